This is an optimization exercise on Yosys and OpenROAD, whose aim is small area, a short achievable clock period and few clock cycles, not a production implementation.
Where RTL was checked, it was by simulation tests only, not by an equivalence proof against the original.
Order is by start time. A run may have started before the one above it ended, and the first run may already hold edits.
Not every run is shown, and edits may drop behaviour that the tests do not exercise.
The RTL of runs 8 to 10, 13, 14, 18, 19 and 22 to 24 was laid out without a check of its function.
Power is estimated from default activity; no workload was simulated.

<file path="design/flow/design.v">
package clex_pkg;
    localparam int POSITION_WIDTH = 24;
    localparam int LENGTH_WIDTH   = 16;
    localparam int KEYWORD_CHARS  = 6;
    localparam int LINE_W  = 24;
    localparam int VALUE_W = 31;
    localparam int KIND_W  = 5;
    localparam int PFX_IDX_W = $clog2(KEYWORD_CHARS);
    localparam logic [VALUE_W-1:0] VALUE_LIMIT = 31'h7FFF_FFFF;
    localparam int TOK_W   = KIND_W + POSITION_WIDTH + LENGTH_WIDTH + LINE_W + VALUE_W + 1;
    localparam int FIFO_DEPTH = 4;
    localparam int FIFO_PTR_W = $clog2(FIFO_DEPTH);
    localparam int FIFO_CNT_W = $clog2(FIFO_DEPTH + 1);
    localparam logic [7:0] CH_NUL = 8'h00;
    typedef enum logic [KIND_W-1:0] {
        K_EOF    = 5'd0,
        K_ERROR  = 5'd1,
        K_IDENT  = 5'd2,
        K_NUMBER = 5'd3,
        K_LPAREN = 5'd4,
        K_RPAREN = 5'd5,
        K_LBRACE = 5'd6,
        K_RBRACE = 5'd7,
        K_SEMI   = 5'd8,
        K_COMMA  = 5'd9,
        K_PLUS   = 5'd10,
        K_MINUS  = 5'd11,
        K_STAR   = 5'd12,
        K_SLASH  = 5'd13,
        K_BANG   = 5'd14,
        K_NE     = 5'd15,
        K_ASSIGN = 5'd16,
        K_EQ     = 5'd17,
        K_LT     = 5'd18,
        K_LE     = 5'd19,
        K_GT     = 5'd20,
        K_GE     = 5'd21,
        K_IF     = 5'd22,
        K_ELSE   = 5'd23,
        K_INT    = 5'd24,
        K_WHILE  = 5'd25,
        K_RETURN = 5'd26
    } kind_t;
    typedef enum logic [1:0] {
        OP_BANG    = 2'd0,
        OP_ASSIGN  = 2'd1,
        OP_LESS    = 2'd2,
        OP_GREATER = 2'd3
    } op_t;
    typedef logic [KEYWORD_CHARS-1:0][7:0] prefix_t;
    typedef struct packed {
        kind_t                     kind;
        logic [POSITION_WIDTH-1:0] start;
        logic [LENGTH_WIDTH-1:0]   length;
        logic [LINE_W-1:0]         line;
        logic [VALUE_W-1:0]        value;
        logic                      last;
    } tok_t;
    typedef struct packed {
        tok_t       tok0;
        tok_t       tok1;
        logic [1:0] count;
    } emit_t;
endpackage
module clex_step (
    input  logic                 clk,
    input  logic                 rst_n,
    input  logic                 fire,
    input  logic [7:0]           char_code,
    output clex_pkg::emit_t      emit
);
    typedef enum logic [5:0] {
        MODE_IDLE    = 6'b000001,
        MODE_WORD    = 6'b000010,
        MODE_NUM     = 6'b000100,
        MODE_SLASH   = 6'b001000,
        MODE_COMMENT = 6'b010000,
        MODE_OP      = 6'b100000
    } mode_t;
    typedef struct packed {
        mode_t                     mode;
        logic [clex_pkg::POSITION_WIDTH-1:0] pos;
        logic [clex_pkg::POSITION_WIDTH-1:0] begin_pos;
        logic [clex_pkg::LENGTH_WIDTH-1:0]   len;
        logic [clex_pkg::LINE_W-1:0]         line;
        logic [clex_pkg::VALUE_W-1:0]        acc;
        logic                      digits_done;
        clex_pkg::op_t                       op;
    } scan_t;
    scan_t   st_reg, st_next;
    function automatic clex_pkg::tok_t make_tok(
        input clex_pkg::kind_t                     kind,
        input logic [clex_pkg::POSITION_WIDTH-1:0] start,
        input logic [clex_pkg::LENGTH_WIDTH-1:0]   length,
        input logic [clex_pkg::LINE_W-1:0]         line,
        input logic [clex_pkg::VALUE_W-1:0]        value
    );
        clex_pkg::tok_t t;
        t.kind   = kind;
        t.start  = start;
        t.length = length;
        t.line   = line;
        t.value  = value;
        t.last   = 1'b0;
        make_tok = t;
    endfunction
    function automatic logic is_letter(input logic [7:0] c);
        is_letter = ((c >= "A") && (c <= "Z")) || ((c >= "a") && (c <= "z"));
    endfunction
    function automatic logic is_digit(input logic [7:0] c);
        is_digit = (c >= "0") && (c <= "9");
    endfunction
    function automatic clex_pkg::kind_t word_kind(
        input logic [8*clex_pkg::KEYWORD_CHARS-1:0] p,
        input logic [clex_pkg::LENGTH_WIDTH-1:0] len
    );
        clex_pkg::kind_t k;
        k = clex_pkg::K_IDENT;
        if ((len == clex_pkg::LENGTH_WIDTH'(2)) && ({p[7:0], p[15:8]} == "if")) begin
            k = clex_pkg::K_IF;
        end
        else if ((len == clex_pkg::LENGTH_WIDTH'(4)) && ({p[7:0], p[15:8], p[23:16], p[31:24]} == "else")) begin
            k = clex_pkg::K_ELSE;
        end
        else if ((len == clex_pkg::LENGTH_WIDTH'(3)) && ({p[7:0], p[15:8], p[23:16]} == "int")) begin
            k = clex_pkg::K_INT;
        end
        else if ((len == clex_pkg::LENGTH_WIDTH'(5)) &&
                 ({p[7:0], p[15:8], p[23:16], p[31:24], p[39:32]} == "while")) begin
            k = clex_pkg::K_WHILE;
        end
        else if ((len == clex_pkg::LENGTH_WIDTH'(6)) &&
                 ({p[7:0], p[15:8], p[23:16], p[31:24], p[39:32], p[47:40]} == "return")) begin
            k = clex_pkg::K_RETURN;
        end
        word_kind = k;
    endfunction
    function automatic clex_pkg::kind_t op_kind(input clex_pkg::op_t op, input logic two);
        clex_pkg::kind_t k;
        case (op)
            clex_pkg::OP_BANG:   k = two ? clex_pkg::K_NE : clex_pkg::K_BANG;
            clex_pkg::OP_ASSIGN: k = two ? clex_pkg::K_EQ : clex_pkg::K_ASSIGN;
            clex_pkg::OP_LESS:   k = two ? clex_pkg::K_LE : clex_pkg::K_LT;
            default:   k = two ? clex_pkg::K_GE : clex_pkg::K_GT;
        endcase
        op_kind = k;
    endfunction
    logic [8*clex_pkg::KEYWORD_CHARS-1:0] pfx_reg, pfx_next;
    logic [clex_pkg::POSITION_WIDTH-1:0] pos_inc;
    logic [clex_pkg::LENGTH_WIDTH-1:0]   len_inc;
    logic [clex_pkg::LINE_W-1:0]         line_inc;
    logic [clex_pkg::VALUE_W+3:0]        acc_wide;
    logic [clex_pkg::VALUE_W-1:0]        acc_step;
    logic                      run_idle;
    logic                      a_hit, b_hit;
    clex_pkg::tok_t                      tok_a, tok_b;
    assign pos_inc  = st_reg.pos + clex_pkg::POSITION_WIDTH'(1);
    assign len_inc  = (st_reg.len == '1) ? st_reg.len : st_reg.len + clex_pkg::LENGTH_WIDTH'(1);
    assign line_inc = (st_reg.line == '1) ? st_reg.line : st_reg.line + clex_pkg::LINE_W'(1);
    assign acc_wide = ({4'b0, st_reg.acc} << 3) + ({4'b0, st_reg.acc} << 1)
                    + (clex_pkg::VALUE_W + 4)'(char_code[3:0] - 4'd0);
    assign acc_step = (acc_wide > {4'b0, clex_pkg::VALUE_LIMIT}) ? clex_pkg::VALUE_LIMIT : acc_wide[clex_pkg::VALUE_W-1:0];
    always_comb
    begin
        st_next  = st_reg;
        pfx_next = pfx_reg;
        run_idle = 1'b0;
        a_hit    = 1'b0;
        b_hit    = 1'b0;
        tok_a    = '0;
        tok_b    = '0;
        case (st_reg.mode)
            MODE_WORD:
            begin
                if (is_letter(char_code) || is_digit(char_code) || (char_code == "_")) begin
                    if (st_reg.len < clex_pkg::LENGTH_WIDTH'(clex_pkg::KEYWORD_CHARS)) begin
                        pfx_next[{st_reg.len[clex_pkg::PFX_IDX_W-1:0], 3'b000} +: 8] = char_code;
                    end
                    st_next.len = len_inc;
                    st_next.pos = pos_inc;
                end
                else begin
                    a_hit    = 1'b1;
                    tok_a    = make_tok(word_kind(pfx_reg, st_reg.len), st_reg.begin_pos,
                                        st_reg.len, st_reg.line, '0);
                    run_idle = 1'b1;
                end
            end
            MODE_NUM:
            begin
                if (is_letter(char_code) || is_digit(char_code)) begin
                    if (is_digit(char_code) && !st_reg.digits_done) begin
                        st_next.acc = acc_step;
                    end
                    else begin
                        st_next.digits_done = 1'b1;
                    end
                    st_next.len = len_inc;
                    st_next.pos = pos_inc;
                end
                else begin
                    a_hit    = 1'b1;
                    tok_a    = make_tok(clex_pkg::K_NUMBER, st_reg.begin_pos, st_reg.len,
                                        st_reg.line, st_reg.acc);
                    run_idle = 1'b1;
                end
            end
            MODE_SLASH:
            begin
                if (char_code == "/") begin
                    st_next.mode = MODE_COMMENT;
                    st_next.pos  = pos_inc;
                end
                else begin
                    a_hit    = 1'b1;
                    tok_a    = make_tok(clex_pkg::K_SLASH, st_reg.begin_pos, clex_pkg::LENGTH_WIDTH'(1),
                                        st_reg.line, '0);
                    run_idle = 1'b1;
                end
            end
            MODE_COMMENT:
            begin
                if ((char_code == clex_pkg::CH_NUL) || (char_code == "\n")) begin
                    run_idle = 1'b1;
                end
                else begin
                    st_next.pos = pos_inc;
                end
            end
            MODE_OP:
            begin
                a_hit = 1'b1;
                if (char_code == "=") begin
                    tok_a        = make_tok(op_kind(st_reg.op, 1'b1), st_reg.begin_pos,
                                            clex_pkg::LENGTH_WIDTH'(2), st_reg.line, '0);
                    st_next.mode = MODE_IDLE;
                    st_next.pos  = pos_inc;
                end
                else begin
                    tok_a    = make_tok(op_kind(st_reg.op, 1'b0), st_reg.begin_pos,
                                        clex_pkg::LENGTH_WIDTH'(1), st_reg.line, '0);
                    run_idle = 1'b1;
                end
            end
            default:
            begin
                run_idle = 1'b1;
            end
        endcase
        if (run_idle) begin
            st_next.mode = MODE_IDLE;
            st_next.pos  = pos_inc;
            case (char_code)
                clex_pkg::CH_NUL:
                begin
                    b_hit        = 1'b1;
                    tok_b        = make_tok(clex_pkg::K_EOF, st_reg.pos, '0, st_reg.line, '0);
                    st_next.pos  = '0;
                    st_next.line = clex_pkg::LINE_W'(1);
                end
                " ", "\t", "\r":
                begin
                end
                "\n":
                begin
                    st_next.line = line_inc;
                end
                "/":
                begin
                    st_next.begin_pos = st_reg.pos;
                    st_next.mode      = MODE_SLASH;
                end
                "!", "=", "<", ">":
                begin
                    st_next.begin_pos = st_reg.pos;
                    st_next.mode      = MODE_OP;
                    case (char_code)
                        "!":     st_next.op = clex_pkg::OP_BANG;
                        "=":     st_next.op = clex_pkg::OP_ASSIGN;
                        "<":     st_next.op = clex_pkg::OP_LESS;
                        default: st_next.op = clex_pkg::OP_GREATER;
                    endcase
                end
                "(":
                begin
                    b_hit = 1'b1;
                    tok_b = make_tok(clex_pkg::K_LPAREN, st_reg.pos, clex_pkg::LENGTH_WIDTH'(1), st_reg.line, '0);
                end
                ")":
                begin
                    b_hit = 1'b1;
                    tok_b = make_tok(clex_pkg::K_RPAREN, st_reg.pos, clex_pkg::LENGTH_WIDTH'(1), st_reg.line, '0);
                end
                "{":
                begin
                    b_hit = 1'b1;
                    tok_b = make_tok(clex_pkg::K_LBRACE, st_reg.pos, clex_pkg::LENGTH_WIDTH'(1), st_reg.line, '0);
                end
                "}":
                begin
                    b_hit = 1'b1;
                    tok_b = make_tok(clex_pkg::K_RBRACE, st_reg.pos, clex_pkg::LENGTH_WIDTH'(1), st_reg.line, '0);
                end
                ";":
                begin
                    b_hit = 1'b1;
                    tok_b = make_tok(clex_pkg::K_SEMI, st_reg.pos, clex_pkg::LENGTH_WIDTH'(1), st_reg.line, '0);
                end
                ",":
                begin
                    b_hit = 1'b1;
                    tok_b = make_tok(clex_pkg::K_COMMA, st_reg.pos, clex_pkg::LENGTH_WIDTH'(1), st_reg.line, '0);
                end
                "+":
                begin
                    b_hit = 1'b1;
                    tok_b = make_tok(clex_pkg::K_PLUS, st_reg.pos, clex_pkg::LENGTH_WIDTH'(1), st_reg.line, '0);
                end
                "-":
                begin
                    b_hit = 1'b1;
                    tok_b = make_tok(clex_pkg::K_MINUS, st_reg.pos, clex_pkg::LENGTH_WIDTH'(1), st_reg.line, '0);
                end
                "*":
                begin
                    b_hit = 1'b1;
                    tok_b = make_tok(clex_pkg::K_STAR, st_reg.pos, clex_pkg::LENGTH_WIDTH'(1), st_reg.line, '0);
                end
                default:
                begin
                    if (is_letter(char_code) || (char_code == "_")) begin
                        st_next.begin_pos = st_reg.pos;
                        st_next.len       = clex_pkg::LENGTH_WIDTH'(1);
                        st_next.mode      = MODE_WORD;
                        pfx_next[7:0]     = char_code;
                    end
                    else if (is_digit(char_code)) begin
                        st_next.begin_pos   = st_reg.pos;
                        st_next.len         = clex_pkg::LENGTH_WIDTH'(1);
                        st_next.acc         = clex_pkg::VALUE_W'(char_code[3:0]);
                        st_next.digits_done = 1'b0;
                        st_next.mode        = MODE_NUM;
                    end
                    else begin
                        b_hit = 1'b1;
                        tok_b = make_tok(clex_pkg::K_ERROR, st_reg.pos, clex_pkg::LENGTH_WIDTH'(1), st_reg.line,
                                         clex_pkg::VALUE_W'(char_code));
                    end
                end
            endcase
        end
        emit.count     = {1'b0, a_hit} + {1'b0, b_hit};
        emit.tok0      = a_hit ? tok_a : tok_b;
        emit.tok0.last = !(a_hit && b_hit);
        emit.tok1      = tok_b;
        emit.tok1.last = 1'b1;
    end
    always_ff @(posedge clk or negedge rst_n)
    begin
        if (!rst_n) begin
            st_reg.mode        <= MODE_IDLE;
            st_reg.pos         <= '0;
            st_reg.begin_pos   <= '0;
            st_reg.len         <= '0;
            st_reg.line        <= clex_pkg::LINE_W'(1);
            st_reg.acc         <= '0;
            st_reg.digits_done <= 1'b0;
            st_reg.op          <= clex_pkg::OP_BANG;
        end
        else if (fire) begin
            st_reg <= st_next;
        end
    end
    always_ff @(posedge clk)
    begin
        if (fire) begin
            pfx_reg <= pfx_next;
        end
    end
endmodule
module clex_fifo (
    input  logic                              clk,
    input  logic                              rst_n,
    input  logic                              push,
    input  clex_pkg::emit_t                   wr,
    input  logic                              pop,
    output clex_pkg::tok_t                    head,
    output logic [clex_pkg::FIFO_CNT_W-1:0]   count
);
    logic [clex_pkg::TOK_W-1:0]               mem_reg [clex_pkg::FIFO_DEPTH];
    logic [clex_pkg::FIFO_PTR_W-1:0] wptr_reg, wptr_next;
    logic [clex_pkg::FIFO_PTR_W-1:0] rptr_reg, rptr_next;
    logic [clex_pkg::FIFO_CNT_W-1:0] count_reg, count_next;
    logic [1:0]            n_wr;
    assign n_wr       = push ? wr.count : 2'd0;
    assign wptr_next  = wptr_reg + clex_pkg::FIFO_PTR_W'(n_wr);
    assign rptr_next  = rptr_reg + clex_pkg::FIFO_PTR_W'(pop);
    assign count_next = count_reg + clex_pkg::FIFO_CNT_W'(n_wr) - clex_pkg::FIFO_CNT_W'(pop);
    assign head  = mem_reg[rptr_reg];
    assign count = count_reg;
    always_ff @(posedge clk)
    begin
        if (n_wr != 2'd0) begin
            mem_reg[wptr_reg] <= wr.tok0;
        end
        if (n_wr == 2'd2) begin
            mem_reg[wptr_reg + clex_pkg::FIFO_PTR_W'(1)] <= wr.tok1;
        end
    end
    always_ff @(posedge clk or negedge rst_n)
    begin
        if (!rst_n) begin
            wptr_reg  <= '0;
            rptr_reg  <= '0;
            count_reg <= '0;
        end
        else begin
            wptr_reg  <= wptr_next;
            rptr_reg  <= rptr_next;
            count_reg <= count_next;
        end
    end
endmodule
module c_subset_lexer (
    input  logic                                clk,
    input  logic                                rst_n,
    input  logic                                char_valid,
    output logic                                char_stall,
    input  logic [7:0]                          char_code,
    output logic                                token_valid,
    input  logic                                token_stall,
    output logic [clex_pkg::KIND_W-1:0]         token_kind,
    output logic [clex_pkg::POSITION_WIDTH-1:0] token_start,
    output logic [clex_pkg::LENGTH_WIDTH-1:0]   token_length,
    output logic [clex_pkg::LINE_W-1:0]         line_number,
    output logic [clex_pkg::VALUE_W-1:0]        token_value,
    output logic                                last_of_run
);
    logic                  in_valid_reg, in_valid_next;
    logic [7:0]            in_char_reg;
    logic                  room;
    logic                  fire;
    logic                  accept;
    logic                  pop;
    clex_pkg::emit_t                 emit;
    clex_pkg::tok_t                  head;
    logic [clex_pkg::FIFO_CNT_W-1:0] q_count;
    assign room       = q_count <= clex_pkg::FIFO_CNT_W'(clex_pkg::FIFO_DEPTH - 2);
    assign fire       = in_valid_reg && room;
    assign char_stall = in_valid_reg && !room;
    assign accept     = char_valid && !char_stall;
    always_comb
    begin
        in_valid_next = in_valid_reg;
        if (accept) begin
            in_valid_next = 1'b1;
        end
        else if (fire) begin
            in_valid_next = 1'b0;
        end
    end
    always_ff @(posedge clk or negedge rst_n)
    begin
        if (!rst_n) begin
            in_valid_reg <= 1'b0;
        end
        else begin
            in_valid_reg <= in_valid_next;
        end
    end
    always_ff @(posedge clk)
    begin
        if (accept) begin
            in_char_reg <= char_code;
        end
    end
    clex_step u_step (
        .clk       (clk),
        .rst_n     (rst_n),
        .fire      (fire),
        .char_code (in_char_reg),
        .emit      (emit)
    );
    clex_fifo u_fifo (
        .clk   (clk),
        .rst_n (rst_n),
        .push  (fire),
        .wr    (emit),
        .pop   (pop),
        .head  (head),
        .count (q_count)
    );
    assign token_valid  = q_count != '0;
    assign pop          = token_valid && !token_stall;
    assign token_kind   = head.kind;
    assign token_start  = head.start;
    assign token_length = head.length;
    assign line_number  = head.line;
    assign token_value  = head.value;
    assign last_of_run  = head.last;
endmodule
</file>
<file path="design/flow/run.sh">
#!/bin/bash
# synth_recipe.tcl (not shown) runs the flow's synth.tcl, then flattens the netlist and writes it again
# the make line also repeats each setting of config.mk as NAME=value (left out here)
make -C /OpenROAD-flow-scripts/flow DESIGN_CONFIG=/design/flow/config.mk WORK_HOME=/design/flow/orfs CLKGATE_MAP_FILE= SYNTH_SCRIPT=/design/flow/synth_recipe.tcl finish
</file>
<file path="design/flow/config.mk">
export PLATFORM = sky130hd
export DESIGN_NAME = c_subset_lexer
export DESIGN_NICKNAME = c_subset_lexer
export VERILOG_FILES = /design/flow/design.v
export SDC_FILE = /design/flow/constraint.sdc
export NUM_CORES = 4
export LEC_CHECK = 0
export CAP_MARGIN = 20
export CORE_MARGIN = 2
export CORE_UTILIZATION = 40
export SLEW_MARGIN = 20
</file>
<file path="design/flow/constraint.sdc">
create_clock -name core_clock -period 6.5 [get_ports {clk}]
set_input_delay 1.3000 -clock core_clock [delete_from_list [all_inputs] [get_ports {clk}]]
set_output_delay 1.3000 -clock core_clock [all_outputs]
set_load 0.01 [all_outputs]
</file>
==> results of run 1 <==
-- cells in the mapped netlist, drive strengths merged (51+ instances only) --
cell type  number  area, µm²
mux4          101       2270
and2          108        676
o21ai          79        395
nor2          119        457
a32o          151       1510
nand3          58        290
a21oi          91        470
dfxtp         160       3200
nand2         134        503
edfxtp        300       9010
ha             78        976
clkbuf        157        589
xor2           51        447
dfrtp         134       3350
a22o          169       1480
-- cells by family after synthesis --
family	Yosys count	share of synthesized area, %
AOI/OAI and AO/OA	640	17.2
xor gates and xnor gates	73	2.19
adders and majority gates	81	3.55
buffers and inverters	243	3.19
DFF	596	53.6
muxes	126	8.76
and+or+nand+nor	633	11.5
-- layer usage --
| layer | vias up | part of all wire, % | GRT usage [%] |
|---|---|---|---|
| li1 | 9460 | - | - |
| met1 | 10900 | 43 | 29.3 |
| met2 | 775 | 49 | 35.9 |
| met3 | 140 | 5.8 | 2.74 |
| met4 | 0 | 2.4 | 6.52 |
| met5 | - | 0 | 0 |
-- metrics by stage --
stage / worst slack (ps) / utilization [%] / area [µm²]
floorplan: 968 / - / 29200
global placement: 931 / 43.5 / 31300
detailed placement: 895 / 43.5 / 31300
CTS: 787 / 46.5 / 33400
global route: 425 / 46.5 / 33400
finish: 689 / 46.5 / 33400
-- area by class of cell --
cell class / count / area, µm² / area share, %
multi-input cells: 1553 / 12700 / 38.0
flip-flops and latches: 596 / 15600 / 46.7
clock buffers: 105 / 1940 / 5.81
inverters: 43 / 161 / 0.483
well taps: 950 / 1190 / 3.56
clock inverters: 20 / 214 / 0.640
repair buffers: 165 / 1600 / 4.79
-- final timing paths --
kind | from | end | slack [ps] | cells past startpoint
min reg2reg | u_fifo.mem_reg[2][100] | u_fifo.mem_reg[2][100] | 450 | 2
max | in_char_reg[5] | u_fifo.mem_reg[0][33] | 690 | 16
max in group asynchronous | rst_n | u_fifo.rptr_reg[1] | 4320 | 2
max reg2reg | in_char_reg[5] | u_fifo.mem_reg[0][33] | 690 | 16
min | u_fifo.mem_reg[2][100] | u_fifo.mem_reg[2][100] | 450 | 2
min in group asynchronous | rst_n | u_step.st_reg[84] | 730 | 1
-- tightest hold or removal path: cells and delay by family (launching register included) --
kind | cells | cell delay (ps)
DFF | 1 | 320
AOI/OAI and AO/OA | 1 | 60
and+or+nand+nor | 1 | 40
-- where the power goes --
part	internal [mW]	leakage [nW]	total [mW]	switching [mW]
sequential	4.51	5.90	4.97	0.456
combinational	1.61	5.46	3.91	2.31
clock	2.17	1.05	3.74	1.57
total	8.28	12.4	12.6	4.34
==> results_dict.tcl, run 1 <==
set metrics [dict create \
    outcome "finished clean" \
    num_antenna_cells 0 \
    root_buffer "clkbuf_16" \
    max_slew_margin_pct 28.3 \
    drt_iter0_drc 1852 \
    insertion_delay_ps 620 \
    cpPeakStageDelay_ps 800 \
    worstPathCellList "or2_2 -> a21oi_1 -> o21ai_0 -> a311oi_4 -> nor3_1 -> o41ai_4 -> inv_1 -> ha_1 -> o21ai_1 -> buf_4 -> nor3_2 -> buf_4 -> nand2_1 -> a21oi_2 -> buf_4 -> and2_1" \
    hold_path_class "flop to flop" \
    die_area_um2 75100 \
    num_rows 98 \
    hpwl_um 50300 \
    crit_family "compound AO/OA/AOI/OAI gates" \
    mostFrequentLayoutCells "300 x edfxtp_1, 169 x a22o_1, 160 x dfxtp_1, 151 x a32o_1, 133 x nand2_1" \
    maxCapViolCount 0 \
    hold_violations 0 \
    worst-path-buf-inv 4 \
    htreeDepth 3 \
    seq_area_frac_synth_pct 53.6 \
    dieWidth_um 274 \
    setup_tns_ps 0 \
    start_util_pct 40.6 \
    num-nets-final 2520 \
    synth_cell_types 82 \
    cts_resized 0 \
    clockBufferDepth 3 \
    setup.worst_path.class "flop to flop" \
    firstDrtPassIters 5 \
    finalWeightedCongestion 0.922 \
    postCtsSetupBuffers 0 \
    drc 0 \
    grt_max_degree 95 \
    synth_area_um2 29200 \
    hold-worst-slack_ps 453 \
    instances_no_fill 3432 \
    final_common_cell "edfxtp_1" \
    largest_reg_flops 404 \
    boundaryPins 115 \
    port_buffers 114 \
    peakVddDrop_mv 0.270 \
    yosysWarningCount 3 \
    cts_sinks 596 \
    area_growth_pct 14.6 \
    syn_avg_cell_area_um2 12.2 \
    grt_pass1_vias 21200 \
    ys_ff_latch 596 \
    cp_max_fo 39 \
    synth_edf_count 300 \
    end_kind "flop" \
    fin_crit_ps 5810 \
    cts_buffers 68 \
    power_mw 12.6 \
    fmax_mhz 172 \
    worstMarginPinSlew_ps 1080 \
    synth_fp_nets 2485 \
    final_max_slew_viol_count 0 \
    arrival_ps 6280 \
    slowest_stage "o41ai_4" \
    rsz0062_at_grt "false" \
    finClkSkew_ps 20.8 \
    drive_above_1_share_pct 12.9 \
    die_h_um 274 \
    core_area_um2 71900 \
    postSynthCellCount 2392 \
    cp.required_ps 6970 \
    gr-usage-all-layers_pct 21.5 \
    grt_pass1_wl_um 126000 \
    start_kind "flop" \
    clk_pin_slew_ps 50 \
    p_per_area_nw_per_um2 377 \
    drtAntennaViolNets 0 \
    dr_total_vias 21300 \
    async_flop_share_pct 22.8 \
    finalCritPeriodShare_pct 89.4 \
    cts_tree "done" \
    antenna_found_initial 0 \
    holdBufCountCts 0 \
    total_leakage_power_nw 12.4 \
    routed_via_density 6.19 \
    routed_wl_um 81100 \
    setup_violations 0 \
    ys.flop_type "edfxtp_1" \
    dp_cells 3307 \
    gr-total-overflow 0 \
    cp_common_cell "buf_4" \
    fillCellCount 6395 \
    post_drt_wl_per_cell_um 23.6 \
]
Testbench counts, summed over its fixed seeds: cycles 24,150.
==> inputs of run 2 (changes only) <==
==> design/flow/design.v (replaced) <==
module c_subset_lexer (
    input  logic        clk,
    input  logic        rst_n,
    input  logic        char_valid,
    output logic        char_stall,
    input  logic [7:0]  char_code,
    output logic        token_valid,
    input  logic        token_stall,
    output logic [4:0]  token_kind,
    output logic [23:0] token_start,
    output logic [15:0] token_length,
    output logic [23:0] line_number,
    output logic [30:0] token_value,
    output logic        last_of_run
);
    localparam logic [4:0] K_EOF = 5'd0, K_ERROR = 5'd1, K_IDENT = 5'd2, K_NUMBER = 5'd3,
                           K_LPAREN = 5'd4, K_RPAREN = 5'd5, K_LBRACE = 5'd6, K_RBRACE = 5'd7,
                           K_SEMI = 5'd8, K_COMMA = 5'd9, K_PLUS = 5'd10, K_MINUS = 5'd11,
                           K_STAR = 5'd12, K_SLASH = 5'd13, K_BANG = 5'd14, K_NE = 5'd15,
                           K_ASSIGN = 5'd16, K_EQ = 5'd17, K_LT = 5'd18, K_LE = 5'd19,
                           K_GT = 5'd20, K_GE = 5'd21;
    localparam logic [3:0] M_IDLE = 4'd0, M_WORD = 4'd1, M_NUM = 4'd2, M_NUMX = 4'd3,
                           M_SLASH = 4'd4, M_COMMENT = 4'd5,
                           M_BANG = 4'd8, M_ASSIGN = 4'd9, M_LT = 4'd10, M_GT = 4'd11;
    localparam logic [4:0] W_NONE = 5'd0, W_I = 5'd1, W_IN = 5'd2, W_E = 5'd3, W_EL = 5'd4,
                           W_ELS = 5'd5, W_W = 5'd6, W_WH = 5'd7, W_WHI = 5'd8, W_WHIL = 5'd9,
                           W_R = 5'd10, W_RE = 5'd11, W_RET = 5'd12, W_RETU = 5'd13,
                           W_RETUR = 5'd14, W_IF = 5'd22, W_ELSE = 5'd23, W_INT = 5'd24,
                           W_WHILE = 5'd25, W_RETURN = 5'd26;
    localparam logic [30:0] VALUE_LIMIT = 31'h7FFF_FFFF;
    logic        va, vb;           
    logic [7:0]  ca, cb;           
    logic [3:0]  mode;
    logic        eof_pend;         
    logic        nl_pend;          
    logic [23:0] pos_last;         
    logic [23:0] line_last;        
    logic [15:0] len;              
    logic [30:0] acc;              
    logic        hs_pend;          
    logic        hv;               
    logic [4:0]  hkind;
    logic        hlast;
    logic        hvm;              
    logic [23:0] hs;               
    logic        sv;               
    logic [7:0]  sb;               
    function automatic logic is_letter(input logic [7:0] c);
        is_letter = ((c >= "A") && (c <= "Z")) || ((c >= "a") && (c <= "z"));
    endfunction
    function automatic logic is_digit(input logic [7:0] c);
        is_digit = (c >= "0") && (c <= "9");
    endfunction
    function automatic logic [4:0] imm_kind(input logic [7:0] c);
        case (c)
            8'h00:   imm_kind = K_EOF;
            "(":     imm_kind = K_LPAREN;
            ")":     imm_kind = K_RPAREN;
            "{":     imm_kind = K_LBRACE;
            "}":     imm_kind = K_RBRACE;
            ";":     imm_kind = K_SEMI;
            ",":     imm_kind = K_COMMA;
            "+":     imm_kind = K_PLUS;
            "-":     imm_kind = K_MINUS;
            "*":     imm_kind = K_STAR;
            default: imm_kind = K_ERROR;
        endcase
    endfunction
    function automatic logic [4:0] kw_init(input logic [7:0] c);
        case (c)
            "i":     kw_init = W_I;
            "e":     kw_init = W_E;
            "w":     kw_init = W_W;
            "r":     kw_init = W_R;
            default: kw_init = W_NONE;
        endcase
    endfunction
    function automatic logic [4:0] kw_step(input logic [4:0] s, input logic [7:0] c);
        kw_step = W_NONE;
        case (s)
            W_I:     if (c == "f") kw_step = W_IF; else if (c == "n") kw_step = W_IN;
            W_IN:    if (c == "t") kw_step = W_INT;
            W_E:     if (c == "l") kw_step = W_EL;
            W_EL:    if (c == "s") kw_step = W_ELS;
            W_ELS:   if (c == "e") kw_step = W_ELSE;
            W_W:     if (c == "h") kw_step = W_WH;
            W_WH:    if (c == "i") kw_step = W_WHI;
            W_WHI:   if (c == "l") kw_step = W_WHIL;
            W_WHIL:  if (c == "e") kw_step = W_WHILE;
            W_R:     if (c == "e") kw_step = W_RE;
            W_RE:    if (c == "t") kw_step = W_RET;
            W_RET:   if (c == "u") kw_step = W_RETU;
            W_RETU:  if (c == "r") kw_step = W_RETUR;
            W_RETUR: if (c == "n") kw_step = W_RETURN;
            default: kw_step = W_NONE;
        endcase
    endfunction
    logic c_letter, c_digit, c_us, c_nul, c_nl, c_ws, c_slash, c_eq, c_opch, c_imm;
    assign c_letter = is_letter(ca);
    assign c_digit  = is_digit(ca);
    assign c_us     = (ca == "_");
    assign c_nul    = (ca == 8'h00);
    assign c_nl     = (ca == 8'h0A);
    assign c_ws     = (ca == " ") || (ca == 8'h09) || (ca == 8'h0D);
    assign c_slash  = (ca == "/");
    assign c_eq     = (ca == "=");
    assign c_opch   = (ca == "!") || c_eq || (ca == "<") || (ca == ">");
    assign c_imm    = !(c_letter || c_digit || c_us || c_nl || c_ws || c_slash || c_opch);
    logic pop, accept, fire, adv, sblock;
    assign pop        = hv && !token_stall;
    assign sblock     = sv && ((sb == 8'h00) || (imm_kind(sb) == K_ERROR));
    assign fire       = va && !(hv && token_stall) && !sblock;
    assign adv        = fire && !(((mode == M_NUM) || (mode == M_NUMX)) && c_us);
    assign char_stall = vb;
    assign accept     = char_valid && !vb;
    logic        run_idle;         
    logic        pend_tok;         
    logic        pend_pos;         
    logic        pend_two;         
    logic [4:0]  pend_kind;
    logic        word_cont, num_cont, num_acc;
    logic        st_word, st_num;
    logic        imm_tok;
    logic [3:0]  mode_idle;
    always_comb
    begin
        run_idle  = 1'b0;
        pend_tok  = 1'b0;
        pend_pos  = 1'b0;
        pend_two  = 1'b0;
        pend_kind = K_IDENT;
        word_cont = 1'b0;
        num_cont  = 1'b0;
        num_acc   = 1'b0;
        case (mode)
            M_WORD:
            begin
                if (c_letter || c_digit || c_us) begin
                    word_cont = 1'b1;
                end
                else begin
                    pend_tok  = 1'b1;
                    pend_kind = acc[4] ? acc[4:0] : K_IDENT;
                    run_idle  = 1'b1;
                end
            end
            M_NUM, M_NUMX:
            begin
                if (c_letter || c_digit) begin
                    num_cont = 1'b1;
                    num_acc  = c_digit && (mode == M_NUM);
                end
                else begin
                    pend_tok  = 1'b1;
                    pend_kind = K_NUMBER;
                    run_idle  = !c_us;
                end
            end
            M_SLASH:
            begin
                if (!c_slash) begin
                    pend_tok  = 1'b1;
                    pend_pos  = 1'b1;
                    pend_kind = K_SLASH;
                    run_idle  = 1'b1;
                end
            end
            M_COMMENT:
            begin
                run_idle = c_nul || c_nl;
            end
            M_BANG, M_ASSIGN, M_LT, M_GT:
            begin
                pend_tok  = 1'b1;
                pend_pos  = 1'b1;
                pend_two  = c_eq;
                case (mode)
                    M_BANG:   pend_kind = c_eq ? K_NE : K_BANG;
                    M_ASSIGN: pend_kind = c_eq ? K_EQ : K_ASSIGN;
                    M_LT:     pend_kind = c_eq ? K_LE : K_LT;
                    default:  pend_kind = c_eq ? K_GE : K_GT;
                endcase
                run_idle  = !c_eq;
            end
            default:
            begin
                run_idle = 1'b1;
            end
        endcase
        st_word   = run_idle && (c_letter || c_us);
        st_num    = run_idle && c_digit;
        imm_tok   = run_idle && c_imm;
        mode_idle = M_IDLE;
        if (c_letter || c_us)  mode_idle = M_WORD;
        else if (c_digit)      mode_idle = M_NUM;
        else if (c_slash)      mode_idle = M_SLASH;
        else if (ca == "!")    mode_idle = M_BANG;
        else if (c_eq)         mode_idle = M_ASSIGN;
        else if (ca == "<")    mode_idle = M_LT;
        else if (ca == ">")    mode_idle = M_GT;
    end
    logic [3:0]  mode_next;
    always_comb
    begin
        if (word_cont || num_cont) begin
            mode_next = (num_cont && c_letter) ? M_NUMX : mode;
        end
        else if (mode == M_SLASH && c_slash) begin
            mode_next = M_COMMENT;
        end
        else if (mode == M_COMMENT && !run_idle) begin
            mode_next = M_COMMENT;
        end
        else if (run_idle) begin
            mode_next = mode_idle;
        end
        else begin
            mode_next = M_IDLE;
        end
    end
    logic [23:0] pos_cur, line_cur, pos_inc;
    assign pos_inc  = pos_last + 24'd1;
    assign pos_cur  = eof_pend ? 24'd0 : pos_inc;
    assign line_cur = eof_pend ? 24'd1 :
                      (nl_pend && (line_last != 24'hFF_FFFF)) ? line_last + 24'd1 : line_last;
    logic [30:0] acc_step;
    logic        acc_sat;
    assign acc_sat  = (acc > 31'd214748364) || ((acc == 31'd214748364) && (ca[3:0] > 4'd7));
    assign acc_step = acc_sat ? VALUE_LIMIT : ((acc << 3) + (acc << 1) + {27'd0, ca[3:0]});
    logic xfer;         
    logic to_head;      
    logic to_spare;     
    logic imm_head;     
    logic [7:0] kb;     
    assign xfer     = sv && pop;
    assign to_head  = fire && !sv && (pend_tok || imm_tok);
    assign imm_head = fire && !sv && !pend_tok && imm_tok;
    assign to_spare = fire && imm_tok && (sv || pend_tok);
    assign kb       = sv ? sb : ca;
    always_ff @(posedge clk or negedge rst_n)
    begin
        if (!rst_n) begin
            va       <= 1'b0;
            vb       <= 1'b0;
            mode     <= M_IDLE;
            eof_pend <= 1'b1;
            nl_pend  <= 1'b0;
            hs_pend  <= 1'b0;
            hv       <= 1'b0;
            sv       <= 1'b0;
        end
        else begin
            va <= adv ? (vb || accept) : (va || accept);
            vb <= !adv && (vb || (va && accept));
            if (fire) begin
                mode     <= mode_next;
                eof_pend <= c_nul;
                nl_pend  <= c_nl;
            end
            if (fire && (st_word || st_num) && (sv || pend_tok)) begin
                hs_pend <= 1'b1;
            end
            else if (!(hv && token_stall)) begin
                hs_pend <= 1'b0;
            end
            if (xfer || to_head) begin
                hv <= 1'b1;
            end
            else if (pop) begin
                hv <= 1'b0;
            end
            if (to_spare) begin
                sv <= 1'b1;
            end
            else if (xfer) begin
                sv <= 1'b0;
            end
        end
    end
    always_ff @(posedge clk)
    begin
        if (adv ? !vb : !va) begin
            ca <= char_code;
        end
        else if (adv) begin
            ca <= cb;
        end
        if (!adv && va && !vb) begin
            cb <= char_code;
        end
        if (adv) begin
            pos_last  <= pos_cur;
            line_last <= line_cur;
        end
        if (fire && (word_cont || num_cont)) begin
            len <= (len == 16'hFFFF) ? len : len + 16'd1;
        end
        else if (fire && (st_word || st_num || (pend_tok && pend_pos && !pend_two))) begin
            len <= 16'd1;
        end
        else if (fire && pend_two) begin
            len <= 16'd2;
        end
        else if (imm_head) begin
            len <= {15'd0, !c_nul};
        end
        else if (xfer) begin
            len <= {15'd0, sb != 8'h00};
        end
        if (fire && st_num) begin
            acc <= {27'd0, ca[3:0]};
        end
        else if (fire && num_acc) begin
            acc <= acc_step;
        end
        else if (fire && st_word) begin
            acc <= {26'd0, kw_init(ca)};
        end
        else if (fire && word_cont) begin
            acc <= {26'd0, kw_step(acc[4:0], ca)};
        end
        else if (imm_head) begin
            acc <= {23'd0, ca};
        end
        else if (xfer && (imm_kind(sb) == K_ERROR)) begin
            acc <= {23'd0, sb};
        end
        if (xfer || to_head) begin
            hkind <= (to_head && pend_tok) ? pend_kind : imm_kind(kb);
            hlast <= !to_spare || xfer;
            hvm   <= (to_head && pend_tok) ? (pend_kind == K_NUMBER) : (imm_kind(kb) == K_ERROR);
        end
        if (xfer || (to_head && pend_pos) || (hs_pend && !(hv && token_stall))) begin
            hs <= pos_last;
        end
        else if (imm_head || (fire && (st_word || st_num))) begin
            hs <= pos_cur;
        end
        if (to_spare) begin
            sb <= ca;
        end
    end
    assign token_valid  = hv;
    assign token_kind   = hkind;
    assign token_start  = hs;
    assign token_length = len;
    assign line_number  = line_last;
    assign token_value  = hvm ? acc : 31'd0;
    assign last_of_run  = hlast;
endmodule
==> results_dict.tcl, run 2 <==
set metrics [dict create \
    postSynthCellCount 1142 \
    grt_pass1_vias 8293 \
    finClkSkew_ps 20.5 \
    maxCapViolCount 0 \
    fin_crit_ps 4140 \
    worst_slack_ps 2360 \
    hold-worst-slack_ps 484 \
    num_antenna_cells 0 \
    mostFrequentLayoutCells "136 x nand2_1, 123 x edfxtp_1, 119 x nor2_1, 114 x clkdlybuf4s50_1, 70 x o21ai_0" \
    num_rows 59 \
    routed_via_density 5.64 \
    ys_ff_latch 161 \
    dr_total_vias 8939 \
    firstDrtPassIters 16 \
    num-nets-final 1310 \
    cp_common_cell "a21oi_1" \
    grt_max_degree 56 \
    r2r-end "acc[27]" \
    antenna_found_initial 0 \
    gr-total-overflow 0 \
    drc 0 \
    setup_tns_ps 0 \
    rsz0062_at_grt "false" \
    cts_tree "done" \
    cpPeakStageDelay_ps 670 \
    holdBufCountCts 0 \
    end_kind "flop" \
    cp_max_fo 14 \
    clockBufferDepth 2 \
    die_h_um 167 \
    ys.flop_type "edfxtp_1" \
    outcome "finished clean" \
    post_drt_wl_per_cell_um 17.1 \
    start_util_pct 40.9 \
    cp.required_ps 6820 \
    fmax_mhz 242 \
    area_growth_pct 19.0 \
    die_area_um2 28100 \
    syn_avg_cell_area_um2 9.36 \
    synth_area_leaders "edfxtp_1 35%, ha_1 6.9%, dfxtp_1 5.1%, nand2_1 4.8%, nor2_1 4.2%" \
    synth_cell_types 83 \
    holdPathStages 2 \
    crit_family "compound AO/OA/AOI/OAI gates" \
    boundaryPins 115 \
    synthDominantCellAreaShare_pct 34.5 \
    peakVddDrop_mv 0.201 \
    setup.worst_path.class "flop to flop" \
    final_max_slew_viol_count 0 \
    insertion_delay_ps 440 \
    rr_worst_depth 12 \
    root_buffer "clkbuf_16" \
    postCtsSetupBuffers 0 \
    worstReg2RegStart "acc[2]" \
    synth_edf_count 123 \
    synth_fp_nets 1215 \
    seq_area_frac_synth_pct 42.2 \
    cts_buffers 17 \
    start_kind "flop" \
    drtAntennaViolNets 0 \
    largest_reg_flops 31 \
    p_per_area_nw_per_um2 472 \
    gr-usage-all-layers_pct 19.4 \
    hold_end "nl_pend" \
    place_ws_ps 2020 \
    synth_area_um2 10700 \
    dieWidth_um 167 \
    cts_resized 0 \
    cts_sinks 161 \
    finalWeightedCongestion 0.941 \
    reg2reg_slack_ps 2360 \
    clk_pin_slew_ps 80 \
    async_flop_share_pct 6.83 \
    setup_violations 0 \
    synth.most_common_cell "nand2_1" \
    yosys-top-cells-count "136 x nand2_1, 123 x edfxtp_1, 120 x nor2_1" \
    total_leakage_power_nw 4.78 \
    worstPathCellList "fa_1 -> ha_1 -> a211oi_1 -> o21bai_1 -> a21oi_1 -> o21ai_0 -> a21oi_1 -> o21ai_0 -> a21oi_1 -> nand2b_1 -> xor2_1 -> a221o_1" \
    final_common_cell "nand2_1" \
    worst-path-buf-inv 0 \
    synth_area_leader_cell "edfxtp_1" \
    slowest_stage "edfxtp_1" \
    arrival_ps 4460 \
    hold_path_class "flop to flop" \
    hold_violations 0 \
    finalCritPeriodShare_pct 63.6 \
    drt_iter0_drc 665 \
    worstMarginPinSlew_ps 997 \
    htreeDepth 4 \
    port_buffers 114 \
    power_mw 6.01 \
    drive_above_1_share_pct 8.08 \
    hpwl_um 19500 \
    yosysWarningCount 1 \
    routed_wl_um 27100 \
    hp-start "nl_pend" \
    core_area_um2 26100 \
    grt_pass1_wl_um 44100 \
    max_slew_margin_pct 33.5 \
]
run 2: how the worst max path moves through the flow:
stage	from	to	slack, ps	cells after the start
floorplan	ca[4]	len[0]	2970	8
global placement	token_stall	ca[0]	2140	8
detailed placement	token_stall	ca[5]	2020	8
CTS	ca[1]	hs[1]	2170	7
global route	acc[2]	acc[27]	2110	12
finish	acc[2]	acc[27]	2360	12
run 2: cells by family (layout without fill, tap and decap cells):
| family | Yosys count | in the layout | synth area share, % |
|---|---|---|---|
| buffers and inverters | 70 | 178 | 2.64 |
| muxes | 40 | 40 | 4.12 |
| xor gates and xnor gates | 75 | 75 | 6.14 |
| and+or+nand+nor | 487 | 487 | 22.8 |
| adders and majority gates | 61 | 61 | 7.28 |
| DFF | 161 | 161 | 42.2 |
| AOI/OAI and AO/OA | 248 | 248 | 14.9 |
run 2: where the power goes:
group | switching [mW] | leakage (nW) | internal (mW)
clock | 0.492 | 0.281 | 0.517
combinational | 1.57 | 2.98 | 1.21
sequential | 0.503 | 1.52 | 1.72
run 2: layout make-up:
class	instances	area, µm²
fillers	2462	13400
multi-input cells	911	5910
well taps	335	419
repair buffers	122	1210
clock inverters	15	156
inverters	24	90.1
clock buffers	17	425
flip-flops and latches	161	4510
run 2: through the flow:
step | util, % | instance area, µm² | std cells
3_5_place_dp | 46.4 | 12100 | 1552
4_1_cts | 48.6 | 12700 | 1584
2_1_floorplan | - | 10700 | 1142
5_1_grt | 48.7 | 12700 | 1585
3_3_place_gp | 46.4 | 12100 | 1552
6_report | 48.7 | 12700 | 1585
run 2: metal layers:
metal	share of wire, %	wire length (µm)	vias to the layer above	track usage [%]
li1	-	-	4393	-
met3	5.4	1450	32	3.10
met5	0	0	-	0
met2	45	12100	276	29.7
met4	1.5	403	0	5.56
met1	49	13200	4238	28.4
run 2: worst register-to-register path: cells and delay by family (launching register included):
family	cells	cell delay [ps]
xor+xnor	1	140
simple gates	1	100
compound gates	8	2240
flops	1	670
fa+ha+maj	2	870
Testbench counts for the RTL of run 2, summed over its fixed seeds: cycles 24,152.
==> inputs of run 3 (changes only) <==
--- a/design/flow/config.mk
+++ b/design/flow/config.mk
@@ -6,6 +6,8 @@
 export NUM_CORES = 4
 export LEC_CHECK = 0
+export ABC_CLOCK_PERIOD_IN_PS = 2000
 export CAP_MARGIN = 20
 export CORE_MARGIN = 2
 export CORE_UTILIZATION = 40
+export SETUP_SLACK_MARGIN = 4.3
 export SLEW_MARGIN = 20
==> results_dict.tcl, run 3 <==
set metrics [dict create \
    drc 0 \
    fillCellCount 2137 \
    worstReg2RegStart "ca[3]" \
    final_max_slew_viol_count 0 \
    num-nets-final 1566 \
    hold_end "acc[11]" \
    synth_area_leaders "edfxtp_1 35%, ha_1 6.9%, dfxtp_1 5.1%, nand2_1 4.8%, nor2_1 4.2%" \
    end_kind "flop" \
    holdPathStages 2 \
    grt_pass1_vias 9406 \
    fin_crit_ps 3360 \
    cpPeakStageDelay_ps 520 \
    dr_total_vias 10400 \
    synth_area_leader_cell "edfxtp_1" \
    cp_common_cell "buf_4" \
    insertion_delay_ps 440 \
    dieWidth_um 167 \
    p_per_area_nw_per_um2 529 \
    cts_buffers 17 \
    yosysWarningCount 1 \
    power_mw 8.48 \
    swShare_pct 40.8 \
    root_buffer "clkbuf_16" \
    holdBufCountCts 0 \
    slowest_stage "or4_4" \
    syn_avg_cell_area_um2 9.36 \
    num_antenna_cells 0 \
    worst_slack_ps 3140 \
    async_flop_share_pct 6.83 \
    power.share.clock_pct 11.6 \
    final_common_cell "buf_4" \
    drt_iter0_drc 887 \
    seq_area_frac_synth_pct 42.2 \
    rsz0062_at_grt "true" \
    die_area_um2 28100 \
    num_rows 59 \
    outcome "finished clean" \
    post_drt_wl_per_cell_um 18.3 \
    drive_above_1_share_pct 41.4 \
    max_slew_margin_pct 52.4 \
    start_util_pct 40.9 \
    hold_violations 0 \
    setup_tns_ps 0 \
    core_area_um2 26100 \
    routed_via_density 5.64 \
    power.internal_mw 5.02 \
    clk_pin_slew_ps 70 \
    cts_tree "done" \
    routed_wl_um 33600 \
    ys_ff_latch 161 \
    cts_sinks 161 \
    cp_max_fo 8 \
    place_ws_ps 2330 \
    gr-total-overflow 0 \
    drtAntennaViolNets 0 \
    synth_cell_types 83 \
    area_growth_pct 50.0 \
    start_kind "flop" \
    htreeDepth 4 \
    peakVddDrop_mv 0.237 \
    synth_edf_count 123 \
    hpwl_um 19400 \
    synth.most_common_cell "nand2_1" \
    grt_max_degree 55 \
    hold-worst-slack_ps 520 \
    p_switching_mw 3.46 \
    worst-path-buf-inv 5 \
    cp.required_ps 6820 \
    antenna_found_initial 0 \
    port_buffers 114 \
    boundaryPins 115 \
    rr_worst_depth 13 \
    hold_path_class "flop to flop" \
    finalCritPeriodShare_pct 51.6 \
    maxCapViolCount 0 \
    yosys-top-cells-count "136 x nand2_1, 123 x edfxtp_1, 120 x nor2_1" \
    r2r-end "acc[6]" \
    total_leakage_power_nw 6.68 \
    grt_pass1_wl_um 50600 \
    fmax_mhz 298 \
    synth_fp_nets 1215 \
    fin_util_pct 61.4 \
    worstMarginPinSlew_ps 707 \
    finClkSkew_ps 12.5 \
    finalWeightedCongestion 0.894 \
    firstDrtPassIters 18 \
    setup.worst_path.class "flop to flop" \
    p_comb_share_pct 63.8 \
    hp-start "acc[11]" \
    seqPwrFrac_pct 24.6 \
    postSynthCellCount 1142 \
    gr-usage-all-layers_pct 22.6 \
    arrival_ps 3670 \
    crit_family "simple AND/OR/NAND/NOR gates" \
    synth_area_um2 10700 \
    worstPathCellList "buf_4 -> buf_6 -> or4_4 -> a21oi_4 -> or2_4 -> nand4_1 -> nor4_4 -> buf_4 -> buf_4 -> buf_6 -> mux2_1 -> o21ai_2 -> a21oi_1" \
    reg2reg_slack_ps 3140 \
    synthDominantCellAreaShare_pct 34.5 \
    largest_reg_flops 31 \
    setup_violations 0 \
    ys.flop_type "edfxtp_1" \
    mostFrequentLayoutCells "167 x buf_4, 123 x edfxtp_1, 111 x nand2_1, 104 x buf_6, 103 x nor2_1" \
    clockBufferDepth 2 \
    die_h_um 167 \
]
==> run 3: cell counts after synthesis <==
No cell type changed its count.
==> run 3: cell families after synthesis <==
logic type / Yosys count / synth area share [%]
and+or+nand+nor: 487 / 22.8
AOI/OAI and AO/OA: 248 / 14.9
DFF: 161 / 42.2
xor gates and xnor gates: 75 / 6.14
buffers and inverters: 70 / 2.64
adders and majority gates: 61 / 7.28
muxes: 40 / 4.12
==> run 3: final cells by class <==
class	instances	area, µm²	area share (%)
Clock buffer	20	467	2.91
Timing Repair inverter	1	8.76	0.0546
Timing Repair Buffer	369	3300	20.6
Multi-Input combinational cell	919	7110	44.3
Tap cell	335	419	2.61
Clock inverter	12	106	0.663
Sequential cell	161	4520	28.2
Inverter	24	100	0.624
==> run 3: power groups by stage <==
stage	Combinational, mW	Sequential, mW	Clock (mW)
6_report	5.41	2.09	0.984
5_1_grt	5.73	2.13	1.04
4_1_cts	4.39	2.06	0.996
3_5_place_dp	2.96	2.28	0
3_3_place_gp	2.94	2.28	0
2_1_floorplan	2.24	2.08	0
==> run 3: worst min-delay path, cell delays in order, from the launching register on <==
cell and delay [ps]:
dfxtp_1 370, nand2_2 70, nand2_1 40
==> run 3: worst max-delay path by stage <==
stage,from,cells after the start,to
2_1_floorplan,acc[0],12,acc[27]
3_3_place_gp,token_stall,10,acc[0]
3_5_place_dp,token_stall,10,acc[1]
4_1_cts,ca[3],14,acc[30]
5_1_grt,ca[3],12,acc[1]
6_report,ca[3],13,acc[6]
==> run 3: routing by layer <==
metal / wire, µm / vias up / track usage (%)
met4: 587 / 0 / 5.48
met3: 2310 / 55 / 4.94
met5: 0 / - / 0
met2: 15700 / 385 / 35.2
met1: 15000 / 5020 / 32.0
li1: - / 4930 / -
==> run 3: what timing repair did <==
item / CTS / global route
cloned: 17 / 1
pin swaps: 53 / 84
endpoints found under the setup margin: 328 / 314
gates resized for setup: 576 / 172
setup buffers: 161 / 81
==> run 3: through the flow <==
step / instance area (µm²) / cells
after floorplan: 11200 / 1142
after global placement: 12500 / 1549
after detailed placement: 12500 / 1549
after CTS: 14700 / 1759
after global routing: 16000 / 1841
final: 16000 / 1841
==> inputs of run 4 (changes only) <==
--- a/design/flow/config.mk
+++ b/design/flow/config.mk
@@ -6,8 +6,8 @@
 export NUM_CORES = 4
 export LEC_CHECK = 0
-export ABC_CLOCK_PERIOD_IN_PS = 2000
+export ABC_CLOCK_PERIOD_IN_PS = 3000
 export CAP_MARGIN = 20
 export CORE_MARGIN = 2
 export CORE_UTILIZATION = 40
-export SETUP_SLACK_MARGIN = 4.3
+export SETUP_SLACK_MARGIN = 3.5
 export SLEW_MARGIN = 20
==> results_dict.tcl, run 4 <==
set metrics [dict create \
    outcome "finished clean" \
    p_per_area_nw_per_um2 515 \
    setup.worst_path.class "flop to flop" \
    area_growth_pct 36.6 \
    synthDominantCellAreaShare_pct 34.5 \
    port_buffers 114 \
    hold_violations 0 \
    routed_via_density 5.73 \
    async_flop_share_pct 6.83 \
    swShare_pct 41.6 \
    ys.flop_type "edfxtp_1" \
    fin_util_pct 55.9 \
    synth_area_leader_cell "edfxtp_1" \
    synth_area_um2 10700 \
    end_kind "flop" \
    setup_violations 0 \
    grt_busiest_layer "met2" \
    worstMarginPinSlew_ps 981 \
    root_buffer "clkbuf_16" \
    drc 0 \
    cp.required_ps 6670 \
    total_leakage_power_nw 6.10 \
    post_drt_wl_per_cell_um 18.3 \
    postSynthCellCount 1142 \
    p_switching_mw 3.13 \
    finalWeightedCongestion 0.894 \
    gr-usage-all-layers_pct 21.3 \
    rsz0062_at_grt "true" \
    largest_reg_flops 31 \
    yosys-top-cells-count "136 x nand2_1, 123 x edfxtp_1, 120 x nor2_1" \
    fmax_mhz 306 \
    synth_fp_nets 1215 \
    firstDrtPassIters 16 \
    routed_wl_um 31200 \
    grt_max_degree 55 \
    dieWidth_um 167 \
    power.internal_mw 4.40 \
    gr-usage-met3_pct 3.73 \
    cp_max_fo 4 \
    clk_pin_slew_ps 70 \
    ys_ff_latch 161 \
    placed_area_um2 12200 \
    holdBufCountCts 0 \
    synth.most_common_cell "nand2_1" \
    boundaryPins 115 \
    drtAntennaViolNets 0 \
    num-nets-final 1433 \
    mostFrequentLayoutCells "123 x edfxtp_1, 114 x nand2_1, 109 x nor2_1, 86 x buf_4, 82 x clkdlybuf4s50_1" \
    clockBufferDepth 2 \
    synth_edf_count 123 \
    yosysWarningCount 1 \
    insertion_delay_ps 440 \
    use_met2_pct 35.2 \
    core_area_um2 26100 \
    power.share.clock_pct 13.2 \
    hpwl_um 19500 \
    num_rows 59 \
    fillCellCount 2268 \
    power_mw 7.52 \
    seq_area_frac_synth_pct 42.2 \
    finalCritPeriodShare_pct 50.3 \
    dr_total_vias 9791 \
    syn_avg_cell_area_um2 9.36 \
    cts_sinks 161 \
    seqPwrFrac_pct 28.2 \
    grt.met1_usage_pct 28.6 \
    htreeDepth 4 \
    grt_pass1_vias 8989 \
    hold_path_class "flop to flop" \
    peakVddDrop_mv 0.232 \
    grt_pass1_wl_um 48000 \
    postLayoutCellArea_um2 14600 \
    max_slew_margin_pct 34.6 \
    synth_area_leaders "edfxtp_1 35%, ha_1 6.9%, dfxtp_1 5.1%, nand2_1 4.8%, nor2_1 4.2%" \
    die_h_um 167 \
    maxCapViolCount 0 \
    synth_cell_types 83 \
    cts_buffers 17 \
    cts_tree "done" \
    p_comb_share_pct 58.6 \
    antenna_found_initial 0 \
    setup_tns_ps 0 \
    finClkSkew_ps 15.4 \
    arrival_ps 3440 \
    gr-total-overflow 0 \
    drive_above_1_share_pct 23.1 \
    die_area_um2 28100 \
    drt_iter0_drc 988 \
    final_common_cell "edfxtp_1" \
    start_util_pct 40.9 \
    final_max_slew_viol_count 0 \
    start_kind "flop" \
    fin_crit_ps 3270 \
]
## run 4: cell counts after synthesis
No cell type changed its count.
## run 4: what timing repair did
action,in CTS,in global routing
setup buffers,77,35
resized for setup,95,113
setup endpoints to repair,210,179
gates cloned,8,5
pin swaps,49,44
## run 4: path summary, 6_finish.rpt
check / cells past startpoint / from / endpoint / slack, ps
setup / recovery: 12 / ca[3] / acc[1] / 3230
min in group asynchronous: 1 / rst_n / va / 1220
hold reg to reg: 2 / acc[8] / acc[8] / 500
max in group asynchronous: 1 / rst_n / eof_pend / 4910
setup reg to reg: 12 / ca[3] / acc[1] / 3230
hold / removal: 2 / acc[8] / acc[8] / 500
## run 4: routing by layer
layer	routed length, µm	vias to the layer above	part of all wire [%]
met5	0	-	0
met2	15000	374	48
met1	13400	4684	43
li1	-	4666	-
met4	740	0	2.4
met3	2030	67	6.5
## run 4: layout make-up
class                           count  area, µm²  area share [%]
Multi-Input combinational cell    918       6560            44.9
Inverter                           24        100           0.685
Sequential cell                   161       4520            30.9
Timing Repair Buffer              238       2420            16.6
Tap cell                          335        419            2.87
Clock buffer                       17        425            2.91
Clock inverter                     15        159            1.09
Antenna cell                        1       2.50          0.0171
## run 4: critical path, stage by stage (launching register included)
cell and delay (ps):
edfxtp_1 430, buf_12 160, or4_4 530, a21oi_4 210
o21ai_4 80, o41a_4 490, buf_6 140, buf_6 110
nor3_4 210, buf_4 180, o211ai_1 130, o221ai_1 230
a21oi_1 100
## run 4: power groups by stage
stage | Sequential, mW | Clock [mW] | Combinational (mW)
floorplan | 2.06 | 0 | 1.96
global placement | 2.22 | 0 | 2.73
detailed placement | 2.22 | 0 | 2.76
CTS | 2.12 | 1.01 | 3.75
global route | 2.18 | 1.05 | 4.71
finish | 2.12 | 0.992 | 4.41
## run 4: kinds of logic after synthesis
group,count (synthesis),share of synthesized area (%)
AOI/OAI and AO/OA,248,14.9
muxes,40,4.12
xor gates and xnor gates,75,6.14
and+or+nand+nor,487,22.8
adders and majority gates,61,7.28
DFF,161,42.2
buffers and inverters,70,2.64
## run 4: metrics by stage
step                setup WS (ps)  cells  hold WS (ps)
floorplan                    3430   1142           439
global placement             2270   1551           502
detailed placement           2210   1551           509
CTS                          3320   1668           517
global route                 3130   1708           521
finish                       3230   1709           495
==> inputs of run 5 (changes only) <==
--- a/design/flow/design.v
+++ b/design/flow/design.v
@@ -46,4 +46,5 @@
     logic        sv;               
     logic [7:0]  sb;               
+    logic        sblk;             
     function automatic logic is_letter(input logic [7:0] c);
         is_letter = ((c >= "A") && (c <= "Z")) || ((c >= "a") && (c <= "z"));
@@ -96,18 +97,42 @@
         endcase
     endfunction
-    logic c_letter, c_digit, c_us, c_nul, c_nl, c_ws, c_slash, c_eq, c_opch, c_imm;
-    assign c_letter = is_letter(ca);
-    assign c_digit  = is_digit(ca);
-    assign c_us     = (ca == "_");
-    assign c_nul    = (ca == 8'h00);
-    assign c_nl     = (ca == 8'h0A);
-    assign c_ws     = (ca == " ") || (ca == 8'h09) || (ca == 8'h0D);
-    assign c_slash  = (ca == "/");
-    assign c_eq     = (ca == "=");
-    assign c_opch   = (ca == "!") || c_eq || (ca == "<") || (ca == ">");
-    assign c_imm    = !(c_letter || c_digit || c_us || c_nl || c_ws || c_slash || c_opch);
+    localparam int CF_W = 9;
+    localparam int CF_WC = 0, CF_DG = 1, CF_US = 2, CF_NUL = 3, CF_NL = 4, CF_SL = 5,
+                   CF_EQ = 6, CF_OP = 7, CF_IM = 8;
+    function automatic logic [CF_W-1:0] classify(input logic [7:0] c);
+        logic ltr, dg, us, nl, ws, sl, eq, op;
+        ltr = is_letter(c);
+        dg  = is_digit(c);
+        us  = (c == "_");
+        nl  = (c == 8'h0A);
+        ws  = (c == " ") || (c == 8'h09) || (c == 8'h0D);
+        sl  = (c == "/");
+        eq  = (c == "=");
+        op  = (c == "!") || eq || (c == "<") || (c == ">");
+        classify = '0;
+        classify[CF_WC]  = ltr || dg || us;
+        classify[CF_DG]  = dg;
+        classify[CF_US]  = us;
+        classify[CF_NUL] = (c == 8'h00);
+        classify[CF_NL]  = nl;
+        classify[CF_SL]  = sl;
+        classify[CF_EQ]  = eq;
+        classify[CF_OP]  = op;
+        classify[CF_IM]  = !(ltr || dg || us || nl || ws || sl || op);
+    endfunction
+    logic [CF_W-1:0] cf;           
+    logic c_letter, c_digit, c_us, c_nul, c_nl, c_slash, c_eq, c_opch, c_imm;
+    assign c_letter = cf[CF_WC] && !cf[CF_DG] && !cf[CF_US];
+    assign c_digit  = cf[CF_DG];
+    assign c_us     = cf[CF_US];
+    assign c_nul    = cf[CF_NUL];
+    assign c_nl     = cf[CF_NL];
+    assign c_slash  = cf[CF_SL];
+    assign c_eq     = cf[CF_EQ];
+    assign c_opch   = cf[CF_OP];
+    assign c_imm    = cf[CF_IM];
     logic pop, accept, fire, adv, sblock;
     assign pop        = hv && !token_stall;
-    assign sblock     = sv && ((sb == 8'h00) || (imm_kind(sb) == K_ERROR));
+    assign sblock     = sv && sblk;
     assign fire       = va && !(hv && token_stall) && !sblock;
     assign adv        = fire && !(((mode == M_NUM) || (mode == M_NUMX)) && c_us);
@@ -136,5 +161,5 @@
             M_WORD:
             begin
-                if (c_letter || c_digit || c_us) begin
+                if (cf[CF_WC]) begin
                     word_cont = 1'b1;
                 end
@@ -147,5 +172,5 @@
             M_NUM, M_NUMX:
             begin
-                if (c_letter || c_digit) begin
+                if (cf[CF_WC] && !c_us) begin
                     num_cont = 1'b1;
                     num_acc  = c_digit && (mode == M_NUM);
@@ -188,15 +213,12 @@
             end
         endcase
-        st_word   = run_idle && (c_letter || c_us);
+        st_word   = run_idle && cf[CF_WC] && !c_digit;
         st_num    = run_idle && c_digit;
         imm_tok   = run_idle && c_imm;
         mode_idle = M_IDLE;
-        if (c_letter || c_us)  mode_idle = M_WORD;
-        else if (c_digit)      mode_idle = M_NUM;
-        else if (c_slash)      mode_idle = M_SLASH;
-        else if (ca == "!")    mode_idle = M_BANG;
-        else if (c_eq)         mode_idle = M_ASSIGN;
-        else if (ca == "<")    mode_idle = M_LT;
-        else if (ca == ">")    mode_idle = M_GT;
+        if (cf[CF_WC] && !c_digit) mode_idle = M_WORD;
+        else if (c_digit)          mode_idle = M_NUM;
+        else if (c_slash)          mode_idle = M_SLASH;
+        else if (c_opch)           mode_idle = !ca[4] ? M_BANG : c_eq ? M_ASSIGN : ca[1] ? M_GT : M_LT;
     end
     logic [3:0]  mode_next;
@@ -282,7 +304,9 @@
         if (adv ? !vb : !va) begin
             ca <= char_code;
+            cf <= classify(char_code);
         end
         else if (adv) begin
             ca <= cb;
+            cf <= classify(cb);
         end
         if (!adv && va && !vb) begin
@@ -338,5 +362,6 @@
         end
         if (to_spare) begin
-            sb <= ca;
+            sb   <= ca;
+            sblk <= (imm_kind(ca) == K_EOF) || (imm_kind(ca) == K_ERROR);
         end
     end
--- a/design/flow/config.mk
+++ b/design/flow/config.mk
@@ -6,8 +6,7 @@
 export NUM_CORES = 4
 export LEC_CHECK = 0
-export ABC_CLOCK_PERIOD_IN_PS = 3000
 export CAP_MARGIN = 20
-export CORE_MARGIN = 2
+export CORE_MARGIN = 4
 export CORE_UTILIZATION = 40
-export SETUP_SLACK_MARGIN = 3.5
+export SETUP_SLACK_MARGIN = 3.8
 export SLEW_MARGIN = 20
==> results_dict.tcl, run 5 <==
set metrics [dict create \
    p_comb_share_pct 56.8 \
    mostFrequentLayoutCells "133 x edfxtp_1, 123 x nor2_1, 109 x buf_4, 106 x nand2_1, 64 x buf_6" \
    grt_max_degree 54 \
    largest_reg_flops 31 \
    synth_area_leader_cell "edfxtp_1" \
    routed_via_density 5.63 \
    hold_end "acc[9]" \
    die_h_um 176 \
    worstReg2RegStart "acc[2]" \
    post_drt_wl_per_cell_um 18.6 \
    arrival_ps 3460 \
    holdPathStages 2 \
    max_slew_margin_pct 27.7 \
    grt_busiest_layer "met2" \
    drc 0 \
    grt_pass1_wl_um 52100 \
    finClkSkew_ps 18.9 \
    insertion_delay_ps 450 \
    postSynthCellCount 1201 \
    drt_iter0_drc 857 \
    drive_above_1_share_pct 28.5 \
    p_per_area_nw_per_um2 510 \
    synth.most_common_cell "edfxtp_1" \
    num_antenna_cells 0 \
    worst_slack_ps 3380 \
    finalWeightedCongestion 0.921 \
    synth_edf_count 133 \
    synth_area_leaders "edfxtp_1 35%, ha_1 6.5%, dfxtp_1 4.8%, nor2_1 4.3%, nand2_1 3.9%" \
    hold_path_class "flop to flop" \
    outcome "finished clean" \
    holdBufCountCts 0 \
    dieWidth_um 176 \
    swShare_pct 41.6 \
    setup_violations 0 \
    start_kind "flop" \
    seqPwrFrac_pct 30.3 \
    final_max_slew_viol_count 0 \
    rsz0062_at_grt "true" \
    fmax_mhz 320 \
    power_mw 8.08 \
    cp.required_ps 6840 \
    peakVddDrop_mv 0.217 \
    clk_pin_slew_ps 80 \
    r2r-end "acc[24]" \
    reg2reg_slack_ps 3380 \
    instances_no_fill 1839 \
    synthDominantCellAreaShare_pct 35.3 \
    syn_avg_cell_area_um2 9.42 \
    final_common_cell "edfxtp_1" \
    end_kind "flop" \
    boundaryPins 115 \
    seq_area_frac_synth_pct 42.5 \
    start_util_pct 40.6 \
    cts_sinks 171 \
    num-nets-final 1521 \
    ys.flop_type "edfxtp_1" \
    maxCapViolCount 0 \
    gr-usage-all-layers_pct 20.7 \
    clockBufferDepth 2 \
    cts_tree "done" \
    hold_violations 0 \
    ys_ff_latch 171 \
    hp-start "acc[9]" \
    total_leakage_power_nw 6.45 \
    firstDrtPassIters 8 \
    area_growth_pct 40.0 \
    hpwl_um 21000 \
    setup_tns_ps 0 \
    gr-usage-met3_pct 3.13 \
    hold-worst-slack_ps 493 \
    drtAntennaViolNets 0 \
    finalCritPeriodShare_pct 48.1 \
    fin_crit_ps 3120 \
    worstMarginPinSlew_ps 1090 \
    async_flop_share_pct 6.43 \
    antenna_found_initial 0 \
    gr-total-overflow 0 \
    place_ws_ps 2170 \
    port_buffers 114 \
    cts_buffers 17 \
    htreeDepth 4 \
    yosysWarningCount 1 \
    rr_worst_depth 12 \
    num_rows 61 \
    setup.worst_path.class "flop to flop" \
    routed_wl_um 34300 \
    die_area_um2 31000 \
    grt_pass1_vias 9618 \
    synth_area_um2 11300 \
    power.share.clock_pct 12.8 \
    cp_max_fo 3 \
    yosys-top-cells-count "133 x edfxtp_1, 130 x nor2_1, 117 x nand2_1" \
    grt.met1_usage_pct 29.2 \
    dp_cells 1638 \
    p_switching_mw 3.36 \
    use_met2_pct 33.5 \
    fillCellCount 2384 \
    root_buffer "clkbuf_16" \
    synth_fp_nets 1274 \
    synth_cell_types 77 \
    core_area_um2 27900 \
    dr_total_vias 10400 \
    power.internal_mw 4.72 \
]
[run 5: cell types whose count changed in the layout (fill, tap and decap cells not counted), sizes merged, moves of 7 or more]
cell           previous run  this run
dlymetal6s2s             28        21
nor2                    122       132
nand4                    16        24
dlygate4sd2               4        27
edfxtp                  123       133
a21oi                    64        71
clkdlybuf4s50            82        40
buf                     121       186
nand2                   141       118
nor2b                    10        18
[run 5: per-layer routing]
| metal | share of wire [%] | vias up |
|---|---|---|
| met5 | 0 | - |
| met4 | 1.8 | 0 |
| met3 | 5.4 | 40 |
| met2 | 47 | 347 |
| met1 | 46 | 5013 |
| li1 | - | 4957 |
[run 5: layout make-up]
| class | count | area [µm²] | share of cell area [%] |
|---|---|---|---|
| Clock buffer | 17 | 425 | 2.69 |
| Clock inverter | 15 | 190 | 1.20 |
| Inverter | 23 | 98.8 | 0.624 |
| Multi-Input combinational cell | 956 | 7140 | 45.1 |
| Sequential cell | 171 | 4830 | 30.5 |
| Tap cell | 378 | 473 | 2.99 |
| Timing Repair Buffer | 278 | 2680 | 16.9 |
| Timing Repair inverter | 1 | 6.26 | 0.0395 |
[run 5: how the worst max path moves through the flow]
stage | start | cells after the start | end | slack [ps]
floorplan | acc[0] | 13 | acc[21] | 3430
global placement | token_stall | 9 | acc[27] | 2290
detailed placement | token_stall | 9 | acc[27] | 2170
CTS | acc[3] | 11 | acc[21] | 3410
global route | acc[0] | 13 | acc[30] | 3270
finish | acc[2] | 12 | acc[24] | 3380
[run 5: worst max-delay path, stage by stage, from the launching register on]
cell,delay (ps)
edfxtp_1,420
inv_2,80
fa_1,570
buf_4,120
fa_2,200
nor2b_2,50
o211ai_1,290
a21oi_2,160
o21a_2,270
a2111oi_4,310
nor2_1,100
xor2_1,160
a221o_1,300
[run 5: power groups by stage]
stage / Clock (mW) / Sequential (mW) / Combinational (mW)
2_1_floorplan: 0 / 2.31 / 2.25
3_3_place_gp: 0 / 2.59 / 2.94
3_5_place_dp: 0 / 2.59 / 2.96
4_1_cts: 1.05 / 2.44 / 3.95
5_1_grt: 1.10 / 2.51 / 4.94
6_report: 1.04 / 2.45 / 4.59
[run 5: kinds of logic after synthesis]
logic type	count (synthesis)	share of synthesized area, %
compound gates	273	15.6
simple gates	490	21.6
xor+xnor	79	6.12
buf+inv	81	2.84
flops	171	42.5
fa+ha+maj	61	6.88
mux	46	4.44
[run 5: repair_timing]
item                       CTS  global route
pin swaps                   47            56
hold endpoints to repair     0             0
cloned                       8             5
setup endpoints to repair  247           185
setup buffers              111            45
resized for setup          158           221
[run 5: per-stage QoR]
stage	utilization [%]	instance area, µm²
floorplan	-	11700
global placement	46.7	13000
detailed placement	46.7	13000
CTS	53.3	14800
global route	56.9	15800
finish	56.9	15800
Testbench counts for the RTL of run 5, summed over its fixed seeds: cycles 24,152.
==> inputs of run 6 (changes only) <==
--- a/design/flow/config.mk
+++ b/design/flow/config.mk
@@ -9,4 +9,5 @@
 export CORE_MARGIN = 4
 export CORE_UTILIZATION = 40
-export SETUP_SLACK_MARGIN = 3.8
+export SETUP_SLACK_MARGIN = 3.5
 export SLEW_MARGIN = 20
+export TNS_END_PERCENT = 5
==> results_dict.tcl, run 6 <==
set metrics [dict create \
    outcome "finished clean" \
    core_area_um2 27900 \
    cts_tree "done" \
    fillCellCount 2479 \
    yosys-top-cells-count "133 x edfxtp_1, 130 x nor2_1, 117 x nand2_1" \
    dieWidth_um 176 \
    maxCapViolCount 0 \
    slowest_stage "clkdlybuf4s50_1" \
    htreeDepth 4 \
    finalCritPeriodShare_pct 48.4 \
    post_drt_wl_per_cell_um 17.6 \
    worstMarginPinSlew_ps 972 \
    synth.most_common_cell "edfxtp_1" \
    synth_area_leader_cell "edfxtp_1" \
    synth_fp_nets 1274 \
    total_leakage_power_nw 5.31 \
    drc 0 \
    peakVddDrop_mv 0.209 \
    hp-start "acc[10]" \
    mostFrequentLayoutCells "133 x edfxtp_1, 126 x nor2_1, 115 x nand2_1, 109 x clkdlybuf4s50_1, 76 x o21ai_0" \
    num_rows 61 \
    cp-startpoint "acc[3]" \
    firstDrtPassIters 8 \
    hold-worst-slack_ps 487 \
    ys_ff_latch 171 \
    num-nets-final 1408 \
    syn_avg_cell_area_um2 9.42 \
    cp_max_fo 8 \
    end_kind "output pin" \
    hold_path_class "flop to flop" \
    synth_area_um2 11300 \
    start_util_pct 40.6 \
    arrival_ps 1850 \
    p_per_area_nw_per_um2 495 \
    largest_reg_flops 31 \
    cts_buffers 17 \
    power.internal_mw 4.11 \
    holdBufCountCts 0 \
    clk_pin_slew_ps 70 \
    setup_violations 0 \
    drive_above_1_share_pct 15.0 \
    die_h_um 176 \
    postLayoutCellArea_um2 14200 \
    die_area_um2 31000 \
    antenna_found_initial 0 \
    postSynthCellCount 1201 \
    root_buffer "clkbuf_16" \
    cts_sinks 171 \
    seq_area_frac_synth_pct 42.5 \
    routed_via_density 5.60 \
    p_switching_mw 2.91 \
    clockBufferDepth 2 \
    grt_pass1_wl_um 48600 \
    routed_wl_um 30400 \
    rsz0062_at_grt "true" \
    fmax_mhz 318 \
    dr_total_vias 9662 \
    gr-usage-all-layers_pct 19.2 \
    cp_common_cell "buf_4" \
    synth_edf_count 133 \
    synthDominantCellAreaShare_pct 35.3 \
    insertion_delay_ps 440 \
    cpPeakStageDelay_ps 530 \
    synth_area_leaders "edfxtp_1 35%, ha_1 6.5%, dfxtp_1 4.8%, nor2_1 4.3%, nand2_1 3.9%" \
    seqCellArea_um2 4820 \
    multi_input_area_um2 6540 \
    ys.flop_type "edfxtp_1" \
    grt_pass1_vias 9071 \
    hold_violations 0 \
    boundaryPins 115 \
    synth_cell_types 77 \
    fin_crit_ps 3150 \
    final_common_cell "edfxtp_1" \
    area_growth_pct 25.5 \
    port_buffers 114 \
    worstPathCellList "buf_4 -> buf_4 -> and2_1 -> clkdlybuf4s50_1" \
    final_max_slew_viol_count 0 \
    seqPwrFrac_pct 35.3 \
    gr-total-overflow 0 \
    finalWeightedCongestion 0.884 \
    worstReg2RegStart "acc[2]" \
    drtAntennaViolNets 0 \
    worst-path-buf-inv 3 \
    fin_util_pct 50.9 \
    power_mw 7.02 \
    yosysWarningCount 1 \
    num_antenna_cells 0 \
    start_kind "flop" \
    crit_family "buffers and inverters" \
    power.share.clock_pct 15.0 \
    swShare_pct 41.4 \
    hpwl_um 21200 \
    setup.worst_path.class "flop to output pin" \
    drt_iter0_drc 781 \
    async_flop_share_pct 6.43 \
    grt_max_degree 54 \
    placed_area_um2 12800 \
    max_slew_margin_pct 35.2 \
    cp.required_ps 5200 \
    finClkSkew_ps 17.7 \
    p_comb_share_pct 49.6 \
    setup_tns_ps 0 \
]
-- run 6: cell counts after synthesis --
Identical to the previous run, type by type.
-- run 6: cell type report --
class / count / area share (%)
clock inverter: 15 / 1.38
clock buffer: 17 / 3.00
tap: 378 / 3.33
multi-input combinational: 951 / 46.1
timing repair buffer: 171 / 11.6
inverter: 23 / 0.661
sequential: 171 / 34.0
-- run 6: logic make-up after synthesis --
logic type	synth area share, %
AO/OA/AOI/OAI	15.6
XOR/XNOR	6.12
adder cells (fa/ha/maj)	6.88
buffers and inverters	2.84
flip-flops	42.5
multiplexers	4.44
AND/OR/NAND/NOR	21.6
-- run 6: metrics by stage --
step / setup slack [ps] / std cells
6_report: 3350 / 1726
5_1_grt: 3250 / 1726
4_1_cts: 3330 / 1713
3_5_place_dp: 2210 / 1640
3_3_place_gp: 2320 / 1640
2_1_floorplan: 3410 / 1201
-- run 6: worst reg2reg max path, cell delays in order (launching register included) --
cell and delay, ps:
edfxtp_1 470, buf_4 190, ha_2 210, ha_2 320, a2111oi_4 380, o21ai_2 130, a21oi_2 180, o31ai_2 110
a221o_1 360, a311oi_2 290, xor2_1 260, o21ai_0 110
-- run 6: power by group through the flow --
stage / combinational, mW / sequential (mW) / clock (mW)
after floorplan: 2.08 / 2.30 / 0
after CTS: 3.38 / 2.48 / 1.07
after detailed placement: 2.85 / 2.58 / 0
after global routing: 3.81 / 2.56 / 1.13
final: 3.49 / 2.48 / 1.06
after global placement: 2.83 / 2.58 / 0
-- run 6: worst paths after layout --
| kind | endpoint | slack, ps | cells past startpoint |
|---|---|---|---|
| min in group asynchronous | mode[0] | 1260 | 1 |
| hold / removal | acc[10] | 490 | 2 |
| setup reg to reg | acc[23] | 3370 | 11 |
| setup / recovery | token_value[3] | 3350 | 4 |
| hold reg to reg | acc[10] | 490 | 2 |
| max in group asynchronous | mode[1] | 4800 | 1 |
-- run 6: metal layers --
layer | routed length (µm) | vias to the layer above | track usage (%)
li1 | - | 4726 | -
met1 | 13700 | 4577 | 26.6
met2 | 14600 | 306 | 31.7
met3 | 1610 | 53 | 3.10
met4 | 542 | 0 | 4.91
met5 | 0 | - | 0
-- run 6: timing repair --
action	4_1_cts	5_1_grt
resized for setup	44	24
setup buffers	39	13
gates cloned	2	0
pin swaps	19	17
endpoints found under the setup margin	176	152
hold endpoints to repair	0	0
==> inputs of run 7 (changes only) <==
==> design/flow/flow/run.sh (new file) <==
#!/bin/bash
# Layout flow: the standard synthesis unchanged, then the standard ORFS layout with
# plain buffers (not delay cells) on the ports and for timing repair.
set -euo pipefail
bash standard.sh synth > synth.log 2>&1
export BUFFER_PORTS_ARGS="-buffer_cell sky130_fd_sc_hd__buf_2"
export DONT_USE_CELLS="sky130_fd_sc_hd__clkdlybuf4s15_1 sky130_fd_sc_hd__clkdlybuf4s15_2 sky130_fd_sc_hd__clkdlybuf4s18_1 sky130_fd_sc_hd__clkdlybuf4s18_2 sky130_fd_sc_hd__clkdlybuf4s25_1 sky130_fd_sc_hd__clkdlybuf4s25_2 sky130_fd_sc_hd__clkdlybuf4s50_1 sky130_fd_sc_hd__clkdlybuf4s50_2 sky130_fd_sc_hd__dlygate4sd1_1 sky130_fd_sc_hd__dlygate4sd2_1 sky130_fd_sc_hd__dlygate4sd3_1 sky130_fd_sc_hd__dlymetal6s2s_1 sky130_fd_sc_hd__dlymetal6s4s_1 sky130_fd_sc_hd__dlymetal6s6s_1"
bash standard.sh > layout.log 2>&1
==> design/flow/standard.sh (new file) <==
#!/bin/bash
# synth_recipe.tcl (not shown) runs the flow's synth.tcl, then flattens the netlist and writes it again
# the make line also repeats each setting of config.mk as NAME=value (left out here)
make -C /OpenROAD-flow-scripts/flow DESIGN_CONFIG=/design/flow/config.mk WORK_HOME=/design/flow/orfs CLKGATE_MAP_FILE= SYNTH_SCRIPT=/design/flow/synth_recipe.tcl "${@:-finish}"
removed: design/flow/run.sh
==> results_dict.tcl, run 7 <==
set metrics [dict create \
    fin_crit_ps 3190 \
    num-nets-final 1388 \
    holdBufCountCts 0 \
    firstDrtPassIters 5 \
    synth_area_leaders "edfxtp_1 35%, ha_1 6.5%, dfxtp_1 4.8%, nor2_1 4.3%, nand2_1 3.9%" \
    synthDominantCellAreaShare_pct 35.3 \
    peakVddDrop_mv 0.225 \
    setup_violations 0 \
    num_rows 61 \
    hold_path_class "flop to flop" \
    boundaryPins 115 \
    setup.worst_path.class "flop to flop" \
    mostFrequentLayoutCells "133 x edfxtp_1, 127 x nor2_1, 115 x nand2_1, 114 x buf_2, 75 x o21ai_0" \
    grt_pass1_wl_um 47000 \
    area_growth_pct 17.9 \
    port_buffers 114 \
    total_leakage_power_nw 5.20 \
    max_slew_margin_pct 35.8 \
    gr-usage-all-layers_pct 18.4 \
    cp.required_ps 6830 \
    yosys-mux-area-fraction_pct 4.44 \
    p_comb_share_pct 47.0 \
    ys_ff_latch 171 \
    die_h_um 176 \
    syn_avg_cell_area_um2 9.42 \
    power_mw 6.60 \
    fillCellCount 2592 \
    synth_fp_nets 1274 \
    power.share.clock_pct 15.4 \
    synth_cell_types 77 \
    rsz0062_at_grt "true" \
    hold_violations 0 \
    synthAdderAreaFrac_pct 6.88 \
    maxCapViolCount 0 \
    dieWidth_um 176 \
    start_kind "flop" \
    fmax_mhz 314 \
    power.internal_mw 3.75 \
    arrival_ps 3510 \
    synth_area_um2 11300 \
    finalCritPeriodShare_pct 49.0 \
    yosys-top-cells-count "133 x edfxtp_1, 130 x nor2_1, 117 x nand2_1" \
    cts_tree "done" \
    dr_total_vias 9564 \
    clockBufferDepth 2 \
    drc 0 \
    start_util_pct 40.6 \
    core_area_um2 27900 \
    synth_simple_gate_area_share_pct 21.6 \
    seq_area_frac_synth_pct 42.5 \
    yosysWarningCount 1 \
    cts_sinks 171 \
    clk_pin_slew_ps 80 \
    antenna_found_initial 0 \
    worstMarginPinSlew_ps 963 \
    routed_via_density 5.61 \
    grt_pass1_vias 8770 \
    finClkSkew_ps 20.0 \
    synth_area_leader_cell "edfxtp_1" \
    outcome "finished clean" \
    seqPwrFrac_pct 37.6 \
    num_antenna_cells 0 \
    grt_max_degree 54 \
    die_area_um2 31000 \
    drtAntennaViolNets 0 \
    ys.flop_type "edfxtp_1" \
    hpwl_um 20800 \
    gr-total-overflow 0 \
    final_common_cell "edfxtp_1" \
    postLayoutCellArea_um2 13300 \
    cts_buffers 17 \
    postSynthCellCount 1201 \
    setup_tns_ps 0 \
    async_flop_share_pct 6.43 \
    cp_max_fo 3 \
    end_kind "flop" \
    synth_edf_count 133 \
    synth_compound_area_share_pct 15.6 \
    htreeDepth 4 \
    drt_iter0_drc 789 \
    routed_wl_um 29700 \
    root_buffer "clkbuf_16" \
    post_drt_wl_per_cell_um 17.4 \
    synth_comb_area_leader "simple AND/OR/NAND/NOR gates" \
    p_switching_mw 2.85 \
    drive_above_1_share_pct 21.6 \
    final_max_slew_viol_count 0 \
    synth.most_common_cell "edfxtp_1" \
    p_per_area_nw_per_um2 495 \
    placed_area_um2 12300 \
    finalWeightedCongestion 0.930 \
    swShare_pct 43.2 \
    synth_xor_area_share_pct 6.12 \
    hold-worst-slack_ps 490 \
    insertion_delay_ps 430 \
    largest_reg_flops 31 \
]
## run 7: through the flow
step,util [%],setup slack (ps),std cells
global placement,44.0,2680,1640
detailed placement,44.0,2540,1640
finish,47.9,3310,1706
floorplan,-,3410,1201
CTS,46.8,3280,1687
global route,47.9,3180,1706
## run 7: final timing paths
path | startpoint | to | slack [ps] | depth (start not counted)
worst max-delay path | acc[2] | acc[21] | 3310 | 12
worst min-delay path | nl_pend | nl_pend | 490 | 2
worst max register to register | acc[2] | acc[21] | 3310 | 12
worst min register to register | nl_pend | nl_pend | 490 | 2
max in group asynchronous | rst_n | eof_pend | 5470 | 1
min in group asynchronous | rst_n | mode[0] | 760 | 1
## run 7: what timing repair did
action	in CTS	in global routing
resized for setup	14	35
pin swaps	2	24
cloned	1	0
setup buffers	14	19
endpoints found under the setup margin	98	124
## run 7: routing by layer
layer | up-vias | track usage, % | share of wire (%)
li1 | 4672 | - | -
met5 | - | 0 | 0
met1 | 4588 | 26.1 | 46
met2 | 274 | 30.0 | 47
met4 | 0 | 4.22 | 1.2
met3 | 30 | 2.61 | 5.4
## run 7: worst max-delay path, cell delays in order, from the launching register on
cell      delay [ps]
edfxtp_1         420
inv_2             70
fa_2             600
inv_2             50
ha_4             220
a211oi_4         270
o21ai_2          120
a21oi_2          250
o31ai_4           90
a221o_1          380
o31ai_2          230
xnor2_1          120
a221o_1          290
## run 7: kinds of logic (layout without fill, tap and decap cells)
kind of cell / count (synthesis) / after routing
and+or+nand+nor: 490 / 490
AOI/OAI and AO/OA: 273 / 274
xor gates and xnor gates: 79 / 79
muxes: 46 / 46
adders and majority gates: 61 / 61
buffers and inverters: 81 / 207
DFF: 171 / 171
## run 7: final cells by class
class                      instances  area (µm²)  share of cell area (%)
multi-input combinational        950        6490                    48.6
sequential                       171        4820                    36.2
timing repair buffer             152         885                    6.63
tap                              378         473                    3.55
clock buffer                      18         429                    3.22
clock inverter                    14         154                    1.15
inverter                          23        88.8                   0.666
## run 7: power by group through the flow
stage	clock network, mW	registers (mW)	logic [mW]
finish	1.02	2.48	3.10
global route	1.08	2.55	3.43
CTS	1.03	2.48	2.92
detailed placement	0	2.56	2.65
global placement	0	2.55	2.62
floorplan	0	2.30	2.08
==> inputs of run 8 (changes only) <==
--- a/design/flow/design.v
+++ b/design/flow/design.v
@@ -20,7 +20,4 @@
                            K_ASSIGN = 5'd16, K_EQ = 5'd17, K_LT = 5'd18, K_LE = 5'd19,
                            K_GT = 5'd20, K_GE = 5'd21;
-    localparam logic [3:0] M_IDLE = 4'd0, M_WORD = 4'd1, M_NUM = 4'd2, M_NUMX = 4'd3,
-                           M_SLASH = 4'd4, M_COMMENT = 4'd5,
-                           M_BANG = 4'd8, M_ASSIGN = 4'd9, M_LT = 4'd10, M_GT = 4'd11;
     localparam logic [4:0] W_NONE = 5'd0, W_I = 5'd1, W_IN = 5'd2, W_E = 5'd3, W_EL = 5'd4,
                            W_ELS = 5'd5, W_W = 5'd6, W_WH = 5'd7, W_WHI = 5'd8, W_WHIL = 5'd9,
@@ -29,22 +26,4 @@
                            W_WHILE = 5'd25, W_RETURN = 5'd26;
     localparam logic [30:0] VALUE_LIMIT = 31'h7FFF_FFFF;
-    logic        va, vb;           
-    logic [7:0]  ca, cb;           
-    logic [3:0]  mode;
-    logic        eof_pend;         
-    logic        nl_pend;          
-    logic [23:0] pos_last;         
-    logic [23:0] line_last;        
-    logic [15:0] len;              
-    logic [30:0] acc;              
-    logic        hs_pend;          
-    logic        hv;               
-    logic [4:0]  hkind;
-    logic        hlast;
-    logic        hvm;              
-    logic [23:0] hs;               
-    logic        sv;               
-    logic [7:0]  sb;               
-    logic        sblk;             
     function automatic logic is_letter(input logic [7:0] c);
         is_letter = ((c >= "A") && (c <= "Z")) || ((c >= "a") && (c <= "z"));
@@ -121,9 +100,31 @@
         classify[CF_IM]  = !(ltr || dg || us || nl || ws || sl || op);
     endfunction
+    logic        va, vb;           
+    logic [7:0]  ca, cb;           
     logic [CF_W-1:0] cf;           
-    logic c_letter, c_digit, c_us, c_nul, c_nl, c_slash, c_eq, c_opch, c_imm;
-    assign c_letter = cf[CF_WC] && !cf[CF_DG] && !cf[CF_US];
+    logic        m_word, m_num, m_numx, m_slash, m_comm, m_op;
+    logic [1:0]  op;               
+    logic [4:0]  kw;               
+    logic        eof_pend;         
+    logic        nl_pend;          
+    logic [23:0] pos_last;         
+    logic [23:0] line_last;        
+    logic [15:0] len;              
+    logic [30:0] acc;              
+    logic        hs_pend;          
+    logic        hv;               
+    logic [4:0]  hkind;
+    logic        hlast;
+    logic        hvm;              
+    logic [23:0] hs;               
+    logic        sv;               
+    logic [7:0]  sb;               
+    logic        seof;             
+    logic        sblk;             
+    logic c_letter, c_digit, c_us, c_nul, c_nl, c_slash, c_eq, c_opch, c_imm, c_wc;
+    assign c_wc     = cf[CF_WC];
     assign c_digit  = cf[CF_DG];
     assign c_us     = cf[CF_US];
+    assign c_letter = c_wc && !c_digit && !c_us;
     assign c_nul    = cf[CF_NUL];
     assign c_nl     = cf[CF_NL];
@@ -132,116 +133,47 @@
     assign c_opch   = cf[CF_OP];
     assign c_imm    = cf[CF_IM];
-    logic pop, accept, fire, adv, sblock;
+    logic pop, accept, fire, adv, split, m_idle, m_numa;
+    assign m_idle     = !(m_word || m_num || m_numx || m_slash || m_comm || m_op);
+    assign m_numa     = m_num || m_numx;
+    assign split      = m_numa && c_us;
     assign pop        = hv && !token_stall;
-    assign sblock     = sv && sblk;
-    assign fire       = va && !(hv && token_stall) && !sblock;
-    assign adv        = fire && !(((mode == M_NUM) || (mode == M_NUMX)) && c_us);
+    assign fire       = va && !(sv && sblk) && !(hv && token_stall);
+    assign adv        = va && !(sv && sblk) && !split && !(hv && token_stall);
     assign char_stall = vb;
     assign accept     = char_valid && !vb;
-    logic        run_idle;         
-    logic        pend_tok;         
-    logic        pend_pos;         
-    logic        pend_two;         
-    logic [4:0]  pend_kind;
-    logic        word_cont, num_cont, num_acc;
-    logic        st_word, st_num;
-    logic        imm_tok;
-    logic [3:0]  mode_idle;
-    always_comb
-    begin
-        run_idle  = 1'b0;
-        pend_tok  = 1'b0;
-        pend_pos  = 1'b0;
-        pend_two  = 1'b0;
-        pend_kind = K_IDENT;
-        word_cont = 1'b0;
-        num_cont  = 1'b0;
-        num_acc   = 1'b0;
-        case (mode)
-            M_WORD:
-            begin
-                if (cf[CF_WC]) begin
-                    word_cont = 1'b1;
-                end
-                else begin
-                    pend_tok  = 1'b1;
-                    pend_kind = acc[4] ? acc[4:0] : K_IDENT;
-                    run_idle  = 1'b1;
-                end
-            end
-            M_NUM, M_NUMX:
-            begin
-                if (cf[CF_WC] && !c_us) begin
-                    num_cont = 1'b1;
-                    num_acc  = c_digit && (mode == M_NUM);
-                end
-                else begin
-                    pend_tok  = 1'b1;
-                    pend_kind = K_NUMBER;
-                    run_idle  = !c_us;
-                end
-            end
-            M_SLASH:
-            begin
-                if (!c_slash) begin
-                    pend_tok  = 1'b1;
-                    pend_pos  = 1'b1;
-                    pend_kind = K_SLASH;
-                    run_idle  = 1'b1;
-                end
-            end
-            M_COMMENT:
-            begin
-                run_idle = c_nul || c_nl;
-            end
-            M_BANG, M_ASSIGN, M_LT, M_GT:
-            begin
-                pend_tok  = 1'b1;
-                pend_pos  = 1'b1;
-                pend_two  = c_eq;
-                case (mode)
-                    M_BANG:   pend_kind = c_eq ? K_NE : K_BANG;
-                    M_ASSIGN: pend_kind = c_eq ? K_EQ : K_ASSIGN;
-                    M_LT:     pend_kind = c_eq ? K_LE : K_LT;
-                    default:  pend_kind = c_eq ? K_GE : K_GT;
-                endcase
-                run_idle  = !c_eq;
-            end
-            default:
-            begin
-                run_idle = 1'b1;
-            end
-        endcase
-        st_word   = run_idle && cf[CF_WC] && !c_digit;
-        st_num    = run_idle && c_digit;
-        imm_tok   = run_idle && c_imm;
-        mode_idle = M_IDLE;
-        if (cf[CF_WC] && !c_digit) mode_idle = M_WORD;
-        else if (c_digit)          mode_idle = M_NUM;
-        else if (c_slash)          mode_idle = M_SLASH;
-        else if (c_opch)           mode_idle = !ca[4] ? M_BANG : c_eq ? M_ASSIGN : ca[1] ? M_GT : M_LT;
-    end
-    logic [3:0]  mode_next;
+    logic word_cont, num_cont, num_acc;
+    logic pend_word, pend_num, pend_slash, pend_tok, pend_pos, pend_two;
+    logic run_idle, st_word, st_num, imm_tok;
+    logic [4:0] pend_kind;
+    assign word_cont  = m_word && c_wc;
+    assign num_cont   = m_numa && c_wc && !c_us;
+    assign num_acc    = m_num && c_digit;
+    assign pend_word  = m_word && !c_wc;
+    assign pend_num   = m_numa && !(c_wc && !c_us);
+    assign pend_slash = m_slash && !c_slash;
+    assign pend_pos   = pend_slash || m_op;
+    assign pend_two   = m_op && c_eq;
+    assign pend_tok   = pend_word || pend_num || pend_pos;
+    assign run_idle   = m_idle || pend_word || (pend_num && !c_us) || pend_slash ||
+                        (m_op && !c_eq) || (m_comm && (c_nul || c_nl));
+    assign st_word    = run_idle && c_wc && !c_digit;
+    assign st_num     = run_idle && c_digit;
+    assign imm_tok    = run_idle && c_imm;
     always_comb
     begin
-        if (word_cont || num_cont) begin
-            mode_next = (num_cont && c_letter) ? M_NUMX : mode;
-        end
-        else if (mode == M_SLASH && c_slash) begin
-            mode_next = M_COMMENT;
-        end
-        else if (mode == M_COMMENT && !run_idle) begin
-            mode_next = M_COMMENT;
-        end
-        else if (run_idle) begin
-            mode_next = mode_idle;
-        end
+        if (m_word)      pend_kind = kw[4] ? kw : K_IDENT;
+        else if (m_numa) pend_kind = K_NUMBER;
+        else if (m_slash) pend_kind = K_SLASH;
         else begin
-            mode_next = M_IDLE;
+            case (op)
+                2'd0:    pend_kind = c_eq ? K_NE : K_BANG;
+                2'd1:    pend_kind = c_eq ? K_EQ : K_ASSIGN;
+                2'd2:    pend_kind = c_eq ? K_LE : K_LT;
+                default: pend_kind = c_eq ? K_GE : K_GT;
+            endcase
         end
     end
-    logic [23:0] pos_cur, line_cur, pos_inc;
-    assign pos_inc  = pos_last + 24'd1;
-    assign pos_cur  = eof_pend ? 24'd0 : pos_inc;
+    logic [23:0] pos_cur, line_cur;
+    assign pos_cur  = eof_pend ? 24'd0 : pos_last + 24'd1;
     assign line_cur = eof_pend ? 24'd1 :
                       (nl_pend && (line_last != 24'hFF_FFFF)) ? line_last + 24'd1 : line_last;
@@ -249,5 +181,5 @@
     logic        acc_sat;
     assign acc_sat  = (acc > 31'd214748364) || ((acc == 31'd214748364) && (ca[3:0] > 4'd7));
-    assign acc_step = acc_sat ? VALUE_LIMIT : ((acc << 3) + (acc << 1) + {27'd0, ca[3:0]});
+    assign acc_step = ((acc << 3) + (acc << 1) + {27'd0, ca[3:0]}) | {31{acc_sat}};
     logic xfer;         
     logic to_head;      
@@ -265,5 +197,10 @@
             va       <= 1'b0;
             vb       <= 1'b0;
-            mode     <= M_IDLE;
+            m_word   <= 1'b0;
+            m_num    <= 1'b0;
+            m_numx   <= 1'b0;
+            m_slash  <= 1'b0;
+            m_comm   <= 1'b0;
+            m_op     <= 1'b0;
             eof_pend <= 1'b1;
             nl_pend  <= 1'b0;
@@ -276,5 +213,12 @@
             vb <= !adv && (vb || (va && accept));
             if (fire) begin
-                mode     <= mode_next;
+                m_word  <= word_cont || st_word;
+                m_num   <= (m_num && c_digit) || st_num;
+                m_numx  <= num_cont && (m_numx || c_letter);
+                m_slash <= run_idle && c_slash;
+                m_comm  <= (m_slash && c_slash) || (m_comm && !(c_nul || c_nl));
+                m_op    <= run_idle && c_opch;
+            end
+            if (adv) begin
                 eof_pend <= c_nul;
                 nl_pend  <= c_nl;
@@ -317,8 +261,17 @@
             line_last <= line_cur;
         end
+        if (fire && run_idle && c_opch) begin
+            op <= !ca[4] ? 2'd0 : c_eq ? 2'd1 : ca[1] ? 2'd3 : 2'd2;
+        end
+        if (fire && st_word) begin
+            kw <= kw_init(ca);
+        end
+        else if (fire && word_cont) begin
+            kw <= kw_step(kw, ca);
+        end
         if (fire && (word_cont || num_cont)) begin
             len <= (len == 16'hFFFF) ? len : len + 16'd1;
         end
-        else if (fire && (st_word || st_num || (pend_tok && pend_pos && !pend_two))) begin
+        else if (fire && (st_word || st_num || pend_slash || (m_op && !c_eq))) begin
             len <= 16'd1;
         end
@@ -330,5 +283,5 @@
         end
         else if (xfer) begin
-            len <= {15'd0, sb != 8'h00};
+            len <= {15'd0, !seof};
         end
         if (fire && st_num) begin
@@ -338,14 +291,8 @@
             acc <= acc_step;
         end
-        else if (fire && st_word) begin
-            acc <= {26'd0, kw_init(ca)};
-        end
-        else if (fire && word_cont) begin
-            acc <= {26'd0, kw_step(acc[4:0], ca)};
-        end
         else if (imm_head) begin
             acc <= {23'd0, ca};
         end
-        else if (xfer && (imm_kind(sb) == K_ERROR)) begin
+        else if (xfer) begin
             acc <= {23'd0, sb};
         end
@@ -353,5 +300,5 @@
             hkind <= (to_head && pend_tok) ? pend_kind : imm_kind(kb);
             hlast <= !to_spare || xfer;
-            hvm   <= (to_head && pend_tok) ? (pend_kind == K_NUMBER) : (imm_kind(kb) == K_ERROR);
+            hvm   <= (to_head && pend_tok) ? m_numa : (imm_kind(kb) == K_ERROR);
         end
         if (xfer || (to_head && pend_pos) || (hs_pend && !(hv && token_stall))) begin
@@ -363,5 +310,6 @@
         if (to_spare) begin
             sb   <= ca;
-            sblk <= (imm_kind(ca) == K_EOF) || (imm_kind(ca) == K_ERROR);
+            seof <= c_nul;
+            sblk <= c_nul || (imm_kind(ca) == K_ERROR);
         end
     end
==> results_dict.tcl, run 8 <==
set metrics [dict create \
    drt_iter0_drc 774 \
    worstMarginPinSlew_ps 1060 \
    synthDominantCellAreaShare_pct 37.1 \
    ys.flop_type "edfxtp_1" \
    hold_violations 0 \
    num_rows 61 \
    drtAntennaViolNets 0 \
    postSynthCellCount 1192 \
    setup_tns_ps 0 \
    htreeDepth 4 \
    placed_area_um2 12300 \
    use_met2_pct 29.3 \
    end_kind "flop" \
    cp.required_ps 6650 \
    outcome "finished clean" \
    num-nets-final 1368 \
    place_ws_ps 2310 \
    drive_above_1_share_pct 18.9 \
    gr-usage-all-layers_pct 18.8 \
    finClkSkew_ps 16.3 \
    synth_edf_count 141 \
    postLayoutCellArea_um2 13300 \
    fin_util_pct 47.7 \
    fmax_mhz 319 \
    setup_violations 0 \
    antenna_found_initial 0 \
    gr-total-overflow 0 \
    largest_reg_flops 31 \
    post_drt_wl_per_cell_um 17.9 \
    start_kind "input port" \
    dp_cells 1635 \
    synth_area_um2 11400 \
    routed_via_density 5.69 \
    worst_slack_ps 3370 \
    grt_pass1_vias 8938 \
    total_leakage_power_nw 5.31 \
    core_area_um2 27900 \
    rr_worst_depth 11 \
    num_antenna_cells 0 \
    instances_no_fill 1685 \
    synth_cell_types 76 \
    boundaryPins 115 \
    yosys-top-cells-count "141 x edfxtp_1, 132 x nor2_1, 121 x nand2_1" \
    seq_area_frac_synth_pct 44.7 \
    drc 0 \
    cts_sinks 181 \
    arrival_ps 3290 \
    maxCapViolCount 0 \
    synth_area_leaders "edfxtp_1 37%, ha_1 6.6%, dfxtp_1 4.7%, nor2_1 4.3%, nand2_1 4.0%" \
    cts_tree "done" \
    grt_pass1_wl_um 47600 \
    cts_buffers 17 \
    grt_max_degree 49 \
    final_max_slew_viol_count 0 \
    async_flop_share_pct 7.18 \
    hpwl_um 20500 \
    setup.worst_path.class "input port to flop" \
    grt_busiest_layer "met2" \
    max_slew_margin_pct 28.9 \
    synth_fp_nets 1266 \
    synth.most_common_cell "edfxtp_1" \
    insertion_delay_ps 450 \
    p_per_area_nw_per_um2 515 \
    syn_avg_cell_area_um2 9.57 \
    routed_wl_um 30200 \
    die_area_um2 31300 \
    finalCritPeriodShare_pct 48.2 \
    clockBufferDepth 2 \
    mostFrequentLayoutCells "141 x edfxtp_1, 129 x nor2_1, 117 x nand2_1, 114 x buf_2, 75 x a21oi_1" \
    grt.met1_usage_pct 27.1 \
    die_h_um 177 \
    finalWeightedCongestion 0.900 \
    root_buffer "clkbuf_16" \
    dieWidth_um 177 \
    firstDrtPassIters 7 \
    start_util_pct 40.8 \
    cp_max_fo 33 \
    dr_total_vias 9581 \
    final_common_cell "edfxtp_1" \
    rsz0062_at_grt "true" \
    port_buffers 114 \
    yosysWarningCount 1 \
    clk_pin_slew_ps 80 \
    peakVddDrop_mv 0.293 \
    synth_area_leader_cell "edfxtp_1" \
    area_growth_pct 16.8 \
    holdPathStages 1 \
    ys_ff_latch 181 \
    fin_crit_ps 3130 \
    hold_path_class "flop to flop" \
    gr-usage-met3_pct 2.69 \
]
run 8: area by class of cell:
class / instances / area, µm²
multi-input combinational: 930 / 6210
inverter: 26 / 101
sequential: 181 / 5100
timing repair buffer: 137 / 776
clock inverter: 15 / 230
tap: 378 / 473
timing repair inverter: 1 / 5.00
fill: 2674 / 14600
clock buffer: 17 / 425
run 8: timing repair:
| item | CTS | global route |
|---|---|---|
| setup buffers | 10 | 6 |
| hold buffers | 0 | 0 |
| setup endpoints to repair | 112 | 166 |
| cloned | 2 | 0 |
| pin swaps | 9 | 18 |
| gates resized for setup | 22 | 23 |
run 8: cell families (layout without fill, tap and decap cells):
group                      after synthesis  count (layout)  share of synthesized area (%)
and+or+nand+nor                        495             495                           21.2
buffers and inverters                   82             196                           3.18
DFF                                    181             181                           44.7
adders and majority gates               62              62                           6.93
xor gates and xnor gates                74              74                           5.68
muxes                                   29              29                           2.81
AOI/OAI and AO/OA                      269             270                           15.5
run 8: stage by stage:
stage,power (mW),hold slack (ps)
global placement,5.37,497
floorplan,4.50,424
global route,7.33,548
CTS,6.80,516
finish,6.86,511
detailed placement,5.40,496
run 8: worst paths after layout:
check / startpoint / slack [ps] / end
setup / recovery: token_stall / 3370 / len[14]
hold / removal: nl_pend / 510 / nl_pend
setup reg to reg: acc[6] / 3460 / acc[30]
hold reg to reg: nl_pend / 510 / nl_pend
max in group asynchronous: rst_n / 5460 / eof_pend
min in group asynchronous: rst_n / 750 / hv
run 8: power by group:
group / internal [mW] / leakage, nW / switching (mW)
Sequential: 2.03 / 1.73 / 0.599
Combinational: 1.24 / 3.27 / 1.85
Clock: 0.556 / 0.315 / 0.586
run 8: critical path: stages:
cell and delay (ps):
buf_2 140, nand2_8 120, nand3_4 120, a41oi_4 350, and2_1 200, buf_6 280, nor2_2 130, o211ai_1 180
nor2_1 120, a21oi_4 150, buf_12 170
run 8: metal layers:
metal | vias up | routed length, µm | share of wire, %
li1 | 4637 | - | -
met1 | 4626 | 14300 | 47
met2 | 285 | 14100 | 47
met3 | 33 | 1380 | 4.6
met4 | 0 | 475 | 1.6
met5 | - | 0 | 0
==> inputs of run 9 (changes only) <==
--- a/design/flow/config.mk
+++ b/design/flow/config.mk
@@ -9,5 +9,5 @@
 export CORE_MARGIN = 4
 export CORE_UTILIZATION = 40
-export SETUP_SLACK_MARGIN = 3.5
+export SETUP_SLACK_MARGIN = 4.0
 export SLEW_MARGIN = 20
 export TNS_END_PERCENT = 5
==> results_dict.tcl, run 9 <==
set metrics [dict create \
    start_util_pct 40.8 \
    seqPwrFrac_pct 37.8 \
    yosysWarningCount 1 \
    grt_pass1_vias 9118 \
    largest_reg_flops 31 \
    area_growth_pct 18.3 \
    synth_area_um2 11400 \
    synth_area_leader_cell "edfxtp_1" \
    place_ws_ps 2660 \
    setup_violations 0 \
    dr_total_vias 9723 \
    num_rows 61 \
    fin_util_pct 48.3 \
    synth_area_leaders "edfxtp_1 37%, ha_1 6.6%, dfxtp_1 4.7%, nor2_1 4.3%, nand2_1 4.0%" \
    synth_cell_types 76 \
    ys_ff_latch 181 \
    end_kind "flop" \
    hpwl_um 20800 \
    start_kind "flop" \
    swShare_pct 43.3 \
    outcome "finished clean" \
    syn_avg_cell_area_um2 9.57 \
    grt_max_degree 49 \
    htreeDepth 4 \
    fillCellCount 2650 \
    final_common_cell "edfxtp_1" \
    routed_wl_um 31200 \
    rsz0062_at_grt "true" \
    synth.most_common_cell "edfxtp_1" \
    synth_fp_nets 1266 \
    cts_sinks 181 \
    hold_violations 0 \
    total_leakage_power_nw 5.40 \
    drc 0 \
    cts_tree "done" \
    setup_tns_ps 0 \
    worst_slack_ps 3420 \
    final_max_slew_viol_count 0 \
    dieWidth_um 177 \
    clockBufferDepth 2 \
    fmax_mhz 325 \
    max_slew_margin_pct 30.0 \
    multi_input_area_um2 6260 \
    postSynthCellCount 1192 \
    boundaryPins 115 \
    p_switching_mw 3.01 \
    peakVddDrop_mv 0.259 \
    worstMarginPinSlew_ps 1050 \
    fin_crit_ps 3080 \
    hold_path_class "flop to flop" \
    die_h_um 177 \
    power.internal_mw 3.94 \
    async_flop_share_pct 7.18 \
    antenna_found_initial 0 \
    power.share.clock_pct 14.7 \
    insertion_delay_ps 440 \
    routed_via_density 5.70 \
    synthDominantCellAreaShare_pct 37.1 \
    drt_iter0_drc 852 \
    port_buffers 114 \
    instances_no_fill 1705 \
    p_comb_share_pct 47.5 \
    dp_cells 1633 \
    arrival_ps 3390 \
    drtAntennaViolNets 0 \
    root_buffer "clkbuf_16" \
    clk_pin_slew_ps 70 \
    gr-usage-all-layers_pct 19.5 \
    finalWeightedCongestion 0.936 \
    grt_pass1_wl_um 49200 \
    num-nets-final 1388 \
    cp.required_ps 6810 \
    cp_max_fo 3 \
    finClkSkew_ps 11.8 \
    ys.flop_type "edfxtp_1" \
    firstDrtPassIters 5 \
    synth_edf_count 141 \
    mostFrequentLayoutCells "141 x edfxtp_1, 128 x nor2_1, 116 x nand2_1, 113 x buf_2, 72 x a21oi_1" \
    holdBufCountCts 0 \
    die_area_um2 31300 \
    p_per_area_nw_per_um2 516 \
    cts_buffers 17 \
    yosys-top-cells-count "141 x edfxtp_1, 132 x nor2_1, 121 x nand2_1" \
    finalCritPeriodShare_pct 47.3 \
    seqCellArea_um2 5100 \
    num_antenna_cells 0 \
    setup.worst_path.class "flop to flop" \
    post_drt_wl_per_cell_um 18.3 \
    maxCapViolCount 0 \
    seq_area_frac_synth_pct 44.7 \
    core_area_um2 27900 \
    drive_above_1_share_pct 20.9 \
    gr-total-overflow 0 \
]
-- run 9: changes by cell type in the layout (fill, tap and decap cells not counted), moves of 2 or more --
cell        change
buf_4          +14
inv_12          -9
inv_6           +4
a21oi_1         -3
a21oi_2         +3
buf_12          +3
clkinvlp_4      +3
clkinv_4        +2
clkinv_8        -2
ha_1            +2
-- run 9: cells by family (layout without fill, tap and decap cells) --
group           Yosys count  in the layout  share of synthesized area, %
buf+inv                  82            215                          3.18
simple gates            495            496                          21.2
compound gates          269            270                          15.5
mux                      29             29                          2.81
flops                   181            181                          44.7
xor+xnor                 74             74                          5.68
fa+ha+maj                62             62                          6.93
-- run 9: power by group through the flow --
stage / Sequential (mW) / Clock (mW) / Combinational [mW]
after floorplan: 2.48 / 0 / 2.07
after CTS: 2.62 / 1.04 / 3.19
after global placement: 2.69 / 0 / 2.71
after detailed placement: 2.70 / 0 / 2.75
after global routing: 2.70 / 1.10 / 3.64
final: 2.63 / 1.03 / 3.31
-- run 9: final timing paths --
kind                        start       end  slack (ps)  depth (start not counted)
min                        m_comm    m_comm         520                          1
min in group asynchronous   rst_n      m_op         770                          1
max in group asynchronous   rst_n  eof_pend        5420                          1
max reg2reg                acc[0]   acc[25]        3420                          9
min reg2reg                m_comm    m_comm         520                          1
max                        acc[0]   acc[25]        3420                          9
-- run 9: timing repair --
item / 4_1_cts / 5_1_grt
setup buffers: 22 / 14
cloned: 3 / 1
gates resized for setup: 35 / 16
pin swaps: 31 / 9
setup endpoints to repair: 234 / 231
-- run 9: cell type report --
cell class | instances | share of cell area (%)
timing repair inverter | 1 | 0.0371
multi-input combinational | 931 | 46.4
inverter | 26 | 0.751
clock buffer | 17 | 3.15
clock inverter | 15 | 1.08
tap | 378 | 3.50
timing repair buffer | 156 | 7.32
sequential | 181 | 37.8
-- run 9: metal layers --
layer | routed length [µm] | global-route usage, %
met4 | 559 | 5.00
met5 | 0 | 0
met3 | 1420 | 3.85
met2 | 15200 | 32.3
met1 | 14100 | 26.5
-- run 9: stage by stage --
step	cell area [µm²]	hold slack, ps	power, mW
finish	13500	525	6.96
global route	13500	550	7.43
CTS	13300	523	6.86
detailed placement	12300	507	5.44
global placement	12300	501	5.41
floorplan	11500	424	4.55
-- run 9: critical path: stages, from the launching register on --
cell      delay (ps)
edfxtp_1         490
fa_2             630
ha_4             220
a211oi_4         270
o21ai_2          120
a311oi_2         410
a211oi_2         170
nor3_1           270
xor2_1           250
o22ai_1          110
==> inputs of run 10 (changes only) <==
--- a/design/flow/design.v
+++ b/design/flow/design.v
@@ -133,11 +133,11 @@
     assign c_opch   = cf[CF_OP];
     assign c_imm    = cf[CF_IM];
-    logic pop, accept, fire, adv, split, m_idle, m_numa;
+    logic accept, go, fire, adv, split, m_idle, m_numa;
     assign m_idle     = !(m_word || m_num || m_numx || m_slash || m_comm || m_op);
     assign m_numa     = m_num || m_numx;
     assign split      = m_numa && c_us;
-    assign pop        = hv && !token_stall;
-    assign fire       = va && !(sv && sblk) && !(hv && token_stall);
-    assign adv        = va && !(sv && sblk) && !split && !(hv && token_stall);
+    assign go         = !(hv && token_stall);
+    assign fire       = va && !(sv && sblk);
+    assign adv        = fire && !split;
     assign char_stall = vb;
     assign accept     = char_valid && !vb;
@@ -187,5 +187,5 @@
     logic imm_head;     
     logic [7:0] kb;     
-    assign xfer     = sv && pop;
+    assign xfer     = sv;
     assign to_head  = fire && !sv && (pend_tok || imm_tok);
     assign imm_head = fire && !sv && !pend_tok && imm_tok;
@@ -210,7 +210,13 @@
         end
         else begin
-            va <= adv ? (vb || accept) : (va || accept);
-            vb <= !adv && (vb || (va && accept));
-            if (fire) begin
+            if (go) begin
+                va <= adv ? (vb || accept) : (va || accept);
+                vb <= !adv && (vb || (va && accept));
+            end
+            else begin
+                va <= va || accept;
+                vb <= vb || (va && accept);
+            end
+            if (go && fire) begin
                 m_word  <= word_cont || st_word;
                 m_num   <= (m_num && c_digit) || st_num;
@@ -220,25 +226,12 @@
                 m_op    <= run_idle && c_opch;
             end
-            if (adv) begin
+            if (go && adv) begin
                 eof_pend <= c_nul;
                 nl_pend  <= c_nl;
             end
-            if (fire && (st_word || st_num) && (sv || pend_tok)) begin
-                hs_pend <= 1'b1;
-            end
-            else if (!(hv && token_stall)) begin
-                hs_pend <= 1'b0;
-            end
-            if (xfer || to_head) begin
-                hv <= 1'b1;
-            end
-            else if (pop) begin
-                hv <= 1'b0;
-            end
-            if (to_spare) begin
-                sv <= 1'b1;
-            end
-            else if (xfer) begin
-                sv <= 1'b0;
+            if (go) begin
+                hs_pend <= fire && (st_word || st_num) && (sv || pend_tok);
+                hv      <= xfer || to_head;
+                sv      <= to_spare;
             end
         end
@@ -246,70 +239,72 @@
     always_ff @(posedge clk)
     begin
-        if (adv ? !vb : !va) begin
+        if (go ? (adv ? !vb : !va) : !va) begin
             ca <= char_code;
             cf <= classify(char_code);
         end
-        else if (adv) begin
+        else if (go && adv) begin
             ca <= cb;
             cf <= classify(cb);
         end
-        if (!adv && va && !vb) begin
+        if ((go ? !adv : 1'b1) && va && !vb) begin
             cb <= char_code;
         end
-        if (adv) begin
-            pos_last  <= pos_cur;
-            line_last <= line_cur;
-        end
-        if (fire && run_idle && c_opch) begin
-            op <= !ca[4] ? 2'd0 : c_eq ? 2'd1 : ca[1] ? 2'd3 : 2'd2;
-        end
-        if (fire && st_word) begin
-            kw <= kw_init(ca);
-        end
-        else if (fire && word_cont) begin
-            kw <= kw_step(kw, ca);
-        end
-        if (fire && (word_cont || num_cont)) begin
-            len <= (len == 16'hFFFF) ? len : len + 16'd1;
-        end
-        else if (fire && (st_word || st_num || pend_slash || (m_op && !c_eq))) begin
-            len <= 16'd1;
-        end
-        else if (fire && pend_two) begin
-            len <= 16'd2;
-        end
-        else if (imm_head) begin
-            len <= {15'd0, !c_nul};
-        end
-        else if (xfer) begin
-            len <= {15'd0, !seof};
-        end
-        if (fire && st_num) begin
-            acc <= {27'd0, ca[3:0]};
-        end
-        else if (fire && num_acc) begin
-            acc <= acc_step;
-        end
-        else if (imm_head) begin
-            acc <= {23'd0, ca};
-        end
-        else if (xfer) begin
-            acc <= {23'd0, sb};
-        end
-        if (xfer || to_head) begin
-            hkind <= (to_head && pend_tok) ? pend_kind : imm_kind(kb);
-            hlast <= !to_spare || xfer;
-            hvm   <= (to_head && pend_tok) ? m_numa : (imm_kind(kb) == K_ERROR);
-        end
-        if (xfer || (to_head && pend_pos) || (hs_pend && !(hv && token_stall))) begin
-            hs <= pos_last;
-        end
-        else if (imm_head || (fire && (st_word || st_num))) begin
-            hs <= pos_cur;
-        end
-        if (to_spare) begin
-            sb   <= ca;
-            seof <= c_nul;
-            sblk <= c_nul || (imm_kind(ca) == K_ERROR);
+        if (go) begin
+            if (adv) begin
+                pos_last  <= pos_cur;
+                line_last <= line_cur;
+            end
+            if (fire && run_idle && c_opch) begin
+                op <= !ca[4] ? 2'd0 : c_eq ? 2'd1 : ca[1] ? 2'd3 : 2'd2;
+            end
+            if (fire && st_word) begin
+                kw <= kw_init(ca);
+            end
+            else if (fire && word_cont) begin
+                kw <= kw_step(kw, ca);
+            end
+            if (fire && (word_cont || num_cont)) begin
+                len <= (len == 16'hFFFF) ? len : len + 16'd1;
+            end
+            else if (fire && (st_word || st_num || pend_slash || (m_op && !c_eq))) begin
+                len <= 16'd1;
+            end
+            else if (fire && pend_two) begin
+                len <= 16'd2;
+            end
+            else if (imm_head) begin
+                len <= {15'd0, !c_nul};
+            end
+            else if (xfer) begin
+                len <= {15'd0, !seof};
+            end
+            if (fire && st_num) begin
+                acc <= {27'd0, ca[3:0]};
+            end
+            else if (fire && num_acc) begin
+                acc <= acc_step;
+            end
+            else if (imm_head) begin
+                acc <= {23'd0, ca};
+            end
+            else if (xfer) begin
+                acc <= {23'd0, sb};
+            end
+            if (xfer || to_head) begin
+                hkind <= (to_head && pend_tok) ? pend_kind : imm_kind(kb);
+                hlast <= !to_spare || xfer;
+                hvm   <= (to_head && pend_tok) ? m_numa : (imm_kind(kb) == K_ERROR);
+            end
+            if (xfer || (to_head && pend_pos) || hs_pend) begin
+                hs <= pos_last;
+            end
+            else if (imm_head || (fire && (st_word || st_num))) begin
+                hs <= pos_cur;
+            end
+            if (to_spare) begin
+                sb   <= ca;
+                seof <= c_nul;
+                sblk <= c_nul || (imm_kind(ca) == K_ERROR);
+            end
         end
     end
--- a/design/flow/config.mk
+++ b/design/flow/config.mk
@@ -9,5 +9,5 @@
 export CORE_MARGIN = 4
 export CORE_UTILIZATION = 40
-export SETUP_SLACK_MARGIN = 4.0
+export SETUP_SLACK_MARGIN = 3.5
 export SLEW_MARGIN = 20
 export TNS_END_PERCENT = 5
==> results_dict.tcl, run 10 <==
set metrics [dict create \
    fillCellCount 2841 \
    outcome "finished clean" \
    drc 0 \
    setup_tns_ps 0 \
    fin_crit_ps 3090 \
    boundaryPins 115 \
    die_area_um2 33100 \
    firstDrtPassIters 5 \
    antenna_found_initial 0 \
    p_per_area_nw_per_um2 612 \
    synth_area_leaders "edfxtp_1 42%, ha_1 6.2%, nor2_1 3.9%, a21oi_1 3.1%, xor2_1 2.7%" \
    routed_wl_um 31800 \
    cp.required_ps 6760 \
    hold-worst-slack_ps 496 \
    largest_reg_flops 31 \
    start_util_pct 40.7 \
    gr-usage-all-layers_pct 18.7 \
    grt_pass1_wl_um 51300 \
    hold_violations 0 \
    drive_above_1_share_pct 17.1 \
    yosysWarningCount 1 \
    hold_path_class "flop to flop" \
    core_area_um2 29700 \
    cts_tree "done" \
    yosys-top-cells-count "168 x edfxtp_1, 127 x nor2_1, 83 x nand2_1" \
    setup.worst_path.class "flop to flop" \
    max_slew_margin_pct 30.0 \
    clk_pin_slew_ps 80 \
    synth_area_leader_cell "edfxtp_1" \
    hpwl_um 22500 \
    cts_sinks 181 \
    placed_area_um2 13000 \
    end_kind "flop" \
    num_antenna_cells 0 \
    holdBufCountCts 0 \
    root_buffer "clkbuf_16" \
    finClkSkew_ps 13.5 \
    synthDominantCellAreaShare_pct 41.7 \
    num_rows 63 \
    final_max_slew_viol_count 0 \
    finalWeightedCongestion 0.905 \
    ys.flop_type "edfxtp_1" \
    area_growth_pct 13.6 \
    routed_via_density 5.79 \
    synth_edf_count 168 \
    seq_area_frac_synth_pct 44.4 \
    drtAntennaViolNets 0 \
    synth_fp_nets 1296 \
    peakVddDrop_mv 0.233 \
    num-nets-final 1386 \
    start_kind "flop" \
    mostFrequentLayoutCells "168 x edfxtp_1, 127 x nor2_1, 114 x buf_2, 82 x nand2_1, 72 x a21oi_1" \
    rsz0062_at_grt "true" \
    grt_max_degree 41 \
    synth.most_common_cell "edfxtp_1" \
    cts_buffers 17 \
    postSynthCellCount 1222 \
    clockBufferDepth 2 \
    final_common_cell "edfxtp_1" \
    setup_violations 0 \
    post_drt_wl_per_cell_um 18.5 \
    synth_cell_types 82 \
    finalCritPeriodShare_pct 47.6 \
    cp_max_fo 6 \
    total_leakage_power_nw 5.21 \
    maxCapViolCount 0 \
    arrival_ps 3360 \
    syn_avg_cell_area_um2 9.90 \
    drt_iter0_drc 902 \
    postLayoutCellArea_um2 13700 \
    gr-total-overflow 0 \
    htreeDepth 4 \
    die_h_um 182 \
    async_flop_share_pct 7.18 \
    ys_ff_latch 181 \
    worstMarginPinSlew_ps 1040 \
    port_buffers 114 \
    insertion_delay_ps 450 \
    dr_total_vias 9937 \
    grt_pass1_vias 9469 \
    synth_area_um2 12100 \
    dieWidth_um 182 \
    fmax_mhz 323 \
]
## run 10: changes by cell type in the layout (fill, tap and decap cells not counted), sizes merged, moves of 10 or more
cell,change
a221o,+11
a221oi,-19
and2,+10
buf,-24
dfxtp,-27
edfxtp,+27
nand2,-38
nor3,+12
nor3b,+10
nor4,+10
## run 10: final cells by class
class	count	area [µm²]	share of cell area, %
Clock buffer	18	439	3.20
Clock inverter	14	159	1.16
Inverter	17	63.8	0.464
Multi-Input combinational cell	964	6490	47.2
Sequential cell	181	5370	39.1
Tap cell	390	488	3.55
Timing Repair Buffer	131	734	5.34
## run 10: routing by layer
metal,vias to the layer above,share of wire (%),global-route usage (%)
li1,4818,-,-
met1,4805,48,26.9
met2,275,46,29.9
met3,39,4.4,2.94
met4,0,1.4,4.26
met5,-,0,0
## run 10: path summary, 6_finish.rpt
| path | start | endpoint | slack (ps) | depth (start not counted) |
|---|---|---|---|---|
| worst min-delay path | hs_pend | hs_pend | 500 | 2 |
| worst max register to register | ca[3] | acc[27] | 3410 | 8 |
| min in group asynchronous | rst_n | vb | 740 | 1 |
| worst min register to register | hs_pend | hs_pend | 500 | 2 |
| worst max-delay path | ca[3] | acc[27] | 3410 | 8 |
| max in group asynchronous | rst_n | eof_pend | 5460 | 1 |
## run 10: kinds of logic after synthesis
logic type	count (synthesis)	share of synthesized area, %
buffers and inverters	77	2.67
AOI/OAI and AO/OA	280	15.7
muxes	35	3.11
adders and majority gates	62	6.53
and+or+nand+nor	518	22.6
DFF	181	44.4
xor gates and xnor gates	69	4.99
## run 10: critical path, cell delays in order (launching register included)
cell      delay, ps
edfxtp_1        470
fa_1            550
ha_1            300
a21o_1          130
nand4_1         190
a211oi_1        450
nor3_2          160
o311a_1         370
o32ai_1         280
## run 10: timing repair
action | CTS | global route
resized for setup | 5 | 2
setup buffers | 6 | 2
endpoints found under the setup margin | 91 | 103
pin swaps | 2 | 1
## run 10: metrics by stage
step / util (%) / power [mW] / std cells / worst slack [ps]
floorplan: - / 5.85 / 1222 / 2890
global placement: 43.8 / 7.17 / 1674 / 3180
detailed placement: 43.9 / 7.24 / 1675 / 3140
CTS: 46.1 / 8.37 / 1713 / 3350
global route: 46.2 / 9.08 / 1715 / 3250
finish: 46.2 / 8.41 / 1715 / 3410
## run 10: power breakdown
part / internal, mW / switching, mW / total, mW
clock network: 0.526 / 0.529 / 1.06
registers: 2.14 / 0.673 / 2.81
logic: 1.82 / 2.73 / 4.55
total: 4.48 / 3.93 / 8.41
==> inputs of run 11 (changes only) <==
--- a/design/flow/design.v
+++ b/design/flow/design.v
@@ -133,11 +133,11 @@
     assign c_opch   = cf[CF_OP];
     assign c_imm    = cf[CF_IM];
-    logic accept, go, fire, adv, split, m_idle, m_numa;
+    logic pop, accept, fire, adv, split, m_idle, m_numa;
     assign m_idle     = !(m_word || m_num || m_numx || m_slash || m_comm || m_op);
     assign m_numa     = m_num || m_numx;
     assign split      = m_numa && c_us;
-    assign go         = !(hv && token_stall);
-    assign fire       = va && !(sv && sblk);
-    assign adv        = fire && !split;
+    assign pop        = hv && !token_stall;
+    assign fire       = va && !(sv && sblk) && !(hv && token_stall);
+    assign adv        = va && !(sv && sblk) && !split && !(hv && token_stall);
     assign char_stall = vb;
     assign accept     = char_valid && !vb;
@@ -181,5 +181,9 @@
     logic        acc_sat;
     assign acc_sat  = (acc > 31'd214748364) || ((acc == 31'd214748364) && (ca[3:0] > 4'd7));
-    assign acc_step = ((acc << 3) + (acc << 1) + {27'd0, ca[3:0]}) | {31{acc_sat}};
+    logic [2:0]  acc_lo;
+    logic [27:0] acc_hi;
+    assign acc_lo   = {1'b0, ca[2:1]} + {1'b0, acc[1:0]};
+    assign acc_hi   = acc[27:0] + acc[29:2] + {27'd0, ca[3] || acc_lo[2]};
+    assign acc_step = {acc_hi, acc_lo[1:0], ca[0]} | {31{acc_sat}};
     logic xfer;         
     logic to_head;      
@@ -187,5 +191,5 @@
     logic imm_head;     
     logic [7:0] kb;     
-    assign xfer     = sv;
+    assign xfer     = sv && pop;
     assign to_head  = fire && !sv && (pend_tok || imm_tok);
     assign imm_head = fire && !sv && !pend_tok && imm_tok;
@@ -210,13 +214,7 @@
         end
         else begin
-            if (go) begin
-                va <= adv ? (vb || accept) : (va || accept);
-                vb <= !adv && (vb || (va && accept));
-            end
-            else begin
-                va <= va || accept;
-                vb <= vb || (va && accept);
-            end
-            if (go && fire) begin
+            va <= adv ? (vb || accept) : (va || accept);
+            vb <= !adv && (vb || (va && accept));
+            if (fire) begin
                 m_word  <= word_cont || st_word;
                 m_num   <= (m_num && c_digit) || st_num;
@@ -226,12 +224,25 @@
                 m_op    <= run_idle && c_opch;
             end
-            if (go && adv) begin
+            if (adv) begin
                 eof_pend <= c_nul;
                 nl_pend  <= c_nl;
             end
-            if (go) begin
-                hs_pend <= fire && (st_word || st_num) && (sv || pend_tok);
-                hv      <= xfer || to_head;
-                sv      <= to_spare;
+            if (fire && (st_word || st_num) && (sv || pend_tok)) begin
+                hs_pend <= 1'b1;
+            end
+            else if (!(hv && token_stall)) begin
+                hs_pend <= 1'b0;
+            end
+            if (xfer || to_head) begin
+                hv <= 1'b1;
+            end
+            else if (pop) begin
+                hv <= 1'b0;
+            end
+            if (to_spare) begin
+                sv <= 1'b1;
+            end
+            else if (xfer) begin
+                sv <= 1'b0;
             end
         end
@@ -239,72 +250,70 @@
     always_ff @(posedge clk)
     begin
-        if (go ? (adv ? !vb : !va) : !va) begin
+        if (adv ? !vb : !va) begin
             ca <= char_code;
             cf <= classify(char_code);
         end
-        else if (go && adv) begin
+        else if (adv) begin
             ca <= cb;
             cf <= classify(cb);
         end
-        if ((go ? !adv : 1'b1) && va && !vb) begin
+        if (!adv && va && !vb) begin
             cb <= char_code;
         end
-        if (go) begin
-            if (adv) begin
-                pos_last  <= pos_cur;
-                line_last <= line_cur;
-            end
-            if (fire && run_idle && c_opch) begin
-                op <= !ca[4] ? 2'd0 : c_eq ? 2'd1 : ca[1] ? 2'd3 : 2'd2;
-            end
-            if (fire && st_word) begin
-                kw <= kw_init(ca);
-            end
-            else if (fire && word_cont) begin
-                kw <= kw_step(kw, ca);
-            end
-            if (fire && (word_cont || num_cont)) begin
-                len <= (len == 16'hFFFF) ? len : len + 16'd1;
-            end
-            else if (fire && (st_word || st_num || pend_slash || (m_op && !c_eq))) begin
-                len <= 16'd1;
-            end
-            else if (fire && pend_two) begin
-                len <= 16'd2;
-            end
-            else if (imm_head) begin
-                len <= {15'd0, !c_nul};
-            end
-            else if (xfer) begin
-                len <= {15'd0, !seof};
-            end
-            if (fire && st_num) begin
-                acc <= {27'd0, ca[3:0]};
-            end
-            else if (fire && num_acc) begin
-                acc <= acc_step;
-            end
-            else if (imm_head) begin
-                acc <= {23'd0, ca};
-            end
-            else if (xfer) begin
-                acc <= {23'd0, sb};
-            end
-            if (xfer || to_head) begin
-                hkind <= (to_head && pend_tok) ? pend_kind : imm_kind(kb);
-                hlast <= !to_spare || xfer;
-                hvm   <= (to_head && pend_tok) ? m_numa : (imm_kind(kb) == K_ERROR);
-            end
-            if (xfer || (to_head && pend_pos) || hs_pend) begin
-                hs <= pos_last;
-            end
-            else if (imm_head || (fire && (st_word || st_num))) begin
-                hs <= pos_cur;
-            end
-            if (to_spare) begin
-                sb   <= ca;
-                seof <= c_nul;
-                sblk <= c_nul || (imm_kind(ca) == K_ERROR);
-            end
+        if (adv) begin
+            pos_last  <= pos_cur;
+            line_last <= line_cur;
+        end
+        if (fire && run_idle && c_opch) begin
+            op <= !ca[4] ? 2'd0 : c_eq ? 2'd1 : ca[1] ? 2'd3 : 2'd2;
+        end
+        if (fire && st_word) begin
+            kw <= kw_init(ca);
+        end
+        else if (fire && word_cont) begin
+            kw <= kw_step(kw, ca);
+        end
+        if (fire && (word_cont || num_cont)) begin
+            len <= (len == 16'hFFFF) ? len : len + 16'd1;
+        end
+        else if (fire && (st_word || st_num || pend_slash || (m_op && !c_eq))) begin
+            len <= 16'd1;
+        end
+        else if (fire && pend_two) begin
+            len <= 16'd2;
+        end
+        else if (imm_head) begin
+            len <= {15'd0, !c_nul};
+        end
+        else if (xfer) begin
+            len <= {15'd0, !seof};
+        end
+        if (fire && st_num) begin
+            acc <= {27'd0, ca[3:0]};
+        end
+        else if (fire && num_acc) begin
+            acc <= acc_step;
+        end
+        else if (imm_head) begin
+            acc <= {23'd0, ca};
+        end
+        else if (xfer) begin
+            acc <= {23'd0, sb};
+        end
+        if (xfer || to_head) begin
+            hkind <= (to_head && pend_tok) ? pend_kind : imm_kind(kb);
+            hlast <= !to_spare || xfer;
+            hvm   <= (to_head && pend_tok) ? m_numa : (imm_kind(kb) == K_ERROR);
+        end
+        if (xfer || (to_head && pend_pos) || (hs_pend && !(hv && token_stall))) begin
+            hs <= pos_last;
+        end
+        else if (imm_head || (fire && (st_word || st_num))) begin
+            hs <= pos_cur;
+        end
+        if (to_spare) begin
+            sb   <= ca;
+            seof <= c_nul;
+            sblk <= c_nul || (imm_kind(ca) == K_ERROR);
         end
     end
--- a/design/flow/config.mk
+++ b/design/flow/config.mk
@@ -9,5 +9,5 @@
 export CORE_MARGIN = 4
 export CORE_UTILIZATION = 40
-export SETUP_SLACK_MARGIN = 3.5
+export SETUP_SLACK_MARGIN = 4.0
 export SLEW_MARGIN = 20
 export TNS_END_PERCENT = 5
==> results_dict.tcl, run 11 <==
set metrics [dict create \
    cp.required_ps 6820 \
    grt_max_degree 53 \
    hpwl_um 19200 \
    synth_edf_count 141 \
    clockBufferDepth 2 \
    finalCritPeriodShare_pct 50.2 \
    dp_cells 1527 \
    holdBufCountCts 0 \
    maxCapViolCount 0 \
    hold-worst-slack_ps 533 \
    gr-usage-all-layers_pct 18.0 \
    power_mw 6.52 \
    yosysWarningCount 1 \
    drive_above_1_share_pct 22.3 \
    final_max_slew_viol_count 0 \
    postSynthCellCount 1115 \
    cp_common_cell "fa_2" \
    end_kind "flop" \
    instances_no_fill 1592 \
    worst_slack_ps 3240 \
    cts_buffers 17 \
    yosys-top-cells-count "142 x nor2_1, 141 x edfxtp_1, 87 x nand2_1" \
    clk_pin_slew_ps 80 \
    num_rows 60 \
    core_area_um2 26900 \
    place_ws_ps 2600 \
    async_flop_share_pct 7.18 \
    p_per_area_nw_per_um2 502 \
    routed_via_density 5.69 \
    total_leakage_power_nw 5.13 \
    boundaryPins 115 \
    die_area_um2 30000 \
    worstMarginPinSlew_ps 1000 \
    grt_pass1_wl_um 45100 \
    cts_sinks 181 \
    antenna_found_initial 0 \
    worstPathCellList "ha_2 -> inv_2 -> fa_2 -> nor2b_4 -> fa_2 -> fa_2 -> nand2b_4 -> a21oi_4 -> o221ai_2 -> nand2_2 -> nand3_2 -> a41oi_2 -> xor2_1 -> a221oi_1 -> nor2_1" \
    root_buffer "clkbuf_16" \
    hold_path_class "flop to flop" \
    outcome "finished clean" \
    drc 0 \
    port_buffers 114 \
    arrival_ps 3580 \
    fmax_mhz 307 \
    dieWidth_um 173 \
    start_kind "flop" \
    grt_pass1_vias 8624 \
    cpPeakStageDelay_ps 410 \
    rsz0062_at_grt "true" \
    final_common_cell "edfxtp_1" \
    syn_avg_cell_area_um2 9.79 \
    max_slew_margin_pct 33.1 \
    num_antenna_cells 0 \
    post_drt_wl_per_cell_um 17.8 \
    ys.flop_type "edfxtp_1" \
    ys_ff_latch 181 \
    num-nets-final 1286 \
    hold_violations 0 \
    gr-total-overflow 0 \
    area_growth_pct 18.9 \
    setup_tns_ps 0 \
    dr_total_vias 9060 \
    slowest_stage "edfxtp_1" \
    cts_tree "done" \
    synthDominantCellAreaShare_pct 38.8 \
    firstDrtPassIters 6 \
    peakVddDrop_mv 0.247 \
    cp_max_fo 4 \
    worst-path-buf-inv 1 \
    synth.most_common_cell "nor2_1" \
    mostFrequentLayoutCells "141 x edfxtp_1, 139 x nor2_1, 113 x buf_2, 83 x nand2_1, 57 x nand3_1" \
    htreeDepth 4 \
    insertion_delay_ps 440 \
    drt_iter0_drc 669 \
    synth_area_leaders "edfxtp_1 39%, dfxtp_1 5.0%, nor2_1 4.9%, xor2_1 4.3%, ha_1 3.8%" \
    die_h_um 173 \
    setup.worst_path.class "flop to flop" \
    synth_fp_nets 1163 \
    routed_wl_um 28300 \
    drtAntennaViolNets 0 \
    largest_reg_flops 31 \
    setup_violations 0 \
    finalWeightedCongestion 0.902 \
    crit_family "adder cells" \
    synth_cell_types 74 \
    synth_area_leader_cell "edfxtp_1" \
    seq_area_frac_synth_pct 46.7 \
    fin_crit_ps 3260 \
    finClkSkew_ps 16.0 \
    synth_area_um2 10900 \
    start_util_pct 40.6 \
]
## run 11: cell count changes after synthesis, moves of 11 or more
cell and delta:
edfxtp_1 -27, nor4_1 -13, dfxtp_1 +27, nor2_1 +15, ha_1 -27, clkbuf_1 -14
a221oi_1 +15, nor3_1 -16, xor2_1 +16, a21oi_1 -17, inv_1 +12, a221o_1 -11
mux2_2 +13
## run 11: metal layers
metal	global-route usage [%]	vias to the layer above	part of all wire, %
li1	-	4399	-
met1	24.5	4396	46
met2	29.7	230	48
met3	3.59	35	4.8
met4	4.52	0	1.4
met5	0	-	0
## run 11: cell type report
class | instances | area (µm²)
clock buffers | 17 | 425
clock inverters | 15 | 214
fillers | 2544 | 13900
inverters | 29 | 113
multi-input cells | 859 | 5820
flip-flops and latches | 181 | 5100
well taps | 341 | 427
repair buffers | 149 | 875
repair inverters | 1 | 5.00
## run 11: cells by family (layout without fill, tap and decap cells)
family,Yosys count,count (layout),synth area share [%]
flip-flops,181,181,46.7
multiplexers,40,40,4.06
AO/OA/AOI/OAI,248,250,15.2
adder cells (fa/ha/maj),36,36,4.33
buffers and inverters,79,211,3.07
XOR/XNOR,76,76,6.10
AND/OR/NAND/NOR,455,457,20.5
## run 11: final timing paths
kind                       startpoint        to  slack, ps  cells after the start
min in group asynchronous       rst_n    m_comm        760                      1
min                           nl_pend   nl_pend        530                      1
min reg2reg                   nl_pend   nl_pend        530                      1
max reg2reg                     ca[1]   acc[17]       3240                     15
max in group asynchronous       rst_n  eof_pend       5430                      1
max                             ca[1]   acc[17]       3240                     15
## run 11: repair_timing
item | CTS | global route
gates cloned | 1 | 4
pin swaps | 13 | 25
setup endpoints to repair | 216 | 244
resized for setup | 13 | 27
setup buffers | 9 | 19
## run 11: report_power, final
part           switching (mW)  total, mW  internal, mW  leakage [nW]
Clock                   0.561       1.10         0.537         0.305
Sequential              0.614       2.64          2.02          1.73
Combinational            1.60       2.78          1.18          3.10
## run 11: per-stage QoR
step	utilization, %	area (µm²)
2_1_floorplan	-	11100
3_3_place_gp	44.2	11900
3_5_place_dp	44.2	11900
4_1_cts	47.1	12700
5_1_grt	48.3	13000
6_report	48.3	13000
Testbench counts for the RTL of run 11, summed over its fixed seeds: cycles 24,152.
==> inputs of run 12 (changes only) <==
--- a/design/flow/config.mk
+++ b/design/flow/config.mk
@@ -9,5 +9,5 @@
 export CORE_MARGIN = 4
 export CORE_UTILIZATION = 40
-export SETUP_SLACK_MARGIN = 4.0
+export SETUP_SLACK_MARGIN = 4.4
 export SLEW_MARGIN = 20
 export TNS_END_PERCENT = 5
==> results_dict.tcl, run 12 <==
set metrics [dict create \
    outcome "finished clean" \
    setup_violations 0 \
    dieWidth_um 173 \
    port_buffers 114 \
    die_h_um 173 \
    synth_edf_count 141 \
    synth_cell_types 74 \
    synth_area_leaders "edfxtp_1 39%, dfxtp_1 5.0%, nor2_1 4.9%, xor2_1 4.3%, ha_1 3.8%" \
    syn_avg_cell_area_um2 9.79 \
    r2r-end "acc[29]" \
    die_area_um2 30000 \
    worst-path-buf-inv 1 \
    drt_iter0_drc 712 \
    drc 0 \
    area_growth_pct 21.9 \
    num-nets-final 1307 \
    drive_above_1_share_pct 25.2 \
    placed_area_um2 11900 \
    synthDominantCellAreaShare_pct 38.8 \
    rsz0062_at_grt "true" \
    end_kind "flop" \
    finalWeightedCongestion 0.902 \
    mostFrequentLayoutCells "141 x edfxtp_1, 136 x nor2_1, 113 x buf_2, 83 x nand2_1, 55 x nand3_1" \
    routed_via_density 5.69 \
    p_per_area_nw_per_um2 506 \
    fillCellCount 2514 \
    peakVddDrop_mv 0.246 \
    worstReg2RegStart "ca[1]" \
    post_drt_wl_per_cell_um 17.8 \
    cp.required_ps 6810 \
    gr-total-overflow 0 \
    insertion_delay_ps 450 \
    num_rows 60 \
    firstDrtPassIters 5 \
    instances_no_fill 1613 \
    dr_total_vias 9178 \
    ys_ff_latch 181 \
    cts_sinks 181 \
    root_buffer "clkbuf_16" \
    hold-worst-slack_ps 530 \
    cp_max_fo 4 \
    dp_cells 1527 \
    holdPathStages 1 \
    synth_fp_nets 1163 \
    rr_worst_depth 15 \
    arrival_ps 3560 \
    holdBufCountCts 0 \
    async_flop_share_pct 7.18 \
    setup_tns_ps 0 \
    yosys-top-cells-count "142 x nor2_1, 141 x edfxtp_1, 87 x nand2_1" \
    largest_reg_flops 31 \
    grt_max_degree 53 \
    grt_pass1_wl_um 46000 \
    ys.flop_type "edfxtp_1" \
    reg2reg_slack_ps 3250 \
    crit_family "adder cells" \
    setup.worst_path.class "flop to flop" \
    start_kind "flop" \
    finalCritPeriodShare_pct 50.0 \
    antenna_found_initial 0 \
    boundaryPins 115 \
    core_area_um2 26900 \
    grt_pass1_vias 8749 \
    seq_area_frac_synth_pct 46.7 \
    synth_area_leader_cell "edfxtp_1" \
    clockBufferDepth 2 \
    num_antenna_cells 0 \
    synth_area_um2 10900 \
    slowest_stage "edfxtp_1" \
    postLayoutCellArea_um2 13300 \
    synth.most_common_cell "nor2_1" \
    start_util_pct 40.6 \
    cpPeakStageDelay_ps 400 \
    drtAntennaViolNets 0 \
    gr-usage-all-layers_pct 18.4 \
    hold_end "nl_pend" \
    cts_buffers 17 \
    postSynthCellCount 1115 \
    path_depth 15 \
    worstMarginPinSlew_ps 986 \
    cp_common_cell "fa_2" \
    hold_violations 0 \
    yosysWarningCount 1 \
    maxCapViolCount 0 \
    hpwl_um 19200 \
    hold_path_class "flop to flop" \
    worstPathCellList "ha_2 -> inv_2 -> fa_2 -> nor2b_4 -> fa_2 -> fa_2 -> nand2b_4 -> a21oi_4 -> o221ai_2 -> nand2_2 -> a21oi_4 -> o21ai_2 -> a41oi_2 -> mux2i_1 -> o211ai_2" \
    routed_wl_um 28800 \
    clk_pin_slew_ps 70 \
    final_max_slew_viol_count 0 \
    final_common_cell "edfxtp_1" \
    hp-start "nl_pend" \
    fmax_mhz 308 \
    htreeDepth 4 \
    total_leakage_power_nw 5.25 \
    cts_tree "done" \
    fin_crit_ps 3250 \
    finClkSkew_ps 23.2 \
    max_slew_margin_pct 34.0 \
]
[run 12: worst max-delay path by stage]
stage,endpoint,start
3_3_place_gp,cf[2],token_stall
2_1_floorplan,ca[1],token_stall
4_1_cts,acc[29],ca[1]
6_report,acc[29],ca[1]
5_1_grt,acc[17],ca[1]
3_5_place_dp,acc[29],ca[2]
[run 12: what timing repair did]
| action | CTS | global route |
|---|---|---|
| gates cloned | 3 | 2 |
| gates resized for setup | 26 | 46 |
| setup buffers | 31 | 18 |
| endpoints found under the setup margin | 358 | 352 |
| hold endpoints to repair | 0 | 0 |
| pin swaps | 21 | 28 |
[run 12: routing by layer]
metal  track usage, %  wire length [µm]
met1             25.1             12800
met2             30.3             13900
met3             3.45              1570
met4             4.72               425
met5                0                 0
[run 12: final cells by class]
type | count | area, µm² | area share [%]
multi-input cells | 857 | 5890 | 44.2
flip-flops and latches | 181 | 5110 | 38.4
repair buffers | 172 | 1130 | 8.51
well taps | 341 | 427 | 3.21
clock buffers | 17 | 425 | 3.20
clock inverters | 15 | 214 | 1.61
inverters | 29 | 113 | 0.846
repair inverters | 1 | 5.00 | 0.0376
[run 12: cells by family after synthesis]
kind of cell    count (synthesis)  synth area share (%)
compound gates                248                  15.2
xor+xnor                       76                  6.10
fa+ha+maj                      36                  4.33
buf+inv                        79                  3.07
flops                         181                  46.7
mux                            40                  4.06
simple gates                  455                  20.5
[run 12: where the power goes]
part / switching [mW] / total, mW / internal (mW) / leakage, nW
clock network: 0.559 / 1.10 / 0.537 / 0.305
logic: 1.68 / 3.01 / 1.33 / 3.22
registers: 0.605 / 2.63 / 2.02 / 1.72
[run 12: metrics by stage]
step | total power, mW | utilization, % | worst slack, ps
finish | 6.73 | 49.5 | 3250
global route | 7.20 | 49.5 | 3110
global placement | 5.11 | 44.2 | 2660
floorplan | 4.34 | - | 3340
detailed placement | 5.15 | 44.2 | 2600
CTS | 6.55 | 48.1 | 3290
==> inputs of run 13 (changes only) <==
--- a/design/flow/design.v
+++ b/design/flow/design.v
@@ -184,5 +184,30 @@
     logic [27:0] acc_hi;
     assign acc_lo   = {1'b0, ca[2:1]} + {1'b0, acc[1:0]};
-    assign acc_hi   = acc[27:0] + acc[29:2] + {27'd0, ca[3] || acc_lo[2]};
+    logic [27:0] ks_p, ks_g;
+    logic [27:0] ks_gg [0:5];
+    logic [27:0] ks_pp [0:5];
+    logic        ks_ci;
+    assign ks_ci = ca[3] || acc_lo[2];
+    assign ks_p  = acc[27:0] ^ acc[29:2];
+    assign ks_g  = acc[27:0] & acc[29:2];
+    always_comb
+    begin
+        ks_gg[0]    = ks_g;
+        ks_pp[0]    = ks_p;
+        ks_gg[0][0] = ks_g[0] | (ks_p[0] & ks_ci);
+        for (int l = 0; l < 5; l++) begin
+            for (int i = 0; i < 28; i++) begin
+                if (i >= (1 << l)) begin
+                    ks_gg[l+1][i] = ks_gg[l][i] | (ks_pp[l][i] & ks_gg[l][i - (1 << l)]);
+                    ks_pp[l+1][i] = ks_pp[l][i] & ks_pp[l][i - (1 << l)];
+                end
+                else begin
+                    ks_gg[l+1][i] = ks_gg[l][i];
+                    ks_pp[l+1][i] = ks_pp[l][i];
+                end
+            end
+        end
+    end
+    assign acc_hi = ks_p ^ {ks_gg[5][26:0], ks_ci};
     assign acc_step = {acc_hi, acc_lo[1:0], ca[0]} | {31{acc_sat}};
     logic xfer;         
--- a/design/flow/config.mk
+++ b/design/flow/config.mk
@@ -9,5 +9,5 @@
 export CORE_MARGIN = 4
 export CORE_UTILIZATION = 40
-export SETUP_SLACK_MARGIN = 4.4
+export SETUP_SLACK_MARGIN = 4.0
 export SLEW_MARGIN = 20
 export TNS_END_PERCENT = 5
==> results_dict.tcl, run 13 <==
set metrics [dict create \
    start_util_pct 41.0 \
    finalWeightedCongestion 0.933 \
    async_flop_share_pct 7.18 \
    yosys-top-cells-count "141 x edfxtp_1, 139 x nand2_1, 129 x nor2_1" \
    synth_cell_types 84 \
    die_area_um2 30600 \
    slowest_stage "edfxtp_1" \
    setup_tns_ps 0 \
    syn_avg_cell_area_um2 9.40 \
    cts_sinks 181 \
    final_common_cell "edfxtp_1" \
    ys_ff_latch 181 \
    power.internal_mw 3.73 \
    drt_iter0_drc 860 \
    finalCritPeriodShare_pct 52.4 \
    gr-usage-all-layers_pct 18.6 \
    max_slew_margin_pct 34.5 \
    synthDominantCellAreaShare_pct 38.0 \
    drc 0 \
    synth_area_um2 11100 \
    grt_max_degree 65 \
    fillCellCount 2629 \
    seqPwrFrac_pct 40.1 \
    rsz0062_at_grt "true" \
    ys.flop_type "edfxtp_1" \
    firstDrtPassIters 5 \
    cts_tree "done" \
    synth_edf_count 141 \
    routed_via_density 5.48 \
    power.share.clock_pct 16.6 \
    clk_pin_slew_ps 70 \
    htreeDepth 4 \
    num_rows 60 \
    hold_violations 0 \
    peakVddDrop_mv 0.207 \
    finClkSkew_ps 8.84 \
    drive_above_1_share_pct 18.9 \
    outcome "finished clean" \
    post_drt_wl_per_cell_um 17.3 \
    postSynthCellCount 1185 \
    grt_pass1_wl_um 46300 \
    dieWidth_um 175 \
    num_antenna_cells 0 \
    total_leakage_power_nw 5.00 \
    antenna_found_initial 0 \
    worstMarginPinSlew_ps 983 \
    core_area_um2 27200 \
    power_mw 6.41 \
    insertion_delay_ps 420 \
    die_h_um 175 \
    worstPathCellList "ha_2 -> inv_2 -> fa_2 -> nand2b_1 -> fa_2 -> fa_2 -> a21o_1 -> a31o_4 -> a2111oi_4 -> nor2_2 -> a221oi_2 -> o21bai_1 -> a211oi_2 -> o41ai_2" \
    setup.worst_path.class "flop to flop" \
    synth_area_leaders "edfxtp_1 38%, dfxtp_1 4.9%, nand2_1 4.7%, nor2_1 4.3%, ha_1 3.7%" \
    fmax_mhz 294 \
    drtAntennaViolNets 0 \
    num-nets-final 1342 \
    port_buffers 114 \
    cts_buffers 17 \
    cp.required_ps 6810 \
    arrival_ps 3710 \
    holdBufCountCts 0 \
    boundaryPins 115 \
    synth.most_common_cell "edfxtp_1" \
    yosysWarningCount 3 \
    fin_crit_ps 3400 \
    area_growth_pct 16.8 \
    swShare_pct 41.9 \
    maxCapViolCount 0 \
    p_per_area_nw_per_um2 492 \
    dr_total_vias 9201 \
    clockBufferDepth 2 \
    seq_area_frac_synth_pct 45.8 \
    p_comb_share_pct 43.3 \
    synth_area_leader_cell "edfxtp_1" \
    root_buffer "clkbuf_16" \
    p_switching_mw 2.68 \
    rr_worst_depth 14 \
    cp_max_fo 3 \
    start_kind "flop" \
    grt_pass1_vias 8518 \
    final_max_slew_viol_count 0 \
    gr-total-overflow 0 \
    mostFrequentLayoutCells "141 x edfxtp_1, 136 x nand2_1, 124 x nor2_1, 113 x buf_2" \
    end_kind "flop" \
    hpwl_um 20700 \
    setup_violations 0 \
    cpPeakStageDelay_ps 430 \
    hold_path_class "flop to flop" \
    synth_fp_nets 1233 \
    largest_reg_flops 31 \
    routed_wl_um 29000 \
    holdPathStages 2 \
    cp_common_cell "fa_2" \
]
## run 13: cell types whose count changed in the layout (fill, tap and decap cells not counted), moves of 9 or more
cell,change
a21oi_1,+18
a221oi_1,-9
buf_4,-23
nand2_1,+53
nor2_1,-12
nor2b_1,+12
nor3_1,+10
o21ai_0,+22
xnor2_1,+14
xor2_1,-12
## run 13: path summary, 6_finish.rpt
check / startpoint / endpoint / slack (ps)
setup / recovery: ca[1] / acc[23] / 3100
hold / removal: nl_pend / nl_pend / 490
setup reg to reg: ca[1] / acc[23] / 3100
hold reg to reg: nl_pend / nl_pend / 490
max in group asynchronous: rst_n / eof_pend / 5430
min in group asynchronous: rst_n / vb / 770
## run 13: what timing repair did
| action | CTS | global route |
|---|---|---|
| setup buffers | 12 | 5 |
| gates cloned | 3 | 0 |
| setup endpoints to repair | 206 | 212 |
| hold endpoints to repair | 0 | 0 |
| resized for setup | 13 | 22 |
| pin swaps | 6 | 10 |
## run 13: cells by family (layout without fill, tap and decap cells)
logic type / Yosys count / after routing / share of synthesized area (%)
compound gates: 265 / 266 / 15.2
xor+xnor: 78 / 78 / 6.13
flops: 181 / 181 / 45.8
fa+ha+maj: 36 / 36 / 4.24
simple gates: 510 / 511 / 22.3
buf+inv: 82 / 202 / 3.11
mux: 33 / 33 / 3.19
## run 13: final cells by class
cell class                 count  area [µm²]  area share [%]
multi-input combinational    924        5950            45.7
sequential                   181        5100            39.2
timing repair buffer         139         781            6.00
tap                          372         465            3.58
clock buffer                  18         429            3.30
clock inverter                14         171            1.32
inverter                      30         116           0.894
timing repair inverter         1        5.00          0.0384
## run 13: layer usage
| metal | vias to the layer above | track usage (%) | part of all wire, % |
|---|---|---|---|
| met5 | - | 0 | 0 |
| met4 | 0 | 5.86 | 2.6 |
| met3 | 61 | 2.57 | 4.4 |
| met2 | 288 | 29.7 | 46 |
| met1 | 4299 | 26.3 | 47 |
| li1 | 4553 | - | - |
## run 13: stage by stage
step / area, µm² / std cells / hold WS (ps) / utilization (%) / worst slack, ps
2_1_floorplan: 11200 / 1185 / 424 / - / 3220
5_1_grt: 13000 / 1679 / 526 / 47.9 / 2920
4_1_cts: 12900 / 1674 / 491 / 47.4 / 3140
3_3_place_gp: 12100 / 1626 / 473 / 44.5 / 2600
6_report: 13000 / 1679 / 489 / 47.9 / 3100
3_5_place_dp: 12100 / 1627 / 476 / 44.5 / 2520
## run 13: power by group through the flow
stage	Sequential [mW]	Clock, mW	Combinational (mW)
floorplan	2.44	0	1.84
global placement	2.60	0	2.49
detailed placement	2.61	0	2.54
CTS	2.57	1.09	2.72
global route	2.65	1.14	3.08
finish	2.57	1.06	2.77
## run 13: critical path, delay by kind of cell, from the launching register on
family | cells | cell delay [ps]
adder cells (fa/ha/maj) | 4 | 1080
flip-flops | 1 | 430
buffers and inverters | 1 | 50
AND/OR/NAND/NOR | 2 | 150
AO/OA/AOI/OAI | 7 | 1570
==> inputs of run 14 (changes only) <==
==> design/flow/flow/run.sh (replaced) <==
#!/bin/bash
# Layout flow: the standard synthesis unchanged, then the standard ORFS layout with
# plain buffers (not delay cells) on the ports and for timing repair, and a clock
# tree without dummy loads.
set -euo pipefail
bash standard.sh synth > synth.log 2>&1
export BUFFER_PORTS_ARGS="-buffer_cell sky130_fd_sc_hd__buf_1"
export DONT_USE_CELLS="sky130_fd_sc_hd__clkdlybuf4s15_1 sky130_fd_sc_hd__clkdlybuf4s15_2 sky130_fd_sc_hd__clkdlybuf4s18_1 sky130_fd_sc_hd__clkdlybuf4s18_2 sky130_fd_sc_hd__clkdlybuf4s25_1 sky130_fd_sc_hd__clkdlybuf4s25_2 sky130_fd_sc_hd__clkdlybuf4s50_1 sky130_fd_sc_hd__clkdlybuf4s50_2 sky130_fd_sc_hd__dlygate4sd1_1 sky130_fd_sc_hd__dlygate4sd2_1 sky130_fd_sc_hd__dlygate4sd3_1 sky130_fd_sc_hd__dlymetal6s2s_1 sky130_fd_sc_hd__dlymetal6s4s_1 sky130_fd_sc_hd__dlymetal6s6s_1"
export CTS_ARGS="-sink_clustering_enable -repair_clock_nets -dont_use_dummy_load -sink_clustering_size 24 -sink_clustering_max_diameter 80 -buf_list {sky130_fd_sc_hd__clkbuf_4 sky130_fd_sc_hd__clkbuf_8}"
bash standard.sh > layout.log 2>&1
==> results_dict.tcl, run 14 <==
set metrics [dict create \
    cp_common_cell "fa_2" \
    synth_fp_nets 1233 \
    maxCapViolCount 0 \
    synth.most_common_cell "edfxtp_1" \
    setup_violations 0 \
    postLayoutCellArea_um2 12700 \
    synth_edf_count 141 \
    dp_cells 1626 \
    max_slew_margin_pct 36.1 \
    grt_max_degree 65 \
    gr-usage-all-layers_pct 18.7 \
    syn_avg_cell_area_um2 9.40 \
    synth_cell_types 84 \
    hold_violations 0 \
    antenna_found_initial 0 \
    grt_pass1_wl_um 46900 \
    finClkSkew_ps 24.7 \
    gr-total-overflow 0 \
    cp_max_fo 3 \
    seqPwrFrac_pct 43.0 \
    root_buffer "clkbuf_8" \
    slowest_stage "edfxtp_1" \
    placed_area_um2 11900 \
    post_drt_wl_per_cell_um 17.4 \
    finalCritPeriodShare_pct 51.7 \
    seq_area_frac_synth_pct 45.8 \
    area_growth_pct 13.7 \
    p_per_area_nw_per_um2 473 \
    num_rows 60 \
    hold-worst-slack_ps 482 \
    cpPeakStageDelay_ps 420 \
    drc 0 \
    drtAntennaViolNets 0 \
    setup_tns_ps 0 \
    die_h_um 175 \
    start_util_pct 41.0 \
    cp.required_ps 6860 \
    die_area_um2 30600 \
    boundaryPins 115 \
    fmax_mhz 298 \
    total_leakage_power_nw 4.58 \
    multi_input_area_um2 5980 \
    holdBufCountCts 0 \
    dieWidth_um 175 \
    final_common_cell "edfxtp_1" \
    firstDrtPassIters 5 \
    htreeDepth 4 \
    swShare_pct 43.8 \
    port_buffers 114 \
    synth_area_um2 11100 \
    final_max_slew_viol_count 0 \
    synth_area_leader_cell "edfxtp_1" \
    async_flop_share_pct 7.18 \
    cts_buffers 17 \
    start_kind "flop" \
    place_ws_ps 2390 \
    insertion_delay_ps 460 \
    yosys-top-cells-count "141 x edfxtp_1, 139 x nand2_1, 129 x nor2_1" \
    ys.flop_type "edfxtp_1" \
    hold_path_class "flop to flop" \
    fin_crit_ps 3360 \
    p_comb_share_pct 47.1 \
    core_area_um2 27200 \
    fillCellCount 2669 \
    instances_no_fill 1673 \
    hpwl_um 20500 \
    setup.worst_path.class "flop to flop" \
    power.internal_mw 3.37 \
    power.share.clock_pct 9.9 \
    cts_sinks 181 \
    worst_slack_ps 3140 \
    clockBufferDepth 2 \
    mostFrequentLayoutCells "141 x edfxtp_1, 136 x nand2_1, 124 x nor2_1, 112 x buf_1, 71 x a21oi_1" \
    seqCellArea_um2 5100 \
    peakVddDrop_mv 0.195 \
    outcome "finished clean" \
    routed_via_density 5.53 \
    p_switching_mw 2.62 \
    ys_ff_latch 181 \
    clk_pin_slew_ps 90 \
    drive_above_1_share_pct 10.1 \
    worstMarginPinSlew_ps 952 \
    rsz0062_at_grt "true" \
    postSynthCellCount 1185 \
    drt_iter0_drc 871 \
    num_antenna_cells 0 \
    synthDominantCellAreaShare_pct 38.0 \
    worstPathCellList "ha_2 -> inv_2 -> fa_2 -> nand2b_1 -> fa_2 -> fa_2 -> a21o_1 -> a31o_4 -> a2111oi_4 -> nor2_2 -> a221oi_4 -> buf_4 -> buf_6 -> xnor2_2 -> o21ai_1 -> nand2_1" \
    synth_area_leaders "edfxtp_1 38%, dfxtp_1 4.9%, nand2_1 4.7%, nor2_1 4.3%, ha_1 3.7%" \
    routed_wl_um 29100 \
    yosysWarningCount 3 \
    cts_tree "done" \
    arrival_ps 3720 \
    dr_total_vias 9245 \
    end_kind "flop" \
    finalWeightedCongestion 0.890 \
    largest_reg_flops 31 \
    grt_pass1_vias 8652 \
    num-nets-final 1351 \
]
run 14: cell counts after synthesis:
No cell type changed its count.
run 14: final cells by class:
type	count	area share, %
clock buffer	17	1.85
multi-input combinational	924	47.2
inverter	30	0.918
sequential	181	40.3
timing repair inverter	1	0.0395
tap	372	3.67
timing repair buffer	148	6.06
run 14: what timing repair did:
action                                  4_1_cts  5_1_grt
gates resized for setup                      28       25
setup buffers                                21        5
endpoints found under the setup margin      208      193
gates cloned                                  4        0
pin swaps                                    13       16
run 14: power by group through the flow:
| stage | sequential (mW) | combinational, mW | clock [mW] |
|---|---|---|---|
| after floorplan | 2.44 | 1.84 | 0 |
| after global placement | 2.61 | 2.42 | 0 |
| after detailed placement | 2.61 | 2.46 | 0 |
| after CTS | 2.57 | 2.75 | 0.608 |
| after global routing | 2.65 | 3.12 | 0.659 |
| final | 2.57 | 2.82 | 0.594 |
run 14: per-layer routing:
metal  vias to the layer above  track usage, %  part of all wire (%)
met4                         0            4.84                   1.5
met1                      4435            26.8                    48
met2                       239            30.1                    46
met5                         -               0                     0
met3                        33            2.64                   3.7
li1                       4538               -                     -
run 14: path summary, 6_finish.rpt:
check                      startpoint  endpoint  slack (ps)  cells after the start
min in group asynchronous       rst_n    m_numx         890                      1
setup / recovery               acc[0]   acc[21]        3140                     16
hold reg to reg               nl_pend   nl_pend         480                      2
hold / removal                nl_pend   nl_pend         480                      2
max in group asynchronous       rst_n        sv        5080                      1
setup reg to reg               acc[0]   acc[21]        3140                     16
run 14: kinds of logic (layout without fill, tap and decap cells):
| kind of cell | after synthesis | in the layout | share of synthesized area [%] |
|---|---|---|---|
| and+or+nand+nor | 510 | 511 | 22.3 |
| AOI/OAI and AO/OA | 265 | 266 | 15.2 |
| DFF | 181 | 181 | 45.8 |
| buffers and inverters | 82 | 196 | 3.11 |
| xor gates and xnor gates | 78 | 78 | 6.13 |
| adders and majority gates | 36 | 36 | 4.24 |
| muxes | 33 | 33 | 3.19 |
run 14: critical path, delay by kind of cell (launching register included):
kind	cells	cell delay [ps]
xor+xnor	1	50
buf+inv	3	310
compound gates	5	1160
simple gates	3	220
flops	1	420
fa+ha+maj	4	1120
run 14: through the flow:
step	util, %	power (mW)
after floorplan	-	4.28
after global placement	43.9	5.03
after detailed placement	44.0	5.08
after CTS	46.1	5.93
after global routing	46.6	6.43
final	46.6	5.99
==> inputs of run 15 (changes only) <==
--- a/design/flow/design.v
+++ b/design/flow/design.v
@@ -184,30 +184,5 @@
     logic [27:0] acc_hi;
     assign acc_lo   = {1'b0, ca[2:1]} + {1'b0, acc[1:0]};
-    logic [27:0] ks_p, ks_g;
-    logic [27:0] ks_gg [0:5];
-    logic [27:0] ks_pp [0:5];
-    logic        ks_ci;
-    assign ks_ci = ca[3] || acc_lo[2];
-    assign ks_p  = acc[27:0] ^ acc[29:2];
-    assign ks_g  = acc[27:0] & acc[29:2];
-    always_comb
-    begin
-        ks_gg[0]    = ks_g;
-        ks_pp[0]    = ks_p;
-        ks_gg[0][0] = ks_g[0] | (ks_p[0] & ks_ci);
-        for (int l = 0; l < 5; l++) begin
-            for (int i = 0; i < 28; i++) begin
-                if (i >= (1 << l)) begin
-                    ks_gg[l+1][i] = ks_gg[l][i] | (ks_pp[l][i] & ks_gg[l][i - (1 << l)]);
-                    ks_pp[l+1][i] = ks_pp[l][i] & ks_pp[l][i - (1 << l)];
-                end
-                else begin
-                    ks_gg[l+1][i] = ks_gg[l][i];
-                    ks_pp[l+1][i] = ks_pp[l][i];
-                end
-            end
-        end
-    end
-    assign acc_hi = ks_p ^ {ks_gg[5][26:0], ks_ci};
+    assign acc_hi   = acc[27:0] + acc[29:2] + {27'd0, ca[3] || acc_lo[2]};
     assign acc_step = {acc_hi, acc_lo[1:0], ca[0]} | {31{acc_sat}};
     logic xfer;         
==> design/flow/flow/run.sh (replaced) <==
#!/bin/bash
# Layout flow: the standard synthesis unchanged, then the standard ORFS layout with
# plain buffers (not delay cells) on the ports and for timing repair, and a clock
# tree without dummy loads.
set -euo pipefail
bash standard.sh synth > synth.log 2>&1
export BUFFER_PORTS_ARGS="-buffer_cell sky130_fd_sc_hd__buf_2"
export DONT_USE_CELLS="sky130_fd_sc_hd__clkdlybuf4s15_1 sky130_fd_sc_hd__clkdlybuf4s15_2 sky130_fd_sc_hd__clkdlybuf4s18_1 sky130_fd_sc_hd__clkdlybuf4s18_2 sky130_fd_sc_hd__clkdlybuf4s25_1 sky130_fd_sc_hd__clkdlybuf4s25_2 sky130_fd_sc_hd__clkdlybuf4s50_1 sky130_fd_sc_hd__clkdlybuf4s50_2 sky130_fd_sc_hd__dlygate4sd1_1 sky130_fd_sc_hd__dlygate4sd2_1 sky130_fd_sc_hd__dlygate4sd3_1 sky130_fd_sc_hd__dlymetal6s2s_1 sky130_fd_sc_hd__dlymetal6s4s_1 sky130_fd_sc_hd__dlymetal6s6s_1"
export CTS_ARGS="-sink_clustering_enable -repair_clock_nets -dont_use_dummy_load -sink_clustering_size 24 -sink_clustering_max_diameter 80 -buf_list {sky130_fd_sc_hd__clkbuf_8 sky130_fd_sc_hd__clkbuf_16}"
bash standard.sh > layout.log 2>&1
==> results_dict.tcl, run 15 <==
set metrics [dict create \
    synth_cell_types 74 \
    final_max_slew_viol_count 0 \
    crit_family "compound AO/OA/AOI/OAI gates" \
    worstMarginPinSlew_ps 1020 \
    async_flop_share_pct 7.18 \
    gr-usage-all-layers_pct 18.1 \
    grt_pass1_vias 8594 \
    finClkSkew_ps 37.9 \
    ys.flop_type "edfxtp_1" \
    synth_area_leader_cell "edfxtp_1" \
    htreeDepth 4 \
    fmax_mhz 308 \
    hold_violations 0 \
    synthDominantCellAreaShare_pct 38.8 \
    rsz0062_at_grt "true" \
    worst_slack_ps 3250 \
    dp_cells 1527 \
    r2r-end "acc[30]" \
    synth.most_common_cell "nor2_1" \
    p_per_area_nw_per_um2 489 \
    end_kind "flop" \
    die_area_um2 30000 \
    total_leakage_power_nw 4.93 \
    maxCapViolCount 0 \
    synth_edf_count 141 \
    drtAntennaViolNets 0 \
    largest_reg_flops 31 \
    die_h_um 173 \
    syn_avg_cell_area_um2 9.79 \
    worst-path-buf-inv 1 \
    routed_via_density 5.71 \
    synth_fp_nets 1163 \
    dr_total_vias 8904 \
    seq_area_frac_synth_pct 46.7 \
    synth_area_um2 10900 \
    cts_sinks 181 \
    yosysWarningCount 1 \
    cts_buffers 17 \
    firstDrtPassIters 6 \
    hp-start "nl_pend" \
    yosys-top-cells-count "142 x nor2_1, 141 x edfxtp_1, 87 x nand2_1" \
    port_buffers 114 \
    cp.required_ps 6770 \
    setup.worst_path.class "flop to flop" \
    place_ws_ps 2600 \
    grt_max_degree 53 \
    routed_wl_um 27800 \
    fin_util_pct 46.7 \
    clk_pin_slew_ps 60 \
    antenna_found_initial 1 \
    finalCritPeriodShare_pct 50.0 \
    peakVddDrop_mv 0.247 \
    instances_no_fill 1560 \
    holdPathStages 1 \
    final_common_cell "edfxtp_1" \
    synth_area_leaders "edfxtp_1 39%, dfxtp_1 5.0%, nor2_1 4.9%, xor2_1 4.3%, ha_1 3.8%" \
    hold_end "nl_pend" \
    reg2reg_slack_ps 3250 \
    worstPathCellList "ha_2 -> inv_2 -> fa_2 -> nor2b_4 -> fa_2 -> nor2b_1 -> o31a_1 -> o211ai_1 -> a31o_2 -> nand3_1 -> a31o_2 -> a21oi_1 -> mux2i_1 -> a31oi_1" \
    path_depth 14 \
    fin_crit_ps 3250 \
    insertion_delay_ps 440 \
    hpwl_um 19200 \
    cpPeakStageDelay_ps 430 \
    gr-total-overflow 0 \
    mostFrequentLayoutCells "141 x edfxtp_1, 140 x nor2_1, 114 x buf_2, 83 x nand2_1, 59 x nand3_1" \
    slowest_stage "edfxtp_1" \
    setup_violations 0 \
    boundaryPins 115 \
    drive_above_1_share_pct 19.9 \
    max_slew_margin_pct 31.5 \
    num-nets-final 1269 \
    area_growth_pct 15.0 \
    root_buffer "clkbuf_16" \
    start_util_pct 40.6 \
    outcome "finished clean" \
    postSynthCellCount 1115 \
    ys_ff_latch 181 \
    num_antenna_cells 0 \
    power_mw 6.13 \
    drc 0 \
    start_kind "flop" \
    worstReg2RegStart "ca[1]" \
    setup_tns_ps 0 \
    core_area_um2 26900 \
    rr_worst_depth 14 \
    grt_pass1_wl_um 45300 \
    post_drt_wl_per_cell_um 17.8 \
    finalWeightedCongestion 0.902 \
    cp_max_fo 3 \
    dieWidth_um 173 \
    hold_path_class "flop to flop" \
    drt_iter0_drc 669 \
    cts_tree "done" \
    num_rows 60 \
    arrival_ps 3520 \
    clockBufferDepth 2 \
]
==> run 15: cell count changes after synthesis, sizes merged, moves of 11 or more <==
cell,previous run,this run
a21oi,77,58
a221oi,4,16
mux2,20,34
nand2,139,87
nor2,131,142
nor2b,20,9
o21ai,75,55
xnor2,37,23
xor2,41,53
==> run 15: layout make-up <==
type / instances / area, µm²
tap: 341 / 427
clock buffer: 17 / 425
timing repair buffer: 136 / 759
multi-input combinational: 856 / 5720
inverter: 29 / 113
fill: 2580 / 14300
sequential: 181 / 5100
==> run 15: through the flow <==
step	hold slack (ps)	area (µm²)
final	540	12500
after global routing	551	12500
after CTS	545	12500
after detailed placement	514	11900
after global placement	496	11900
after floorplan	424	11100
==> run 15: cells by family (layout without fill, tap and decap cells) <==
kind of cell / Yosys count / after routing / synth area share [%]
compound gates: 248 / 249 / 15.2
mux: 40 / 40 / 4.06
simple gates: 455 / 455 / 20.5
xor+xnor: 76 / 76 / 6.10
flops: 181 / 181 / 46.7
buf+inv: 79 / 182 / 3.07
fa+ha+maj: 36 / 36 / 4.33
==> run 15: timing repair <==
item / 4_1_cts / 5_1_grt
gates resized for setup: 14 / 10
cloned: 1 / 0
setup buffers: 9 / 6
setup endpoints to repair: 216 / 243
pin swaps: 20 / 22
hold buffers: 0 / 0
==> run 15: layer usage <==
layer / routed length [µm] / vias to the layer above / share of wire (%) / track usage (%)
met4: 320 / 2 / 1.2 / 4.09
met3: 1390 / 31 / 5.0 / 3.52
li1: - / 4330 / - / -
met1: 12700 / 4294 / 46 / 24.7
met5: 13 / - / 0.047 / 0
met2: 13300 / 247 / 48 / 30.1
==> run 15: worst max path at each step <==
stage                 from  endpoint  slack [ps]
6_report             ca[1]   acc[30]        3250
5_1_grt              ca[1]   acc[15]        3110
4_1_cts              ca[1]   acc[29]        3230
3_5_place_dp         ca[2]   acc[29]        2600
3_3_place_gp   token_stall     cf[2]        2660
2_1_floorplan  token_stall     ca[1]        3340
==> run 15: where the power goes <==
| part | switching [mW] | leakage (nW) | internal (mW) | total (mW) |
|---|---|---|---|---|
| Combinational | 1.56 | 2.99 | 1.10 | 2.65 |
| Clock | 0.402 | 0.209 | 0.456 | 0.858 |
| Sequential | 0.596 | 1.73 | 2.03 | 2.62 |
| Total | 2.55 | 4.93 | 3.58 | 6.13 |
Testbench counts for the RTL of run 15, summed over its fixed seeds: cycles 24,152.
==> inputs of run 16 (changes only) <==
==> design/flow/flow/run.sh (replaced) <==
#!/bin/bash
# Layout flow: the standard synthesis unchanged, then the standard ORFS layout with
# plain buffers (not delay cells) on the ports and for timing repair, and a clock
# tree without dummy loads.
set -euo pipefail
bash standard.sh synth > synth.log 2>&1
export BUFFER_PORTS_ARGS="-buffer_cell sky130_fd_sc_hd__buf_1"
export DONT_USE_CELLS="sky130_fd_sc_hd__clkdlybuf4s15_1 sky130_fd_sc_hd__clkdlybuf4s15_2 sky130_fd_sc_hd__clkdlybuf4s18_1 sky130_fd_sc_hd__clkdlybuf4s18_2 sky130_fd_sc_hd__clkdlybuf4s25_1 sky130_fd_sc_hd__clkdlybuf4s25_2 sky130_fd_sc_hd__clkdlybuf4s50_1 sky130_fd_sc_hd__clkdlybuf4s50_2 sky130_fd_sc_hd__dlygate4sd1_1 sky130_fd_sc_hd__dlygate4sd2_1 sky130_fd_sc_hd__dlygate4sd3_1 sky130_fd_sc_hd__dlymetal6s2s_1 sky130_fd_sc_hd__dlymetal6s4s_1 sky130_fd_sc_hd__dlymetal6s6s_1"
export CTS_ARGS="-sink_clustering_enable -repair_clock_nets -dont_use_dummy_load -sink_clustering_size 24 -sink_clustering_max_diameter 80 -buf_list {sky130_fd_sc_hd__clkbuf_4 sky130_fd_sc_hd__clkbuf_8}"
bash standard.sh > layout.log 2>&1
--- a/design/flow/config.mk
+++ b/design/flow/config.mk
@@ -8,5 +8,6 @@
 export CAP_MARGIN = 20
 export CORE_MARGIN = 4
-export CORE_UTILIZATION = 40
+export CORE_UTILIZATION = 60
+export GPL_TIMING_DRIVEN = 1
 export SETUP_SLACK_MARGIN = 4.0
 export SLEW_MARGIN = 20
==> results_dict.tcl, run 16 <==
set metrics [dict create \
    gr-total-overflow 0 \
    synth_cell_types 74 \
    num_rows 49 \
    yosysWarningCount 1 \
    outcome "finished clean" \
    synth_area_leaders "edfxtp_1 39%, dfxtp_1 5.0%, nor2_1 4.9%, xor2_1 4.3%, ha_1 3.8%" \
    ys_ff_latch 181 \
    num-nets-final 1281 \
    antenna_found_initial 0 \
    yosys-top-cells-count "142 x nor2_1, 141 x edfxtp_1, 87 x nand2_1" \
    start_kind "flop" \
    fin_crit_ps 3370 \
    final_max_slew_viol_count 0 \
    routed_wl_um 27100 \
    postLayoutCellArea_um2 12200 \
    boundaryPins 115 \
    finalWeightedCongestion 0.926 \
    p_comb_share_pct 45.7 \
    synth_area_leader_cell "edfxtp_1" \
    grt_max_degree 53 \
    synth_fp_nets 1163 \
    cts_buffers 17 \
    synth.most_common_cell "nor2_1" \
    power.share.clock_pct 9.9 \
    setup_violations 0 \
    area_growth_pct 12.2 \
    seqPwrFrac_pct 44.4 \
    hold_path_class "flop to flop" \
    die_area_um2 20400 \
    peakVddDrop_mv 0.310 \
    grt.met1_usage_pct 38.4 \
    power.internal_mw 3.39 \
    hold_violations 0 \
    clockBufferDepth 2 \
    grt_pass1_vias 8451 \
    async_flop_share_pct 7.18 \
    port_buffers 114 \
    dr_total_vias 9133 \
    dieWidth_um 143 \
    drc 0 \
    rsz0062_at_grt "true" \
    synth_area_um2 10900 \
    cts_sinks 181 \
    max_slew_margin_pct 31.4 \
    setup_tns_ps 0 \
    grt_busiest_layer "met2" \
    holdBufCountCts 0 \
    rr_worst_depth 15 \
    htreeDepth 4 \
    finClkSkew_ps 40.6 \
    syn_avg_cell_area_um2 9.79 \
    holdPathStages 1 \
    insertion_delay_ps 480 \
    drtAntennaViolNets 0 \
    gr-usage-all-layers_pct 26.5 \
    start_util_pct 61.0 \
    placed_area_um2 11600 \
    total_leakage_power_nw 4.54 \
    post_drt_wl_per_cell_um 18.5 \
    maxCapViolCount 0 \
    seq_area_frac_synth_pct 46.7 \
    postSynthCellCount 1115 \
    cts_tree "done" \
    end_kind "flop" \
    core_area_um2 17900 \
    firstDrtPassIters 10 \
    arrival_ps 3700 \
    worstMarginPinSlew_ps 1030 \
    clk_pin_slew_ps 80 \
    use_met2_pct 41.2 \
    cp_max_fo 4 \
    fmax_mhz 296 \
    routed_via_density 6.26 \
    drt_iter0_drc 982 \
    ys.flop_type "edfxtp_1" \
    gr-usage-met3_pct 4.62 \
    largest_reg_flops 31 \
    num_antenna_cells 0 \
    swShare_pct 43.1 \
    drive_above_1_share_pct 12.1 \
    hpwl_um 18100 \
    die_h_um 143 \
    final_common_cell "edfxtp_1" \
    p_switching_mw 2.57 \
    fillCellCount 1432 \
    synth_edf_count 141 \
    finalCritPeriodShare_pct 51.9 \
    p_per_area_nw_per_um2 486 \
    synthDominantCellAreaShare_pct 38.8 \
    setup.worst_path.class "flop to flop" \
    grt_pass1_wl_um 43500 \
    cp.required_ps 6830 \
    mostFrequentLayoutCells "141 x edfxtp_1, 137 x nor2_1, 113 x buf_1, 83 x nand2_1, 58 x nand3_1" \
    root_buffer "clkbuf_8" \
]
[run 16: cell counts after synthesis]
No cell type changed its count.
[run 16: per-stage QoR]
stage / worst slack [ps] / util [%] / hold slack (ps) / cells / power [mW]
2_1_floorplan: 3340 / - / 424 / 1115 / 4.34
3_3_place_gp: 2360 / 64.6 / 493 / 1412 / 5.00
3_5_place_dp: 2360 / 64.6 / 501 / 1412 / 5.05
4_1_cts: 3100 / 66.9 / 519 / 1440 / 5.74
5_1_grt: 3000 / 68.4 / 535 / 1460 / 6.37
6_report: 3130 / 68.4 / 516 / 1460 / 5.95
[run 16: cell families (layout without fill, tap and decap cells)]
group	Yosys count	count (layout)	synth area share (%)
AND/OR/NAND/NOR	455	456	20.5
AO/OA/AOI/OAI	248	249	15.2
flip-flops	181	181	46.7
buffers and inverters	79	193	3.07
XOR/XNOR	76	76	6.10
multiplexers	40	40	4.06
adder cells (fa/ha/maj)	36	36	4.33
[run 16: what timing repair did]
item / CTS / global route
setup buffers: 9 / 18
endpoints found under the setup margin: 214 / 260
pin swaps: 20 / 11
resized for setup: 22 / 22
gates cloned: 2 / 2
[run 16: layout make-up]
cell class	count	area [µm²]	area share, %
Timing Repair inverter	1	5.00	0.0409
Inverter	29	113	0.919
Sequential cell	181	5100	41.7
Clock buffer	17	234	1.91
Timing Repair Buffer	146	742	6.06
Multi-Input combinational cell	857	5760	47.0
Tap cell	229	287	2.34
[run 16: final timing paths]
path | startpoint | end | slack (ps)
worst max-delay path | ca[1] | acc[29] | 3130
max in group asynchronous | rst_n | sv | 5050
worst min register to register | nl_pend | nl_pend | 520
min in group asynchronous | rst_n | nl_pend | 900
worst max register to register | ca[1] | acc[29] | 3130
worst min-delay path | nl_pend | nl_pend | 520
[run 16: worst max-delay path, stage by stage (launching register included)]
cell,delay (ps)
edfxtp_1,470
ha_2,220
inv_2,40
fa_2,330
nor2b_4,130
fa_2,380
fa_2,370
nand2b_4,160
a21oi_4,130
o221ai_2,120
nand2_2,160
a21oi_4,100
o21ai_2,190
a41oi_2,130
mux2i_1,200
o211ai_2,110
[run 16: routing by layer]
metal  wire length (µm)  up-vias
li1                   -     4357
met1              12300     4326
met2              12400      403
met3               1910       47
met4                474        0
met5                  0        -
[run 16: power by group through the flow]
stage	clock [mW]	sequential, mW	combinational, mW
3_3_place_gp	0	2.66	2.34
4_1_cts	0.601	2.62	2.52
5_1_grt	0.651	2.72	3.00
6_report	0.591	2.64	2.72
2_1_floorplan	0	2.47	1.87
3_5_place_dp	0	2.66	2.39
==> inputs of run 17 (changes only) <==
--- a/design/flow/design.v
+++ b/design/flow/design.v
@@ -183,6 +183,7 @@
     logic [2:0]  acc_lo;
     logic [27:0] acc_hi;
+    logic        acc_ci;
     assign acc_lo   = {1'b0, ca[2:1]} + {1'b0, acc[1:0]};
-    assign acc_hi   = acc[27:0] + acc[29:2] + {27'd0, ca[3] || acc_lo[2]};
+    assign acc_hi   = acc[27:0] + acc[29:2] + {27'd0, acc_ci};
     assign acc_step = {acc_hi, acc_lo[1:0], ca[0]} | {31{acc_sat}};
     logic xfer;         
@@ -248,13 +249,21 @@
         end
     end
+    logic [7:0] ca_n;
+    logic [1:0] acc_n;
+    assign ca_n = (adv || !va) ? (vb ? cb : char_code) : ca;
+    always_comb
+    begin
+        if (fire && st_num)       acc_n = ca[1:0];
+        else if (fire && num_acc) acc_n = {acc_lo[0], ca[0]} | {2{acc_sat}};
+        else if (imm_head)        acc_n = ca[1:0];
+        else if (xfer)            acc_n = sb[1:0];
+        else                      acc_n = acc[1:0];
+    end
     always_ff @(posedge clk)
     begin
-        if (adv ? !vb : !va) begin
-            ca <= char_code;
-            cf <= classify(char_code);
-        end
-        else if (adv) begin
-            ca <= cb;
-            cf <= classify(cb);
+        acc_ci <= ca_n[3] || (ca_n[2] && acc_n[1]) || ((ca_n[2] || acc_n[1]) && ca_n[1] && acc_n[0]);
+        if (adv || !va) begin
+            ca <= vb ? cb : char_code;
+            cf <= vb ? classify(cb) : classify(char_code);
         end
         if (!adv && va && !vb) begin
==> design/flow/flow/run.sh (replaced) <==
#!/bin/bash
# Layout flow: the standard synthesis unchanged, then the standard ORFS layout with
# plain buffers (not delay cells) on the ports and for timing repair, and a clock
# tree without dummy loads.
set -euo pipefail
bash standard.sh synth > synth.log 2>&1
export BUFFER_PORTS_ARGS="-buffer_cell sky130_fd_sc_hd__buf_1"
export DONT_USE_CELLS="sky130_fd_sc_hd__clkdlybuf4s15_1 sky130_fd_sc_hd__clkdlybuf4s15_2 sky130_fd_sc_hd__clkdlybuf4s18_1 sky130_fd_sc_hd__clkdlybuf4s18_2 sky130_fd_sc_hd__clkdlybuf4s25_1 sky130_fd_sc_hd__clkdlybuf4s25_2 sky130_fd_sc_hd__clkdlybuf4s50_1 sky130_fd_sc_hd__clkdlybuf4s50_2 sky130_fd_sc_hd__dlygate4sd1_1 sky130_fd_sc_hd__dlygate4sd2_1 sky130_fd_sc_hd__dlygate4sd3_1 sky130_fd_sc_hd__dlymetal6s2s_1 sky130_fd_sc_hd__dlymetal6s4s_1 sky130_fd_sc_hd__dlymetal6s6s_1"
export CTS_ARGS="-sink_clustering_enable -repair_clock_nets -dont_use_dummy_load -sink_clustering_size 24 -sink_clustering_max_diameter 80 -buf_list {sky130_fd_sc_hd__clkbuf_8}"
bash standard.sh > layout.log 2>&1
--- a/design/flow/config.mk
+++ b/design/flow/config.mk
@@ -8,6 +8,5 @@
 export CAP_MARGIN = 20
 export CORE_MARGIN = 4
-export CORE_UTILIZATION = 60
-export GPL_TIMING_DRIVEN = 1
+export CORE_UTILIZATION = 40
 export SETUP_SLACK_MARGIN = 4.0
 export SLEW_MARGIN = 20
==> results_dict.tcl, run 17 <==
set metrics [dict create \
    outcome "finished clean" \
    yosys-top-cells-count "138 x edfxtp_1, 132 x nor2_1, 129 x nand2_1" \
    grt_max_degree 59 \
    dr_total_vias 9343 \
    insertion_delay_ps 460 \
    final_common_cell "edfxtp_1" \
    seq_area_frac_synth_pct 45.7 \
    setup_tns_ps 0 \
    cp.required_ps 6830 \
    synthDominantCellAreaShare_pct 37.2 \
    cts_sinks 182 \
    final_max_slew_viol_count 0 \
    place_ws_ps 2610 \
    postLayoutCellArea_um2 12500 \
    boundaryPins 115 \
    worst_slack_ps 3520 \
    syn_avg_cell_area_um2 9.53 \
    postSynthCellCount 1169 \
    mostFrequentLayoutCells "138 x edfxtp_1, 128 x nand2_1, 127 x nor2_1, 114 x buf_1, 70 x o21ai_0" \
    power_mw 4.02 \
    hold-worst-slack_ps 490 \
    clk_pin_slew_ps 70 \
    cp_max_fo 3 \
    core_area_um2 27200 \
    placed_area_um2 11900 \
    die_area_um2 30600 \
    hpwl_um 20300 \
    rsz0062_at_grt "true" \
    setup_violations 0 \
    max_slew_margin_pct 41.4 \
    finalWeightedCongestion 0.920 \
    dieWidth_um 175 \
    gr-usage-all-layers_pct 18.2 \
    synth_edf_count 138 \
    cts_buffers 17 \
    cts_tree "done" \
    holdBufCountCts 0 \
    dp_cells 1607 \
    grt_pass1_vias 8620 \
    gr-total-overflow 0 \
    routed_wl_um 28800 \
    hold_path_class "flop to flop" \
    drc 0 \
    hold_violations 0 \
    area_growth_pct 12.2 \
    synth_area_leader_cell "edfxtp_1" \
    grt_pass1_wl_um 45900 \
    yosysWarningCount 1 \
    drive_above_1_share_pct 9.73 \
    finClkSkew_ps 35.4 \
    worstMarginPinSlew_ps 879 \
    num_antenna_cells 0 \
    fin_crit_ps 2980 \
    start_kind "flop" \
    total_leakage_power_nw 4.54 \
    async_flop_share_pct 7.14 \
    p_per_area_nw_per_um2 322 \
    antenna_found_initial 0 \
    post_drt_wl_per_cell_um 17.5 \
    fin_util_pct 46.0 \
    synth_fp_nets 1216 \
    drtAntennaViolNets 0 \
    synth_cell_types 81 \
    die_h_um 175 \
    synth.most_common_cell "edfxtp_1" \
    num-nets-final 1324 \
    setup.worst_path.class "flop to flop" \
    drt_iter0_drc 698 \
    clockBufferDepth 2 \
    port_buffers 114 \
    routed_via_density 5.67 \
    fmax_mhz 336 \
    finalCritPeriodShare_pct 45.8 \
    maxCapViolCount 0 \
    ys.flop_type "edfxtp_1" \
    htreeDepth 4 \
    synth_area_leaders "edfxtp_1 37%, dfxtp_1 5.6%, nor2_1 4.4%, nand2_1 4.3%, ha_1 3.7%" \
    largest_reg_flops 31 \
    end_kind "flop" \
    ys_ff_latch 182 \
    instances_no_fill 1647 \
    root_buffer "clkbuf_8" \
    num_rows 60 \
    synth_area_um2 11100 \
    start_util_pct 41.0 \
    peakVddDrop_mv 0.142 \
    arrival_ps 3300 \
    firstDrtPassIters 5 \
]
-- run 17: cell types whose count changed after synthesis, moves of 7 or more --
cell	before	now
nand2_1	87	129
o21ai_0	55	72
a221o_1	0	13
a221oi_1	15	3
mux2_2	34	24
nand3_1	61	51
nor2_1	142	132
o22ai_1	18	10
xnor2_1	23	31
xor2_1	53	45
a311oi_1	7	0
inv_1	29	22
mux2i_1	6	13
nor2b_1	9	16
-- run 17: report_power, final --
part	switching, mW	internal (mW)	total, mW
clock	0.360	0.232	0.592
combinational	0.795	0.556	1.35
sequential	0.432	1.65	2.08
total	1.59	2.44	4.02
-- run 17: kinds of logic (layout without fill, tap and decap cells) --
group                      count (synthesis)  after routing  share of synthesized area [%]
buffers and inverters                     75            179                           2.69
DFF                                      182            182                           45.7
AOI/OAI and AO/OA                        262            262                           15.8
xor gates and xnor gates                  76             76                           5.98
and+or+nand+nor                          502            504                           22.2
adders and majority gates                 35             35                           4.07
muxes                                     37             37                           3.60
-- run 17: layout make-up --
cell class / count / area (µm²)
fill: 2627 / 14700
multi-input combinational: 914 / 5940
sequential: 182 / 5110
timing repair buffer: 140 / 661
tap: 372 / 465
clock buffer: 17 / 234
inverter: 22 / 86.3
-- run 17: path summary, 6_finish.rpt --
path | start | endpoint | slack (ps) | cells after the start
max | acc[0] | acc[25] | 3520 | 12
min | nl_pend | nl_pend | 490 | 2
max reg2reg | acc[0] | acc[25] | 3520 | 12
min reg2reg | nl_pend | nl_pend | 490 | 2
max in group asynchronous | rst_n | sv | 5060 | 1
min in group asynchronous | rst_n | hv | 890 | 1
-- run 17: metal layers --
layer / wire (µm) / global-route usage (%) / vias to the layer above
met3: 1480 / 3.59 / 31
li1: - / - / 4525
met1: 13900 / 26.5 / 4516
met5: 0 / 0 / -
met4: 379 / 4.58 / 0
met2: 13100 / 28.1 / 271
-- run 17: critical path: stages (launching register included) --
cell and delay (ps):
edfxtp_1 430, inv_2 100, fa_2 210, inv_2 40, fa_2 370, a211oi_2 190, o21bai_1 110, a221o_2 440
a41oi_4 230, nor3_2 100, a31oi_1 210, xnor2_1 110, a221o_1 300
-- run 17: timing repair --
action	in CTS	in global routing
setup buffers	8	13
endpoints found under the setup margin	212	221
hold endpoints to repair	0	0
gates cloned	2	0
gates resized for setup	17	24
pin swaps	8	12
Testbench counts for the RTL of run 17, summed over its fixed seeds: cycles 24,152.
==> inputs of run 18 (changes only) <==
--- a/design/flow/design.v
+++ b/design/flow/design.v
@@ -267,5 +267,5 @@
             cf <= vb ? classify(cb) : classify(char_code);
         end
-        if (!adv && va && !vb) begin
+        if (!vb) begin
             cb <= char_code;
         end
==> results_dict.tcl, run 18 <==
set metrics [dict create \
    postLayoutCellArea_um2 12400 \
    start_kind "flop" \
    drc 0 \
    largest_reg_flops 31 \
    holdBufCountCts 0 \
    area_growth_pct 11.1 \
    start_util_pct 41.0 \
    grt_max_degree 63 \
    setup_violations 0 \
    rsz0062_at_grt "true" \
    num_antenna_cells 0 \
    htreeDepth 4 \
    placed_area_um2 11900 \
    antenna_found_initial 1 \
    post_drt_wl_per_cell_um 17.2 \
    gr-usage-all-layers_pct 18.0 \
    cp_max_fo 4 \
    p_per_area_nw_per_um2 491 \
    async_flop_share_pct 7.14 \
    final_max_slew_viol_count 0 \
    postSynthCellCount 1187 \
    hold-worst-slack_ps 504 \
    grt_pass1_vias 8579 \
    cts_tree "done" \
    fin_crit_ps 2940 \
    arrival_ps 3310 \
    mostFrequentLayoutCells "133 x nand2_1, 130 x edfxtp_1, 124 x nor2_1, 113 x buf_1, 74 x o21ai_0" \
    grt_pass1_wl_um 45300 \
    synth_area_leader_cell "edfxtp_1" \
    synthDominantCellAreaShare_pct 35.0 \
    gr-total-overflow 0 \
    seq_area_frac_synth_pct 45.0 \
    maxCapViolCount 0 \
    peakVddDrop_mv 0.184 \
    synth_area_leaders "edfxtp_1 35%, dfxtp_1 7.0%, nand2_1 4.5%, nor2_1 4.3%, ha_1 3.7%" \
    final_common_cell "nand2_1" \
    die_area_um2 30600 \
    drive_above_1_share_pct 9.95 \
    clockBufferDepth 2 \
    finalWeightedCongestion 0.911 \
    finClkSkew_ps 54.6 \
    clk_pin_slew_ps 70 \
    cts_buffers 17 \
    routed_wl_um 28500 \
    dieWidth_um 175 \
    max_slew_margin_pct 37.4 \
    fin_util_pct 45.6 \
    fillCellCount 2652 \
    end_kind "flop" \
    outcome "finished clean" \
    hold_violations 0 \
    die_h_um 175 \
    hpwl_um 20100 \
    routed_via_density 5.60 \
    setup.worst_path.class "flop to flop" \
    cts_sinks 182 \
    num_rows 60 \
    total_leakage_power_nw 4.55 \
    synth_edf_count 130 \
    hold_path_class "flop to flop" \
    cp.required_ps 6870 \
    insertion_delay_ps 480 \
    port_buffers 114 \
    root_buffer "clkbuf_8" \
    ys.flop_type "edfxtp_1" \
    num-nets-final 1335 \
    yosys-top-cells-count "135 x nand2_1, 130 x edfxtp_1, 127 x nor2_1" \
    fmax_mhz 340 \
    synth_cell_types 80 \
    finalCritPeriodShare_pct 45.2 \
    firstDrtPassIters 6 \
    drtAntennaViolNets 0 \
    syn_avg_cell_area_um2 9.39 \
    synth_fp_nets 1234 \
    drt_iter0_drc 707 \
    synth_area_um2 11100 \
    core_area_um2 27200 \
    dr_total_vias 9293 \
    boundaryPins 115 \
    yosysWarningCount 1 \
    ys_ff_latch 182 \
    synth.most_common_cell "nand2_1" \
    worstMarginPinSlew_ps 934 \
    setup_tns_ps 0 \
]
## run 18: worst max-delay path, stage by stage, from the launching register on
cell and delay (ps):
edfxtp_1 460, ha_1 390, a21oi_1 210, a21oi_1 150, o41ai_4 300, nor3_2 110, o31a_1 300, o31a_1 300
o21ai_0 200, mux2_2 360, o21ai_1 110
## run 18: metrics by stage
step / cells / setup WS [ps] / power (mW)
floorplan: 1187 / 3400 / 4.47
global placement: 1618 / 2560 / 5.27
detailed placement: 1618 / 2480 / 5.31
CTS: 1642 / 3470 / 5.99
global route: 1658 / 3420 / 6.53
finish: 1658 / 3560 / 6.08
## run 18: final timing paths
check                             start       to  slack (ps)  cells after the start
worst max-delay path             acc[2]  acc[26]        3560                     10
worst min register to register  acc[14]  acc[14]         500                      2
worst max register to register   acc[2]  acc[26]        3560                     10
worst min-delay path            acc[14]  acc[14]         500                      2
max in group asynchronous         rst_n       sv        5080                      1
min in group asynchronous         rst_n       vb         870                      1
## run 18: repair_timing
action,in CTS,in global routing
pin swaps,3,8
resized for setup,11,26
cloned,3,0
setup buffers,4,16
setup endpoints to repair,199,197
## run 18: cell families after synthesis
group	synth area share [%]
compound gates	15.7
xor+xnor	5.58
fa+ha+maj	4.07
buf+inv	3.04
flops	45.0
mux	4.03
simple gates	22.6
## run 18: area by class of cell
| cell class | instances | area (µm²) | area share, % |
|---|---|---|---|
| Inverter | 24 | 93.8 | 0.758 |
| Multi-Input combinational cell | 926 | 5950 | 48.1 |
| Sequential cell | 182 | 5020 | 40.5 |
| Tap cell | 372 | 465 | 3.76 |
| Timing Repair Buffer | 137 | 614 | 4.96 |
| Clock buffer | 17 | 234 | 1.89 |
## run 18: report_power, final
group / total [mW] / switching, mW / leakage, nW / internal (mW)
clock: 0.580 / 0.349 / 0.122 / 0.232
combinational: 2.85 / 1.73 / 2.70 / 1.12
sequential: 2.64 / 0.617 / 1.73 / 2.02
total: 6.08 / 2.70 / 4.55 / 3.38
## run 18: metal layers
metal	up-vias	global-route usage, %	share of wire, %
met3	46	2.47	5.0
li1	4535	-	-
met2	272	28.8	45
met4	2	5.30	2.0
met5	-	0	0.046
met1	4438	25.5	48
==> inputs of run 19 (changes only) <==
--- a/design/flow/config.mk
+++ b/design/flow/config.mk
@@ -9,5 +9,5 @@
 export CORE_MARGIN = 4
 export CORE_UTILIZATION = 40
-export SETUP_SLACK_MARGIN = 4.0
+export SETUP_SLACK_MARGIN = 4.4
 export SLEW_MARGIN = 20
 export TNS_END_PERCENT = 5
==> results_dict.tcl, run 19 <==
set metrics [dict create \
    syn_avg_cell_area_um2 9.39 \
    setup_tns_ps 0 \
    dieWidth_um 175 \
    fin_util_pct 46.3 \
    port_buffers 114 \
    final_max_slew_viol_count 0 \
    instances_no_fill 1674 \
    area_growth_pct 12.9 \
    holdPathStages 2 \
    die_area_um2 30600 \
    synth_edf_count 130 \
    finClkSkew_ps 50.7 \
    yosysWarningCount 1 \
    rsz0062_at_grt "true" \
    gr-total-overflow 0 \
    cp_max_fo 3 \
    synth_fp_nets 1234 \
    setup.worst_path.class "flop to flop" \
    async_flop_share_pct 7.14 \
    fmax_mhz 340 \
    synthDominantCellAreaShare_pct 35.0 \
    cp_common_cell "o21ai_2" \
    post_drt_wl_per_cell_um 17.2 \
    slowest_stage "edfxtp_1" \
    drive_above_1_share_pct 11.6 \
    drt_iter0_drc 741 \
    p_per_area_nw_per_um2 494 \
    clockBufferDepth 2 \
    multi_input_area_um2 5990 \
    firstDrtPassIters 5 \
    grt_max_degree 63 \
    cts_tree "done" \
    routed_wl_um 28800 \
    rr_worst_depth 12 \
    num-nets-final 1351 \
    peakVddDrop_mv 0.181 \
    worstReg2RegStart "acc[2]" \
    outcome "finished clean" \
    dr_total_vias 9360 \
    antenna_found_initial 0 \
    final_common_cell "nand2_1" \
    gr-usage-all-layers_pct 18.1 \
    drtAntennaViolNets 0 \
    synth_cell_types 80 \
    largest_reg_flops 31 \
    num_rows 60 \
    p_comb_share_pct 48.2 \
    swShare_pct 44.0 \
    synth.most_common_cell "nand2_1" \
    worst-path-buf-inv 2 \
    seqPwrFrac_pct 42.4 \
    cts_sinks 182 \
    fillCellCount 2629 \
    hold_end "acc[14]" \
    total_leakage_power_nw 4.66 \
    drc 0 \
    fin_crit_ps 2940 \
    finalCritPeriodShare_pct 45.3 \
    setup_violations 0 \
    insertion_delay_ps 470 \
    yosys-top-cells-count "135 x nand2_1, 130 x edfxtp_1, 127 x nor2_1" \
    grt_pass1_vias 8645 \
    postSynthCellCount 1187 \
    cpPeakStageDelay_ps 460 \
    hold_violations 0 \
    start_util_pct 41.0 \
    dp_cells 1618 \
    root_buffer "clkbuf_8" \
    finalWeightedCongestion 0.911 \
    core_area_um2 27200 \
    htreeDepth 4 \
    grt_pass1_wl_um 45500 \
    arrival_ps 3270 \
    mostFrequentLayoutCells "132 x nand2_1, 130 x edfxtp_1, 123 x nor2_1, 113 x buf_1, 72 x o21ai_0" \
    boundaryPins 115 \
    die_h_um 175 \
    power.share.clock_pct 9.4 \
    seqCellArea_um2 5020 \
    seq_area_frac_synth_pct 45.0 \
    cts_buffers 17 \
    p_switching_mw 2.74 \
    r2r-end "acc[25]" \
    max_slew_margin_pct 38.5 \
    hp-start "acc[14]" \
    routed_via_density 5.59 \
    synth_area_um2 11100 \
    worstPathCellList "inv_2 -> fa_1 -> inv_1 -> fa_2 -> a21oi_2 -> o21ai_2 -> a31o_4 -> o31ai_4 -> o21ai_2 -> o41ai_4 -> xnor2_1 -> a221o_1" \
    maxCapViolCount 0 \
    reg2reg_slack_ps 3560 \
    power.internal_mw 3.47 \
    synth_area_leader_cell "edfxtp_1" \
    hold_path_class "flop to flop" \
    crit_family "compound AO/OA/AOI/OAI gates" \
    worstMarginPinSlew_ps 917 \
    synth_area_leaders "edfxtp_1 35%, dfxtp_1 7.0%, nand2_1 4.5%, nor2_1 4.3%, ha_1 3.7%" \
    ys_ff_latch 182 \
    hpwl_um 20100 \
    cp.required_ps 6820 \
    power_mw 6.21 \
    clk_pin_slew_ps 70 \
    ys.flop_type "edfxtp_1" \
    end_kind "flop" \
    start_kind "flop" \
    num_antenna_cells 0 \
]
run 19: worst min-delay path: cells and delay by family (launching register included):
kind / cells / cell delay, ps
and+or+nand+nor: 2 / 110
DFF: 1 / 350
run 19: layout make-up:
type                            instances  share of cell area (%)
Clock buffer                           17                    1.86
Inverter                               24                   0.746
Multi-Input combinational cell        927                    47.6
Sequential cell                       182                    39.9
Tap cell                              372                    3.70
Timing Repair Buffer                  152                    6.15
run 19: how the worst max path moves through the flow:
stage / from / slack [ps] / to / cells past startpoint
5_1_grt: acc[18] / 3420 / acc[28] / 9
3_5_place_dp: token_stall / 2480 / hs[17] / 7
3_3_place_gp: token_stall / 2560 / hs[17] / 7
2_1_floorplan: token_stall / 3400 / len[0] / 9
4_1_cts: acc[2] / 3470 / acc[26] / 10
6_report: acc[2] / 3560 / acc[25] / 12
run 19: cells by family (layout without fill, tap and decap cells):
kind of cell | count (synthesis) | in the layout | synth area share, %
xor gates and xnor gates | 71 | 71 | 5.58
AOI/OAI and AO/OA | 268 | 268 | 15.7
adders and majority gates | 35 | 35 | 4.07
buffers and inverters | 82 | 193 | 3.04
DFF | 182 | 182 | 45.0
and+or+nand+nor | 508 | 512 | 22.6
muxes | 41 | 41 | 4.03
run 19: routing by layer:
| metal | vias up | global-route usage, % | wire, µm |
|---|---|---|---|
| li1 | 4575 | - | - |
| met1 | 4447 | 25.7 | 13600 |
| met2 | 292 | 28.9 | 13100 |
| met3 | 46 | 2.47 | 1530 |
| met4 | 0 | 5.30 | 579 |
| met5 | - | 0 | 0 |
run 19: through the flow:
step           area [µm²]  hold WS, ps  setup slack (ps)
2_1_floorplan       11200          406              3400
3_3_place_gp        11900          492              2560
3_5_place_dp        11900          502              2480
4_1_cts             12300          512              3470
5_1_grt             12600          540              3420
6_report            12600          504              3560
run 19: timing repair:
action                     in CTS  in global routing
setup endpoints to repair     332                351
hold buffers                    0                  0
pin swaps                       7                 12
cloned                          4                  0
setup buffers                  14                 21
gates resized for setup        22                 32
run 19: power by group through the flow:
stage               Sequential [mW]  Combinational (mW)  Clock, mW
global placement               2.67                2.60          0
CTS                            2.64                2.85      0.599
floorplan                      2.47                2.00          0
detailed placement             2.68                2.63          0
global route                   2.71                3.31      0.642
finish                         2.63                2.99      0.583
==> inputs of run 20 (changes only) <==
--- a/design/flow/design.v
+++ b/design/flow/design.v
@@ -143,4 +143,6 @@
     assign accept     = char_valid && !vb;
     logic word_cont, num_cont, num_acc;
+    logic len_small;
+    assign len_small = (len[15:3] == 13'd0);
     logic pend_word, pend_num, pend_slash, pend_tok, pend_pos, pend_two;
     logic run_idle, st_word, st_num, imm_tok;
@@ -162,5 +164,14 @@
     always_comb
     begin
-        if (m_word)      pend_kind = kw[4] ? kw : K_IDENT;
+        if (m_word) begin
+            pend_kind = K_IDENT;
+            if (len_small) begin
+                if (kw[0] && (len[2:0] == 3'd2)) pend_kind = W_IF;
+                if (kw[1] && (len[2:0] == 3'd3)) pend_kind = W_INT;
+                if (kw[2] && (len[2:0] == 3'd4)) pend_kind = W_ELSE;
+                if (kw[3] && (len[2:0] == 3'd5)) pend_kind = W_WHILE;
+                if (kw[4] && (len[2:0] == 3'd6)) pend_kind = W_RETURN;
+            end
+        end
         else if (m_numa) pend_kind = K_NUMBER;
         else if (m_slash) pend_kind = K_SLASH;
@@ -278,8 +289,16 @@
         end
         if (fire && st_word) begin
-            kw <= kw_init(ca);
+            kw <= {ca == "r", ca == "w", ca == "e", ca == "i", ca == "i"};
         end
         else if (fire && word_cont) begin
-            kw <= kw_step(kw, ca);
+            kw[0] <= kw[0] && len_small && (len[2:0] == 3'd1) && (ca == "f");
+            kw[1] <= kw[1] && len_small && (((len[2:0] == 3'd1) && (ca == "n")) || ((len[2:0] == 3'd2) && (ca == "t")));
+            kw[2] <= kw[2] && len_small && (((len[2:0] == 3'd1) && (ca == "l")) || ((len[2:0] == 3'd2) && (ca == "s")) ||
+                                            ((len[2:0] == 3'd3) && (ca == "e")));
+            kw[3] <= kw[3] && len_small && (((len[2:0] == 3'd1) && (ca == "h")) || ((len[2:0] == 3'd2) && (ca == "i")) ||
+                                            ((len[2:0] == 3'd3) && (ca == "l")) || ((len[2:0] == 3'd4) && (ca == "e")));
+            kw[4] <= kw[4] && len_small && (((len[2:0] == 3'd1) && (ca == "e")) || ((len[2:0] == 3'd2) && (ca == "t")) ||
+                                            ((len[2:0] == 3'd3) && (ca == "u")) || ((len[2:0] == 3'd4) && (ca == "r")) ||
+                                            ((len[2:0] == 3'd5) && (ca == "n")));
         end
         if (fire && (word_cont || num_cont)) begin
--- a/design/flow/config.mk
+++ b/design/flow/config.mk
@@ -9,5 +9,5 @@
 export CORE_MARGIN = 4
 export CORE_UTILIZATION = 40
-export SETUP_SLACK_MARGIN = 4.4
+export SETUP_SLACK_MARGIN = 4.0
 export SLEW_MARGIN = 20
 export TNS_END_PERCENT = 5
==> results_dict.tcl, run 20 <==
set metrics [dict create \
    outcome "finished clean" \
    seq_area_frac_synth_pct 45.7 \
    mostFrequentLayoutCells "133 x nand2_1, 130 x edfxtp_1, 113 x nor2_1, 113 x buf_1, 66 x a21oi_1" \
    ys_ff_latch 182 \
    root_buffer "clkbuf_8" \
    clk_pin_slew_ps 70 \
    routed_wl_um 27800 \
    drtAntennaViolNets 0 \
    clockBufferDepth 2 \
    finalCritPeriodShare_pct 44.5 \
    die_h_um 174 \
    cp.required_ps 6830 \
    postSynthCellCount 1167 \
    drive_above_1_share_pct 10.7 \
    arrival_ps 3220 \
    yosys-mux-area-fraction_pct 3.28 \
    place_ws_ps 2450 \
    gr-total-overflow 0 \
    worstPathCellList "inv_2 -> fa_2 -> inv_2 -> fa_2 -> a21o_1 -> a211o_1 -> nand3_4 -> nor2_4 -> o21bai_1 -> a311oi_2 -> a221oi_2 -> xor2_1 -> o21ai_1" \
    core_area_um2 27000 \
    dieWidth_um 174 \
    worst-path-buf-inv 2 \
    largest_reg_flops 31 \
    finalWeightedCongestion 0.894 \
    grt_pass1_vias 8591 \
    yosys-top-cells-count "139 x nand2_1, 130 x edfxtp_1, 117 x nor2_1" \
    cts_sinks 182 \
    worst_slack_ps 3610 \
    drc 0 \
    num_antenna_cells 0 \
    peakVddDrop_mv 0.256 \
    setup.worst_path.class "flop to flop" \
    worstMarginPinSlew_ps 960 \
    holdPathStages 2 \
    port_buffers 114 \
    hpwl_um 19900 \
    grt_pass1_wl_um 45000 \
    routed_via_density 5.59 \
    end_kind "flop" \
    drt_iter0_drc 730 \
    synth_area_um2 11000 \
    start_util_pct 40.7 \
    gr-usage-all-layers_pct 18.0 \
    die_area_um2 30100 \
    synthAdderAreaFrac_pct 4.36 \
    synth_area_leaders "edfxtp_1 36%, dfxtp_1 7.1%, nand2_1 4.8%, nor2_1 4.0%, ha_1 4.0%" \
    path_depth 13 \
    power_mw 6.16 \
    rr_worst_depth 13 \
    p_per_area_nw_per_um2 494 \
    start_kind "flop" \
    post_drt_wl_per_cell_um 17.0 \
    hold_violations 0 \
    finClkSkew_ps 43.2 \
    area_growth_pct 13.4 \
    rsz0062_at_grt "true" \
    cts_tree "done" \
    synth_cell_types 81 \
    fmax_mhz 346 \
    antenna_found_initial 0 \
    syn_avg_cell_area_um2 9.40 \
    setup_tns_ps 0 \
    setup_violations 0 \
    synth.most_common_cell "nand2_1" \
    boundaryPins 115 \
    cts_buffers 17 \
    cpPeakStageDelay_ps 420 \
    final_max_slew_viol_count 0 \
    num_rows 60 \
    crit_family "compound AO/OA/AOI/OAI gates" \
    yosysWarningCount 1 \
    synthDominantCellAreaShare_pct 35.6 \
    synth_edf_count 130 \
    synth_comb_area_leader "simple AND/OR/NAND/NOR gates" \
    synth_fp_nets 1216 \
    num-nets-final 1348 \
    firstDrtPassIters 5 \
    synth_xor_area_share_pct 6.07 \
    hold_path_class "flop to flop" \
    final_common_cell "nand2_1" \
    maxCapViolCount 0 \
    multi_input_area_um2 5870 \
    synth_area_leader_cell "edfxtp_1" \
    fin_crit_ps 2890 \
    async_flop_share_pct 7.14 \
    total_leakage_power_nw 4.68 \
    dr_total_vias 9156 \
    insertion_delay_ps 480 \
    slowest_stage "edfxtp_1" \
    ys.flop_type "edfxtp_1" \
    htreeDepth 4 \
    synth_simple_gate_area_share_pct 22.4 \
    max_slew_margin_pct 36.0 \
    cp_max_fo 3 \
    grt_max_degree 49 \
    fillCellCount 2569 \
    seqCellArea_um2 5010 \
    synth_compound_area_share_pct 15.6 \
]
## run 20: worst paths after layout
| kind | start | to | slack, ps |
|---|---|---|---|
| min in group asynchronous | rst_n | hv | 910 |
| max in group asynchronous | rst_n | m_comm | 5060 |
| min | acc[10] | acc[10] | 510 |
| max reg2reg | acc[2] | acc[29] | 3610 |
| min reg2reg | acc[10] | acc[10] | 510 |
| max | acc[2] | acc[29] | 3610 |
## run 20: worst min-delay path: stages (launching register included)
cell and delay, ps:
dfxtp_2 370, nand2_1 70, nand2_1 40
## run 20: power by group
part	switching, mW	leakage [nW]	internal [mW]
Combinational	1.72	2.83	1.18
Clock	0.362	0.122	0.232
Sequential	0.638	1.73	2.02
Total	2.72	4.68	3.43
## run 20: per-stage QoR
stage / hold WS (ps) / cell area, µm² / util (%) / std cells
final: 513 / 12400 / 46.2 / 1638
after floorplan: 424 / 11000 / - / 1167
after CTS: 508 / 12200 / 45.4 / 1619
after global placement: 496 / 11800 / 43.6 / 1585
after detailed placement: 503 / 11800 / 43.6 / 1585
after global routing: 532 / 12400 / 46.2 / 1638
## run 20: per-layer routing
metal / track usage (%) / part of all wire (%)
met1: 24.8 / 47
met2: 29.3 / 47
met3: 3.36 / 4.5
met4: 4.85 / 1.5
met5: 0 / 0
## run 20: cells by family after synthesis
logic type,after synthesis
AO/OA/AOI/OAI,267
XOR/XNOR,76
adder cells (fa/ha/maj),37
buffers and inverters,72
flip-flops,182
multiplexers,33
AND/OR/NAND/NOR,500
## run 20: cell type report
| cell class | instances | area share [%] |
|---|---|---|
| multi-input combinational | 913 | 47.2 |
| sequential | 182 | 40.3 |
| timing repair buffer | 156 | 6.34 |
| tap | 341 | 3.43 |
| clock buffer | 17 | 1.88 |
| inverter | 29 | 0.905 |
## run 20: repair_timing
item | CTS | global route
gates cloned | 0 | 1
endpoints found under the setup margin | 212 | 209
pin swaps | 13 | 17
hold buffers | 0 | 0
resized for setup | 24 | 21
setup buffers | 17 | 18
Testbench counts for the RTL of run 20, summed over its fixed seeds: cycles 24,152.
==> inputs of run 21 (changes only) <==
--- a/design/flow/flow/run.sh
+++ b/design/flow/flow/run.sh
@@ -7,4 +7,4 @@
 export BUFFER_PORTS_ARGS="-buffer_cell sky130_fd_sc_hd__buf_1"
 export DONT_USE_CELLS="sky130_fd_sc_hd__clkdlybuf4s15_1 sky130_fd_sc_hd__clkdlybuf4s15_2 sky130_fd_sc_hd__clkdlybuf4s18_1 sky130_fd_sc_hd__clkdlybuf4s18_2 sky130_fd_sc_hd__clkdlybuf4s25_1 sky130_fd_sc_hd__clkdlybuf4s25_2 sky130_fd_sc_hd__clkdlybuf4s50_1 sky130_fd_sc_hd__clkdlybuf4s50_2 sky130_fd_sc_hd__dlygate4sd1_1 sky130_fd_sc_hd__dlygate4sd2_1 sky130_fd_sc_hd__dlygate4sd3_1 sky130_fd_sc_hd__dlymetal6s2s_1 sky130_fd_sc_hd__dlymetal6s4s_1 sky130_fd_sc_hd__dlymetal6s6s_1"
-export CTS_ARGS="-sink_clustering_enable -repair_clock_nets -dont_use_dummy_load -sink_clustering_size 24 -sink_clustering_max_diameter 80 -buf_list {sky130_fd_sc_hd__clkbuf_8}"
+export CTS_ARGS="-sink_clustering_enable -repair_clock_nets -dont_use_dummy_load -sink_clustering_size 24 -sink_clustering_max_diameter 80 -buf_list {sky130_fd_sc_hd__clkbuf_8 sky130_fd_sc_hd__clkbuf_16}"
 bash standard.sh > layout.log 2>&1
==> results_dict.tcl, run 21 <==
set metrics [dict create \
    cts_buffers 17 \
    cts_tree "done" \
    synth_fp_nets 1216 \
    gr-usage-all-layers_pct 18.0 \
    power.internal_mw 3.66 \
    peakVddDrop_mv 0.259 \
    finClkSkew_ps 27.8 \
    num-nets-final 1349 \
    p_switching_mw 2.76 \
    seq_area_frac_synth_pct 45.7 \
    mostFrequentLayoutCells "133 x nand2_1, 130 x edfxtp_1, 113 x nor2_1, 113 x buf_1, 66 x a21oi_1" \
    synthDominantCellAreaShare_pct 35.6 \
    worst_slack_ps 3610 \
    start_util_pct 40.7 \
    fin_crit_ps 2890 \
    dp_cells 1585 \
    synth_area_um2 11000 \
    ys_ff_latch 182 \
    async_flop_share_pct 7.14 \
    rsz0062_at_grt "true" \
    worst-path-buf-inv 0 \
    dr_total_vias 9217 \
    grt_max_degree 49 \
    num_antenna_cells 0 \
    drt_iter0_drc 680 \
    hold_violations 0 \
    drive_above_1_share_pct 10.8 \
    postSynthCellCount 1167 \
    post_drt_wl_per_cell_um 17.0 \
    drtAntennaViolNets 0 \
    root_buffer "clkbuf_16" \
    finalWeightedCongestion 0.894 \
    final_common_cell "nand2_1" \
    cts_sinks 182 \
    synth_area_leaders "edfxtp_1 36%, dfxtp_1 7.1%, nand2_1 4.8%, nor2_1 4.0%, ha_1 4.0%" \
    worstMarginPinSlew_ps 1010 \
    clockBufferDepth 2 \
    synth_cell_types 81 \
    synth_edf_count 130 \
    synth_area_leader_cell "edfxtp_1" \
    crit_family "compound AO/OA/AOI/OAI gates" \
    slowest_stage "a2111o_1" \
    fmax_mhz 346 \
    antenna_found_initial 0 \
    cpPeakStageDelay_ps 490 \
    hold-worst-slack_ps 515 \
    max_slew_margin_pct 32.8 \
    yosysWarningCount 1 \
    p_per_area_nw_per_um2 507 \
    fin_util_pct 46.9 \
    hold_path_class "flop to flop" \
    start_kind "flop" \
    seqPwrFrac_pct 41.5 \
    port_buffers 114 \
    area_growth_pct 15.3 \
    instances_no_fill 1639 \
    maxCapViolCount 0 \
    end_kind "flop" \
    routed_wl_um 27800 \
    firstDrtPassIters 5 \
    synth.most_common_cell "nand2_1" \
    fillCellCount 2546 \
    power_mw 6.42 \
    grt_pass1_vias 8636 \
    arrival_ps 3190 \
    power.share.clock_pct 13.2 \
    cp.required_ps 6800 \
    dieWidth_um 174 \
    placed_area_um2 11800 \
    grt_pass1_wl_um 45100 \
    gr-total-overflow 0 \
    routed_via_density 5.62 \
    die_h_um 174 \
    largest_reg_flops 31 \
    worstPathCellList "ha_1 -> a21oi_1 -> nor2_1 -> a2111oi_1 -> nor2_1 -> a2111o_1 -> and3b_1 -> or3_1 -> a21oi_1 -> o21ai_1" \
    holdBufCountCts 0 \
    place_ws_ps 2450 \
    cp_max_fo 6 \
    insertion_delay_ps 430 \
    drc 0 \
    num_rows 60 \
    postLayoutCellArea_um2 12600 \
    syn_avg_cell_area_um2 9.40 \
    total_leakage_power_nw 4.77 \
    ys.flop_type "edfxtp_1" \
    hpwl_um 19900 \
    outcome "finished clean" \
    setup.worst_path.class "flop to flop" \
    clk_pin_slew_ps 60 \
    core_area_um2 27000 \
    p_comb_share_pct 45.3 \
    yosys-top-cells-count "139 x nand2_1, 130 x edfxtp_1, 117 x nor2_1" \
    htreeDepth 4 \
    finalCritPeriodShare_pct 44.4 \
    boundaryPins 115 \
    setup_violations 0 \
    swShare_pct 42.9 \
    die_area_um2 30100 \
    final_max_slew_viol_count 0 \
    setup_tns_ps 0 \
]
-- run 21: final cells by class --
class                   instances  area (µm²)  share of cell area [%]
clock buffers                  17         425                    3.36
flip-flops and latches        182        5010                    39.6
repair buffers                157         801                    6.33
well taps                     341         427                    3.37
inverters                      29         113                   0.890
multi-input cells             913        5870                    46.4
-- run 21: what timing repair did --
action / 4_1_cts / 5_1_grt
setup endpoints to repair: 212 / 203
setup buffers: 17 / 19
hold endpoints to repair: 0 / 0
gates resized for setup: 26 / 18
gates cloned: 0 / 1
pin swaps: 13 / 19
-- run 21: power by group through the flow --
stage	clock (mW)	sequential, mW	combinational, mW
3_3_place_gp	0	2.69	2.55
3_5_place_dp	0	2.71	2.58
2_1_floorplan	0	2.51	1.93
4_1_cts	0.866	2.65	2.79
5_1_grt	0.914	2.75	3.24
6_report	0.849	2.66	2.91
-- run 21: metal layers --
layer  global-route usage [%]  wire length (µm)  share of wire [%]
met3                     2.90              1420                5.1
met2                     29.6             13200                 47
met5                        0                 0                  0
met1                     24.9             12800                 46
met4                     4.65               407                1.5
-- run 21: worst min-delay path: cells and delay by family (launching register included) --
| family | cells | cell delay (ps) |
|---|---|---|
| DFF | 1 | 360 |
| and+or+nand+nor | 2 | 110 |
-- run 21: final timing paths --
kind | startpoint | end | slack (ps) | cells after the start
max | acc[10] | acc[28] | 3610 | 10
min | acc[10] | acc[10] | 510 | 2
max in group asynchronous | rst_n | m_slash | 5010 | 1
min reg2reg | acc[10] | acc[10] | 510 | 2
min in group asynchronous | rst_n | m_word | 960 | 1
max reg2reg | acc[10] | acc[28] | 3610 | 10
-- run 21: cells by family (layout without fill, tap and decap cells) --
family                     count (synthesis)  after routing  synth area share, %
muxes                                     33             33                 3.28
AOI/OAI and AO/OA                        267            267                 15.6
adders and majority gates                 37             37                 4.36
xor gates and xnor gates                  76             76                 6.07
DFF                                      182            182                 45.7
buffers and inverters                     72            203                 2.61
and+or+nand+nor                          500            500                 22.4
==> inputs of run 22 (changes only) <==
--- a/design/flow/design.v
+++ b/design/flow/design.v
@@ -196,5 +196,28 @@
     logic        acc_ci;
     assign acc_lo   = {1'b0, ca[2:1]} + {1'b0, acc[1:0]};
-    assign acc_hi   = acc[27:0] + acc[29:2] + {27'd0, acc_ci};
+    logic [27:0] ks_p, ks_g;
+    logic [27:0] ks_gg [0:5];
+    logic [27:0] ks_pp [0:5];
+    assign ks_p  = acc[27:0] ^ acc[29:2];
+    assign ks_g  = acc[27:0] & acc[29:2];
+    always_comb
+    begin
+        ks_gg[0]    = ks_g;
+        ks_pp[0]    = ks_p;
+        ks_gg[0][0] = ks_g[0] | (ks_p[0] & acc_ci);
+        for (int l = 0; l < 5; l++) begin
+            for (int i = 0; i < 28; i++) begin
+                if (i >= (1 << l)) begin
+                    ks_gg[l+1][i] = ks_gg[l][i] | (ks_pp[l][i] & ks_gg[l][i - (1 << l)]);
+                    ks_pp[l+1][i] = ks_pp[l][i] & ks_pp[l][i - (1 << l)];
+                end
+                else begin
+                    ks_gg[l+1][i] = ks_gg[l][i];
+                    ks_pp[l+1][i] = ks_pp[l][i];
+                end
+            end
+        end
+    end
+    assign acc_hi = ks_p ^ {ks_gg[5][26:0], acc_ci};
     assign acc_step = {acc_hi, acc_lo[1:0], ca[0]} | {31{acc_sat}};
     logic xfer;         
==> design/flow/flow/run.sh (replaced) <==
#!/bin/bash
# Layout flow: the standard synthesis unchanged, then the standard ORFS layout with
# plain buffers (not delay cells) on the ports and for timing repair, and a clock
# tree without dummy loads.
set -euo pipefail
bash standard.sh synth > synth.log 2>&1
export BUFFER_PORTS_ARGS="-buffer_cell sky130_fd_sc_hd__buf_1"
export DONT_USE_CELLS="sky130_fd_sc_hd__clkdlybuf4s15_1 sky130_fd_sc_hd__clkdlybuf4s15_2 sky130_fd_sc_hd__clkdlybuf4s18_1 sky130_fd_sc_hd__clkdlybuf4s18_2 sky130_fd_sc_hd__clkdlybuf4s25_1 sky130_fd_sc_hd__clkdlybuf4s25_2 sky130_fd_sc_hd__clkdlybuf4s50_1 sky130_fd_sc_hd__clkdlybuf4s50_2 sky130_fd_sc_hd__dlygate4sd1_1 sky130_fd_sc_hd__dlygate4sd2_1 sky130_fd_sc_hd__dlygate4sd3_1 sky130_fd_sc_hd__dlymetal6s2s_1 sky130_fd_sc_hd__dlymetal6s4s_1 sky130_fd_sc_hd__dlymetal6s6s_1"
export CTS_ARGS="-sink_clustering_enable -repair_clock_nets -dont_use_dummy_load -sink_clustering_size 24 -sink_clustering_max_diameter 80 -buf_list {sky130_fd_sc_hd__clkbuf_8}"
bash standard.sh > layout.log 2>&1
==> results_dict.tcl, run 22 <==
set metrics [dict create \
    outcome "finished clean" \
    slowest_stage "mux2_2" \
    fmax_mhz 356 \
    synthDominantCellAreaShare_pct 35.1 \
    place_ws_ps 2320 \
    num_antenna_cells 0 \
    synth_fp_nets 1231 \
    grt_pass1_wl_um 45300 \
    multi_input_area_um2 6000 \
    cts_buffers 17 \
    finalCritPeriodShare_pct 43.2 \
    yosysWarningCount 3 \
    drt_iter0_drc 771 \
    finClkSkew_ps 57.9 \
    cpPeakStageDelay_ps 390 \
    setup_violations 0 \
    postLayoutCellArea_um2 12700 \
    worst_slack_ps 3690 \
    finalWeightedCongestion 0.918 \
    firstDrtPassIters 5 \
    rsz0062_at_grt "true" \
    drtAntennaViolNets 0 \
    port_buffers 114 \
    maxCapViolCount 0 \
    die_h_um 175 \
    htreeDepth 4 \
    synth_comb_area_leader "simple AND/OR/NAND/NOR gates" \
    peakVddDrop_mv 0.199 \
    hold-worst-slack_ps 485 \
    clk_pin_slew_ps 80 \
    cts_sinks 182 \
    drc 0 \
    gr-usage-all-layers_pct 18.0 \
    yosys-top-cells-count "130 x edfxtp_1, 119 x nand2_1, 114 x nor2_1" \
    gr-total-overflow 0 \
    final_max_slew_viol_count 0 \
    area_growth_pct 13.8 \
    clockBufferDepth 2 \
    arrival_ps 3150 \
    num-nets-final 1357 \
    routed_via_density 5.58 \
    holdPathStages 2 \
    boundaryPins 115 \
    p_per_area_nw_per_um2 498 \
    seq_area_frac_synth_pct 45.1 \
    worstMarginPinSlew_ps 1030 \
    cp.required_ps 6840 \
    largest_reg_flops 31 \
    grt_pass1_vias 8588 \
    total_leakage_power_nw 4.70 \
    setup.worst_path.class "input port to flop" \
    max_slew_margin_pct 31.5 \
    grt_max_degree 57 \
    synth_area_um2 11100 \
    synth_area_leader_cell "edfxtp_1" \
    die_area_um2 30500 \
    power_mw 6.30 \
    instances_no_fill 1678 \
    setup_tns_ps 0 \
    rr_worst_depth 8 \
    yosys-mux-area-fraction_pct 3.78 \
    cp_max_fo 18 \
    routed_wl_um 28500 \
    fin_util_pct 46.6 \
    start_util_pct 40.9 \
    postSynthCellCount 1182 \
    hold_violations 0 \
    synth_cell_types 84 \
    holdBufCountCts 0 \
    placed_area_um2 11900 \
    synth_compound_area_share_pct 16.0 \
    ys_ff_latch 182 \
    synth_xor_area_share_pct 5.59 \
    root_buffer "clkbuf_8" \
    dp_cells 1623 \
    core_area_um2 27200 \
    async_flop_share_pct 7.14 \
    synth_simple_gate_area_share_pct 22.1 \
    drive_above_1_share_pct 12.8 \
    post_drt_wl_per_cell_um 17.0 \
    syn_avg_cell_area_um2 9.41 \
    seqCellArea_um2 5010 \
    num_rows 60 \
    ys.flop_type "edfxtp_1" \
    hold_path_class "flop to flop" \
    dieWidth_um 175 \
    end_kind "flop" \
    synth.most_common_cell "edfxtp_1" \
    insertion_delay_ps 490 \
    fillCellCount 2657 \
    mostFrequentLayoutCells "130 x edfxtp_1, 115 x nand2_1, 113 x buf_1, 110 x nor2_1, 78 x o21ai_0" \
    cts_tree "done" \
    final_common_cell "edfxtp_1" \
    fin_crit_ps 2810 \
    synth_area_leaders "edfxtp_1 35%, dfxtp_1 7.0%, nand2_1 4.0%, ha_1 3.9%, nor2_1 3.8%" \
    start_kind "input port" \
    worstPathCellList "buf_2 -> nand2_4 -> and3_4 -> nand2_1 -> nand2_4 -> mux2_2 -> o31ai_1 -> a21oi_1 -> a21oi_1 -> o21bai_1" \
    synth_edf_count 130 \
    dr_total_vias 9363 \
    synthAdderAreaFrac_pct 4.30 \
    antenna_found_initial 0 \
    hpwl_um 20200 \
]
run 22: area by class of cell:
class                      count  share of cell area, %
timing repair buffer         160                   6.34
inverter                      34                   1.07
sequential                   182                   39.6
multi-input combinational    913                   47.4
clock buffer                  17                   1.85
tap                          372                   3.68
run 22: worst paths after layout:
check | start | end | slack [ps]
worst min-delay path | nl_pend | nl_pend | 480
worst min register to register | nl_pend | nl_pend | 480
max in group asynchronous | rst_n | m_num | 5050
worst max register to register | m_word | len[9] | 3720
min in group asynchronous | rst_n | m_word | 900
worst max-delay path | token_stall | acc_ci | 3690
run 22: what timing repair did:
action                     in CTS  in global routing
resized for setup              39                 31
pin swaps                      13                 23
setup buffers                  15                 23
setup endpoints to repair     213                218
run 22: worst max-delay path: cells and delay by family:
| kind | cells | cell delay (ps) |
|---|---|---|
| buffers and inverters | 1 | 140 |
| and+or+nand+nor | 4 | 920 |
| AOI/OAI and AO/OA | 4 | 390 |
| muxes | 1 | 390 |
run 22: logic make-up after synthesis:
logic type	count (synthesis)
buffers and inverters	87
adder cells (fa/ha/maj)	37
AO/OA/AOI/OAI	283
XOR/XNOR	71
flip-flops	182
AND/OR/NAND/NOR	484
multiplexers	38
run 22: metal layers:
layer | vias to the layer above | global-route usage (%) | share of wire (%) | wire, µm
li1 | 4566 | - | - | -
met4 | 0 | 4.55 | 1.4 | 402
met1 | 4500 | 25.9 | 48 | 13700
met5 | - | 0 | 0 | 0
met3 | 28 | 3.63 | 5.5 | 1560
met2 | 269 | 27.8 | 45 | 12900
run 22: power breakdown:
part / switching [mW] / total [mW] / internal (mW) / leakage, nW
logic: 1.79 / 3.04 / 1.24 / 2.86
registers: 0.644 / 2.67 / 2.03 / 1.72
clock network: 0.359 / 0.591 / 0.232 / 0.122
==> inputs of run 23 (changes only) <==
--- a/design/flow/flow/run.sh
+++ b/design/flow/flow/run.sh
@@ -7,4 +7,4 @@
 export BUFFER_PORTS_ARGS="-buffer_cell sky130_fd_sc_hd__buf_1"
 export DONT_USE_CELLS="sky130_fd_sc_hd__clkdlybuf4s15_1 sky130_fd_sc_hd__clkdlybuf4s15_2 sky130_fd_sc_hd__clkdlybuf4s18_1 sky130_fd_sc_hd__clkdlybuf4s18_2 sky130_fd_sc_hd__clkdlybuf4s25_1 sky130_fd_sc_hd__clkdlybuf4s25_2 sky130_fd_sc_hd__clkdlybuf4s50_1 sky130_fd_sc_hd__clkdlybuf4s50_2 sky130_fd_sc_hd__dlygate4sd1_1 sky130_fd_sc_hd__dlygate4sd2_1 sky130_fd_sc_hd__dlygate4sd3_1 sky130_fd_sc_hd__dlymetal6s2s_1 sky130_fd_sc_hd__dlymetal6s4s_1 sky130_fd_sc_hd__dlymetal6s6s_1"
-export CTS_ARGS="-sink_clustering_enable -repair_clock_nets -dont_use_dummy_load -sink_clustering_size 24 -sink_clustering_max_diameter 80 -buf_list {sky130_fd_sc_hd__clkbuf_8}"
+export CTS_ARGS="-sink_clustering_enable -repair_clock_nets -dont_use_dummy_load -sink_clustering_size 12 -sink_clustering_max_diameter 60 -buf_list {sky130_fd_sc_hd__clkbuf_8}"
 bash standard.sh > layout.log 2>&1
==> results_dict.tcl, run 23 <==
set metrics [dict create \
    rsz0062_at_grt "true" \
    drtAntennaViolNets 0 \
    finClkSkew_ps 57.9 \
    clk_pin_slew_ps 80 \
    dieWidth_um 175 \
    core_area_um2 27200 \
    placed_area_um2 11900 \
    postLayoutCellArea_um2 12700 \
    setup.worst_path.class "input port to flop" \
    end_kind "flop" \
    power_mw 6.30 \
    port_buffers 114 \
    mostFrequentLayoutCells "130 x edfxtp_1, 115 x nand2_1, 113 x buf_1, 110 x nor2_1, 78 x o21ai_0" \
    routed_wl_um 28500 \
    yosys-mux-area-fraction_pct 3.78 \
    maxCapViolCount 0 \
    ys.flop_type "edfxtp_1" \
    synthAdderAreaFrac_pct 4.30 \
    cts_sinks 182 \
    dr_wl_met2_um 12900 \
    hpwl_um 20200 \
    hold-worst-slack_ps 485 \
    cp-startpoint "token_stall" \
    synth_area_leader_cell "edfxtp_1" \
    fin_util_pct 46.6 \
    total_leakage_power_nw 4.70 \
    holdPathStages 2 \
    ys_ff_latch 182 \
    synth_compound_area_share_pct 16.0 \
    arrival_ps 3150 \
    worstMarginPinSlew_ps 1030 \
    max_slew_margin_pct 31.5 \
    rr_worst_depth 8 \
    synth_area_um2 11100 \
    syn_avg_cell_area_um2 9.41 \
    grt_max_degree 57 \
    finalCritPeriodShare_pct 43.2 \
    fillCellCount 2657 \
    finalWeightedCongestion 0.918 \
    grt_pass1_wl_um 45300 \
    clockBufferDepth 2 \
    worstReg2RegStart "m_word" \
    synth_cell_types 84 \
    final_common_cell "edfxtp_1" \
    async_flop_share_pct 7.14 \
    drt_iter0_drc 771 \
    grt_pass1_vias 8588 \
    num_antenna_cells 0 \
    synth.most_common_cell "edfxtp_1" \
    routed.top_layer "met4" \
    gr-total-overflow 0 \
    start_kind "input port" \
    peakVddDrop_mv 0.199 \
    num_rows 60 \
    fmax_mhz 356 \
    synth_edf_count 130 \
    firstDrtPassIters 5 \
    hold_path_class "flop to flop" \
    drive_above_1_share_pct 12.8 \
    root_buffer "clkbuf_8" \
    num-nets-final 1357 \
    fin_crit_ps 2810 \
    cp_max_fo 18 \
    synth_simple_gate_area_share_pct 22.1 \
    cts_tree "done" \
    insertion_delay_ps 490 \
    dr_total_vias 9363 \
    boundaryPins 115 \
    met1_length_um 13700 \
    seq_area_frac_synth_pct 45.1 \
    area_growth_pct 13.8 \
    synth_xor_area_share_pct 5.59 \
    routed_via_density 5.58 \
    final_max_slew_viol_count 0 \
    yosysWarningCount 3 \
    drc 0 \
    synth_fp_nets 1231 \
    setup_tns_ps 0 \
    hp-start "nl_pend" \
    htreeDepth 4 \
    synth_comb_area_leader "simple AND/OR/NAND/NOR gates" \
    post_drt_wl_per_cell_um 17.0 \
    p_per_area_nw_per_um2 498 \
    synthDominantCellAreaShare_pct 35.1 \
    outcome "finished clean" \
    yosys-top-cells-count "130 x edfxtp_1, 119 x nand2_1, 114 x nor2_1" \
    gr-usage-all-layers_pct 18.0 \
    die_area_um2 30500 \
    antenna_found_initial 0 \
    synth_area_leaders "edfxtp_1 35%, dfxtp_1 7.0%, nand2_1 4.0%, ha_1 3.9%, nor2_1 3.8%" \
    die_h_um 175 \
    cts_buffers 17 \
    hold_violations 0 \
    start_util_pct 40.9 \
    setup_violations 0 \
    postSynthCellCount 1182 \
    largest_reg_flops 31 \
    cp.required_ps 6840 \
    route.met3.wl_um 1560 \
]
==> run 23: cell type report <==
type	count	area [µm²]	area share, %
Timing Repair Buffer	160	802	6.34
Inverter	34	135	1.07
Multi-Input combinational cell	913	6000	47.4
Tap cell	372	465	3.68
Clock buffer	17	234	1.85
Sequential cell	182	5010	39.6
==> run 23: kinds of logic after synthesis <==
family          after synthesis
simple gates                484
compound gates              283
flops                       182
buf+inv                      87
xor+xnor                     71
mux                          38
fa+ha+maj                    37
==> run 23: critical path, stage by stage <==
cell and delay (ps):
buf_2 140, nand2_4 100, and3_4 260, nand2_1 240, nand2_4 320, mux2_2 390
o31ai_1 70, a21oi_1 100, a21oi_1 150, o21bai_1 70
==> run 23: metal layers <==
| layer | GRT usage (%) | vias to the layer above |
|---|---|---|
| met2 | 27.8 | 269 |
| met4 | 4.55 | 0 |
| met1 | 25.9 | 4500 |
| li1 | - | 4566 |
| met5 | 0 | - |
| met3 | 3.63 | 28 |
==> run 23: where the power goes <==
| group | leakage, nW | total [mW] | switching, mW | internal [mW] |
|---|---|---|---|---|
| sequential | 1.72 | 2.67 | 0.644 | 2.03 |
| combinational | 2.86 | 3.04 | 1.79 | 1.24 |
| clock | 0.122 | 0.591 | 0.359 | 0.232 |
==> run 23: final timing paths <==
| kind | endpoint | slack (ps) |
|---|---|---|
| min in group asynchronous | m_word | 900 |
| max in group asynchronous | m_num | 5050 |
| worst min register to register | nl_pend | 480 |
| worst max register to register | len[9] | 3720 |
| worst min-delay path | nl_pend | 480 |
| worst max-delay path | acc_ci | 3690 |
==> run 23: per-stage QoR <==
stage / worst slack [ps] / cells
final: 3690 / 1678
after global routing: 3590 / 1678
after CTS: 3680 / 1655
after detailed placement: 2320 / 1623
after global placement: 2420 / 1623
after floorplan: 3070 / 1182
==> run 23: repair_timing <==
action / CTS / global route
pin swaps: 13 / 23
endpoints found under the setup margin: 213 / 218
setup buffers: 15 / 23
hold buffers: 0 / 0
gates resized for setup: 39 / 31
==> inputs of run 24 (changes only) <==
--- a/design/flow/config.mk
+++ b/design/flow/config.mk
@@ -8,5 +8,5 @@
 export CAP_MARGIN = 20
 export CORE_MARGIN = 4
-export CORE_UTILIZATION = 40
+export CORE_UTILIZATION = 55
 export SETUP_SLACK_MARGIN = 4.0
 export SLEW_MARGIN = 20
==> results_dict.tcl, run 24 <==
set metrics [dict create \
    critPathCapture "kw[1]" \
    yosysWarningCount 3 \
    placed_area_um2 11800 \
    peakVddDrop_mv 0.294 \
    synth_area_leader_cell "edfxtp_1" \
    ys_ff_latch 182 \
    post_drt_wl_per_cell_um 17.7 \
    grt_max_degree 57 \
    syn_avg_cell_area_um2 9.41 \
    finalWeightedCongestion 0.940 \
    r2r-end "kw[1]" \
    end_kind "flop" \
    dieWidth_um 150 \
    rr_worst_depth 9 \
    dr_total_vias 9442 \
    final_max_slew_viol_count 0 \
    htreeDepth 4 \
    worst-path-buf-inv 3 \
    crit_family "simple AND/OR/NAND/NOR gates" \
    worstReg2RegStart "m_word" \
    setup.worst_path.class "flop to flop" \
    hp-start "nl_pend" \
    p_per_area_nw_per_um2 509 \
    synthDominantCellAreaShare_pct 35.1 \
    grt.met1_usage_pct 35.9 \
    outcome "finished clean" \
    num_rows 51 \
    start_kind "flop" \
    grt_pass1_vias 8503 \
    largest_reg_flops 31 \
    reg2reg_slack_ps 3730 \
    area_growth_pct 14.5 \
    ys.flop_type "edfxtp_1" \
    total_leakage_power_nw 4.82 \
    gr-usage-all-layers_pct 24.6 \
    postSynthCellCount 1182 \
    routed_via_density 5.95 \
    hold_violations 0 \
    num_antenna_cells 0 \
    use_met2_pct 38.3 \
    synth_area_um2 11100 \
    drc 0 \
    clk_pin_slew_ps 70 \
    hpwl_um 19100 \
    start_util_pct 56.6 \
    final_common_cell "edfxtp_1" \
    fin_crit_ps 2770 \
    drtAntennaViolNets 0 \
    clockBufferDepth 2 \
    fmax_mhz 362 \
    die_area_um2 22600 \
    synth_area_leaders "edfxtp_1 35%, dfxtp_1 7.0%, nand2_1 4.0%, ha_1 3.9%, nor2_1 3.8%" \
    postLayoutCellArea_um2 12700 \
    setup_violations 0 \
    worstPathCellList "or3_4 -> or4_4 -> a31oi_4 -> buf_6 -> nand3b_1 -> buf_4 -> buf_4 -> nor4_1 -> a31o_2" \
    async_flop_share_pct 7.14 \
    mostFrequentLayoutCells "130 x edfxtp_1, 116 x nand2_1, 113 x buf_1, 111 x nor2_1, 77 x o21ai_0" \
    core_area_um2 19700 \
    arrival_ps 3090 \
    power_mw 6.48 \
    cp_common_cell "buf_4" \
    antenna_found_initial 0 \
    synth_fp_nets 1231 \
    rsz0062_at_grt "true" \
    die_h_um 150 \
    routed_wl_um 28100 \
    cts_buffers 17 \
    yosys-top-cells-count "130 x edfxtp_1, 119 x nand2_1, 114 x nor2_1" \
    synth_edf_count 130 \
    gr-total-overflow 0 \
    seq_area_frac_synth_pct 45.1 \
    grt_pass1_wl_um 44400 \
    port_buffers 114 \
    boundaryPins 115 \
    hold_path_class "flop to flop" \
    cp.required_ps 6830 \
    cts_sinks 182 \
    cpPeakStageDelay_ps 440 \
    path_depth 9 \
    maxCapViolCount 0 \
    cp-startpoint "m_word" \
    finalCritPeriodShare_pct 42.5 \
    grt_busiest_layer "met2" \
    holdBufCountCts 0 \
    drive_above_1_share_pct 13.9 \
    drt_iter0_drc 602 \
    max_slew_margin_pct 32.8 \
    num-nets-final 1372 \
    synth.most_common_cell "edfxtp_1" \
    cp_max_fo 7 \
    setup_tns_ps 0 \
    finClkSkew_ps 45.2 \
    worstMarginPinSlew_ps 1000 \
    slowest_stage "or4_4" \
    cts_tree "done" \
    firstDrtPassIters 5 \
    gr-usage-met3_pct 4.33 \
    synth_cell_types 84 \
    root_buffer "clkbuf_8" \
    insertion_delay_ps 480 \
]
==> run 24: cell counts after synthesis <==
No cell type changed its count.
==> run 24: logic make-up (layout without fill, tap and decap cells) <==
group,after synthesis,count (layout),share of synthesized area [%]
AOI/OAI and AO/OA,283,284,16.0
muxes,38,38,3.78
adders and majority gates,37,37,4.30
xor gates and xnor gates,71,71,5.59
buffers and inverters,87,225,3.20
DFF,182,182,45.1
and+or+nand+nor,484,484,22.1
==> run 24: worst min path at each step <==
stage | endpoint | cells after the start
after floorplan | sb[0] | 0
after global placement | nl_pend | 2
after detailed placement | nl_pend | 2
after CTS | acc[28] | 2
after global routing | acc[28] | 2
final | nl_pend | 2
==> run 24: cell type report <==
cell class	count	area, µm²
fill	1678	6920
multi-input combinational	914	6050
sequential	182	5010
timing repair buffer	174	958
tap	265	332
clock buffer	17	234
inverter	34	148
==> run 24: tightest hold or removal path, delay by kind of cell (launching register included) <==
kind | cells | cell delay (ps)
DFF | 1 | 340
and+or+nand+nor | 2 | 120
==> run 24: report_power, final <==
part | internal [mW] | leakage, nW | total, mW | switching (mW)
Sequential | 2.03 | 1.72 | 2.64 | 0.608
Combinational | 1.37 | 2.98 | 3.26 | 1.89
Clock | 0.232 | 0.122 | 0.585 | 0.353
==> run 24: routing by layer <==
layer  up-vias  routed length, µm
met1      4468              12800
met3        31               2090
li1       4611                  -
met4         0                323
met2       332              12900
met5         -                  0
==> run 24: timing repair <==
action | in CTS | in global routing
setup endpoints to repair | 212 | 214
gates resized for setup | 41 | 37
pin swaps | 14 | 26
setup buffers | 25 | 25
cloned | 1 | 2
==> run 24: metrics by stage <==
stage	instances	hold WS, ps	utilization, %	setup WS (ps)
after detailed placement	1516	472	59.8	2340
after CTS	1559	487	62.9	3720
after floorplan	1182	424	-	3070
after global routing	1586	509	64.8	3610
final	1586	490	64.8	3730
after global placement	1516	461	59.8	2420
==> inputs of run 25 (changes only) <==
--- a/design/flow/design.v
+++ b/design/flow/design.v
@@ -196,28 +196,5 @@
     logic        acc_ci;
     assign acc_lo   = {1'b0, ca[2:1]} + {1'b0, acc[1:0]};
-    logic [27:0] ks_p, ks_g;
-    logic [27:0] ks_gg [0:5];
-    logic [27:0] ks_pp [0:5];
-    assign ks_p  = acc[27:0] ^ acc[29:2];
-    assign ks_g  = acc[27:0] & acc[29:2];
-    always_comb
-    begin
-        ks_gg[0]    = ks_g;
-        ks_pp[0]    = ks_p;
-        ks_gg[0][0] = ks_g[0] | (ks_p[0] & acc_ci);
-        for (int l = 0; l < 5; l++) begin
-            for (int i = 0; i < 28; i++) begin
-                if (i >= (1 << l)) begin
-                    ks_gg[l+1][i] = ks_gg[l][i] | (ks_pp[l][i] & ks_gg[l][i - (1 << l)]);
-                    ks_pp[l+1][i] = ks_pp[l][i] & ks_pp[l][i - (1 << l)];
-                end
-                else begin
-                    ks_gg[l+1][i] = ks_gg[l][i];
-                    ks_pp[l+1][i] = ks_pp[l][i];
-                end
-            end
-        end
-    end
-    assign acc_hi = ks_p ^ {ks_gg[5][26:0], acc_ci};
+    assign acc_hi   = acc[27:0] + acc[29:2] + {27'd0, acc_ci};
     assign acc_step = {acc_hi, acc_lo[1:0], ca[0]} | {31{acc_sat}};
     logic xfer;         
--- a/design/flow/flow/run.sh
+++ b/design/flow/flow/run.sh
@@ -7,4 +7,4 @@
 export BUFFER_PORTS_ARGS="-buffer_cell sky130_fd_sc_hd__buf_1"
 export DONT_USE_CELLS="sky130_fd_sc_hd__clkdlybuf4s15_1 sky130_fd_sc_hd__clkdlybuf4s15_2 sky130_fd_sc_hd__clkdlybuf4s18_1 sky130_fd_sc_hd__clkdlybuf4s18_2 sky130_fd_sc_hd__clkdlybuf4s25_1 sky130_fd_sc_hd__clkdlybuf4s25_2 sky130_fd_sc_hd__clkdlybuf4s50_1 sky130_fd_sc_hd__clkdlybuf4s50_2 sky130_fd_sc_hd__dlygate4sd1_1 sky130_fd_sc_hd__dlygate4sd2_1 sky130_fd_sc_hd__dlygate4sd3_1 sky130_fd_sc_hd__dlymetal6s2s_1 sky130_fd_sc_hd__dlymetal6s4s_1 sky130_fd_sc_hd__dlymetal6s6s_1"
-export CTS_ARGS="-sink_clustering_enable -repair_clock_nets -dont_use_dummy_load -sink_clustering_size 12 -sink_clustering_max_diameter 60 -buf_list {sky130_fd_sc_hd__clkbuf_8}"
+export CTS_ARGS="-sink_clustering_enable -repair_clock_nets -dont_use_dummy_load -sink_clustering_size 24 -sink_clustering_max_diameter 80 -buf_list {sky130_fd_sc_hd__clkbuf_8}"
 bash standard.sh > layout.log 2>&1
==> results_dict.tcl, run 25 <==
set metrics [dict create \
    outcome "finished clean" \
    yosys-top-cells-count "139 x nand2_1, 130 x edfxtp_1, 117 x nor2_1" \
    fin_util_pct 63.4 \
    area_growth_pct 12.8 \
    worstPathCellList "inv_2 -> fa_2 -> inv_2 -> fa_2 -> a21o_1 -> a211o_1 -> nand3_4 -> buf_6 -> o311ai_4 -> a21boi_2 -> mux2i_1 -> a21oi_1 -> a211o_1" \
    syn_avg_cell_area_um2 9.40 \
    dieWidth_um 149 \
    routed_via_density 5.87 \
    num-nets-final 1339 \
    htreeDepth 4 \
    cts_sinks 182 \
    hpwl_um 18400 \
    maxCapViolCount 0 \
    hold_end "acc[9]" \
    cp.required_ps 6850 \
    post_drt_wl_per_cell_um 17.0 \
    finClkSkew_ps 34.6 \
    root_buffer "clkbuf_8" \
    final_common_cell "nand2_1" \
    cp_max_fo 3 \
    hold-worst-slack_ps 482 \
    drive_above_1_share_pct 11.6 \
    die_area_um2 22300 \
    arrival_ps 3180 \
    cts_tree "done" \
    gr-total-overflow 0 \
    clk_pin_slew_ps 80 \
    synth_area_leader_cell "edfxtp_1" \
    seq_area_frac_synth_pct 45.7 \
    port_buffers 114 \
    num_antenna_cells 0 \
    boundaryPins 115 \
    synth_fp_nets 1216 \
    fillCellCount 1711 \
    synthDominantCellAreaShare_pct 35.6 \
    synth_area_um2 11000 \
    power_mw 6.06 \
    cpPeakStageDelay_ps 430 \
    p_per_area_nw_per_um2 490 \
    grt_pass1_wl_um 42900 \
    synth.most_common_cell "nand2_1" \
    setup_tns_ps 0 \
    max_slew_margin_pct 36.7 \
    start_kind "flop" \
    core_area_um2 19500 \
    start_util_pct 56.2 \
    cts_buffers 17 \
    insertion_delay_ps 470 \
    largest_reg_flops 31 \
    rr_worst_depth 13 \
    yosysWarningCount 1 \
    grt_pass1_vias 8423 \
    finalCritPeriodShare_pct 43.4 \
    final_max_slew_viol_count 0 \
    worst-path-buf-inv 3 \
    die_h_um 149 \
    drt_iter0_drc 604 \
    reg2reg_slack_ps 3680 \
    mostFrequentLayoutCells "133 x nand2_1, 130 x edfxtp_1, 113 x buf_1, 112 x nor2_1, 66 x a21oi_1" \
    routed_wl_um 26500 \
    drc 0 \
    worstReg2RegStart "acc[2]" \
    slowest_stage "edfxtp_1" \
    rsz0062_at_grt "true" \
    multi_input_area_um2 5970 \
    seqCellArea_um2 5020 \
    synth_area_leaders "edfxtp_1 36%, dfxtp_1 7.1%, nand2_1 4.8%, nor2_1 4.0%, ha_1 4.0%" \
    ys_ff_latch 182 \
    hold_path_class "flop to flop" \
    fmax_mhz 354 \
    antenna_found_initial 0 \
    total_leakage_power_nw 4.64 \
    synth_edf_count 130 \
    grt_max_degree 64 \
    hold_violations 0 \
    clockBufferDepth 2 \
    setup_violations 0 \
    async_flop_share_pct 7.14 \
    peakVddDrop_mv 0.247 \
    hp-start "acc[9]" \
    drtAntennaViolNets 0 \
    r2r-end "acc[23]" \
    fin_crit_ps 2820 \
    holdPathStages 2 \
    setup.worst_path.class "flop to flop" \
    num_rows 51 \
    crit_family "compound AO/OA/AOI/OAI gates" \
    gr-usage-all-layers_pct 23.7 \
    firstDrtPassIters 5 \
    dr_total_vias 9115 \
    end_kind "flop" \
    finalWeightedCongestion 0.898 \
    worstMarginPinSlew_ps 950 \
    synth_cell_types 81 \
    ys.flop_type "edfxtp_1" \
    postSynthCellCount 1167 \
]
[run 25: cell types whose count changed after synthesis, sizes merged, moves of 6 or more]
cell / previous run / this run
a21oi: 81 / 69
xor2: 33 / 44
xnor2: 38 / 32
mux2: 32 / 24
clkbuf: 43 / 33
nand2: 120 / 139
and3: 29 / 21
o21ai: 87 / 73
a21o: 15 / 26
[run 25: worst max-delay path by stage]
| stage | cells past startpoint | to | from |
|---|---|---|---|
| global route | 13 | acc[29] | acc[2] |
| floorplan | 10 | len[0] | token_stall |
| CTS | 13 | acc[29] | acc[0] |
| finish | 13 | acc[23] | acc[2] |
| global placement | 7 | hs[5] | token_stall |
| detailed placement | 7 | hs[5] | token_stall |
[run 25: what timing repair did]
| item | in CTS | in global routing |
|---|---|---|
| hold buffers | 0 | 0 |
| gates resized for setup | 29 | 47 |
| endpoints found under the setup margin | 214 | 185 |
| setup buffers | 16 | 12 |
| pin swaps | 10 | 10 |
[run 25: worst register-to-register path, stage by stage (launching register included)]
cell	delay, ps
edfxtp_1	430
inv_2	80
fa_2	210
inv_2	40
fa_2	350
a21o_1	180
a211o_1	310
nand3_4	120
buf_6	110
o311ai_4	100
a21boi_2	230
mux2i_1	240
a21oi_1	90
a211o_1	230
[run 25: cell type report]
class                   count  area share [%]
repair buffers            147            5.77
clock buffers              17            1.89
multi-input cells         913            48.2
inverters                  29           0.909
well taps                 265            2.68
flip-flops and latches    182            40.6
[run 25: kinds of logic (layout without fill, tap and decap cells)]
| logic type | Yosys count | count (layout) | synth area share (%) |
|---|---|---|---|
| XOR/XNOR | 76 | 76 | 6.07 |
| multiplexers | 33 | 33 | 3.28 |
| flip-flops | 182 | 182 | 45.7 |
| buffers and inverters | 72 | 193 | 2.61 |
| AND/OR/NAND/NOR | 500 | 500 | 22.4 |
| adder cells (fa/ha/maj) | 37 | 37 | 4.36 |
| AO/OA/AOI/OAI | 267 | 267 | 15.6 |
[run 25: through the flow]
step	worst slack (ps)	instance area, µm²	instances
after CTS	3710	12100	1541
final	3680	12400	1553
after global routing	3550	12400	1553
after floorplan	3240	11000	1167
after detailed placement	2510	11700	1508
after global placement	2540	11700	1508
[run 25: where the power goes]
group	switching [mW]	internal [mW]	total, mW
clock	0.357	0.232	0.589
sequential	0.618	2.02	2.64
combinational	1.71	1.12	2.83
total	2.68	3.38	6.06
[run 25: metal layers]
layer	vias up	global-route usage, %	wire [µm]
li1	4511	-	-
met1	4300	33.8	12300
met2	273	37.9	12400
met3	31	3.92	1500
met4	0	6.00	303
met5	-	0	0
Testbench counts for the RTL of run 25, summed over its fixed seeds: cycles 24,152.
==> inputs of run 26 (changes only) <==
--- a/design/flow/config.mk
+++ b/design/flow/config.mk
@@ -8,5 +8,5 @@
 export CAP_MARGIN = 20
 export CORE_MARGIN = 4
-export CORE_UTILIZATION = 55
+export CORE_UTILIZATION = 65
 export SETUP_SLACK_MARGIN = 4.0
 export SLEW_MARGIN = 20
==> results_dict.tcl, run 26 <==
set metrics [dict create \
    seq_area_frac_synth_pct 45.7 \
    hold-worst-slack_ps 493 \
    final_common_cell "nand2_1" \
    port_buffers 114 \
    synth_area_leaders "edfxtp_1 36%, dfxtp_1 7.1%, nand2_1 4.8%, nor2_1 4.0%, ha_1 4.0%" \
    outcome "finished clean" \
    instances_no_fill 1512 \
    finalCritPeriodShare_pct 44.0 \
    clk_pin_slew_ps 90 \
    ys.flop_type "edfxtp_1" \
    num-nets-final 1343 \
    cts_tree "done" \
    seqCellArea_um2 5020 \
    maxCapViolCount 0 \
    boundaryPins 115 \
    dr_total_vias 9408 \
    cts_sinks 182 \
    slowest_stage "a41oi_4" \
    grt_pass1_vias 8542 \
    hold_violations 0 \
    die_h_um 138 \
    start_util_pct 66.2 \
    firstDrtPassIters 6 \
    ys_ff_latch 182 \
    drc 0 \
    synth_area_um2 11000 \
    setup_violations 0 \
    grt_max_degree 64 \
    fmax_mhz 350 \
    peakVddDrop_mv 0.287 \
    placed_area_um2 11600 \
    synth_area_leader_cell "edfxtp_1" \
    final_max_slew_viol_count 0 \
    multi_input_area_um2 5940 \
    postSynthCellCount 1167 \
    arrival_ps 3040 \
    grt_pass1_wl_um 41900 \
    holdBufCountCts 0 \
    worstMarginPinSlew_ps 912 \
    fin_crit_ps 2860 \
    root_buffer "clkbuf_8" \
    total_leakage_power_nw 4.66 \
    syn_avg_cell_area_um2 9.40 \
    yosys-top-cells-count "139 x nand2_1, 130 x edfxtp_1, 117 x nor2_1" \
    start_kind "input port" \
    drtAntennaViolNets 0 \
    antenna_found_initial 0 \
    gr-total-overflow 0 \
    max_slew_margin_pct 39.2 \
    core_area_um2 16600 \
    worstPathCellList "buf_12 -> nand2_8 -> nand2_8 -> a21oi_4 -> and2_4 -> nand3b_1 -> and2_4 -> o211ai_1 -> nor2_2 -> a41oi_4 -> clkbuf_16" \
    routed_wl_um 26500 \
    finalWeightedCongestion 0.950 \
    hold_path_class "flop to flop" \
    cts_buffers 17 \
    routed_via_density 6.22 \
    area_growth_pct 12.5 \
    num_rows 47 \
    htreeDepth 4 \
    setup.worst_path.class "input port to flop" \
    drt_iter0_drc 827 \
    end_kind "flop" \
    num_antenna_cells 0 \
    postLayoutCellArea_um2 12300 \
    fillCellCount 1244 \
    dp_cells 1464 \
    mostFrequentLayoutCells "132 x nand2_1, 130 x edfxtp_1, 113 x buf_1, 112 x nor2_1, 65 x a21oi_1" \
    drive_above_1_share_pct 11.2 \
    setup_tns_ps 0 \
    yosysWarningCount 1 \
    async_flop_share_pct 7.14 \
    largest_reg_flops 31 \
    insertion_delay_ps 460 \
    synth_edf_count 130 \
    synth_fp_nets 1216 \
    cp.required_ps 6680 \
    synthDominantCellAreaShare_pct 35.6 \
    cpPeakStageDelay_ps 290 \
    die_area_um2 19000 \
    clockBufferDepth 2 \
    gr-usage-all-layers_pct 27.5 \
    cp_max_fo 8 \
    synth.most_common_cell "nand2_1" \
    p_per_area_nw_per_um2 498 \
    finClkSkew_ps 34.9 \
    hpwl_um 18100 \
    post_drt_wl_per_cell_um 17.5 \
    rsz0062_at_grt "true" \
    fin_util_pct 74.4 \
    dieWidth_um 138 \
    synth_cell_types 81 \
]
run 26: cell counts after synthesis:
No cell type changed its count.
run 26: final cells by class:
| cell class | count | share of cell area [%] |
|---|---|---|
| multi-input combinational | 913 | 48.1 |
| sequential | 182 | 40.6 |
| timing repair buffer | 151 | 6.18 |
| tap | 220 | 2.23 |
| clock buffer | 17 | 1.90 |
| inverter | 29 | 0.912 |
run 26: layer usage:
layer | routed length (µm) | vias to the layer above | global-route usage, % | share of wire (%)
li1 | - | 4520 | - | -
met1 | 11400 | 4465 | 37.4 | 43
met2 | 12800 | 381 | 45.6 | 48
met3 | 1880 | 42 | 5.19 | 7.1
met4 | 434 | 0 | 7.46 | 1.6
met5 | 0 | - | 0 | 0
run 26: per-stage QoR:
step | total power [mW] | setup WS, ps
finish | 6.14 | 3640
global route | 6.59 | 3580
CTS | 5.95 | 3700
detailed placement | 5.23 | 2500
global placement | 5.15 | 2610
floorplan | 4.44 | 3240
run 26: where the power goes:
part           internal, mW  switching, mW
registers              2.02          0.630
clock network         0.232          0.353
logic                  1.18           1.72
total                  3.43           2.71
run 26: repair_timing:
item,CTS,global route
gates cloned,0,1
setup endpoints to repair,208,199
resized for setup,28,36
pin swaps,12,6
setup buffers,16,14
run 26: logic make-up (layout without fill, tap and decap cells):
| group | Yosys count | after routing | synth area share, % |
|---|---|---|---|
| buffers and inverters | 72 | 197 | 2.61 |
| XOR/XNOR | 76 | 76 | 6.07 |
| adder cells (fa/ha/maj) | 37 | 37 | 4.36 |
| AO/OA/AOI/OAI | 267 | 267 | 15.6 |
| flip-flops | 182 | 182 | 45.7 |
| AND/OR/NAND/NOR | 500 | 500 | 22.4 |
| multiplexers | 33 | 33 | 3.28 |
run 26: worst paths after layout:
| check | startpoint | end | slack, ps | depth (start not counted) |
|---|---|---|---|---|
| worst max-delay path | token_stall | len[8] | 3640 | 11 |
| worst min-delay path | acc[9] | acc[9] | 490 | 2 |
| worst max register to register | acc[5] | acc[26] | 3680 | 11 |
| worst min register to register | acc[9] | acc[9] | 490 | 2 |
| max in group asynchronous | rst_n | vb | 5030 | 1 |
| min in group asynchronous | rst_n | m_comm | 910 | 1 |
run 26: worst max-delay path, delay by kind of cell:
kind                   cells  cell delay [ps]
AND/OR/NAND/NOR            6              710
AO/OA/AOI/OAI              3              700
buffers and inverters      2              330
==> inputs of run 27 (changes only) <==
--- a/design/flow/design.v
+++ b/design/flow/design.v
@@ -20,10 +20,6 @@
                            K_ASSIGN = 5'd16, K_EQ = 5'd17, K_LT = 5'd18, K_LE = 5'd19,
                            K_GT = 5'd20, K_GE = 5'd21;
-    localparam logic [4:0] W_NONE = 5'd0, W_I = 5'd1, W_IN = 5'd2, W_E = 5'd3, W_EL = 5'd4,
-                           W_ELS = 5'd5, W_W = 5'd6, W_WH = 5'd7, W_WHI = 5'd8, W_WHIL = 5'd9,
-                           W_R = 5'd10, W_RE = 5'd11, W_RET = 5'd12, W_RETU = 5'd13,
-                           W_RETUR = 5'd14, W_IF = 5'd22, W_ELSE = 5'd23, W_INT = 5'd24,
-                           W_WHILE = 5'd25, W_RETURN = 5'd26;
-    localparam logic [30:0] VALUE_LIMIT = 31'h7FFF_FFFF;
+    localparam logic [4:0] K_IF = 5'd22, K_ELSE = 5'd23, K_INT = 5'd24, K_WHILE = 5'd25,
+                           K_RETURN = 5'd26;
     function automatic logic is_letter(input logic [7:0] c);
         is_letter = ((c >= "A") && (c <= "Z")) || ((c >= "a") && (c <= "z"));
@@ -47,33 +43,4 @@
         endcase
     endfunction
-    function automatic logic [4:0] kw_init(input logic [7:0] c);
-        case (c)
-            "i":     kw_init = W_I;
-            "e":     kw_init = W_E;
-            "w":     kw_init = W_W;
-            "r":     kw_init = W_R;
-            default: kw_init = W_NONE;
-        endcase
-    endfunction
-    function automatic logic [4:0] kw_step(input logic [4:0] s, input logic [7:0] c);
-        kw_step = W_NONE;
-        case (s)
-            W_I:     if (c == "f") kw_step = W_IF; else if (c == "n") kw_step = W_IN;
-            W_IN:    if (c == "t") kw_step = W_INT;
-            W_E:     if (c == "l") kw_step = W_EL;
-            W_EL:    if (c == "s") kw_step = W_ELS;
-            W_ELS:   if (c == "e") kw_step = W_ELSE;
-            W_W:     if (c == "h") kw_step = W_WH;
-            W_WH:    if (c == "i") kw_step = W_WHI;
-            W_WHI:   if (c == "l") kw_step = W_WHIL;
-            W_WHIL:  if (c == "e") kw_step = W_WHILE;
-            W_R:     if (c == "e") kw_step = W_RE;
-            W_RE:    if (c == "t") kw_step = W_RET;
-            W_RET:   if (c == "u") kw_step = W_RETU;
-            W_RETU:  if (c == "r") kw_step = W_RETUR;
-            W_RETUR: if (c == "n") kw_step = W_RETURN;
-            default: kw_step = W_NONE;
-        endcase
-    endfunction
     localparam int CF_W = 9;
     localparam int CF_WC = 0, CF_DG = 1, CF_US = 2, CF_NUL = 3, CF_NL = 4, CF_SL = 5,
@@ -167,9 +134,9 @@
             pend_kind = K_IDENT;
             if (len_small) begin
-                if (kw[0] && (len[2:0] == 3'd2)) pend_kind = W_IF;
-                if (kw[1] && (len[2:0] == 3'd3)) pend_kind = W_INT;
-                if (kw[2] && (len[2:0] == 3'd4)) pend_kind = W_ELSE;
-                if (kw[3] && (len[2:0] == 3'd5)) pend_kind = W_WHILE;
-                if (kw[4] && (len[2:0] == 3'd6)) pend_kind = W_RETURN;
+                if (kw[0] && (len[2:0] == 3'd2)) pend_kind = K_IF;
+                if (kw[1] && (len[2:0] == 3'd3)) pend_kind = K_INT;
+                if (kw[2] && (len[2:0] == 3'd4)) pend_kind = K_ELSE;
+                if (kw[3] && (len[2:0] == 3'd5)) pend_kind = K_WHILE;
+                if (kw[4] && (len[2:0] == 3'd6)) pend_kind = K_RETURN;
             end
         end
--- a/design/flow/config.mk
+++ b/design/flow/config.mk
@@ -8,5 +8,5 @@
 export CAP_MARGIN = 20
 export CORE_MARGIN = 4
-export CORE_UTILIZATION = 65
+export CORE_UTILIZATION = 55
 export SETUP_SLACK_MARGIN = 4.0
 export SLEW_MARGIN = 20
==> results_dict.tcl, run 27 <==
set metrics [dict create \
    final_common_cell "nand2_1" \
    grt_max_degree 64 \
    power_mw 6.06 \
    maxCapViolCount 0 \
    dieWidth_um 149 \
    drtAntennaViolNets 0 \
    core_area_um2 19500 \
    max_slew_margin_pct 36.7 \
    boundaryPins 115 \
    final_max_slew_viol_count 0 \
    slowest_stage "edfxtp_1" \
    synthDominantCellAreaShare_pct 35.6 \
    instances_no_fill 1553 \
    start_util_pct 56.2 \
    routed_wl_um 26500 \
    cp.required_ps 6850 \
    async_flop_share_pct 7.14 \
    r2r-end "acc[23]" \
    fin_crit_ps 2820 \
    antenna_found_initial 0 \
    ys_ff_latch 182 \
    hold_violations 0 \
    cpPeakStageDelay_ps 430 \
    power.share.clock_pct 9.7 \
    cts_tree "done" \
    drt_iter0_drc 604 \
    root_buffer "clkbuf_8" \
    setup_tns_ps 0 \
    worst_slack_ps 3680 \
    grt_pass1_vias 8423 \
    syn_avg_cell_area_um2 9.40 \
    cts_buffers 17 \
    worst-path-buf-inv 3 \
    seqPwrFrac_pct 43.6 \
    routed_via_density 5.87 \
    grt_pass1_wl_um 42900 \
    worstPathCellList "inv_2 -> fa_2 -> inv_2 -> fa_2 -> a21o_1 -> a211o_1 -> nand3_4 -> buf_6 -> o311ai_4 -> a21boi_2 -> mux2i_1 -> a21oi_1 -> a211o_1" \
    yosysWarningCount 1 \
    arrival_ps 3180 \
    hold_path_class "flop to flop" \
    rr_worst_depth 13 \
    worstMarginPinSlew_ps 950 \
    ys.flop_type "edfxtp_1" \
    reg2reg_slack_ps 3680 \
    cts_sinks 182 \
    fin_util_pct 63.4 \
    synth_cell_types 81 \
    rsz0062_at_grt "true" \
    synth_area_leaders "edfxtp_1 36%, dfxtp_1 7.1%, nand2_1 4.8%, nor2_1 4.0%, ha_1 4.0%" \
    crit_family "compound AO/OA/AOI/OAI gates" \
    holdPathStages 2 \
    swShare_pct 44.3 \
    yosys-top-cells-count "139 x nand2_1, 130 x edfxtp_1, 117 x nor2_1" \
    drive_above_1_share_pct 11.6 \
    clockBufferDepth 2 \
    p_switching_mw 2.68 \
    p_comb_share_pct 46.7 \
    dp_cells 1508 \
    end_kind "flop" \
    use_met2_pct 37.9 \
    seq_area_frac_synth_pct 45.7 \
    port_buffers 114 \
    htreeDepth 4 \
    holdBufCountCts 0 \
    setup.worst_path.class "flop to flop" \
    grt_busiest_layer "met2" \
    synth_area_um2 11000 \
    die_area_um2 22300 \
    gr-usage-met3_pct 3.92 \
    synth_fp_nets 1216 \
    hold-worst-slack_ps 482 \
    mostFrequentLayoutCells "133 x nand2_1, 130 x edfxtp_1, 113 x buf_1, 112 x nor2_1, 66 x a21oi_1" \
    synth_edf_count 130 \
    gr-total-overflow 0 \
    place_ws_ps 2510 \
    gr-usage-all-layers_pct 23.7 \
    hp-start "acc[9]" \
    total_leakage_power_nw 4.64 \
    hpwl_um 18400 \
    post_drt_wl_per_cell_um 17.0 \
    die_h_um 149 \
    synth_area_leader_cell "edfxtp_1" \
    postLayoutCellArea_um2 12400 \
    drc 0 \
    postSynthCellCount 1167 \
    firstDrtPassIters 5 \
    power.internal_mw 3.38 \
    grt.met1_usage_pct 33.8 \
    finalCritPeriodShare_pct 43.4 \
    synth.most_common_cell "nand2_1" \
    num-nets-final 1339 \
    cp_max_fo 3 \
    start_kind "flop" \
    finClkSkew_ps 34.6 \
    area_growth_pct 12.8 \
    insertion_delay_ps 470 \
    num_rows 51 \
    placed_area_um2 11700 \
    outcome "finished clean" \
    clk_pin_slew_ps 80 \
    fillCellCount 1711 \
    path_depth 13 \
    finalWeightedCongestion 0.898 \
    fmax_mhz 354 \
    num_antenna_cells 0 \
    largest_reg_flops 31 \
    setup_violations 0 \
    p_per_area_nw_per_um2 490 \
    dr_total_vias 9115 \
    hold_end "acc[9]" \
    worstReg2RegStart "acc[2]" \
    peakVddDrop_mv 0.247 \
]
[run 27: cell counts after synthesis]
No cell type changed its count.
[run 27: layout make-up]
class	instances	area [µm²]	share of cell area, %
sequential	182	5020	40.6
clock buffer	17	234	1.89
multi-input combinational	913	5970	48.2
inverter	29	113	0.909
timing repair buffer	147	714	5.77
tap	265	332	2.68
[run 27: worst register-to-register path: stages (launching register included)]
cell and delay, ps:
edfxtp_1 430, inv_2 80, fa_2 210, inv_2 40
fa_2 350, a21o_1 180, a211o_1 310, nand3_4 120
buf_6 110, o311ai_4 100, a21boi_2 230, mux2i_1 240
a21oi_1 90, a211o_1 230
[run 27: worst max path at each step]
| stage | start | endpoint |
|---|---|---|
| floorplan | token_stall | len[0] |
| global placement | token_stall | hs[5] |
| detailed placement | token_stall | hs[5] |
| CTS | acc[0] | acc[29] |
| global route | acc[2] | acc[29] |
| finish | acc[2] | acc[23] |
[run 27: logic make-up (layout without fill, tap and decap cells)]
group	count (synthesis)	after routing	share of synthesized area, %
flip-flops	182	182	45.7
XOR/XNOR	76	76	6.07
adder cells (fa/ha/maj)	37	37	4.36
AO/OA/AOI/OAI	267	267	15.6
buffers and inverters	72	193	2.61
AND/OR/NAND/NOR	500	500	22.4
multiplexers	33	33	3.28
[run 27: repair_timing]
action | 4_1_cts | 5_1_grt
resized for setup | 29 | 47
setup buffers | 16 | 12
setup endpoints to repair | 214 | 185
gates cloned | 0 | 0
pin swaps | 10 | 10
[run 27: power groups by stage]
stage | clock network, mW | logic [mW] | registers, mW
global route | 0.647 | 3.16 | 2.72
floorplan | 0 | 1.93 | 2.51
finish | 0.589 | 2.83 | 2.64
CTS | 0.604 | 2.74 | 2.62
detailed placement | 0 | 2.55 | 2.68
global placement | 0 | 2.52 | 2.67
[run 27: routing by layer]
layer | part of all wire (%) | wire length (µm)
met1 | 47 | 12300
met2 | 47 | 12400
met3 | 5.7 | 1500
met4 | 1.1 | 303
met5 | 0 | 0
Testbench counts for the RTL of run 27, summed over its fixed seeds: cycles 24,152.
==> inputs of run 28 (changes only) <==
--- a/design/flow/config.mk
+++ b/design/flow/config.mk
@@ -9,5 +9,5 @@
 export CORE_MARGIN = 4
 export CORE_UTILIZATION = 55
-export SETUP_SLACK_MARGIN = 4.0
+export SETUP_SLACK_MARGIN = 4.3
 export SLEW_MARGIN = 20
 export TNS_END_PERCENT = 5
==> results_dict.tcl, run 28 <==
set metrics [dict create \
    area_growth_pct 14.0 \
    synth_area_leaders "edfxtp_1 36%, dfxtp_1 7.1%, nand2_1 4.8%, nor2_1 4.0%, ha_1 4.0%" \
    seq_area_frac_synth_pct 45.7 \
    synth_edf_count 130 \
    p_comb_share_pct 47.4 \
    synth_area_um2 11000 \
    largest_reg_flops 31 \
    synth_cell_types 81 \
    cts_tree "done" \
    outcome "finished clean" \
    routed_via_density 5.91 \
    mostFrequentLayoutCells "131 x nand2_1, 130 x edfxtp_1, 113 x buf_1, 110 x nor2_1, 63 x a21oi_1" \
    drc 0 \
    final_common_cell "nand2_1" \
    drt_iter0_drc 576 \
    synth_fp_nets 1216 \
    swShare_pct 44.5 \
    antenna_found_initial 0 \
    maxCapViolCount 0 \
    fin_crit_ps 2830 \
    clockBufferDepth 2 \
    drtAntennaViolNets 0 \
    gr-usage-met3_pct 4.10 \
    postLayoutCellArea_um2 12500 \
    finalCritPeriodShare_pct 43.5 \
    setup_violations 0 \
    grt.met1_usage_pct 34.2 \
    yosys-top-cells-count "139 x nand2_1, 130 x edfxtp_1, 117 x nor2_1" \
    async_flop_share_pct 7.14 \
    peakVddDrop_mv 0.247 \
    ys.flop_type "edfxtp_1" \
    setup.worst_path.class "flop to flop" \
    insertion_delay_ps 470 \
    gr-usage-all-layers_pct 24.0 \
    hold_violations 0 \
    port_buffers 114 \
    boundaryPins 115 \
    holdBufCountCts 0 \
    placed_area_um2 11700 \
    firstDrtPassIters 5 \
    core_area_um2 19500 \
    grt_busiest_layer "met2" \
    end_kind "flop" \
    worstMarginPinSlew_ps 967 \
    clk_pin_slew_ps 80 \
    dieWidth_um 149 \
    num_rows 51 \
    cp_max_fo 3 \
    finClkSkew_ps 33.3 \
    drive_above_1_share_pct 13.0 \
    start_util_pct 56.2 \
    total_leakage_power_nw 4.67 \
    yosysWarningCount 1 \
    hold_path_class "flop to flop" \
    postSynthCellCount 1167 \
    num-nets-final 1345 \
    num_antenna_cells 0 \
    power.internal_mw 3.42 \
    synth.most_common_cell "nand2_1" \
    fmax_mhz 354 \
    start_kind "flop" \
    root_buffer "clkbuf_8" \
    die_area_um2 22300 \
    power.share.clock_pct 9.6 \
    arrival_ps 3180 \
    grt_pass1_vias 8459 \
    setup_tns_ps 0 \
    grt_max_degree 64 \
    post_drt_wl_per_cell_um 17.2 \
    cts_buffers 17 \
    hpwl_um 18400 \
    use_met2_pct 38.1 \
    grt_pass1_wl_um 43200 \
    routed_wl_um 26800 \
    synthDominantCellAreaShare_pct 35.6 \
    die_h_um 149 \
    ys_ff_latch 182 \
    seqPwrFrac_pct 43.0 \
    rsz0062_at_grt "true" \
    max_slew_margin_pct 35.6 \
    synth_area_leader_cell "edfxtp_1" \
    finalWeightedCongestion 0.898 \
    cp.required_ps 6850 \
    cts_sinks 182 \
    dr_total_vias 9207 \
    final_max_slew_viol_count 0 \
    htreeDepth 4 \
    gr-total-overflow 0 \
    p_per_area_nw_per_um2 492 \
    p_switching_mw 2.74 \
    syn_avg_cell_area_um2 9.40 \
]
-- run 28: cell counts after synthesis --
No cell type changed its count.
-- run 28: cell type report --
cell class,count,area (µm²)
clock buffers,17,234
fillers,1689,7020
inverters,29,113
multi-input cells,914,6050
flip-flops and latches,182,5030
well taps,265,332
repair buffers,152,749
-- run 28: layer usage --
metal  vias to the layer above  share of wire, %
li1                       4533                 -
met1                      4346                47
met2                       294                46
met3                        34               5.7
met4                         0               1.3
met5                         -                 0
-- run 28: worst paths after layout --
kind | from | to | slack [ps] | depth (start not counted)
worst max-delay path | acc[2] | acc[23] | 3670 | 13
worst min-delay path | acc[9] | acc[9] | 480 | 2
worst max register to register | acc[2] | acc[23] | 3670 | 13
worst min register to register | acc[9] | acc[9] | 480 | 2
max in group asynchronous | rst_n | sv | 4990 | 1
min in group asynchronous | rst_n | nl_pend | 920 | 1
-- run 28: critical path, stage by stage (launching register included) --
cell	delay, ps
edfxtp_1	440
inv_2	90
fa_2	210
inv_2	40
fa_2	350
a21o_1	180
a211o_1	310
nand3_4	100
buf_6	110
o311ai_4	100
a21boi_2	220
mux2i_1	250
a21oi_1	100
a211o_1	230
-- run 28: what timing repair did --
item | in CTS | in global routing
cloned | 1 | 1
setup endpoints to repair | 323 | 333
pin swaps | 11 | 16
setup buffers | 17 | 15
gates resized for setup | 36 | 60
hold endpoints to repair | 0 | 0
-- run 28: power by group through the flow --
| stage | sequential, mW | combinational, mW | clock [mW] |
|---|---|---|---|
| 6_report | 2.65 | 2.92 | 0.589 |
| 5_1_grt | 2.73 | 3.25 | 0.647 |
| 4_1_cts | 2.62 | 2.81 | 0.604 |
| 3_5_place_dp | 2.68 | 2.55 | 0 |
| 3_3_place_gp | 2.67 | 2.52 | 0 |
| 2_1_floorplan | 2.51 | 1.93 | 0 |
-- run 28: cell families after synthesis --
group / synth area share, %
AND/OR/NAND/NOR: 22.4
AO/OA/AOI/OAI: 15.6
flip-flops: 45.7
XOR/XNOR: 6.07
buffers and inverters: 2.61
adder cells (fa/ha/maj): 4.36
multiplexers: 3.28
-- run 28: through the flow --
stage	hold slack (ps)	worst slack, ps	instances	util (%)	power (mW)
final	479	3670	1559	64.1	6.15
after floorplan	424	3240	1167	-	4.44
after global placement	493	2540	1508	59.7	5.20
after CTS	501	3710	1543	62.3	6.03
after detailed placement	492	2510	1508	59.7	5.23
after global routing	505	3540	1559	64.1	6.62

afterwards: timing with drivers on the ports:
No port has a modelled driver above. Below, the same layouts with a new extraction and two added sets of constraints. Step 1 (the two cells are an assumption about what drives the block):
set clk [get_ports {clk}]
set_driving_cell -lib_cell sky130_fd_sc_hd__clkbuf_16 $clk
set_driving_cell -lib_cell sky130_fd_sc_hd__buf_2 [delete_from_list [all_inputs] $clk]
Step 2 also shifts input and output timing later by t, the mid clock arrival at the registers, as if the neighbouring blocks saw the same clock. Slacks: ideal ports / drivers / drivers and shift; pairs: ideal ports / drivers.
run	t (ns)	setup slack, ns	worst hold slack (ns)	worst setup path after step 2	pins driven straight from the clock port
run 1	0.679	0.689 / 0.689 / 0.689	0.453 / 0.453 / 0.453	register to register	1
run 2	0.483	2.363 / 2.363 / 1.985	0.484 / 0.484 / 0.484	input to register	1
run 3	0.484	3.144 / 3.144 / 3.144	0.520 / 0.520 / 0.520	register to register	1
run 4	0.475	3.232 / 3.232 / 3.181	0.495 / 0.495 / 0.495	input to register	1
run 5	0.482	3.375 / 3.375 / 3.199	0.493 / 0.493 / 0.493	input to register	1
run 6	0.481	3.354 / 3.306 / 3.078	0.487 / 0.487 / 0.487	input to register	1
run 7	0.467	3.314 / 3.314 / 2.891	0.490 / 0.490 / 0.490	input to register	1
run 8	0.489	3.367 / 3.373 / 2.884	0.511 / 0.511 / 0.511	input to register	1
run 9	0.480	3.423 / 3.423 / 3.122	0.525 / 0.525 / 0.525	input to register	1
run 10	0.488	3.406 / 3.406 / 3.118	0.496 / 0.496 / 0.496	input to register	1
run 11	0.484	3.238 / 3.238 / 3.051	0.533 / 0.533 / 0.533	input to register	1
run 12	0.480	3.248 / 3.248 / 3.147	0.530 / 0.530 / 0.530	input to register	1
run 13	0.468	3.096 / 3.096 / 2.956	0.489 / 0.489 / 0.489	input to register	1
run 14	0.489	3.140 / 3.140 / 3.075	0.482 / 0.482 / 0.482	input to register	1
run 15	0.471	3.250 / 3.250 / 2.880	0.540 / 0.540 / 0.540	input to register	1
run 16	0.497	3.126 / 3.126 / 2.952	0.516 / 0.516 / 0.516	input to register	1
run 17	0.488	3.523 / 3.523 / 3.075	0.490 / 0.490 / 0.490	input to register	1
run 18	0.495	3.562 / 3.562 / 3.182	0.504 / 0.504 / 0.504	input to register	1
run 19	0.493	3.556 / 3.556 / 3.304	0.504 / 0.504 / 0.504	input to register	1
run 20	0.500	3.606 / 3.606 / 3.168	0.513 / 0.513 / 0.513	input to register	1
run 21	0.466	3.611 / 3.611 / 3.187	0.515 / 0.515 / 0.515	input to register	1
run 22	0.505	3.693 / 3.692 / 3.187	0.485 / 0.485 / 0.485	input to register	1
run 23	0.505	3.693 / 3.692 / 3.187	0.485 / 0.485 / 0.485	input to register	1
run 24	0.499	3.735 / 3.735 / 3.261	0.490 / 0.490 / 0.490	input to register	1
run 25	0.496	3.677 / 3.677 / 3.269	0.482 / 0.482 / 0.482	input to register	1
run 26	0.488	3.641 / 3.628 / 3.140	0.493 / 0.493 / 0.493	input to register	1
run 27	0.496	3.677 / 3.677 / 3.269	0.482 / 0.482 / 0.482	input to register	1
run 28	0.496	3.674 / 3.674 / 3.298	0.479 / 0.479 / 0.479	input to register	1
After both steps every run listed still meets setup and hold.
